Context: an optimization exercise on an open-source flow, tuned for small area, a short achievable clock period and few clock cycles. The choices shown serve that exercise and are no tape-out recipe. Where RTL was checked, it was by simulation tests only, not by an equivalence proof against the original. The runs stand in the order in which they began. Some may have run side by side, so a run need not build on the results above it, and the first need not be the original design. Not every run is shown, and edits may drop behaviour that the tests do not exercise. Function not checked in run 2: the RTL went through the layout flow alone. No activity file was given, so power comes from the tool's default toggle rates.

## run.sh

```bash
#!/bin/bash
# synth_recipe.tcl (not shown) runs the flow's synth.tcl, then flattens the netlist and writes it again
# the make line also repeats each setting of config.mk as NAME=value (left out here)
make -C /OpenROAD-flow-scripts/flow DESIGN_CONFIG=/design/flow/config.mk WORK_HOME=/design/flow/orfs CLKGATE_MAP_FILE= SYNTH_SCRIPT=/design/flow/synth_recipe.tcl finish
```

## config.mk

```make
export PLATFORM = sky130hd
export DESIGN_NAME = execUnit
export DESIGN_NICKNAME = execUnit
export VERILOG_FILES = /design/flow/design.v
export SDC_FILE = /design/flow/constraint.sdc
export NUM_CORES = 4
export LEC_CHECK = 0
export CAP_MARGIN = 20
export CORE_MARGIN = 2
export CORE_UTILIZATION = 40
export SLEW_MARGIN = 20
```

## constraint.sdc

```tcl
create_clock -name core_clock -period 6.0 [get_ports {iClk}]
set_input_delay 1.2000 -clock core_clock [delete_from_list [all_inputs] [get_ports {iClk}]]
set_output_delay 1.2000 -clock core_clock [all_outputs]
set_load 0.01 [all_outputs]
```

## design.v

```verilog
package execPkg;
	typedef logic [16-1:0]   word_t;
	typedef logic [8-1:0]   byte_t;
	typedef logic [16:0]     aluRes_t;  
	typedef logic [2*16-1:0] dword_t;   
	typedef logic [5-1:0]    shAmt_t;
	typedef logic [5-1:0] divCnt_t;
	typedef enum logic [1:0] {OPSEL_RF, OPSEL_MEM, OPSEL_IMM, OPSEL_TWO} opSel_t;
	typedef enum logic [2:0] {EXEC_NOP, EXEC_ALU, EXEC_SHIFT, EXEC_DIV, EXEC_REMAINDER} execOp_t;
	typedef enum logic [3:0] {
		ALU_ADD, ALU_OR, ALU_ADC, ALU_SBB, ALU_AND, ALU_SUB, ALU_XOR, ALU_CMP,
		ALU_INC, ALU_DEC, ALU_NOT, ALU_NEG, ALU_TEST, ALU_PASS1, ALU_PASS2, ALU_SHL2
	} aluFunc_t;
	typedef enum logic [2:0] {SH_ROL, SH_ROR, SH_RCL, SH_RCR, SH_SHL, SH_SHR, SH_SAL, SH_SAR} shFunc_t;
	typedef enum logic [1:0] {DIV_IDLE, DIV_RUN, DIV_FINISH} divState_t;
endpackage
`timescale 1ns/10ps
module execAlu
(
	input  execPkg::word_t    op1_i,
	input  execPkg::word_t    op2_i,
	input  execPkg::aluFunc_t func_i,
	input  logic     carry_i,
	output execPkg::aluRes_t  res_o
);
	logic   isSub;   
	logic   useCy;   
	logic   cyIn;
	execPkg::word_t  op2Inv;
	logic [16+1:0] sum;  
	always_comb
	begin
		isSub  = (func_i == execPkg::ALU_SBB) || (func_i == execPkg::ALU_SUB) || (func_i == execPkg::ALU_CMP);
		useCy  = (func_i == execPkg::ALU_ADC) || (func_i == execPkg::ALU_SBB);
		op2Inv = isSub ? ~op2_i : op2_i;
		cyIn   = isSub ^ (carry_i & useCy);  
		sum = {1'b0, op1_i, cyIn} + {1'b0, op2Inv, cyIn};
		case (func_i)
			execPkg::ALU_ADD,
			execPkg::ALU_ADC,
			execPkg::ALU_SBB,
			execPkg::ALU_SUB,
			execPkg::ALU_CMP:   res_o = {sum[16+1] ^ isSub, sum[16:1]};  
			execPkg::ALU_OR:    res_o = {1'b0, op1_i | op2_i};
			execPkg::ALU_AND:   res_o = {1'b0, op1_i & op2_i};
			execPkg::ALU_XOR:   res_o = {1'b0, op1_i ^ op2_i};
			execPkg::ALU_INC:   res_o = {1'b0, op1_i} + execPkg::aluRes_t'(1);
			execPkg::ALU_DEC:   res_o = {1'b0, op1_i} - execPkg::aluRes_t'(1);
			execPkg::ALU_NOT:   res_o = {1'b0, ~op1_i};
			execPkg::ALU_NEG:   res_o = {1'b1, ~op1_i} + execPkg::aluRes_t'(1);  
			execPkg::ALU_TEST:  res_o = {1'b0, op1_i & op2_i};
			execPkg::ALU_PASS1: res_o = {1'b0, op1_i};
			execPkg::ALU_PASS2: res_o = {1'b0, op2_i};
			execPkg::ALU_SHL2:  res_o = {1'b0, op2_i} << 2;  
			default:   res_o = '0;
		endcase
	end
endmodule
`timescale 1ns/10ps
module execShifter
(
	input  execPkg::word_t   data_i,
	input  execPkg::shAmt_t  amount_i,
	input  execPkg::shFunc_t func_i,
	input  logic    bw_i,      
	input  logic    carry_i,
	output execPkg::word_t   res_o,
	output logic    carry_o,
	output logic    overflow_o
);
	localparam int W = 16;
	localparam int B = 8;
	execPkg::shAmt_t cnt;
	execPkg::word_t  dataBw;   
	execPkg::word_t  fillL;
	execPkg::word_t  fillR;
	logic [2*W:0] shL;  
	logic [2*W:0] shR;  
	logic   isRight;
	logic   topBit;
	logic   nextBit;
	always_comb
	begin
		isRight = func_i[0];
		if ((func_i == execPkg::SH_RCL) || (func_i == execPkg::SH_RCR))
			cnt = bw_i ? amount_i % execPkg::shAmt_t'(17) : amount_i % execPkg::shAmt_t'(9);
		else
			cnt = bw_i ? {1'b0, amount_i[3:0]} : {2'b0, amount_i[2:0]};
		dataBw = bw_i ? data_i : {data_i[B-1:0], data_i[B-1:0]};
		if (func_i[2])
			fillL = '0;                               
		else
			fillL = func_i[1] ? {carry_i, dataBw[W-1:1]} : dataBw;
		if (func_i[2])
			fillR = func_i[1] ? {W{dataBw[W-1]}} : '0;  
		else
			fillR = func_i[1] ? {dataBw[W-2:0], carry_i} : dataBw;
		shL = {carry_i, dataBw, fillL} << cnt;
		shR = {fillR, dataBw, carry_i} >> cnt;
		if (bw_i)
		begin
			res_o   = isRight ? shR[W:1] : shL[2*W-1:W];
			carry_o = isRight ? shR[0] : shL[2*W];
		end
		else
		begin
			res_o   = {{(W-B){1'b0}}, (isRight ? shR[W:B+1] : shL[W+B-1:W])};
			carry_o = (cnt == '0) ? carry_i : (isRight ? shR[B] : shL[W+B]);  
		end
		topBit  = bw_i ? data_i[W-1] : data_i[B-1];
		nextBit = bw_i ? data_i[W-2] : data_i[B-2];
		case (func_i)
			execPkg::SH_ROR:  overflow_o = topBit ^ data_i[0];
			execPkg::SH_RCR:  overflow_o = topBit ^ carry_i;
			execPkg::SH_SHR:  overflow_o = topBit;
			execPkg::SH_SAR:  overflow_o = 1'b0;
			default: overflow_o = topBit ^ nextBit;  
		endcase
	end
endmodule
`timescale 1ns/10ps
module divCtrl
(
	input  logic iClk,
	input  logic rstN_i,
	input  logic start_i,
	input  logic stall_i,
	input  logic ovf_i,       
	input  logic lastStep_i,
	output logic load_o,
	output logic step_o,
	output logic done_o,
	output logic err_o
);
	execPkg::divState_t state;
	logic      errSeen;  
	assign load_o = (state == execPkg::DIV_IDLE) && start_i;
	assign step_o = (state == execPkg::DIV_RUN) && !stall_i;
	assign done_o = (state == execPkg::DIV_FINISH) && !stall_i;
	assign err_o  = done_o && errSeen;
	always_ff @(posedge iClk or negedge rstN_i)
	begin
		if (!rstN_i)
		begin
			state   <= execPkg::DIV_IDLE;
			errSeen <= 1'b0;
		end
		else
		begin
			case (state)
				execPkg::DIV_IDLE:
				begin
					if (load_o)
					begin
						state   <= ovf_i ? execPkg::DIV_FINISH : execPkg::DIV_RUN;  
						errSeen <= ovf_i;
					end
				end
				execPkg::DIV_RUN:    if (step_o && lastStep_i) state <= execPkg::DIV_FINISH;
				execPkg::DIV_FINISH: if (done_o) state <= execPkg::DIV_IDLE;
				default:    state <= execPkg::DIV_IDLE;
			endcase
		end
	end
endmodule
`timescale 1ns/10ps
module divStepCounter
(
	input  logic iClk,
	input  logic rstN_i,
	input  logic load_i,
	input  logic bw_i,
	input  logic step_i,
	output logic lastStep_o
);
	execPkg::divCnt_t stepsLeft;
	assign lastStep_o = (stepsLeft == execPkg::divCnt_t'(1));
	always_ff @(posedge iClk or negedge rstN_i)
	begin
		if (!rstN_i)
			stepsLeft <= '0;
		else if (load_i)
			stepsLeft <= bw_i ? execPkg::divCnt_t'(16) : execPkg::divCnt_t'(8);
		else if (step_i)
			stepsLeft <= stepsLeft - execPkg::divCnt_t'(1);  
	end
endmodule
`timescale 1ns/10ps
module divDatapath
(
	input  logic   iClk,
	input  logic   rstN_i,
	input  logic   load_i,
	input  logic   step_i,
	input  logic   bw_i,
	input  execPkg::dword_t dividend_i,  
	input  execPkg::word_t  divisor_i,
	output logic   ovf_o,
	output execPkg::word_t  quot_o,
	output execPkg::word_t  rem_o
);
	localparam int W = 16;
	localparam int B = 8;
	execPkg::word_t remQ;
	execPkg::word_t quotQ;    
	execPkg::word_t divisorQ;
	execPkg::word_t hiHalf;
	logic [W:0] trial;  
	assign hiHalf = bw_i ? dividend_i[2*W-1:W] : {{(W-B){1'b0}}, dividend_i[W-1:B]};
	assign ovf_o  = load_i && (hiHalf >= divisor_i);  
	assign trial  = {remQ, quotQ[W-1]} - {1'b0, divisorQ};
	assign quot_o = quotQ;
	assign rem_o  = remQ;
	always_ff @(posedge iClk or negedge rstN_i)
	begin
		if (!rstN_i)
		begin
			remQ     <= '0;
			quotQ    <= '0;
			divisorQ <= '0;
		end
		else if (load_i)
		begin
			remQ     <= hiHalf;
			quotQ    <= bw_i ? dividend_i[W-1:0] : {dividend_i[B-1:0], {B{1'b0}}};
			divisorQ <= divisor_i;
		end
		else if (step_i)
		begin
			remQ  <= trial[W] ? {remQ[W-2:0], quotQ[W-1]} : trial[W-1:0];
			quotQ <= {quotQ[W-2:0], ~trial[W]};
		end
	end
endmodule
`timescale 1ns/10ps
module execUnit
(
	input  logic     iClk,
	input  logic     rstN_i,
	input  execPkg::execOp_t  exec_i,
	input  execPkg::aluFunc_t func_i,    
	input  logic     bw_i,
	input  execPkg::opSel_t   selIn1_i,
	input  execPkg::opSel_t   selIn2_i,
	input  execPkg::word_t    rf1_i,
	input  execPkg::word_t    rf2_i,
	input  execPkg::word_t    mem_i,
	input  execPkg::word_t    imm1_i,
	input  execPkg::word_t    imm2_i,
	input  execPkg::word_t    dx_i,
	input  logic     carry_i,
	input  logic     stall_i,
	output execPkg::word_t    result_o,
	output logic     isZero_o,
	output logic     carry_o,
	output logic     overflow_o,
	output logic     stallD_o,
	output logic     divErr_o
);
	execPkg::word_t   op1;
	execPkg::word_t   op2;
	execPkg::aluRes_t aluRes;
	execPkg::word_t   shRes;
	logic    shCarry;
	logic    shOvf;
	execPkg::byte_t   divisorByte;
	execPkg::word_t   divisor;
	logic    divStart;
	logic    divLoad;
	logic    divStep;
	logic    divDone;
	logic    divErr;
	logic    divOvf;
	logic    lastStep;
	execPkg::word_t   quot;
	execPkg::word_t   rem;
	execPkg::byte_t   remByte;
	execPkg::byte_t   quotByte;
	execPkg::word_t   resultQ;
	execPkg::word_t   remQ;        
	logic    carryQ;
	logic    ovfQ;
	logic    stallDQ;
	logic    divErrQ;
	logic    divBwQ;
	always_comb
	begin
		case (selIn1_i)
			execPkg::OPSEL_RF:  op1 = rf1_i;
			execPkg::OPSEL_MEM: op1 = mem_i;
			execPkg::OPSEL_IMM: op1 = imm2_i;   
			default:   op1 = execPkg::word_t'(2);
		endcase
		case (selIn2_i)
			execPkg::OPSEL_RF:  op2 = rf2_i;
			execPkg::OPSEL_MEM: op2 = mem_i;
			execPkg::OPSEL_IMM: op2 = imm1_i;
			default:   op2 = execPkg::word_t'(2);
		endcase
	end
	assign divisorByte = op1[8-1:0];
	assign divisor     = bw_i ? op1 : {{(16-8){1'b0}}, divisorByte};
	assign divStart    = (exec_i == execPkg::EXEC_DIV) && !stallDQ;  
	assign remByte     = rem[8-1:0];
	assign quotByte    = quot[8-1:0];
	execAlu uAlu (.op1_i(op1), .op2_i(op2), .func_i(func_i), .carry_i(carry_i), .res_o(aluRes));
	execShifter uShifter
	(
		.data_i(op1), .amount_i(rf2_i[5-1:0]), .func_i(execPkg::shFunc_t'(func_i[2:0])),
		.bw_i(bw_i), .carry_i(carry_i), .res_o(shRes), .carry_o(shCarry), .overflow_o(shOvf)
	);
	divCtrl uDivCtrl
	(
		.iClk(iClk), .rstN_i(rstN_i), .start_i(divStart), .stall_i(stall_i), .ovf_i(divOvf),
		.lastStep_i(lastStep), .load_o(divLoad), .step_o(divStep), .done_o(divDone),
		.err_o(divErr)
	);
	divStepCounter uDivCnt
	(
		.iClk(iClk), .rstN_i(rstN_i), .load_i(divLoad), .bw_i(bw_i), .step_i(divStep),
		.lastStep_o(lastStep)
	);
	divDatapath uDivData
	(
		.iClk(iClk), .rstN_i(rstN_i), .load_i(divLoad), .step_i(divStep), .bw_i(bw_i),
		.dividend_i({dx_i, op2}), .divisor_i(divisor), .ovf_o(divOvf), .quot_o(quot),
		.rem_o(rem)
	);
	always_ff @(posedge iClk or negedge rstN_i)
	begin
		if (!rstN_i)
		begin
			resultQ <= '0;
			remQ    <= '0;
			carryQ  <= 1'b0;
			ovfQ    <= 1'b0;
			stallDQ <= 1'b0;
			divErrQ <= 1'b0;
			divBwQ  <= 1'b0;
		end
		else
		begin
			divErrQ <= divErr;  
			if (divStart)
			begin
				stallDQ <= 1'b1;
				divBwQ  <= bw_i;
			end
			if (divDone)
			begin
				stallDQ <= 1'b0;
				remQ    <= rem;
				resultQ <= divBwQ ? quot : {remByte, quotByte};  
			end
			if (exec_i == execPkg::EXEC_ALU)
			begin
				resultQ <= aluRes[16-1:0];
				carryQ  <= aluRes[16];
				ovfQ    <= 1'b0;
			end
			else if (exec_i == execPkg::EXEC_SHIFT)
			begin
				resultQ <= shRes;
				carryQ  <= shCarry;
				ovfQ    <= shOvf;
			end
			else if (exec_i == execPkg::EXEC_REMAINDER)
				resultQ <= remQ;
		end
	end
	assign result_o   = resultQ;
	assign isZero_o   = (resultQ == '0);
	assign carry_o    = carryQ;
	assign overflow_o = ovfQ;
	assign stallD_o   = stallDQ;
	assign divErr_o   = divErrQ;
endmodule
```

==> results of run 1 <==
==> flip-flops by register name (all words and copies together) (netlist names), 2 cells and up <==
name / flops
remQ: 16
resultQ: 16
uDivData.divisorQ: 16
uDivData.quotQ: 16
uDivData.remQ: 16
uDivCnt.stepsLeft: 5
uDivCtrl.state: 2
==> logic make-up (layout without fill, tap and decap cells) <==
logic type | Yosys count | count (layout)
mux | 123 | 123
buf+inv | 244 | 419
flops | 93 | 93
compound gates | 792 | 792
xor+xnor | 68 | 68
simple gates | 724 | 724
other cells | 0 | 1
fa+ha+maj | 90 | 90
==> per-stage QoR <==
step	TNS, ps	area (um2)	setup WS, ps	util [%]	power (W)
floorplan	0	15470	51.57	-	0.003152
global placement	-48.39	18250	-48.39	47.55	0.004280
detailed placement	0	18260	4.948	47.58	0.004325
CTS	0	18550	323.5	48.33	0.004917
global route	0	18550	33.42	48.33	0.005300
finish	0	18550	326.1	48.34	0.004965
==> how the worst max path moves through the flow <==
stage,startpoint,to,slack [ps],cells past startpoint
detailed placement,rf2_i[4],resultQ[12],5,18
floorplan,bw_i,carryQ,50,24
global route,rf2_i[4],resultQ[0],30,18
CTS,rf2_i[4],resultQ[12],320,18
finish,rf2_i[4],resultQ[12],330,19
global placement,rf2_i[4],resultQ[12],-50,18
==> cell usage in the layout (no fill, tap or decap), types with 28 or more instances in the layout <==
cell type and instances:
a211oi_1 48, a21o_1 28, a21oi_1 166, a221oi_1 29
a22oi_1 29, a31oi_1 35, buf_4 194, clkdlybuf4s50_1 128
dfrtp_1 93, ha_1 88, inv_1 58, mux2i_1 87
nand2_1 264, nand3_1 78, nor2_1 167, nor3_1 55
o211ai_1 40, o21ai_0 148, o21ai_1 41, xnor2_1 40
==> routing by layer <==
layer	up-vias	global-route usage (%)	wire, um
met3	260	5.698	6322
met2	1015	62.77	36250
met4	0	21.48	5092
li1	8400	-	-
met5	-	0	0
met1	9038	49.06	32020
==> layout make-up <==
type                    count  area (um2)
diodes                      1       2.502
clock buffers               9       225.2
clock inverters             5       60.06
fillers                  3982       19830
inverters                  72       270.3
multi-input cells        1797       12110
flip-flops and latches     93        2327
well taps                 518       648.1
repair buffers            333        2913
==> power by group through the flow <==
stage | sequential, W | combinational (W) | clock (W)
after floorplan | 0.00104 | 0.00211 | 0
after global placement | 0.00114 | 0.00314 | 0
after detailed placement | 0.00114 | 0.00318 | 0
after CTS | 0.00113 | 0.00320 | 0.000587
after global routing | 0.00117 | 0.00352 | 0.000608
final | 0.00114 | 0.00325 | 0.000577
==> repair_timing <==
action | 4_1_cts | 5_1_grt
resized for setup | 0 | 1
hold buffers | 0 | 0
endpoints found under the setup margin | 0 | 1
hold endpoints to repair | 0 | 0
==> worst min-delay path, stage by stage (launching register included) <==
cell	delay (ps)
dfrtp_1	330
nand2_1	50
nand2_1	50
==> impl_metrics.py, run 1 <==
metrics = {
    "timing": {
        "max_transition_viols_final": 0,
        "final_min_period_over_clock_period_pct": 94.57,
        "slew_headroom_pct": 31.22,
        "fin_worst_skew_ps": 9.100,
        "grt_setup_unrepaired": "false",
        "worst_slew_pin_slew_ps": 1028,
        "final-hold-violation-count": 0,
        "report.final.setup_viol": 0,
        "fmaxAchievable_ghz": 0.1762,
        "final_worst_path_period_need_ps": 5674,
        "final.hold.worst_slack_ps": 465.6,
    },
    "yosys": {
        "netlist-cell-type-count": 117,
        "synthDominantCellAreaShare_pct": 15.04,
        "synthAdderAreaFrac_pct": 7.377,
        "mappedNetlistNets": 2336,
        "ys_async_sr_fraction_pct": 100.0,
        "synth_simple_gate_area_share_pct": 22.04,
        "yosysMostFrequentCell": "nand2_1",
        "synth_top_cells_by_count": "264 x nand2_1, 168 x nor2_1, 166 x a21oi_1",
        "synth_top_cell_by_area": "dfrtp_1",
        "postSynth.topFlopCell": "dfrtp_1",
        "yosys_warnings": 6,
        "netlist_top_cells_area": "dfrtp_1 15%, ha_1 7.1%, nand2_1 6.4%",
        "synth_seq_cells": 93,
        "synth_xor_area_share_pct": 3.996,
        "synthesis.instances": 2134,
        "synth_compound_area_share_pct": 35.55,
        "count_of_flip_flops_with_a_built_in_enable_after_synthesis": 0,
        "muxShareOfSynthArea_pct": 9.035,
        "syn-mean-instance-area_um2": 7.249,
        "netlist_area_um2": 15470,
        "synth_comb_area_leader": "compound AO/OA/AOI/OAI gates",
        "ys_seq_area_share_pct": 15.04,
    },
    "clocking": {
        "cts_max_level": 3,
        "worst_skew_pair_later_pin_latency_ps": 360,
        "cts_setup_buffers": 0,
        "library_cell_used_as_clock_root_buffer": "clkbuf_16",
        "clock_transition_at_the_registers_of_the_reported_paths_ps": 70,
        "clock_tree_from_tritoncts": "built",
        "sinks_on_the_clock_net": 93,
        "cts-root-to-sink-buffers": 2,
        "number_of_buffers_added_by_the_clock_tree_synthesis_step": 9,
    },
    "die": {
        "die_area_um2": 40260,
        "design.core.area_um2": 38380,
        "std_cell_rows": 72,
        "i_o_pin_cnt": 133,
        "die_h_um": 200.7,
        "start_util_pct": 40.31,
        "dieWidth_um": 200.7,
    },
    "power_and_ir_drop": {
        "power.share.combinational_pct": 65.4,
        "p_int_w": 0.002555,
        "pwr-share-clk_pct": 11.6,
        "leakagePower_nw": 7.664,
        "total_switching_power_w": 0.002409,
        "pwr_density_cell_nw_per_um2": 267.6,
        "power.ir.vdd_worst_mv": 0.3224,
        "sw_frac_of_total_pct": 48.53,
        "sequentialPowerShare_pct": 23.0,
    },
    "global_routing": {
        "grt-ovfl-total": 0,
        "grt_pass1_vias": 18240,
        "wire_length_of_the_first_global_routing_pass_mm": 118.7,
        "maximum_number_of_pins_on_one_net_before_global_route_repair": 67,
        "grt_use_total_pct": 38.57,
        "initial_antenna_violation_count": 1,
    },
    "worst_hold_path": {
        "hp-start": "uDivCtrl.errSeen",
        "whs_path_cells": 2,
        "hold-path-endpoint": "uDivCtrl.errSeen",
        "hold_path.class": "reg2reg",
    },
    "layout": {
        "nNetsFinal": 2508,
        "instances_no_fill": 2828,
        "areaGrowthSynthToFinish_pct": 19.93,
        "layout-drive-gt1-share_pct": 14.77,
    },
    "outcome": {
        "status": "complete, no violations",
    },
    "detailed_routing": {
        "wl_per_cell_um": 28.18,
        "dr_total_vias": 18710,
        "post_drt_via_cell_ratio": 6.617,
        "drc_violation_count_after_routing": 0,
        "drt.antenna.violating_nets": 0,
        "drtIter0Drc": 1839,
        "first_pass_iters": 8,
        "detail_route.wirelength_mm": 79.68,
    },
    "worst_setup_path": {
        "required_ps": 6280,
        "rr_endpoint": "uDivData.remQ[14]",
        "worstPathCellList": "clkdlybuf4s50_1, ha_1, inv_1, a21bo_2, a22o_1, ha_1, o21a_1, o21a_1, xnor2_2, buf_4, buf_4, nor4_1, a31o_2, o22a_1, o21ai_1, o21ai_1, mux2i_1, o2111ai_1, and4_1",
        "rr_worst_depth": 15,
        "crit_path_max_fanout": 11,
        "critical_path.reg2reg.startpoint": "uDivData.quotQ[15]",
        "start_kind": "primary input",
        "reg2reg_slack_ps": 1940,
        "worst_path_largest_cell_delay_ps": 580,
        "critPathTopFamily": "compound AO/OA/AOI/OAI gates",
        "cp_data_arrival_time_ps": 5950,
        "setup_crit_path_kind": "in2reg",
        "slowest_stage": "clkdlybuf4s50_1",
        "timing.critical_path.to_type": "flop",
        "timing.critical_path.buf_inv": 4,
    },
    "place": {
        "place.detailed.hpwl_mm": 61.27,
        "place.port_buffers": 132,
        "gp_congestion": 0.9931,
        "dp_cells": 2813,
    },
    "run": {
        "max-cap-violations": 0,
    },
}
Testbench counts, summed over its fixed seeds: cycles 76,949.
==> run 2: changes to the inputs <==
==> design.v (replaced) <==
package execPkg;
	typedef logic [16-1:0]   word_t;
	typedef logic [8-1:0]   byte_t;
	typedef logic [16:0]     aluRes_t;  
	typedef logic [5-1:0]    shAmt_t;
	typedef enum logic [1:0] {OPSEL_RF, OPSEL_MEM, OPSEL_IMM, OPSEL_TWO} opSel_t;
	typedef enum logic [2:0] {EXEC_NOP, EXEC_ALU, EXEC_SHIFT, EXEC_DIV, EXEC_REMAINDER} execOp_t;
	typedef enum logic [3:0] {
		ALU_ADD, ALU_OR, ALU_ADC, ALU_SBB, ALU_AND, ALU_SUB, ALU_XOR, ALU_CMP,
		ALU_INC, ALU_DEC, ALU_NOT, ALU_NEG, ALU_TEST, ALU_PASS1, ALU_PASS2, ALU_SHL2
	} aluFunc_t;
	typedef enum logic [2:0] {SH_ROL, SH_ROR, SH_RCL, SH_RCR, SH_SHL, SH_SHR, SH_SAL, SH_SAR} shFunc_t;
endpackage
`timescale 1ns/10ps
module execAlu
(
	input  execPkg::word_t    op1_i,
	input  execPkg::word_t    op2_i,
	input  execPkg::aluFunc_t func_i,
	input  logic     carry_i,
	output execPkg::aluRes_t  res_o
);
	execPkg::word_t  x;
	execPkg::word_t  y;
	logic   cyIn;
	logic   invCy;   
	logic   isArith;
	logic [16:0] sum;
	always_comb
	begin
		x       = op1_i;
		y       = op2_i;
		cyIn    = 1'b0;
		invCy   = 1'b0;
		isArith = 1'b1;
		case (func_i)
			execPkg::ALU_ADD:   ;
			execPkg::ALU_ADC:   cyIn = carry_i;
			execPkg::ALU_SBB:   begin y = ~op2_i; cyIn = ~carry_i; invCy = 1'b1; end
			execPkg::ALU_SUB,
			execPkg::ALU_CMP:   begin y = ~op2_i; cyIn = 1'b1; invCy = 1'b1; end
			execPkg::ALU_INC:   begin y = '0; cyIn = 1'b1; end
			execPkg::ALU_DEC:   begin y = '1; invCy = 1'b1; end
			execPkg::ALU_NEG:   begin x = '0; y = ~op1_i; cyIn = 1'b1; invCy = 1'b1; end  
			default:   isArith = 1'b0;
		endcase
		sum = {1'b0, x} + {1'b0, y} + {{16{1'b0}}, cyIn};
		case (func_i)
			execPkg::ALU_OR:    res_o = {1'b0, op1_i | op2_i};
			execPkg::ALU_AND,
			execPkg::ALU_TEST:  res_o = {1'b0, op1_i & op2_i};
			execPkg::ALU_XOR:   res_o = {1'b0, op1_i ^ op2_i};
			execPkg::ALU_NOT:   res_o = {1'b0, ~op1_i};
			execPkg::ALU_PASS1: res_o = {1'b0, op1_i};
			execPkg::ALU_PASS2: res_o = {1'b0, op2_i};
			execPkg::ALU_SHL2:  res_o = {op2_i[16-2:0], 2'b00};  
			default:   res_o = {sum[16] ^ invCy, sum[16-1:0]};
		endcase
	end
endmodule
`timescale 1ns/10ps
module execShifter
(
	input  execPkg::word_t   data_i,
	input  execPkg::shAmt_t  amount_i,
	input  execPkg::shFunc_t func_i,
	input  logic    bw_i,      
	input  logic    carry_i,
	output execPkg::word_t   res_o,
	output logic    carry_o,
	output logic    overflow_o
);
	localparam int W = 16;
	localparam int B = 8;
	logic         isRight;
	logic         isRc;
	logic [4:0]   k;      
	logic [4:0]   t;      
	logic [2*W+1:0] src;
	logic [2*W+1:0] sh;
	logic [W+1:0] win;
	execPkg::word_t d;
	execPkg::byte_t d8;
	logic         c;
	logic         topBit;
	logic         nextBit;
	always_comb
	begin
		isRight = func_i[0];
		isRc    = (func_i[2:1] == 2'b01);
		d       = data_i;
		d8      = data_i[B-1:0];
		c       = carry_i;
		if (isRc)
		begin
			if (bw_i)
				k = (amount_i >= 5'd17) ? amount_i - 5'd17 : amount_i;
			else if (amount_i >= 5'd27)
				k = amount_i - 5'd27;
			else if (amount_i >= 5'd18)
				k = amount_i - 5'd18;
			else if (amount_i >= 5'd9)
				k = amount_i - 5'd9;
			else
				k = amount_i;
		end
		else
			k = bw_i ? {1'b0, amount_i[3:0]} : {2'b0, amount_i[2:0]};
		if (isRight)
			t = k;
		else
			t = (bw_i ? 5'd16 : 5'd8) - k;
		src = '0;
		if (bw_i)
		begin
			case (func_i)
				execPkg::SH_ROL: src = {c, d, d, 1'b0};
				execPkg::SH_RCL: src = {c, d, c, d[W-1:1], 1'b0};
				execPkg::SH_SHL,
				execPkg::SH_SAL: src = {c, d, {W{1'b0}}, 1'b0};
				execPkg::SH_ROR: src = {1'b0, d, d, c};
				execPkg::SH_RCR: src = {1'b0, d[W-2:0], c, d, c};
				execPkg::SH_SHR: src = {1'b0, {W{1'b0}}, d, c};
				default:         src = {1'b0, {W{d[W-1]}}, d, c};  
			endcase
		end
		else
		begin
			case (func_i)
				execPkg::SH_ROL: src[2*B+1:0] = {c, d8, d8, 1'b0};
				execPkg::SH_RCL: src[2*B+1:0] = {c, d8, c, d8[B-1:1], 1'b0};
				execPkg::SH_SHL,
				execPkg::SH_SAL: src[2*B+1:0] = {c, d8, {B{1'b0}}, 1'b0};
				execPkg::SH_ROR: src[2*B+1:0] = {1'b0, d8, d8, c};
				execPkg::SH_RCR: src[2*B+1:0] = {1'b0, d8[B-2:0], c, d8, c};
				execPkg::SH_SHR: src[2*B+1:0] = {1'b0, {B{1'b0}}, d8, c};
				default:         src[2*B+1:0] = {1'b0, {B{d8[B-1]}}, d8, c};  
			endcase
		end
		sh  = src >> t;
		win = sh[W+1:0];
		if (bw_i)
		begin
			res_o   = win[W:1];
			carry_o = isRight ? win[0] : win[W+1];
		end
		else
		begin
			res_o   = {{(W-B){1'b0}}, win[B:1]};
			carry_o = isRight ? win[0] : win[B+1];
		end
		topBit  = bw_i ? d[W-1] : d[B-1];
		nextBit = bw_i ? d[W-2] : d[B-2];
		case (func_i)
			execPkg::SH_ROR:  overflow_o = topBit ^ d[0];
			execPkg::SH_RCR:  overflow_o = topBit ^ c;
			execPkg::SH_SHR:  overflow_o = topBit;
			execPkg::SH_SAR:  overflow_o = 1'b0;
			default: overflow_o = topBit ^ nextBit;  
		endcase
	end
endmodule
`timescale 1ns/10ps
module divCtrl
(
	input  logic   bw_i,
	input  execPkg::word_t  op1_i,    
	input  execPkg::word_t  op2_i,    
	input  execPkg::word_t  dx_i,     
	output logic   ovf_o,             
	output execPkg::word_t  divisor_o,
	output execPkg::word_t  remLoad_o,
	output execPkg::word_t  resLoad_o
);
	localparam int W = 16;
	localparam int B = 8;
	assign divisor_o = bw_i ? op1_i : {{(W-B){1'b0}}, op1_i[B-1:0]};
	assign remLoad_o = bw_i ? dx_i : {{(W-B){1'b0}}, op2_i[W-1:B]};
	assign ovf_o     = (remLoad_o >= divisor_o);
	assign resLoad_o = {op2_i[W-1:B], (ovf_o && !bw_i) ? {B{1'b0}} : op2_i[B-1:0]};
endmodule
`timescale 1ns/10ps
module divStepCounter
(
	input  logic iClk,
	input  logic load_i,
	input  logic bw_i,
	input  logic step_i,
	output logic lastStep_o
);
	localparam int WORD_CLKS = 16 / 4;
	localparam int BYTE_CLKS = 8 / 4;
	localparam int CW = (WORD_CLKS > 2) ? $clog2(WORD_CLKS) : 1;
	logic [CW-1:0] left;  
	assign lastStep_o = (left == '0);
	always_ff @(posedge iClk)
	begin
		if (load_i)
			left <= bw_i ? CW'(WORD_CLKS - 1) : CW'(BYTE_CLKS - 1);
		else if (step_i)
			left <= left - CW'(1);
	end
endmodule
`timescale 1ns/10ps
module divDatapath
(
	input  logic   bw_i,
	input  execPkg::word_t  rem_i,
	input  execPkg::word_t  quot_i,
	input  execPkg::word_t  divisor_i,
	output execPkg::word_t  rem_o,
	output execPkg::word_t  quot_o
);
	localparam int W  = 16;
	localparam int B  = 8;
	localparam int RB = 4;
	execPkg::word_t r;
	execPkg::word_t shifted;
	logic [W:0]     trial;   
	logic [RB-1:0]  qBits;
	logic           nb;
	logic           q;
	always_comb
	begin
		r = rem_i;
		for (int i = 0; i < RB; i++)
		begin
			nb      = bw_i ? quot_i[W-1-i] : quot_i[B-1-i];
			shifted = {r[W-2:0], nb};
			trial   = {1'b0, shifted} - {1'b0, divisor_i};
			q       = r[W-1] | ~trial[W];
			r       = q ? trial[W-1:0] : shifted;
			qBits[RB-1-i] = q;
		end
		rem_o = r;
		quot_o[B-1:0] = {quot_i[B-1-RB:0], qBits};
		quot_o[W-1:B] = bw_i ? quot_i[W-1-RB:B-RB] : r[B-1:0];
	end
endmodule
`timescale 1ns/10ps
module execUnit
(
	input  logic     iClk,
	input  logic     rstN_i,
	input  execPkg::execOp_t  exec_i,
	input  execPkg::aluFunc_t func_i,    
	input  logic     bw_i,
	input  execPkg::opSel_t   selIn1_i,
	input  execPkg::opSel_t   selIn2_i,
	input  execPkg::word_t    rf1_i,
	input  execPkg::word_t    rf2_i,
	input  execPkg::word_t    mem_i,
	input  execPkg::word_t    imm1_i,
	input  execPkg::word_t    imm2_i,
	input  execPkg::word_t    dx_i,
	input  logic     carry_i,
	input  logic     stall_i,
	output execPkg::word_t    result_o,
	output logic     isZero_o,
	output logic     carry_o,
	output logic     overflow_o,
	output logic     stallD_o,
	output logic     divErr_o
);
	execPkg::word_t   op1;
	execPkg::word_t   op2;
	execPkg::aluRes_t aluRes;
	execPkg::word_t   shRes;
	logic    shCarry;
	logic    shOvf;
	logic    divOvf;
	execPkg::word_t   divisorIn;
	execPkg::word_t   remLoad;
	execPkg::word_t   resLoad;
	execPkg::word_t   stepRem;
	execPkg::word_t   stepQuot;
	logic    idle;
	logic    divStart;
	logic    divStep;
	logic    lastStep;
	execPkg::word_t   resultQ;     
	execPkg::word_t   remQ;        
	execPkg::word_t   divisorQ;
	logic    carryQ;
	logic    ovfQ;
	logic    stallDQ;
	logic    divErrQ;
	logic    divBwQ;
	always_comb
	begin
		case (selIn1_i)
			execPkg::OPSEL_RF:  op1 = rf1_i;
			execPkg::OPSEL_MEM: op1 = mem_i;
			execPkg::OPSEL_IMM: op1 = imm2_i;   
			default:   op1 = execPkg::word_t'(2);
		endcase
		case (selIn2_i)
			execPkg::OPSEL_RF:  op2 = rf2_i;
			execPkg::OPSEL_MEM: op2 = mem_i;
			execPkg::OPSEL_IMM: op2 = imm1_i;
			default:   op2 = execPkg::word_t'(2);
		endcase
	end
	assign idle     = !stallDQ;
	assign divStart = (exec_i == execPkg::EXEC_DIV) && idle;
	assign divStep  = stallDQ && !stall_i;
	execAlu uAlu (.op1_i(op1), .op2_i(op2), .func_i(func_i), .carry_i(carry_i), .res_o(aluRes));
	execShifter uShifter
	(
		.data_i(op1), .amount_i(rf2_i[5-1:0]), .func_i(execPkg::shFunc_t'(func_i[2:0])),
		.bw_i(bw_i), .carry_i(carry_i), .res_o(shRes), .carry_o(shCarry), .overflow_o(shOvf)
	);
	divCtrl uDivCtrl
	(
		.bw_i(bw_i), .op1_i(op1), .op2_i(op2), .dx_i(dx_i), .ovf_o(divOvf), .divisor_o(divisorIn),
		.remLoad_o(remLoad), .resLoad_o(resLoad)
	);
	divStepCounter uDivCnt
	(
		.iClk(iClk), .load_i(divStart), .bw_i(bw_i), .step_i(divStep), .lastStep_o(lastStep)
	);
	divDatapath uDivData
	(
		.bw_i(divBwQ), .rem_i(remQ), .quot_i(resultQ), .divisor_i(divisorQ), .rem_o(stepRem),
		.quot_o(stepQuot)
	);
	always_ff @(posedge iClk)
	begin
		if (divStart)
		begin
			divisorQ <= divisorIn;
			divBwQ   <= bw_i;
		end
	end
	always_ff @(posedge iClk or negedge rstN_i)
	begin
		if (!rstN_i)
		begin
			resultQ <= '0;
			remQ    <= '0;
			carryQ  <= 1'b0;
			ovfQ    <= 1'b0;
			stallDQ <= 1'b0;
			divErrQ <= 1'b0;
		end
		else
		begin
			divErrQ <= divStart && divOvf;  
			if (divStart)
			begin
				stallDQ <= !divOvf;
				remQ    <= remLoad;
				resultQ <= resLoad;
			end
			if (divStep)
			begin
				remQ    <= stepRem;
				resultQ <= stepQuot;
				if (lastStep)
					stallDQ <= 1'b0;
			end
			if (exec_i == execPkg::EXEC_ALU)
			begin
				carryQ  <= aluRes[16];
				ovfQ    <= 1'b0;
				if (idle)
					resultQ <= aluRes[16-1:0];
			end
			else if (exec_i == execPkg::EXEC_SHIFT)
			begin
				carryQ  <= shCarry;
				ovfQ    <= shOvf;
				if (idle)
					resultQ <= shRes;
			end
			else if ((exec_i == execPkg::EXEC_REMAINDER) && idle)
				resultQ <= remQ;
		end
	end
	assign result_o   = resultQ;
	assign isZero_o   = (resultQ == '0);
	assign carry_o    = carryQ;
	assign overflow_o = ovfQ;
	assign stallD_o   = stallDQ;
	assign divErr_o   = divErrQ;
endmodule
==> run 2 against run 1 <==
Now fails the layout checks on negative setup slack. Final cell count decreased by 2.2%. Utilization is 8.3 points higher. Final area grew 5.2%. Clock skew is 2.3 ps lower. Count of clock-buffer cells in the layout is 2 lower.
==> impl_metrics.py, run 2 <==
metrics = {
    "die": {
        "std_cell_rows": 68,
        "design.core.area_um2": 34460,
        "start_util_pct": 40.61,
        "die_h_um": 191.0,
        "dieWidth_um": 191.0,
        "i_o_pin_cnt": 133,
        "die_area_um2": 36500,
    },
    "detailed_routing": {
        "drtIter0Drc": 1469,
        "detail_route.wirelength_mm": 66.00,
        "wl_per_cell_um": 23.87,
        "first_pass_iters": 6,
        "dr_total_vias": 17000,
        "post_drt_via_cell_ratio": 6.148,
        "drc_violation_count_after_routing": 0,
        "drt.antenna.violating_nets": 0,
    },
    "layout": {
        "instances_no_fill": 2765,
        "nNetsFinal": 2564,
        "layout-drive-gt1-share_pct": 27.66,
        "layout_common_cells": "399 x buf_4, 169 x nand2_1, 135 x nor2_1",
        "antenna-diode-count": 0,
        "reg_top3": "divisorQ (16), remQ (16), resultQ (16)",
        "mostFrequentLayoutCell": "buf_4",
        "final.fill_count": 3314,
        "areaGrowthSynthToFinish_pct": 39.42,
    },
    "clocking": {
        "sinks_on_the_clock_net": 55,
        "worst_skew_pair_later_pin_latency_ps": 310,
        "number_of_buffers_added_by_the_clock_tree_synthesis_step": 5,
        "cts_max_level": 2,
        "postCtsHoldBufs": 0,
        "cts-root-to-sink-buffers": 2,
        "clock_tree_from_tritoncts": "built",
        "library_cell_used_as_clock_root_buffer": "clkbuf_16",
        "clock_transition_at_the_registers_of_the_reported_paths_ps": 80,
    },
    "yosys": {
        "synth_seq_cells": 55,
        "mappedNetlistNets": 2123,
        "netlist_area_um2": 13990,
        "ys_seq_area_share_pct": 10.52,
        "count_of_flip_flops_with_a_built_in_enable_after_synthesis": 19,
        "ys_async_sr_fraction_pct": 65.45,
        "netlist_top_cells_area": "ha_1 12%, mux2i_1 9.9%, dfrtp_1 6.4%",
        "synth_top_cells_by_count": "170 x nand2_1, 142 x a21oi_1, 139 x nor2_1",
        "postSynth.topFlopCell": "dfrtp_1",
        "yosysMostFrequentCell": "nand2_1",
        "synth_top_cell_by_area": "ha_1",
        "netlist-cell-type-count": 97,
        "synthDominantCellAreaShare_pct": 12.25,
        "yosys_warnings": 5,
        "synthesis.instances": 1868,
        "syn-mean-instance-area_um2": 7.491,
    },
    "timing": {
        "fin_worst_skew_ps": 6.762,
        "max_transition_viols_final": 0,
        "report.final.setup_viol": 26,
        "final_worst_path_period_need_ps": 9284,
        "final.hold.worst_slack_ps": 499.2,
        "final_min_period_over_clock_period_pct": 154.7,
        "fmaxAchievable_ghz": 0.1077,
        "worst_slew_pin_slew_ps": 1009,
        "final-hold-violation-count": 0,
        "slew_headroom_pct": 32.02,
        "setup_slack_ps": -3284,
        "finalSetupTns_ps": -81110,
        "grt_setup_unrepaired": "true",
    },
    "worst_setup_path": {
        "setup_crit_path_kind": "reg2reg",
        "timing.critical_path.to_type": "flop",
        "required_ps": 6240,
        "crit_path_max_fanout": 6,
        "timing.critical_path.buf_inv": 8,
        "start_kind": "flop",
        "slowest_stage": "edfxtp_1",
        "worst_path_largest_cell_delay_ps": 420,
        "cp_data_arrival_time_ps": 9530,
        "critPathTopFamily": "compound AO/OA/AOI/OAI gates",
    },
    "run": {
        "max-cap-violations": 0,
    },
    "global_routing": {
        "maximum_number_of_pins_on_one_net_before_global_route_repair": 37,
        "grt_pass1_vias": 16560,
        "initial_antenna_violation_count": 0,
        "wire_length_of_the_first_global_routing_pass_mm": 98.69,
        "grt-ovfl-total": 0,
        "grt_use_total_pct": 35.39,
    },
    "place": {
        "gp_congestion": 1.074,
        "place.detailed.hpwl_mm": 52.90,
        "dp_cells": 2712,
        "place.port_buffers": 132,
    },
    "outcome": {
        "status": "failed layout checks",
        "check-failures": "negative setup slack",
    },
    "worst_hold_path": {
        "hold_path.class": "reg2reg",
    },
}
run 2: cell types whose count changed after synthesis, moves of 32 or more:
cell,delta
dfrtp_1,-57
ha_1,+49
inv_1,+36
mux2_2,+44
mux2i_1,+51
nand2_1,-94
nand3_1,-43
o21ai_0,-32
run 2: logic make-up (layout without fill, tap and decap cells):
group                      after synthesis  after routing  share of synthesized area [%]
AOI/OAI and AO/OA                      648            648                          31.52
xor gates and xnor gates                63             63                          3.943
adders and majority gates              143            143                          13.11
buffers and inverters                  214            656                          6.322
DFF                                     55             55                          10.52
muxes                                  213            213                          16.50
and+or+nand+nor                        532            532                          18.10
run 2: timing repair:
item,in CTS,in global routing
endpoints found under the hold margin,0,0
setup buffers,27,26
pin swaps,26,50
resized for setup,68,72
setup endpoints to repair,26,26
cloned,0,1
run 2: layer usage:
layer | part of all wire, % | global-route usage [%] | routed length, um | up-vias
met4 | 7.5 | 23.17 | 4922 | 0
met1 | 39 | 41.23 | 25530 | 8022
met2 | 47 | 61.26 | 31290 | 830
met3 | 6.5 | 4.002 | 4257 | 220
li1 | - | - | - | 7926
met5 | 0 | 0 | 0 | -
run 2: path summary, 6_finish.rpt:
check	end	from	cells past startpoint	slack [ps]
setup / recovery	remQ[0]	divBwQ	46	-3280
hold / removal	ovfQ	ovfQ	2	500
setup reg to reg	remQ[0]	divBwQ	46	-3280
hold reg to reg	ovfQ	ovfQ	2	500
max in group asynchronous	remQ[4]	rstN_i	1	4400
min in group asynchronous	divErrQ	rstN_i	1	1010
run 2: per-stage QoR:
| stage | worst slack [ps] | utilization, % | cell area (um2) |
|---|---|---|---|
| 3_3_place_gp | -3733 | 53.36 | 18390 |
| 6_report | -3284 | 56.62 | 19510 |
| 3_5_place_dp | -3949 | 53.36 | 18390 |
| 4_1_cts | -3476 | 55.18 | 19010 |
| 2_1_floorplan | -3451 | - | 14170 |
| 5_1_grt | -3638 | 56.62 | 19510 |
run 2: worst register-to-register path, delay by kind of cell, from the launching register on:
family                     cells  cell delay [ps]
AOI/OAI and AO/OA             20             3510
adders and majority gates      5             1410
buffers and inverters          8             1040
DFF                            1              420
muxes                          5             1490
and+or+nand+nor                8             1360
run 2: cell type report:
cell class / instances / area, um2 / area share [%]
clock buffers: 7 / 163.9 / 0.8401
multi-input cells: 1599 / 12330 / 63.21
repair buffers: 551 / 4599 / 23.57
well taps: 455 / 569.3 / 2.918
clock inverters: 1 / 8.758 / 0.04489
flip-flops and latches: 55 / 1471 / 7.542
inverters: 97 / 364.1 / 1.866
Power of run 2 is left out: the tool's default activity adds up to more than one toggle a clock period on the data nets, which glitch-free logic cannot reach.
==> run 3: changes to the inputs <==
--- a/design.v
+++ b/design.v
@@ -22,2 +22,3 @@
 );
+	localparam int W = 16;
 	execPkg::word_t  x;
@@ -26,13 +27,39 @@
 	logic   invCy;   
-	logic   isArith;
-	logic [16:0] sum;
+	execPkg::word_t  p;
+	execPkg::word_t  g;
+	logic [W:0] c;   
+	logic [3:0] tt;
+	logic   isLogic;
+	execPkg::word_t  lg;
+	always_comb
+	begin
+		logic [W-1:0] gg;
+		logic [W-1:0] pp;
+		gg = g;
+		pp = p;
+		gg[0] = g[0] | (p[0] & cyIn);
+		for (int lvl = 1; lvl < W; lvl = lvl * 2)
+		begin
+			for (int i = 0; i < W; i++)
+			begin
+				if ((i / lvl) % 2 == 1)
+				begin
+					int j;
+					j = (i / lvl) * lvl - 1;
+					gg[i] = gg[i] | (pp[i] & gg[j]);
+					pp[i] = pp[i] & pp[j];
+				end
+			end
+		end
+		c[0] = cyIn;
+		for (int i = 1; i <= W; i++)
+			c[i] = gg[i-1];
+	end
 	always_comb
 	begin
-		x       = op1_i;
-		y       = op2_i;
-		cyIn    = 1'b0;
-		invCy   = 1'b0;
-		isArith = 1'b1;
+		x     = op1_i;
+		y     = op2_i;
+		cyIn  = 1'b0;
+		invCy = 1'b0;
 		case (func_i)
-			execPkg::ALU_ADD:   ;
 			execPkg::ALU_ADC:   cyIn = carry_i;
@@ -44,16 +71,25 @@
 			execPkg::ALU_NEG:   begin x = '0; y = ~op1_i; cyIn = 1'b1; invCy = 1'b1; end  
-			default:   isArith = 1'b0;
+			default:   ;
 		endcase
-		sum = {1'b0, x} + {1'b0, y} + {{16{1'b0}}, cyIn};
+		p = x ^ y;
+		g = x & y;
+		isLogic = 1'b1;
 		case (func_i)
-			execPkg::ALU_OR:    res_o = {1'b0, op1_i | op2_i};
+			execPkg::ALU_OR:    tt = 4'b1110;
 			execPkg::ALU_AND,
-			execPkg::ALU_TEST:  res_o = {1'b0, op1_i & op2_i};
-			execPkg::ALU_XOR:   res_o = {1'b0, op1_i ^ op2_i};
-			execPkg::ALU_NOT:   res_o = {1'b0, ~op1_i};
-			execPkg::ALU_PASS1: res_o = {1'b0, op1_i};
-			execPkg::ALU_PASS2: res_o = {1'b0, op2_i};
-			execPkg::ALU_SHL2:  res_o = {op2_i[16-2:0], 2'b00};  
-			default:   res_o = {sum[16] ^ invCy, sum[16-1:0]};
+			execPkg::ALU_TEST:  tt = 4'b1000;
+			execPkg::ALU_XOR:   tt = 4'b0110;
+			execPkg::ALU_NOT:   tt = 4'b0011;
+			execPkg::ALU_PASS1: tt = 4'b1100;
+			execPkg::ALU_PASS2: tt = 4'b1010;
+			default:   begin tt = 4'b0000; isLogic = 1'b0; end
 		endcase
+		for (int i = 0; i < W; i++)
+			lg[i] = tt[{op1_i[i], op2_i[i]}];
+		if (isLogic)
+			res_o = {1'b0, lg};
+		else if (func_i == execPkg::ALU_SHL2)
+			res_o = {op2_i[W-2:0], 2'b00};  
+		else
+			res_o = {c[W] ^ invCy, p ^ c[W-1:0]};
 	end
@@ -76,9 +112,16 @@
 	logic         isRc;
+	logic         isShl;
 	logic [4:0]   k;      
 	logic [4:0]   t;      
-	logic [2*W+1:0] src;
-	logic [2*W+1:0] sh;
-	logic [W+1:0] win;
+	execPkg::word_t upper;
+	execPkg::byte_t upper8;
+	logic [2*W:0] src;
+	logic [2*W:0] s8;
+	logic [2*W:0] s4;
+	logic [2*W:0] s2;
+	logic [2*W:0] s1;
+	logic [W:0]   win;
 	execPkg::word_t d;
 	execPkg::byte_t d8;
+	execPkg::word_t res;
 	logic         c;
@@ -90,2 +133,3 @@
 		isRc    = (func_i[2:1] == 2'b01);
+		isShl   = func_i[2] && !func_i[0];
 		d       = data_i;
@@ -108,39 +152,22 @@
 			k = bw_i ? {1'b0, amount_i[3:0]} : {2'b0, amount_i[2:0]};
-		if (isRight)
+		if (isRight || (k == 5'd0))
 			t = k;
+		else if (isRc)
+			t = (bw_i ? 5'd17 : 5'd9) - k;
 		else
 			t = (bw_i ? 5'd16 : 5'd8) - k;
-		src = '0;
-		if (bw_i)
+		if (isRc)
 		begin
-			case (func_i)
-				execPkg::SH_ROL: src = {c, d, d, 1'b0};
-				execPkg::SH_RCL: src = {c, d, c, d[W-1:1], 1'b0};
-				execPkg::SH_SHL,
-				execPkg::SH_SAL: src = {c, d, {W{1'b0}}, 1'b0};
-				execPkg::SH_ROR: src = {1'b0, d, d, c};
-				execPkg::SH_RCR: src = {1'b0, d[W-2:0], c, d, c};
-				execPkg::SH_SHR: src = {1'b0, {W{1'b0}}, d, c};
-				default:         src = {1'b0, {W{d[W-1]}}, d, c};  
-			endcase
+			upper  = {d[W-2:0], c};
+			upper8 = {d8[B-2:0], c};
 		end
-		else
+		else if (!func_i[2] || isShl)
 		begin
-			case (func_i)
-				execPkg::SH_ROL: src[2*B+1:0] = {c, d8, d8, 1'b0};
-				execPkg::SH_RCL: src[2*B+1:0] = {c, d8, c, d8[B-1:1], 1'b0};
-				execPkg::SH_SHL,
-				execPkg::SH_SAL: src[2*B+1:0] = {c, d8, {B{1'b0}}, 1'b0};
-				execPkg::SH_ROR: src[2*B+1:0] = {1'b0, d8, d8, c};
-				execPkg::SH_RCR: src[2*B+1:0] = {1'b0, d8[B-2:0], c, d8, c};
-				execPkg::SH_SHR: src[2*B+1:0] = {1'b0, {B{1'b0}}, d8, c};
-				default:         src[2*B+1:0] = {1'b0, {B{d8[B-1]}}, d8, c};  
-			endcase
-		end
-		sh  = src >> t;
-		win = sh[W+1:0];
-		if (bw_i)
+			upper  = d;
+			upper8 = d8;
+		end
+		else if (func_i[1])
 		begin
-			res_o   = win[W:1];
-			carry_o = isRight ? win[0] : win[W+1];
+			upper  = {W{d[W-1]}};   
+			upper8 = {B{d8[B-1]}};
 		end
@@ -148,5 +175,18 @@
 		begin
-			res_o   = {{(W-B){1'b0}}, win[B:1]};
-			carry_o = isRight ? win[0] : win[B+1];
+			upper  = '0;            
+			upper8 = '0;
 		end
+		src = {upper, (bw_i ? d[W-1:B] : upper8), d8, c};
+		s8  = t[3] ? (src >> 8) : src;
+		s4  = t[2] ? (s8 >> 4) : s8;
+		s2  = t[1] ? (s4 >> 2) : s4;
+		s1  = t[0] ? (s2 >> 1) : s2;
+		win = t[4] ? src[2*W:W] : s1[W:0];
+		for (int i = 0; i < W; i++)
+			res[i] = win[i+1] & !(isShl && (5'(i) < k));
+		res_o = bw_i ? res : {{(W-B){1'b0}}, res[B-1:0]};
+		if (!isRight && !isRc && (k != 5'd0))
+			carry_o = win[1];
+		else
+			carry_o = win[0];
 		topBit  = bw_i ? d[W-1] : d[B-1];
@@ -190,5 +230,5 @@
 );
-	localparam int WORD_CLKS = 16 / 4;
-	localparam int BYTE_CLKS = 8 / 4;
-	localparam int CW = (WORD_CLKS > 2) ? $clog2(WORD_CLKS) : 1;
+	localparam int WORD_CLKS = 16 / 2;
+	localparam int BYTE_CLKS = 8 / 2;
+	localparam int CW = 3;
 	logic [CW-1:0] left;  
@@ -215,3 +255,3 @@
 	localparam int B  = 8;
-	localparam int RB = 4;
+	localparam int RB = 2;
 	execPkg::word_t r;
--- a/config.mk
+++ b/config.mk
@@ -7,2 +7,3 @@
 export LEC_CHECK = 0
+export ABC_AREA = 1
 export CAP_MARGIN = 20
@@ -10,2 +11,3 @@
 export CORE_UTILIZATION = 40
+export SETUP_SLACK_MARGIN = 1.5
 export SLEW_MARGIN = 20
==> run 3 against run 2 <==
Clock skew rose by 3.6 ps. Fmax rose by 96%. Now clean on timing, DRC and antenna. Register-to-register slack improved by 4600 ps. Via count fell by 21%. Highest routed layer unchanged.
==> impl_metrics.py, run 3 <==
metrics = {
    "clocking": {
        "cts_max_level": 2,
        "worst_skew_pair_later_pin_latency_ps": 310,
        "sinks_on_the_clock_net": 56,
        "library_cell_used_as_clock_root_buffer": "clkbuf_16",
        "cts-root-to-sink-buffers": 2,
        "clock_tree_from_tritoncts": "built",
        "number_of_buffers_added_by_the_clock_tree_synthesis_step": 5,
        "clock_transition_at_the_registers_of_the_reported_paths_ps": 80,
        "postCtsHoldBufs": 0,
    },
    "timing": {
        "final-hold-violation-count": 0,
        "grt_setup_unrepaired": "true",
        "worst_slew_pin_slew_ps": 1098,
        "finalSetupTns_ps": 0,
        "fin_worst_skew_ps": 10.39,
        "fmaxAchievable_ghz": 0.2114,
        "final_min_period_over_clock_period_pct": 78.85,
        "final_worst_path_period_need_ps": 4731,
        "slew_headroom_pct": 26.80,
        "report.final.setup_viol": 0,
        "max_transition_viols_final": 0,
        "setup_slack_ps": 1269,
    },
    "yosys": {
        "synth_top_cells_by_count": "510 x nand2_1, 221 x inv_1, 186 x nand3_1",
        "mappedNetlistNets": 1998,
        "syn-mean-instance-area_um2": 5.829,
        "netlist_area_um2": 10530,
        "synth_seq_cells": 56,
        "count_of_flip_flops_with_a_built_in_enable_after_synthesis": 20,
        "synthesis.instances": 1807,
        "yosysMostFrequentCell": "nand2_1",
        "netlist_top_cells_area": "nand2_1 18%, nand3_1 8.8%, dfrtp_1 8.6%",
        "postSynth.topFlopCell": "dfrtp_1",
        "synth_top_cell_by_area": "nand2_1",
        "synthDominantCellAreaShare_pct": 18.18,
        "ys_seq_area_share_pct": 14.26,
        "netlist-cell-type-count": 56,
        "ys_async_sr_fraction_pct": 64.29,
        "yosys_warnings": 5,
    },
    "layout": {
        "layout_common_cells": "476 x nand2_1, 198 x inv_1, 174 x nand3_1",
        "final.fill_count": 2609,
        "reg_top3": "divisorQ (16), remQ (16), resultQ (16)",
        "areaGrowthSynthToFinish_pct": 35.83,
        "instances_no_fill": 2367,
        "nNetsFinal": 2221,
        "layout.core_utilization_pct": 55.06,
        "layout-drive-gt1-share_pct": 21.37,
        "mostFrequentLayoutCell": "nand2_1",
    },
    "die": {
        "dieWidth_um": 166.3,
        "std_cell_rows": 59,
        "i_o_pin_cnt": 133,
        "design.core.area_um2": 25980,
        "die_area_um2": 27650,
        "die_h_um": 166.3,
        "start_util_pct": 40.53,
    },
    "place": {
        "pre_cts_slack_ps": 337.3,
        "gp_congestion": 0.9729,
        "place.detailed.hpwl_mm": 37.22,
        "place.port_buffers": 132,
        "dp_cells": 2251,
    },
    "power_and_ir_drop": {
        "total_switching_power_w": 0.003430,
        "post-layout-total-power_w": 0.006519,
        "pwr_density_cell_nw_per_um2": 455.7,
        "power.ir.vdd_worst_mv": 0.6914,
        "leakagePower_nw": 6.982,
        "power.share.combinational_pct": 84.3,
        "sw_frac_of_total_pct": 52.62,
        "pwr-share-clk_pct": 4.6,
        "sequentialPowerShare_pct": 11.1,
        "p_int_w": 0.003089,
    },
    "worst_setup_path": {
        "slowest_stage": "dfrtp_1",
        "timing.critical_path.buf_inv": 8,
        "timing.critical_path.to_type": "flop",
        "reg2reg_slack_ps": 1270,
        "setup_crit_path_kind": "reg2reg",
        "crit_path_max_fanout": 8,
        "critPathTopFamily": "compound AO/OA/AOI/OAI gates",
        "worst_path_most_repeated_cell": "nand2_1",
        "start_kind": "flop",
        "worst_path_largest_cell_delay_ps": 420,
        "cp_data_arrival_time_ps": 4970,
        "required_ps": 6240,
    },
    "detailed_routing": {
        "post_drt_via_cell_ratio": 5.702,
        "wl_per_cell_um": 20.23,
        "drt.antenna.violating_nets": 0,
        "drtIter0Drc": 1241,
        "dr_total_vias": 13500,
        "drc_violation_count_after_routing": 0,
        "first_pass_iters": 6,
        "detail_route.wirelength_mm": 47.89,
    },
    "global_routing": {
        "initial_antenna_violation_count": 0,
        "maximum_number_of_pins_on_one_net_before_global_route_repair": 40,
        "wire_length_of_the_first_global_routing_pass_mm": 72.46,
        "grt_pass1_vias": 12910,
        "grt-ovfl-total": 0,
        "grt_use_total_pct": 33.15,
    },
    "worst_hold_path": {
        "hold_path.class": "reg2reg",
    },
    "outcome": {
        "status": "complete, no violations",
    },
    "run": {
        "max-cap-violations": 0,
    },
}
[run 3: cell types whose count changed in the layout (fill, tap and decap cells not counted), moves of 56 or more]
cell | previous run | this run
buf_4 | 399 | 143
inv_1 | 92 | 198
mux2_2 | 56 | 0
mux2i_1 | 130 | 0
nand2_1 | 169 | 476
nand3_1 | 36 | 174
[run 3: stage by stage]
stage / area, um2 / hold slack (ps)
final: 14310 / 567.7
after global routing: 14300 / 577.3
after CTS: 13510 / 567.1
after detailed placement: 12490 / 553.0
after global placement: 12490 / 550.3
after floorplan: 10760 / 503.5
[run 3: final timing paths]
path                                 start         endpoint  depth (start not counted)
setup / recovery               resultQ[15]      resultQ[10]                         36
hold / removal             uDivCnt.left[0]  uDivCnt.left[0]                          1
setup reg to reg               resultQ[15]      resultQ[10]                         36
hold reg to reg            uDivCnt.left[0]  uDivCnt.left[0]                          1
max in group asynchronous           rstN_i          divErrQ                          1
min in group asynchronous           rstN_i       resultQ[2]                          1
[run 3: worst reg2reg max path, delay by kind of cell, from the launching register on]
family,cells,cell delay (ps)
and+or+nand+nor,13,1280
buffers and inverters,8,660
adders and majority gates,3,760
AOI/OAI and AO/OA,12,1520
DFF,1,420
[run 3: timing repair]
action / CTS / global route
gates resized for setup: 143 / 151
pin swaps: 62 / 54
setup buffers: 62 / 41
gates cloned: 3 / 1
setup endpoints to repair: 33 / 33
[run 3: cell type report]
type | count | area [um2] | share of cell area (%)
Timing Repair inverter | 1 | 16.27 | 0.1137
Antenna cell | 1 | 2.502 | 0.01749
Clock inverter | 2 | 12.51 | 0.08746
Timing Repair Buffer | 294 | 2633 | 18.40
Tap cell | 335 | 419.2 | 2.930
Sequential cell | 56 | 1501 | 10.50
Multi-Input combinational cell | 1434 | 8650 | 60.46
Inverter | 238 | 943.4 | 6.594
Clock buffer | 6 | 128.9 | 0.9008
[run 3: power groups by stage]
stage | logic (W) | registers, W | clock network, W
after detailed placement | 0.00373 | 0.000716 | 0
after floorplan | 0.00261 | 0.000650 | 0
after global routing | 0.00594 | 0.000729 | 0.000314
final | 0.00550 | 0.000721 | 0.000300
after global placement | 0.00371 | 0.000716 | 0
after CTS | 0.00460 | 0.000710 | 0.000303
[run 3: cell families (layout without fill, tap and decap cells)]
logic type      count (synthesis)  count (layout)  share of synthesized area (%)
compound gates                419             419                          23.81
xor+xnor                       30              30                          2.495
fa+ha+maj                      79              79                          9.884
buf+inv                       319             541                          12.12
flops                          56              56                          14.26
other cells                     0               1                              0
simple gates                  904             906                          37.44
[run 3: metal layers]
| layer | part of all wire, % | wire length (um) | track usage [%] |
|---|---|---|---|
| met1 | 40 | 19210 | 41.79 |
| met2 | 47 | 22540 | 57.03 |
| met3 | 8.4 | 4004 | 4.766 |
| met4 | 4.4 | 2129 | 13.31 |
| met5 | 0 | 0 | 0 |
Testbench counts for the RTL of run 3, summed over its fixed seeds: cycles 52,440.
==> run 4: changes to the inputs <==
--- a/design.v
+++ b/design.v
@@ -23,12 +23,45 @@
 	localparam int W = 16;
-	execPkg::word_t  x;
-	execPkg::word_t  y;
+	logic   negA;
+	logic   useB;
+	logic   invB;
 	logic   cyIn;
 	logic   invCy;   
+	logic   isArith;
+	logic   isShl2;
+	logic [3:0] tt;  
+	execPkg::word_t  x;
+	execPkg::word_t  y;
 	execPkg::word_t  p;
 	execPkg::word_t  g;
-	logic [W:0] c;   
-	logic [3:0] tt;
-	logic   isLogic;
 	execPkg::word_t  lg;
+	logic [W:0] c;   
+	always_comb
+	begin
+		negA    = 1'b0;
+		useB    = 1'b1;
+		invB    = 1'b0;
+		cyIn    = 1'b0;
+		invCy   = 1'b0;
+		isArith = 1'b1;
+		isShl2  = 1'b0;
+		tt      = 4'b0000;
+		case (func_i)
+			execPkg::ALU_ADD:   ;
+			execPkg::ALU_ADC:   cyIn = carry_i;
+			execPkg::ALU_SBB:   begin invB = 1'b1; cyIn = ~carry_i; invCy = 1'b1; end
+			execPkg::ALU_SUB,
+			execPkg::ALU_CMP:   begin invB = 1'b1; cyIn = 1'b1; invCy = 1'b1; end
+			execPkg::ALU_INC:   begin useB = 1'b0; cyIn = 1'b1; end
+			execPkg::ALU_DEC:   begin useB = 1'b0; invB = 1'b1; invCy = 1'b1; end
+			execPkg::ALU_NEG:   begin negA = 1'b1; useB = 1'b0; cyIn = 1'b1; invCy = 1'b1; end  
+			execPkg::ALU_OR:    begin isArith = 1'b0; tt = 4'b1110; end
+			execPkg::ALU_AND,
+			execPkg::ALU_TEST:  begin isArith = 1'b0; tt = 4'b1000; end
+			execPkg::ALU_XOR:   begin isArith = 1'b0; tt = 4'b0110; end
+			execPkg::ALU_NOT:   begin isArith = 1'b0; tt = 4'b0011; end
+			execPkg::ALU_PASS1: begin isArith = 1'b0; tt = 4'b1100; end
+			execPkg::ALU_PASS2: begin isArith = 1'b0; tt = 4'b1010; end
+			default:   begin isArith = 1'b0; isShl2 = 1'b1; end
+		endcase
+	end
 	always_comb
@@ -37,21 +70,23 @@
 		logic [W-1:0] pp;
+		logic [W-1:0] gn;
+		logic [W-1:0] pn;
+		x  = op1_i ^ {W{negA}};
+		y  = (op2_i & {W{useB}}) ^ {W{invB}};
+		p  = x ^ y;
+		g  = x & y;
 		gg = g;
 		pp = p;
-		gg[0] = g[0] | (p[0] & cyIn);
-		for (int lvl = 1; lvl < W; lvl = lvl * 2)
+		for (int d = 1; d < W; d = d * 2)
 		begin
-			for (int i = 0; i < W; i++)
+			gn = gg;
+			pn = pp;
+			for (int i = d; i < W; i++)
 			begin
-				if ((i / lvl) % 2 == 1)
-				begin
-					int j;
-					j = (i / lvl) * lvl - 1;
-					gg[i] = gg[i] | (pp[i] & gg[j]);
-					pp[i] = pp[i] & pp[j];
-				end
+				gn[i] = gg[i] | (pp[i] & gg[i-d]);
+				pn[i] = pp[i] & pp[i-d];
 			end
+			gg = gn;
+			pp = pn;
 		end
-		c[0] = cyIn;
-		for (int i = 1; i <= W; i++)
-			c[i] = gg[i-1];
+		c = {gg | (pp & {W{cyIn}}), cyIn};
 	end
@@ -59,37 +94,11 @@
 	begin
-		x     = op1_i;
-		y     = op2_i;
-		cyIn  = 1'b0;
-		invCy = 1'b0;
-		case (func_i)
-			execPkg::ALU_ADC:   cyIn = carry_i;
-			execPkg::ALU_SBB:   begin y = ~op2_i; cyIn = ~carry_i; invCy = 1'b1; end
-			execPkg::ALU_SUB,
-			execPkg::ALU_CMP:   begin y = ~op2_i; cyIn = 1'b1; invCy = 1'b1; end
-			execPkg::ALU_INC:   begin y = '0; cyIn = 1'b1; end
-			execPkg::ALU_DEC:   begin y = '1; invCy = 1'b1; end
-			execPkg::ALU_NEG:   begin x = '0; y = ~op1_i; cyIn = 1'b1; invCy = 1'b1; end  
-			default:   ;
-		endcase
-		p = x ^ y;
-		g = x & y;
-		isLogic = 1'b1;
-		case (func_i)
-			execPkg::ALU_OR:    tt = 4'b1110;
-			execPkg::ALU_AND,
-			execPkg::ALU_TEST:  tt = 4'b1000;
-			execPkg::ALU_XOR:   tt = 4'b0110;
-			execPkg::ALU_NOT:   tt = 4'b0011;
-			execPkg::ALU_PASS1: tt = 4'b1100;
-			execPkg::ALU_PASS2: tt = 4'b1010;
-			default:   begin tt = 4'b0000; isLogic = 1'b0; end
-		endcase
 		for (int i = 0; i < W; i++)
 			lg[i] = tt[{op1_i[i], op2_i[i]}];
-		if (isLogic)
-			res_o = {1'b0, lg};
-		else if (func_i == execPkg::ALU_SHL2)
+		res_o = '0;
+		if (isArith)
+			res_o = {c[W] ^ invCy, p ^ c[W-1:0]};
+		else if (isShl2)
 			res_o = {op2_i[W-2:0], 2'b00};  
 		else
-			res_o = {c[W] ^ invCy, p ^ c[W-1:0]};
+			res_o = {1'b0, lg};
 	end
@@ -257,6 +266,11 @@
 	execPkg::word_t r;
-	execPkg::word_t shifted;
-	logic [W:0]     trial;   
+	execPkg::word_t sh;
+	execPkg::word_t dn;      
+	execPkg::word_t p;
+	execPkg::word_t gg;
+	execPkg::word_t pp;
+	execPkg::word_t gn;
+	execPkg::word_t pn;
+	logic [W:0]     c;       
 	logic [RB-1:0]  qBits;
-	logic           nb;
 	logic           q;
@@ -264,11 +278,26 @@
 	begin
-		r = rem_i;
-		for (int i = 0; i < RB; i++)
+		dn = ~divisor_i;
+		r  = rem_i;
+		for (int s = 0; s < RB; s++)
 		begin
-			nb      = bw_i ? quot_i[W-1-i] : quot_i[B-1-i];
-			shifted = {r[W-2:0], nb};
-			trial   = {1'b0, shifted} - {1'b0, divisor_i};
-			q       = r[W-1] | ~trial[W];
-			r       = q ? trial[W-1:0] : shifted;
-			qBits[RB-1-i] = q;
+			sh = {r[W-2:0], (bw_i ? quot_i[W-1-s] : quot_i[B-1-s])};
+			p  = sh ^ dn;
+			gg = sh & dn;
+			pp = p;
+			for (int d = 1; d < W; d = d * 2)
+			begin
+				gn = gg;
+				pn = pp;
+				for (int i = d; i < W; i++)
+				begin
+					gn[i] = gg[i] | (pp[i] & gg[i-d]);
+					pn[i] = pp[i] & pp[i-d];
+				end
+				gg = gn;
+				pp = pn;
+			end
+			c = {gg | pp, 1'b1};  
+			q = r[W-1] | c[W];
+			r = q ? (p ^ c[W-1:0]) : sh;
+			qBits[RB-1-s] = q;
 		end
@@ -374,2 +403,49 @@
 	end
+	execPkg::word_t resultD;
+	execPkg::word_t remD;
+	logic    carryD;
+	logic    ovfD;
+	logic    stallDD;
+	always_comb
+	begin
+		resultD = resultQ;
+		remD    = remQ;
+		carryD  = carryQ;
+		ovfD    = ovfQ;
+		stallDD = stallDQ;
+		if (stallDQ)
+		begin
+			if (!stall_i)
+			begin
+				resultD = stepQuot;
+				remD    = stepRem;
+				stallDD = !lastStep;
+			end
+		end
+		else
+		begin
+			case (exec_i)
+				execPkg::EXEC_ALU:
+				begin
+					resultD = aluRes[16-1:0];
+					carryD  = aluRes[16];
+					ovfD    = 1'b0;
+				end
+				execPkg::EXEC_SHIFT:
+				begin
+					resultD = shRes;
+					carryD  = shCarry;
+					ovfD    = shOvf;
+				end
+				execPkg::EXEC_DIV:
+				begin
+					resultD = resLoad;
+					remD    = remLoad;
+					stallDD = !divOvf;
+				end
+				execPkg::EXEC_REMAINDER: resultD = remQ;
+				default: ;
+			endcase
+		end
+	end
 	always_ff @(posedge iClk or negedge rstN_i)
@@ -387,32 +463,8 @@
 		begin
+			resultQ <= resultD;
+			remQ    <= remD;
+			carryQ  <= carryD;
+			ovfQ    <= ovfD;
+			stallDQ <= stallDD;
 			divErrQ <= divStart && divOvf;  
-			if (divStart)
-			begin
-				stallDQ <= !divOvf;
-				remQ    <= remLoad;
-				resultQ <= resLoad;
-			end
-			if (divStep)
-			begin
-				remQ    <= stepRem;
-				resultQ <= stepQuot;
-				if (lastStep)
-					stallDQ <= 1'b0;
-			end
-			if (exec_i == execPkg::EXEC_ALU)
-			begin
-				carryQ  <= aluRes[16];
-				ovfQ    <= 1'b0;
-				if (idle)
-					resultQ <= aluRes[16-1:0];
-			end
-			else if (exec_i == execPkg::EXEC_SHIFT)
-			begin
-				carryQ  <= shCarry;
-				ovfQ    <= shOvf;
-				if (idle)
-					resultQ <= shRes;
-			end
-			else if ((exec_i == execPkg::EXEC_REMAINDER) && idle)
-				resultQ <= remQ;
 		end
==> flow/run.sh (new file) <==
#!/bin/bash
# The standard layout (standard.sh: standard synthesis, floorplan, power grid, taps,
# placement, CTS, routing), with one change: the buffers that placement puts on every input and
# output port are sky130_fd_sc_hd__buf_2 instead of the resizer's default pick (a delay cell,
# clkdlybuf4s50_1). Every port still gets its own buffer. The full output of make and the tools
# goes to standard_flow.log here; ORFS also keeps each step's log under orfs/logs/.
set -euo pipefail
export BUFFER_PORTS_ARGS="-buffer_cell sky130_fd_sc_hd__buf_2"
bash standard.sh > standard_flow.log 2>&1
==> standard.sh (new file) <==
#!/bin/bash
# synth_recipe.tcl (not shown) runs the flow's synth.tcl, then flattens the netlist and writes it again
# the make line also repeats each setting of config.mk as NAME=value (left out here)
make -C /OpenROAD-flow-scripts/flow DESIGN_CONFIG=/design/flow/config.mk WORK_HOME=/design/flow/orfs CLKGATE_MAP_FILE= SYNTH_SCRIPT=/design/flow/synth_recipe.tcl "${@:-finish}"
--- a/config.mk
+++ b/config.mk
@@ -10,3 +10,3 @@
 export CORE_MARGIN = 2
-export CORE_UTILIZATION = 40
+export CORE_UTILIZATION = 60
 export SETUP_SLACK_MARGIN = 1.5
removed: run.sh
==> run 4 against run 3 <==
Clock power hardly changed. Worst setup slack lost 38 ps. Wire length shrank 10%. Die area shrank 35%. Register-to-register slack got worse by 40 ps.
==> impl_metrics.py, run 4 <==
metrics = {
    "outcome": {
        "status": "complete, no violations",
    },
    "die": {
        "die_h_um": 134.1,
        "die_area_um2": 17970,
        "std_cell_rows": 47,
        "start_util_pct": 61.21,
        "dieWidth_um": 134.1,
        "i_o_pin_cnt": 133,
        "design.core.area_um2": 16580,
    },
    "yosys": {
        "ys_async_sr_fraction_pct": 64.29,
        "count_of_flip_flops_with_a_built_in_enable_after_synthesis": 20,
        "netlist_area_um2": 10150,
        "netlist-cell-type-count": 60,
        "postSynth.topFlopCell": "dfrtp_1",
        "yosys_warnings": 5,
        "synth_top_cell_by_area": "nand2_1",
        "ys_seq_area_share_pct": 14.79,
        "netlist_top_cells_area": "nand2_1 17%, nand3_1 11%, ha_1 9.4%",
        "synthesis.instances": 1740,
        "synth_top_cells_by_count": "448 x nand2_1, 225 x nand3_1, 197 x inv_1",
        "mappedNetlistNets": 1929,
        "syn-mean-instance-area_um2": 5.834,
        "synthDominantCellAreaShare_pct": 16.57,
        "yosysMostFrequentCell": "nand2_1",
        "synth_seq_cells": 56,
    },
    "timing": {
        "setup_slack_ps": 1231,
        "worst_slew_pin_slew_ps": 988.8,
        "final_worst_path_period_need_ps": 4769,
        "report.final.setup_viol": 0,
        "final-hold-violation-count": 0,
        "grt_setup_unrepaired": "true",
        "finalSetupTns_ps": 0,
        "fin_worst_skew_ps": 10.04,
        "final_min_period_over_clock_period_pct": 79.49,
        "max_transition_viols_final": 0,
        "slew_headroom_pct": 33.83,
        "fmaxAchievable_ghz": 0.2097,
    },
    "layout": {
        "reg_top3": "divisorQ (16), remQ (16), resultQ (16)",
        "areaGrowthSynthToFinish_pct": 21.31,
        "layout-drive-gt1-share_pct": 20.18,
        "nNetsFinal": 2091,
        "layout_common_cells": "430 x nand2_1, 210 x nand3_1, 186 x inv_1",
        "layout.core_utilization_pct": 74.26,
        "mostFrequentLayoutCell": "nand2_1",
    },
    "global_routing": {
        "grt_pass1_vias": 11670,
        "grt_use_total_pct": 43.35,
        "wire_length_of_the_first_global_routing_pass_mm": 61.46,
        "maximum_number_of_pins_on_one_net_before_global_route_repair": 37,
        "initial_antenna_violation_count": 1,
        "grt-ovfl-total": 0,
    },
    "worst_setup_path": {
        "worst_path_most_repeated_cell": "nand2_1",
        "timing.critical_path.to_type": "flop",
        "worstPathCellList": "ha_1, nand4_1, nor4_1, nand2_1, nand3_2, nand2_2, nand2_4, clkinvlp_4, nand2_1, o21ai_1, ha_1, a21oi_2, o21ai_1, a21oi_1, nand3_2, a21oi_4, o221ai_4, buf_12, a21oi_2, nand2_1, nand2_1, a21oi_1, a21oi_1",
        "critical_path.startpoint": "remQ[8]",
        "crit_path_max_fanout": 8,
        "required_ps": 6230,
        "cp_data_arrival_time_ps": 5000,
        "slowest_stage": "dfrtp_1",
        "setup_crit_path_kind": "reg2reg",
        "critical_path.reg2reg.startpoint": "remQ[8]",
        "start_kind": "flop",
        "worst_path_largest_cell_delay_ps": 450,
    },
    "power_and_ir_drop": {
        "pwr_density_cell_nw_per_um2": 441.9,
        "power.share.combinational_pct": 81.5,
        "sw_frac_of_total_pct": 56.45,
        "sequentialPowerShare_pct": 12.9,
        "p_int_w": 0.002370,
        "leakagePower_nw": 6.173,
        "power.ir.vdd_worst_mv": 0.5701,
        "total_switching_power_w": 0.003072,
        "pwr-share-clk_pct": 5.6,
    },
    "run": {
        "max-cap-violations": 0,
    },
    "place": {
        "gp_congestion": 1.064,
        "pre_cts_slack_ps": 638.8,
        "place.detailed.hpwl_mm": 31.72,
        "place.port_buffers": 132,
    },
    "detailed_routing": {
        "wl_per_cell_um": 20.22,
        "detail_route.wirelength_mm": 42.95,
        "dr_total_vias": 13530,
        "drc_violation_count_after_routing": 0,
        "drtIter0Drc": 1929,
        "drt.antenna.violating_nets": 0,
        "first_pass_iters": 8,
        "post_drt_via_cell_ratio": 6.369,
    },
    "clocking": {
        "worst_skew_pair_later_pin_latency_ps": 300,
        "sinks_on_the_clock_net": 56,
        "postCtsHoldBufs": 0,
        "clock_tree_from_tritoncts": "built",
        "number_of_buffers_added_by_the_clock_tree_synthesis_step": 5,
        "cts-root-to-sink-buffers": 2,
        "library_cell_used_as_clock_root_buffer": "clkbuf_16",
        "clock_transition_at_the_registers_of_the_reported_paths_ps": 80,
        "cts_max_level": 2,
    },
    "worst_hold_path": {
        "hp-start": "resultQ[3]",
        "hold_path.class": "reg2reg",
    },
}
-- run 4: changes by cell type after synthesis, sizes merged, moves of 16 or more --
cell,delta
inv,-32
nand2,-69
nand3,+33
nor2,+23
xnor2,+16
xor2,+19
-- run 4: cell families (layout without fill, tap and decap cells) --
kind of cell,count (synthesis),in the layout,synth area share (%)
compound gates,378,378,21.41
xor+xnor,65,65,5.756
fa+ha+maj,77,77,9.565
buf+inv,274,436,10.80
flops,56,56,14.79
mux,1,1,0.09861
other cells,0,1,0
simple gates,889,890,37.58
-- run 4: timing repair --
item	CTS	global route
endpoints found under the setup margin	33	33
setup buffers	20	35
resized for setup	51	147
gates cloned	2	2
endpoints found under the hold margin	0	0
pin swaps	14	53
-- run 4: power by group through the flow --
stage / clock, W / sequential, W / combinational, W
after floorplan: 0 / 0.000666 / 0.00229
after global placement: 0 / 0.000691 / 0.00311
after detailed placement: 0 / 0.000696 / 0.00315
after CTS: 0.000300 / 0.000685 / 0.00342
after global routing: 0.000316 / 0.000711 / 0.00468
final: 0.000303 / 0.000704 / 0.00443
-- run 4: cell type report --
class                      count  area (um2)
multi-input combinational   1411        8148
tap                          220       275.3
inverter                     210       817.0
antenna                        1       2.502
sequential                    56        1501
clock inverter                 3       17.52
timing repair buffer         217        1420
fill                        1412        4269
clock buffer                   5       125.1
timing repair inverter         1       7.507
-- run 4: metal layers --
metal | vias to the layer above | share of wire (%) | GRT usage (%)
met5 | - | 0 | 0
met4 | 0 | 7.7 | 24.62
met3 | 242 | 13 | 7.861
met2 | 1124 | 44 | 70.23
met1 | 5962 | 36 | 54.41
li1 | 6200 | - | -
-- run 4: stage by stage --
step	hold WS [ps]	total power, W	cells	area [um2]
after detailed placement	515.2	0.003841	2056	11000
after floorplan	471.7	0.002954	1740	10160
after CTS	533.4	0.004406	2086	11480
after global placement	485.0	0.003797	2056	11000
after global routing	567.5	0.005712	2124	12310
final	529.8	0.005442	2124	12310
-- run 4: worst paths after layout --
kind                                     to  slack (ps)  cells after the start
worst max register to register  resultQ[11]        1230                     23
worst min register to register   resultQ[3]         530                      2
max in group asynchronous        resultQ[3]        4390                      1
worst min-delay path             resultQ[3]         530                      2
worst max-delay path            resultQ[11]        1230                     23
min in group asynchronous          remQ[12]        1010                      1
-- run 4: worst max-delay path: cells and delay by family, from the launching register on --
| family | cells | cell delay, ps |
|---|---|---|
| AND/OR/NAND/NOR | 10 | 1550 |
| AO/OA/AOI/OAI | 9 | 1450 |
| adder cells (fa/ha/maj) | 2 | 830 |
| flip-flops | 1 | 450 |
| buffers and inverters | 2 | 400 |
Testbench counts for the RTL of run 4, summed over its fixed seeds: cycles 52,440.
==> run 5: changes to the inputs <==
--- a/design.v
+++ b/design.v
@@ -37,29 +37,29 @@
 	logic [W:0] c;   
+	logic [3:0] f;
 	always_comb
 	begin
-		negA    = 1'b0;
-		useB    = 1'b1;
-		invB    = 1'b0;
-		cyIn    = 1'b0;
-		invCy   = 1'b0;
-		isArith = 1'b1;
-		isShl2  = 1'b0;
-		tt      = 4'b0000;
-		case (func_i)
-			execPkg::ALU_ADD:   ;
-			execPkg::ALU_ADC:   cyIn = carry_i;
-			execPkg::ALU_SBB:   begin invB = 1'b1; cyIn = ~carry_i; invCy = 1'b1; end
-			execPkg::ALU_SUB,
-			execPkg::ALU_CMP:   begin invB = 1'b1; cyIn = 1'b1; invCy = 1'b1; end
-			execPkg::ALU_INC:   begin useB = 1'b0; cyIn = 1'b1; end
-			execPkg::ALU_DEC:   begin useB = 1'b0; invB = 1'b1; invCy = 1'b1; end
-			execPkg::ALU_NEG:   begin negA = 1'b1; useB = 1'b0; cyIn = 1'b1; invCy = 1'b1; end  
-			execPkg::ALU_OR:    begin isArith = 1'b0; tt = 4'b1110; end
+		f       = func_i;
+		isArith = (f == execPkg::ALU_ADD) || (f == execPkg::ALU_ADC) || (f == execPkg::ALU_SBB) ||
+		          (f == execPkg::ALU_SUB) || (f == execPkg::ALU_CMP) || (f == execPkg::ALU_INC) ||
+		          (f == execPkg::ALU_DEC) || (f == execPkg::ALU_NEG);
+		isShl2  = (f == execPkg::ALU_SHL2);
+		useB    = !f[3];                 
+		invB    = f[0] && !(f[3] && f[1]);  
+		negA    = f[3] && f[1];          
+		invCy   = f[0];                  
+		if (f[3])
+			cyIn = !f[0] || f[1];        
+		else if (f[2])
+			cyIn = 1'b1;                 
+		else
+			cyIn = f[1] && (carry_i ^ f[0]);  
+		case (f)
+			execPkg::ALU_OR:    tt = 4'b1110;
 			execPkg::ALU_AND,
-			execPkg::ALU_TEST:  begin isArith = 1'b0; tt = 4'b1000; end
-			execPkg::ALU_XOR:   begin isArith = 1'b0; tt = 4'b0110; end
-			execPkg::ALU_NOT:   begin isArith = 1'b0; tt = 4'b0011; end
-			execPkg::ALU_PASS1: begin isArith = 1'b0; tt = 4'b1100; end
-			execPkg::ALU_PASS2: begin isArith = 1'b0; tt = 4'b1010; end
-			default:   begin isArith = 1'b0; isShl2 = 1'b1; end
+			execPkg::ALU_TEST:  tt = 4'b1000;
+			execPkg::ALU_XOR:   tt = 4'b0110;
+			execPkg::ALU_NOT:   tt = 4'b0011;
+			execPkg::ALU_PASS1: tt = 4'b1100;
+			execPkg::ALU_PASS2: tt = 4'b1010;
+			default:   tt = 4'b0000;
 		endcase
@@ -228,3 +228,3 @@
 	assign ovf_o     = (remLoad_o >= divisor_o);
-	assign resLoad_o = {op2_i[W-1:B], (ovf_o && !bw_i) ? {B{1'b0}} : op2_i[B-1:0]};
+	assign resLoad_o = bw_i ? op2_i : {(ovf_o ? op2_i[W-1:B] : op2_i[B-1:0]), {B{1'b0}}};
 endmodule
@@ -256,2 +256,3 @@
 	input  logic   bw_i,
+	input  logic   last_i,              
 	input  execPkg::word_t  rem_i,
@@ -282,3 +283,3 @@
 		begin
-			sh = {r[W-2:0], (bw_i ? quot_i[W-1-s] : quot_i[B-1-s])};
+			sh = {r[W-2:0], quot_i[W-1-s]};
 			p  = sh ^ dn;
@@ -304,4 +305,5 @@
 		rem_o = r;
-		quot_o[B-1:0] = {quot_i[B-1-RB:0], qBits};
-		quot_o[W-1:B] = bw_i ? quot_i[W-1-RB:B-RB] : r[B-1:0];
+		quot_o = {quot_i[W-1-RB:0], qBits};
+		if (!bw_i && last_i)
+			quot_o[W-1:B] = r[B-1:0];
 	end
@@ -392,3 +394,3 @@
 	(
-		.bw_i(divBwQ), .rem_i(remQ), .quot_i(resultQ), .divisor_i(divisorQ), .rem_o(stepRem),
+		.bw_i(divBwQ), .last_i(lastStep), .rem_i(remQ), .quot_i(resultQ), .divisor_i(divisorQ), .rem_o(stepRem),
 		.quot_o(stepQuot)
--- a/config.mk
+++ b/config.mk
@@ -10,3 +10,3 @@
 export CORE_MARGIN = 2
-export CORE_UTILIZATION = 60
+export CORE_UTILIZATION = 50
 export SETUP_SLACK_MARGIN = 1.5
==> run 5 against run 4 <==
Final area up 5.2%. First-iteration DRC count down 16%. Global-route usage down 4.6 points. Die area up 20%. Sequential share of layout area down 0.58 points. Clock power up 2%. Critical endpoint is now resultQ[13]. Largest power group unchanged.
==> impl_metrics.py, run 5 <==
metrics = {
    "timing": {
        "worst_slew_pin_slew_ps": 1071,
        "final-hold-violation-count": 0,
        "max_transition_viols_final": 0,
        "grt_setup_unrepaired": "true",
        "fmaxAchievable_ghz": 0.2130,
        "final_worst_path_period_need_ps": 4695,
        "final_min_period_over_clock_period_pct": 78.26,
        "slew_headroom_pct": 28.49,
        "fin_worst_skew_ps": 5.338,
        "finalSetupTns_ps": 0,
        "report.final.setup_viol": 0,
    },
    "detailed_routing": {
        "dr_total_vias": 13500,
        "drc_violation_count_after_routing": 0,
        "drtIter0Drc": 1625,
        "post_drt_via_cell_ratio": 6.152,
        "drt.antenna.violating_nets": 0,
        "first_pass_iters": 6,
        "detail_route.wirelength_mm": 45.43,
        "wl_per_cell_um": 20.70,
    },
    "outcome": {
        "status": "complete, no violations",
    },
    "power_and_ir_drop": {
        "sw_frac_of_total_pct": 55.49,
        "pwr-share-clk_pct": 5.6,
        "sequentialPowerShare_pct": 12.6,
        "leakagePower_nw": 6.298,
        "pwr_density_cell_nw_per_um2": 427.8,
        "p_int_w": 0.002467,
        "power.ir.vdd_worst_mv": 0.2595,
        "total_switching_power_w": 0.003075,
        "power.share.combinational_pct": 81.9,
        "post-layout-total-power_w": 0.005542,
    },
    "global_routing": {
        "wire_length_of_the_first_global_routing_pass_mm": 65.82,
        "grt-ovfl-total": 0,
        "grt_pass1_vias": 11860,
        "maximum_number_of_pins_on_one_net_before_global_route_repair": 60,
        "grt_use_total_pct": 38.70,
        "initial_antenna_violation_count": 0,
    },
    "die": {
        "dieWidth_um": 146.7,
        "start_util_pct": 50.62,
        "i_o_pin_cnt": 133,
        "die_area_um2": 21510,
        "design.core.area_um2": 20100,
        "std_cell_rows": 52,
        "die_h_um": 146.7,
    },
    "yosys": {
        "netlist_top_cells_area": "nand2_1 17%, nand3_1 10%, ha_1 9.3%",
        "ys_seq_area_share_pct": 14.75,
        "synthDominantCellAreaShare_pct": 17.26,
        "count_of_flip_flops_with_a_built_in_enable_after_synthesis": 20,
        "ys_async_sr_fraction_pct": 64.29,
        "synth_seq_cells": 56,
        "synth_top_cell_by_area": "nand2_1",
        "postSynth.topFlopCell": "dfrtp_1",
        "netlist-cell-type-count": 53,
        "synth_top_cells_by_count": "468 x nand2_1, 206 x inv_1, 205 x nand3_1",
        "mappedNetlistNets": 1935,
        "netlist_area_um2": 10180,
        "yosysMostFrequentCell": "nand2_1",
        "yosys_warnings": 5,
        "synthesis.instances": 1746,
        "syn-mean-instance-area_um2": 5.829,
    },
    "place": {
        "postPlaceCellArea_um2": 11170,
        "place.detailed.hpwl_mm": 33.84,
        "place.port_buffers": 132,
        "gp_congestion": 1.006,
    },
    "worst_hold_path": {
        "hold_path.class": "reg2reg",
        "hp-start": "resultQ[0]",
    },
    "worst_setup_path": {
        "timing.critical_path.to_type": "flop",
        "setup_crit_path_kind": "reg2reg",
        "cp_data_arrival_time_ps": 4880,
        "required_ps": 6180,
        "start_kind": "flop",
        "crit_path_max_fanout": 5,
        "worst_path_largest_cell_delay_ps": 430,
        "critical_path.reg2reg.startpoint": "remQ[7]",
        "slowest_stage": "dfrtp_1",
        "worst_path_most_repeated_cell": "nand2_1",
        "critical_path.startpoint": "remQ[7]",
    },
    "clocking": {
        "clock_tree_from_tritoncts": "built",
        "worst_skew_pair_later_pin_latency_ps": 310,
        "number_of_buffers_added_by_the_clock_tree_synthesis_step": 5,
        "sinks_on_the_clock_net": 56,
        "cts-root-to-sink-buffers": 2,
        "clock_transition_at_the_registers_of_the_reported_paths_ps": 80,
        "library_cell_used_as_clock_root_buffer": "clkbuf_16",
        "cts_max_level": 2,
        "postCtsHoldBufs": 0,
    },
    "layout": {
        "final.fill_count": 1897,
        "regArea_um2": 1504,
        "areaGrowthSynthToFinish_pct": 27.29,
        "total_area_of_multi_input_combinational_cells_um2": 8542,
        "nNetsFinal": 2113,
        "antenna-diode-count": 0,
        "layout_common_cells": "436 x nand2_1, 194 x nand3_1, 189 x inv_1",
        "final_cell_area_um2": 12950,
        "layout-drive-gt1-share_pct": 23.12,
        "layout.core_utilization_pct": 64.44,
        "reg_top3": "divisorQ (16), remQ (16), resultQ (16)",
        "mostFrequentLayoutCell": "nand2_1",
    },
    "run": {
        "max-cap-violations": 0,
    },
}
## run 5: cell count changes after synthesis, sizes merged, moves of 5 or more
cell	change
xnor2	-15
inv	+10
a22oi	+11
o211ai	+10
a21oi	+13
o21ai	+18
nor2	-31
and3	+5
nand2	+25
a31oi	-8
nand3	-21
nor3	-15
o22ai	-5
clkbuf	+8
## run 5: metal layers
layer	share of wire (%)	vias to the layer above	track usage, %
met1	38	6171	50.32
met3	11	153	5.063
li1	-	6247	-
met4	5.6	0	19.66
met2	45	933	63.00
met5	0	-	0
## run 5: cell families after synthesis
| family | synth area share, % |
|---|---|
| adder cells (fa/ha/maj) | 9.540 |
| XOR/XNOR | 4.389 |
| flip-flops | 14.75 |
| buffers and inverters | 11.24 |
| AND/OR/NAND/NOR | 36.22 |
| AO/OA/AOI/OAI | 23.86 |
## run 5: what timing repair did
action                                  in CTS  in global routing
setup buffers                               23                 37
endpoints found under the setup margin      33                 33
pin swaps                                   17                 61
endpoints found under the hold margin        0                  0
gates cloned                                 3                  7
gates resized for setup                     85                156
## run 5: power groups by stage
stage	logic [W]	registers, W	clock network [W]
6_report	0.00454	0.000696	0.000310
4_1_cts	0.00352	0.000689	0.000310
5_1_grt	0.00486	0.000706	0.000320
3_5_place_dp	0.00311	0.000680	0
2_1_floorplan	0.00225	0.000659	0
3_3_place_gp	0.00311	0.000671	0
## run 5: worst paths after layout
path | end | slack, ps | cells after the start
setup reg to reg | resultQ[13] | 1300 | 31
setup / recovery | resultQ[13] | 1300 | 31
max in group asynchronous | remQ[8] | 4300 | 1
hold / removal | resultQ[0] | 510 | 2
hold reg to reg | resultQ[0] | 510 | 2
min in group asynchronous | remQ[15] | 1040 | 1
## run 5: cell type report
type | instances | share of cell area [%]
repair buffers | 237 | 12.10
repair inverters | 1 | 0.03863
multi-input cells | 1404 | 65.94
well taps | 270 | 2.608
clock inverters | 1 | 0.06761
clock buffers | 7 | 1.024
flip-flops and latches | 56 | 11.61
inverters | 219 | 6.616
## run 5: stage by stage
step	setup slack, ps	hold WS, ps	instances
2_1_floorplan	1521	472.4	1746
3_3_place_gp	673.5	483.4	2117
3_5_place_dp	475.4	493.5	2117
4_1_cts	1513	510.3	2151
5_1_grt	1033	530.6	2195
6_report	1305	505.9	2195
## run 5: worst max-delay path: cells and delay by family (launching register included)
kind	cells	cell delay, ps
AND/OR/NAND/NOR	17	1870
adder cells (fa/ha/maj)	2	510
AO/OA/AOI/OAI	9	1380
buffers and inverters	3	380
flip-flops	1	430
Testbench counts for the RTL of run 5, summed over its fixed seeds: cycles 52,440.
==> run 6: changes to the inputs <==
==> flow/run.sh (replaced) <==
#!/bin/bash
# The standard layout (standard.sh: standard synthesis, floorplan, power grid, taps,
# placement, CTS, routing), with one change: the buffers that placement puts on every input and
# output port are sky130_fd_sc_hd__buf_1 instead of the resizer's default pick (a delay cell,
# clkdlybuf4s50_1). Every port still gets its own buffer. The full output of make and the tools
# goes to standard_flow.log here; ORFS also keeps each step's log under orfs/logs/.
set -euo pipefail
export BUFFER_PORTS_ARGS="-buffer_cell sky130_fd_sc_hd__buf_1"
bash standard.sh > standard_flow.log 2>&1
--- a/config.mk
+++ b/config.mk
@@ -11,3 +11,3 @@
 export CORE_UTILIZATION = 50
-export SETUP_SLACK_MARGIN = 1.5
+export SETUP_SLACK_MARGIN = 2.0
 export SLEW_MARGIN = 20
==> run 6 against run 5 <==
Critical endpoint is now remQ[8]. Utilization is 8.7 points higher. Critical path depth up 3. Largest power group unchanged. Fmax decreased by 3.0%. Worst hold slack improved by 8.8 ps.
==> impl_metrics.py, run 6 <==
metrics = {
    "yosys": {
        "synth_simple_gate_area_share_pct": 36.22,
        "netlist-cell-type-count": 53,
        "mappedNetlistNets": 1935,
        "synth_compound_area_share_pct": 23.86,
        "synth_xor_area_share_pct": 4.389,
        "muxShareOfSynthArea_pct": 0,
        "syn-mean-instance-area_um2": 5.829,
        "synth_seq_cells": 56,
        "yosys_warnings": 5,
        "count_of_flip_flops_with_a_built_in_enable_after_synthesis": 20,
        "yosysMostFrequentCell": "nand2_1",
        "synth_top_cells_by_count": "468 x nand2_1, 206 x inv_1, 205 x nand3_1",
        "ys_seq_area_share_pct": 14.75,
        "synthesis.instances": 1746,
        "synthAdderAreaFrac_pct": 9.540,
        "synthDominantCellAreaShare_pct": 17.26,
        "netlist_area_um2": 10180,
        "synth_top_cell_by_area": "nand2_1",
        "synth_comb_area_leader": "simple AND/OR/NAND/NOR gates",
        "ys_async_sr_fraction_pct": 64.29,
        "netlist_top_cells_area": "nand2_1 17%, nand3_1 10%, ha_1 9.3%",
        "postSynth.topFlopCell": "dfrtp_1",
    },
    "worst_setup_path": {
        "required_ps": 6260,
        "cp_data_arrival_time_ps": 5100,
        "start_kind": "flop",
        "timing.critical_path.to_type": "flop",
        "slowest_stage": "dfrtp_2",
        "setup_crit_path_kind": "reg2reg",
        "crit_path_max_fanout": 8,
        "critPathTopFamily": "simple AND/OR/NAND/NOR gates",
        "timing.critical_path.buf_inv": 6,
        "worst_path_largest_cell_delay_ps": 450,
    },
    "die": {
        "die_area_um2": 21510,
        "std_cell_rows": 52,
        "start_util_pct": 50.62,
        "design.core.area_um2": 20100,
        "die_h_um": 146.7,
        "i_o_pin_cnt": 133,
        "dieWidth_um": 146.7,
    },
    "layout": {
        "layout.core_utilization_pct": 73.11,
        "areaGrowthSynthToFinish_pct": 44.43,
        "mostFrequentLayoutCell": "nand2_1",
        "final_cell_area_um2": 14700,
        "instances_no_fill": 2324,
        "reg_top3": "divisorQ (16), remQ (16), resultQ (16)",
        "layout-drive-gt1-share_pct": 28.87,
        "nNetsFinal": 2242,
        "final.fill_count": 1629,
        "antenna-diode-count": 0,
        "total_area_of_multi_input_combinational_cells_um2": 9211,
        "regArea_um2": 1513,
        "layout_common_cells": "399 x nand2_1, 192 x buf_4, 170 x inv_1",
    },
    "timing": {
        "final_min_period_over_clock_period_pct": 80.71,
        "fin_worst_skew_ps": 12.90,
        "report.final.setup_viol": 0,
        "slew_headroom_pct": 26.38,
        "final.hold.worst_slack_ps": 514.7,
        "fmaxAchievable_ghz": 0.2065,
        "max_transition_viols_final": 0,
        "final_worst_path_period_need_ps": 4843,
        "grt_setup_unrepaired": "true",
        "worst_slew_pin_slew_ps": 1100,
        "finalSetupTns_ps": 0,
        "final-hold-violation-count": 0,
    },
    "clocking": {
        "cts_max_level": 2,
        "clock_tree_from_tritoncts": "built",
        "sinks_on_the_clock_net": 56,
        "library_cell_used_as_clock_root_buffer": "clkbuf_16",
        "number_of_buffers_added_by_the_clock_tree_synthesis_step": 5,
        "worst_skew_pair_later_pin_latency_ps": 320,
        "postCtsHoldBufs": 0,
        "clock_transition_at_the_registers_of_the_reported_paths_ps": 90,
        "cts-root-to-sink-buffers": 2,
    },
    "power_and_ir_drop": {
        "power.ir.vdd_worst_mv": 0.2513,
        "sequentialPowerShare_pct": 11.9,
        "sw_frac_of_total_pct": 54.83,
        "pwr_density_cell_nw_per_um2": 417.4,
        "power.share.combinational_pct": 82.6,
        "leakagePower_nw": 6.865,
        "p_int_w": 0.002771,
        "pwr-share-clk_pct": 5.5,
        "total_switching_power_w": 0.003364,
    },
    "detailed_routing": {
        "drt.antenna.violating_nets": 0,
        "first_pass_iters": 9,
        "drc_violation_count_after_routing": 0,
        "drtIter0Drc": 1926,
        "detail_route.wirelength_mm": 51.29,
        "dr_total_vias": 14560,
        "post_drt_via_cell_ratio": 6.263,
        "wl_per_cell_um": 22.07,
    },
    "worst_hold_path": {
        "hold_path.class": "reg2reg",
    },
    "place": {
        "place.detailed.hpwl_mm": 34.24,
        "gp_congestion": 1.061,
        "place.port_buffers": 132,
        "dp_cells": 2106,
        "postPlaceCellArea_um2": 11210,
    },
    "outcome": {
        "status": "complete, no violations",
    },
    "global_routing": {
        "grt-ovfl-total": 0,
        "initial_antenna_violation_count": 0,
        "wire_length_of_the_first_global_routing_pass_mm": 72.59,
        "grt_use_total_pct": 42.85,
        "grt_pass1_vias": 12990,
        "maximum_number_of_pins_on_one_net_before_global_route_repair": 60,
    },
    "run": {
        "max-cap-violations": 0,
    },
}
## run 6: cell counts after synthesis
Identical to the previous run, type by type.
## run 6: power groups by stage
| stage | Combinational, W | Sequential, W | Clock [W] |
|---|---|---|---|
| finish | 0.00507 | 0.000728 | 0.000337 |
| global route | 0.00540 | 0.000733 | 0.000346 |
| CTS | 0.00421 | 0.000716 | 0.000334 |
| detailed placement | 0.00332 | 0.000727 | 0 |
| global placement | 0.00330 | 0.000725 | 0 |
| floorplan | 0.00253 | 0.000675 | 0 |
## run 6: layout make-up
cell class	count	share of cell area, %
Timing Repair inverter	2	0.1447
Tap cell	270	2.298
Sequential cell	56	10.29
Multi-Input combinational cell	1407	62.67
Clock buffer	5	0.8512
Inverter	219	6.171
Timing Repair Buffer	362	17.40
Clock inverter	3	0.1788
## run 6: worst reg2reg max path: cells and delay by family (launching register included)
family | cells | cell delay, ps
adder cells (fa/ha/maj) | 2 | 600
flip-flops | 1 | 450
buffers and inverters | 6 | 580
AND/OR/NAND/NOR | 19 | 2080
AO/OA/AOI/OAI | 7 | 1080
## run 6: path summary, 6_finish.rpt
kind | start | end | slack, ps | cells after the start
worst min-delay path | resultQ[6] | resultQ[6] | 510 | 2
worst min register to register | resultQ[6] | resultQ[6] | 510 | 2
worst max-delay path | resultQ[15] | remQ[8] | 1160 | 34
min in group asynchronous | rstN_i | remQ[10] | 940 | 2
worst max register to register | resultQ[15] | remQ[8] | 1160 | 34
max in group asynchronous | rstN_i | resultQ[15] | 4600 | 2
## run 6: through the flow
stage / total power [W] / setup slack (ps)
6_report: 0.006135 / 1157
5_1_grt: 0.006479 / 972.8
4_1_cts: 0.005264 / 1494
3_5_place_dp: 0.004044 / 517.8
3_3_place_gp: 0.004029 / 614.8
2_1_floorplan: 0.003205 / 1795
## run 6: timing repair
| action | 4_1_cts | 5_1_grt |
|---|---|---|
| gates resized for setup | 222 | 210 |
| cloned | 12 | 3 |
| endpoints found under the setup margin | 33 | 33 |
| endpoints found under the hold margin | 0 | 0 |
| pin swaps | 85 | 114 |
| setup buffers | 128 | 67 |
## run 6: logic make-up after synthesis
kind of cell | count (synthesis)
AND/OR/NAND/NOR | 855
buffers and inverters | 291
AO/OA/AOI/OAI | 416
adder cells (fa/ha/maj) | 77
flip-flops | 56
XOR/XNOR | 51
## run 6: routing by layer
metal  track usage (%)  share of wire (%)  vias up  wire, um
li1                  -                  -     6511         -
met1             56.79                 37     6543     19000
met2             67.46                 43     1225     22180
met3             7.594                 12      276      6338
met4             20.73                7.4        0      3776
met5                 0                  0        -         0
==> run 7: changes to the inputs <==
--- a/design.v
+++ b/design.v
@@ -277,2 +277,10 @@
 	logic           q;
+	execPkg::word_t diff;
+	execPkg::word_t shA;     
+	execPkg::word_t shB;     
+	execPkg::word_t g;
+	execPkg::word_t pA;
+	execPkg::word_t gA;
+	execPkg::word_t pB;
+	execPkg::word_t gB;
 	always_comb
@@ -281,7 +289,8 @@
 		r  = rem_i;
+		sh = {rem_i[W-2:0], quot_i[W-1]};
+		p  = sh ^ dn;
+		g  = sh & dn;
 		for (int s = 0; s < RB; s++)
 		begin
-			sh = {r[W-2:0], quot_i[W-1-s]};
-			p  = sh ^ dn;
-			gg = sh & dn;
+			gg = g;
 			pp = p;
@@ -299,6 +308,21 @@
 			end
-			c = {gg | pp, 1'b1};  
-			q = r[W-1] | c[W];
-			r = q ? (p ^ c[W-1:0]) : sh;
+			c    = {gg | pp, 1'b1};
+			diff = p ^ c[W-1:0];
+			q    = r[W-1] | c[W];
 			qBits[RB-1-s] = q;
+			if (s < RB - 1)
+			begin
+				shA = {sh[W-2:0], quot_i[W-2-s]};
+				shB = {diff[W-2:0], quot_i[W-2-s]};
+				pA  = shA ^ dn;
+				gA  = shA & dn;
+				pB  = shB ^ dn;
+				gB  = shB & dn;
+				p   = (pA & {W{!q}}) | (pB & {W{q}});
+				g   = (gA & {W{!q}}) | (gB & {W{q}});
+				r   = q ? diff : sh;
+				sh  = q ? shB : shA;
+			end
+			else
+				r = q ? diff : sh;
 		end
--- a/config.mk
+++ b/config.mk
@@ -10,4 +10,4 @@
 export CORE_MARGIN = 2
-export CORE_UTILIZATION = 50
-export SETUP_SLACK_MARGIN = 2.0
+export CORE_UTILIZATION = 55
+export SETUP_SLACK_MARGIN = 1.5
 export SLEW_MARGIN = 20
==> run 7 against run 6 <==
Still clean on timing, DRC and antenna. Via count is 6.2% higher. Utilization is 5.6 points lower. Global-route usage is 1.7 points higher. Sequential power hardly changed. Area after synthesis is 11% higher. Flip-flop and latch count stayed put. Combinational power is 6.1% lower. Wire length is 1.1% higher. Synthesized cell count is 13% higher. Clock power is 6.2% lower. Non-clock buffer count is 105 lower.
==> impl_metrics.py, run 7 <==
metrics = {
    "power_and_ir_drop": {
        "pwr_density_cell_nw_per_um2": 424.9,
        "power.ir.vdd_worst_mv": 0.2390,
        "leakagePower_nw": 6.718,
    },
    "yosys": {
        "netlist-cell-type-count": 62,
        "postSynth.topFlopCell": "dfrtp_1",
        "synthDominantCellAreaShare_pct": 19.71,
        "ys_seq_area_share_pct": 13.25,
        "muxShareOfSynthArea_pct": 0.08834,
        "synth_top_cells_by_count": "595 x nand2_1, 228 x nand3_1, 225 x inv_1",
        "synth_comb_area_leader": "simple AND/OR/NAND/NOR gates",
        "synth_top_cell_by_area": "nand2_1",
        "synth_xor_area_share_pct": 3.931,
        "synthAdderAreaFrac_pct": 10.23,
        "count_of_flip_flops_with_a_built_in_enable_after_synthesis": 20,
        "synthesis.instances": 1978,
        "yosys_warnings": 5,
        "netlist_top_cells_area": "nand2_1 20%, nand3_1 10%, ha_1 10%",
        "synth_compound_area_share_pct": 20.95,
        "yosysMostFrequentCell": "nand2_1",
        "synth_seq_cells": 56,
        "synth_simple_gate_area_share_pct": 40.18,
        "mappedNetlistNets": 2182,
        "netlist_area_um2": 11330,
        "ys_async_sr_fraction_pct": 64.29,
        "syn-mean-instance-area_um2": 5.728,
    },
    "layout": {
        "reg_top3": "divisorQ (16), remQ (16), resultQ (16)",
        "mostFrequentLayoutCell": "nand2_1",
        "layout-drive-gt1-share_pct": 14.72,
        "antenna-diode-count": 0,
        "final.fill_count": 1882,
        "nNetsFinal": 2377,
        "layout.core_utilization_pct": 67.52,
        "areaGrowthSynthToFinish_pct": 20.57,
        "layout_common_cells": "580 x nand2_1, 212 x inv_1, 208 x nand3_1",
        "final_cell_area_um2": 13660,
    },
    "timing": {
        "finalSetupTns_ps": 0,
        "worst_slew_pin_slew_ps": 993.9,
        "report.final.setup_viol": 0,
        "final-hold-violation-count": 0,
        "max_transition_viols_final": 0,
        "final_worst_path_period_need_ps": 4443,
        "fmaxAchievable_ghz": 0.2251,
        "fin_worst_skew_ps": 11.26,
        "final_min_period_over_clock_period_pct": 74.05,
        "grt_setup_unrepaired": "true",
        "slew_headroom_pct": 33.74,
    },
    "clocking": {
        "clock_transition_at_the_registers_of_the_reported_paths_ps": 80,
        "library_cell_used_as_clock_root_buffer": "clkbuf_16",
        "cts-root-to-sink-buffers": 2,
        "clock_tree_from_tritoncts": "built",
        "number_of_buffers_added_by_the_clock_tree_synthesis_step": 5,
        "sinks_on_the_clock_net": 56,
        "worst_skew_pair_later_pin_latency_ps": 310,
        "cts_max_level": 2,
    },
    "worst_setup_path": {
        "critical_path.reg2reg.startpoint": "remQ[9]",
        "crit_path_max_fanout": 10,
        "reg2reg_slack_ps": 1750,
        "required_ps": 6190,
        "timing.critical_path.to_type": "flop",
        "start_kind": "primary input",
        "setup_crit_path_kind": "in2reg",
        "rr_worst_depth": 20,
        "rr_endpoint": "remQ[8]",
        "cp_data_arrival_time_ps": 4630,
    },
    "global_routing": {
        "initial_antenna_violation_count": 0,
        "grt_use_total_pct": 44.53,
        "global_route.peak_usage_layer": "met2",
        "grt_util_met1_pct": 54.03,
        "met2_usage_pct": 70.86,
        "gr-usage-met3_pct": 9.846,
        "grt-ovfl-total": 0,
        "maximum_number_of_pins_on_one_net_before_global_route_repair": 41,
        "wire_length_of_the_first_global_routing_pass_mm": 76.09,
        "grt_pass1_vias": 13780,
    },
    "place": {
        "place.port_buffers": 132,
        "gp_congestion": 1.089,
        "postPlaceCellArea_um2": 12090,
        "place.detailed.hpwl_mm": 39.27,
    },
    "detailed_routing": {
        "drt.antenna.violating_nets": 0,
        "dr_total_vias": 15450,
        "drtIter0Drc": 1899,
        "drc_violation_count_after_routing": 0,
        "first_pass_iters": 9,
        "wl_per_cell_um": 21.23,
        "post_drt_via_cell_ratio": 6.323,
        "detail_route.wirelength_mm": 51.88,
    },
    "die": {
        "dieWidth_um": 147.5,
        "i_o_pin_cnt": 133,
        "design.core.area_um2": 20230,
        "die_area_um2": 21770,
        "std_cell_rows": 52,
        "start_util_pct": 56.00,
        "die_h_um": 147.5,
    },
    "worst_hold_path": {
        "hold-path-endpoint": "resultQ[10]",
        "hold_path.class": "reg2reg",
        "whs_path_cells": 2,
        "hp-start": "resultQ[10]",
    },
    "outcome": {
        "status": "complete, no violations",
    },
    "run": {
        "max-cap-violations": 0,
    },
}
## run 7: worst max path at each step
| stage | start | to | cells past startpoint |
|---|---|---|---|
| finish | rf2_i[2] | resultQ[4] | 28 |
| global route | rf2_i[2] | resultQ[4] | 28 |
| CTS | rf2_i[2] | resultQ[12] | 28 |
| detailed placement | selIn2_i[1] | resultQ[10] | 25 |
| global placement | selIn2_i[1] | resultQ[14] | 25 |
| floorplan | bw_i | resultQ[8] | 19 |
## run 7: cells by family after synthesis
| kind of cell | after synthesis |
|---|---|
| buffers and inverters | 321 |
| AO/OA/AOI/OAI | 405 |
| flip-flops | 56 |
| adder cells (fa/ha/maj) | 92 |
| multiplexers | 1 |
| AND/OR/NAND/NOR | 1053 |
| XOR/XNOR | 50 |
## run 7: power by group
part | internal (W) | switching, W
sequential | 0.000533 | 0.000198
clock | 0.000159 | 0.000157
combinational | 0.00156 | 0.00320
## run 7: repair_timing
action	CTS	global route
pin swaps	9	66
setup endpoints to repair	20	33
gates cloned	1	13
hold buffers	0	0
resized for setup	49	146
setup buffers	18	62
## run 7: worst max-delay path, cell delays in order
cell,delay [ps]
buf_2,180
clkinv_4,110
ha_2,200
nand2_1,70
nand2_1,120
nand3_1,180
nand2_1,90
nand3_1,80
nand3_1,110
nand2_1,80
nand2_1,80
nand2_4,140
nand3_4,100
nor2_4,140
nor2_4,50
buf_4,150
nand2_2,80
o21ai_4,70
buf_12,150
buf_6,150
nand3_2,100
nand3_1,100
nand3_1,130
nand3_1,120
nand3_1,110
nand4_1,260
nand2_1,230
nand2_1,60
## run 7: area by class of cell
| class | count | area, um2 | share of cell area (%) |
|---|---|---|---|
| Clock buffer | 5 | 125.1 | 0.9158 |
| Clock inverter | 3 | 25.02 | 0.1832 |
| Inverter | 245 | 939.7 | 6.878 |
| Multi-Input combinational cell | 1606 | 9219 | 67.48 |
| Sequential cell | 56 | 1501 | 10.99 |
| Tap cell | 270 | 337.8 | 2.473 |
| Timing Repair Buffer | 257 | 1501 | 10.99 |
| Timing Repair inverter | 2 | 12.51 | 0.09158 |
## run 7: metal layers
| layer | wire length, um | part of all wire [%] | vias up |
|---|---|---|---|
| li1 | - | - | 7028 |
| met1 | 18040 | 35 | 6879 |
| met2 | 22820 | 44 | 1225 |
| met3 | 6569 | 13 | 322 |
| met4 | 4453 | 8.6 | 0 |
| met5 | 0 | 0 | - |
## run 7: per-stage QoR
stage                     total power [W]  cells  setup WS (ps)  hold WS, ps
after global placement           0.004907   2342          405.9        488.9
after CTS                        0.005388   2369           1502        511.8
after floorplan                  0.003863   1978           1548        470.4
final                            0.005805   2444           1557        509.1
after detailed placement         0.004993   2342          440.8        495.5
after global routing             0.006272   2444           1397        551.9
Testbench counts for the RTL of run 7, summed over its fixed seeds: cycles 52,440.
==> run 8: changes to the inputs <==
--- a/design.v
+++ b/design.v
@@ -430,13 +430,17 @@
 	execPkg::word_t resultD;
+	execPkg::word_t resultRest;  
 	execPkg::word_t remD;
 	logic    carryD;
+	logic    carryRest;
 	logic    ovfD;
 	logic    stallDD;
+	logic    aluSel;
 	always_comb
 	begin
-		resultD = resultQ;
-		remD    = remQ;
-		carryD  = carryQ;
-		ovfD    = ovfQ;
-		stallDD = stallDQ;
+		resultRest = resultQ;
+		remD       = remQ;
+		carryRest  = carryQ;
+		ovfD       = ovfQ;
+		stallDD    = stallDQ;
+		aluSel     = 1'b0;
 		if (stallDQ)
@@ -445,5 +449,5 @@
 			begin
-				resultD = stepQuot;
-				remD    = stepRem;
-				stallDD = !lastStep;
+				resultRest = stepQuot;
+				remD       = stepRem;
+				stallDD    = !lastStep;
 			end
@@ -455,5 +459,6 @@
 				begin
-					resultD = aluRes[16-1:0];
-					carryD  = aluRes[16];
-					ovfD    = 1'b0;
+					resultRest = '0;
+					carryRest  = 1'b0;
+					ovfD       = 1'b0;
+					aluSel     = 1'b1;
 				end
@@ -461,5 +466,5 @@
 				begin
-					resultD = shRes;
-					carryD  = shCarry;
-					ovfD    = shOvf;
+					resultRest = shRes;
+					carryRest  = shCarry;
+					ovfD       = shOvf;
 				end
@@ -467,7 +472,7 @@
 				begin
-					resultD = resLoad;
-					remD    = remLoad;
-					stallDD = !divOvf;
+					resultRest = resLoad;
+					remD       = remLoad;
+					stallDD    = !divOvf;
 				end
-				execPkg::EXEC_REMAINDER: resultD = remQ;
+				execPkg::EXEC_REMAINDER: resultRest = remQ;
 				default: ;
@@ -475,2 +480,4 @@
 		end
+		resultD = resultRest | (aluRes[16-1:0] & {16{aluSel}});
+		carryD  = carryRest | (aluRes[16] & aluSel);
 	end
==> run 8 against run 7 <==
Sequential share of layout area rose by 0.45 points. Die area rose by 1.9%. First-iteration DRC count fell by 0.90%. Wire length fell by 11%. Count of clock-buffer cells in the layout did not move. Combinational power fell by 4.6%. Sequential power rose by 6.3%. Power fell by 3.0%. Worst hold slack improved by 23 ps. Register-to-register slack got worse by 50 ps. Area after synthesis rose by 2.0%. Clock power fell by 2%. Critical path type is now reg2reg. Largest power group unchanged.
==> impl_metrics.py, run 8 <==
metrics = {
    "power_and_ir_drop": {
        "leakagePower_nw": 6.700,
        "total_switching_power_w": 0.003419,
        "pwr_density_cell_nw_per_um2": 427.5,
        "sw_frac_of_total_pct": 60.70,
        "sequentialPowerShare_pct": 13.8,
        "p_int_w": 0.002214,
        "power.share.combinational_pct": 80.7,
        "pwr-share-clk_pct": 5.5,
        "power.ir.vdd_worst_mv": 0.2759,
    },
    "timing": {
        "max_transition_viols_final": 0,
        "grt_setup_unrepaired": "false",
        "worst_slew_pin_slew_ps": 1097,
        "fmaxAchievable_ghz": 0.2327,
        "final.hold.worst_slack_ps": 532.4,
        "report.final.setup_viol": 0,
        "final_worst_path_period_need_ps": 4298,
        "slew_headroom_pct": 26.48,
        "finalSetupTns_ps": 0,
        "final-hold-violation-count": 0,
        "final_min_period_over_clock_period_pct": 71.64,
        "fin_worst_skew_ps": 10.81,
    },
    "yosys": {
        "synthDominantCellAreaShare_pct": 17.90,
        "synth_top_cells_by_count": "551 x nand2_1, 269 x nand3_1, 267 x inv_1",
        "netlist_top_cells_area": "nand2_1 18%, nand3_1 12%, ha_1 9.9%",
        "mappedNetlistNets": 2223,
        "yosysMostFrequentCell": "nand2_1",
        "ys_async_sr_fraction_pct": 64.29,
        "postSynth.topFlopCell": "dfrtp_1",
        "syn-mean-instance-area_um2": 5.724,
        "yosys_warnings": 5,
        "ys_seq_area_share_pct": 12.99,
        "synth_seq_cells": 56,
        "count_of_flip_flops_with_a_built_in_enable_after_synthesis": 20,
        "synth_top_cell_by_area": "nand2_1",
        "netlist_area_um2": 11560,
        "synthesis.instances": 2019,
        "netlist-cell-type-count": 61,
    },
    "detailed_routing": {
        "detail_route.wirelength_mm": 46.34,
        "dr_total_vias": 14610,
        "drtIter0Drc": 1882,
        "first_pass_iters": 8,
        "drc_violation_count_after_routing": 0,
        "post_drt_via_cell_ratio": 6.026,
        "drt.antenna.violating_nets": 0,
        "wl_per_cell_um": 19.11,
    },
    "die": {
        "i_o_pin_cnt": 133,
        "std_cell_rows": 53,
        "design.core.area_um2": 20820,
        "dieWidth_um": 149.0,
        "die_area_um2": 22190,
        "start_util_pct": 55.50,
        "die_h_um": 149.0,
    },
    "layout": {
        "antenna-diode-count": 0,
        "layout_common_cells": "543 x nand2_1, 263 x nand3_1, 262 x inv_1",
        "mostFrequentLayoutCell": "nand2_1",
        "nNetsFinal": 2353,
        "final_cell_area_um2": 13170,
        "reg_top3": "divisorQ (16), remQ (16), resultQ (16)",
        "layout.core_utilization_pct": 63.27,
        "areaGrowthSynthToFinish_pct": 14.00,
        "layout-drive-gt1-share_pct": 10.47,
    },
    "clocking": {
        "clock_tree_from_tritoncts": "built",
        "postCtsHoldBufs": 0,
        "cts_max_level": 2,
        "cts-root-to-sink-buffers": 2,
        "number_of_buffers_added_by_the_clock_tree_synthesis_step": 5,
        "sinks_on_the_clock_net": 56,
        "worst_skew_pair_later_pin_latency_ps": 310,
        "library_cell_used_as_clock_root_buffer": "clkbuf_16",
        "clock_transition_at_the_registers_of_the_reported_paths_ps": 80,
    },
    "global_routing": {
        "maximum_number_of_pins_on_one_net_before_global_route_repair": 49,
        "grt_use_total_pct": 39.91,
        "grt-ovfl-total": 0,
        "wire_length_of_the_first_global_routing_pass_mm": 69.66,
        "grt_pass1_vias": 12850,
        "initial_antenna_violation_count": 0,
    },
    "worst_setup_path": {
        "crit_path_end": "resultQ[12]",
        "critical_path.reg2reg.startpoint": "resultQ[15]",
        "start_kind": "flop",
        "reg2reg_slack_ps": 1700,
        "setup_crit_path_kind": "reg2reg",
        "rr_worst_depth": 27,
        "required_ps": 6200,
        "critical_path.startpoint": "resultQ[15]",
        "timing.critical_path.to_type": "flop",
        "crit_path_max_fanout": 17,
        "rr_endpoint": "resultQ[12]",
        "cp_data_arrival_time_ps": 4500,
    },
    "place": {
        "gp_congestion": 1.060,
        "postPlaceCellArea_um2": 12340,
        "place.port_buffers": 132,
        "place.detailed.hpwl_mm": 36.97,
    },
    "run": {
        "max-cap-violations": 0,
    },
    "worst_hold_path": {
        "hold_path.class": "reg2reg",
    },
    "outcome": {
        "status": "complete, no violations",
    },
}
==> run 8: changes by cell type after synthesis, moves of 7 or more <==
cell and delta:
a21oi_1 -15, o211ai_1 +18, nand3_1 +41, a221oi_1 +11, nor3_1 +7, or2_2 +14, nand4_1 -23, nand2_1 -44
inv_1 +42
==> run 8: routing by layer <==
layer / track usage (%) / up-vias / wire [um]
li1: - / 7009 / -
met1: 51.16 / 6620 / 18380
met2: 66.94 / 860 / 20990
met3: 4.526 / 124 / 4390
met4: 19.19 / 0 / 2579
met5: 0 / - / 0
==> run 8: cell families after synthesis <==
family,synth area share (%)
simple gates,39.55
flops,12.99
fa+ha+maj,10.03
xor+xnor,3.714
compound gates,21.18
buf+inv,12.54
==> run 8: power by group through the flow <==
stage          Combinational [W]  Sequential (W)  Clock [W]
6_report                 0.00454        0.000777   0.000311
5_1_grt                  0.00502        0.000778   0.000325
4_1_cts                  0.00427        0.000753   0.000311
3_5_place_dp             0.00419        0.000757          0
3_3_place_gp             0.00412        0.000759          0
2_1_floorplan            0.00317        0.000676          0
==> run 8: layout make-up <==
type                    count  area [um2]
flip-flops and latches     56        1506
clock buffers               5       125.1
clock inverters             3       27.53
multi-input cells        1603        9035
repair buffers            201        1057
fillers                  2088        7649
inverters                 282        1079
well taps                 275       344.1
==> run 8: metrics by stage <==
stage / power (W) / setup slack (ps) / instances
after global routing: 0.006119 / 1472 / 2425
after CTS: 0.005334 / 1515 / 2401
after global placement: 0.004874 / 701.5 / 2387
after floorplan: 0.003845 / 1551 / 2019
after detailed placement: 0.004949 / 549.3 / 2387
final: 0.005632 / 1702 / 2425
==> run 8: repair_timing <==
| action | in CTS | in global routing |
|---|---|---|
| gates resized for setup | 32 | 77 |
| endpoints found under the setup margin | 32 | 33 |
| pin swaps | 2 | 15 |
| cloned | 1 | 2 |
| hold endpoints to repair | 0 | 0 |
| setup buffers | 5 | 21 |
==> run 8: how the worst min path moves through the flow <==
stage,from,end,depth (start not counted)
2_1_floorplan,remQ[15],remQ[15],2
3_3_place_gp,ovfQ,ovfQ,1
3_5_place_dp,ovfQ,ovfQ,1
4_1_cts,ovfQ,ovfQ,1
5_1_grt,ovfQ,ovfQ,1
6_report,ovfQ,ovfQ,1
==> run 8: worst max-delay path, cell delays in order, from the launching register on <==
cell	delay, ps
dfrtp_2	450
buf_4	200
ha_1	230
nand2_1	70
nand2_1	80
a31oi_2	200
o21ai_1	120
nor2_1	200
inv_1	70
a21oi_1	200
nor2_1	70
nor2_1	150
xnor2_1	190
ha_1	280
inv_1	50
nand2_1	60
o21ai_2	110
o21ai_1	140
a21oi_2	190
nand2_2	130
nor2_8	180
nand2_8	140
nand2_1	120
nand3_1	150
nand3_1	180
nand2_1	70
nand2_1	80
nand3_1	80
Testbench counts for the RTL of run 8, summed over its fixed seeds: cycles 52,440.
==> run 9: changes to the inputs <==
--- a/design.v
+++ b/design.v
@@ -437,2 +437,3 @@
 	logic    aluSel;
+	logic    shSel;
 	always_comb
@@ -445,2 +446,3 @@
 		aluSel     = 1'b0;
+		shSel      = 1'b0;
 		if (stallDQ)
@@ -466,5 +468,6 @@
 				begin
-					resultRest = shRes;
-					carryRest  = shCarry;
+					resultRest = '0;
+					carryRest  = 1'b0;
 					ovfD       = shOvf;
+					shSel      = 1'b1;
 				end
@@ -480,4 +483,5 @@
 		end
-		resultD = resultRest | (aluRes[16-1:0] & {16{aluSel}});
-		carryD  = carryRest | (aluRes[16] & aluSel);
+		resultD = resultRest | (aluRes[16-1:0] & {16{aluSel}}) |
+		          (shRes & {16{shSel}});
+		carryD  = carryRest | (aluRes[16] & aluSel) | (shCarry & shSel);
 	end
==> run 9 against run 8 <==
Highest routed layer is now met5. Worst setup slack worse by 81 ps. First-iteration DRC count down 2.7%. Final cell count up 0.21%. Global-route usage up 1.1 points. Critical path depth down 4. Combinational power down 2%. Critical endpoint is now resultQ[14]. Final area about the same. Count of clock-buffer cells in the layout unchanged. Via count up 2.1%. Largest power group unchanged. Still clean on timing, DRC and antenna.
==> impl_metrics.py, run 9 <==
metrics = {
    "outcome": {
        "status": "complete, no violations",
    },
    "worst_hold_path": {
        "whs_path_cells": 2,
        "hold_path.class": "reg2reg",
        "hp-start": "ovfQ",
        "hold-path-endpoint": "ovfQ",
    },
    "yosys": {
        "netlist_area_um2": 11740,
        "yosys_warnings": 5,
        "mappedNetlistNets": 2227,
        "syn-mean-instance-area_um2": 5.801,
        "synth_top_cell_by_area": "nand2_1",
        "yosysMostFrequentCell": "nand2_1",
        "netlist_top_cells_area": "nand2_1 18%, nand3_1 10%, ha_1 9.7%",
        "count_of_flip_flops_with_a_built_in_enable_after_synthesis": 20,
        "synthDominantCellAreaShare_pct": 18.23,
        "synth_seq_cells": 56,
        "ys_async_sr_fraction_pct": 64.29,
        "synth_top_cells_by_count": "570 x nand2_1, 245 x nand3_1, 237 x inv_1",
        "ys_seq_area_share_pct": 12.79,
        "synthesis.instances": 2023,
        "netlist-cell-type-count": 66,
        "postSynth.topFlopCell": "dfrtp_1",
    },
    "power_and_ir_drop": {
        "power.ir.vdd_worst_mv": 0.3354,
        "pwr_density_cell_nw_per_um2": 418.1,
        "leakagePower_nw": 6.505,
    },
    "timing": {
        "final-hold-violation-count": 0,
        "max_transition_viols_final": 0,
        "final_min_period_over_clock_period_pct": 72.98,
        "fin_worst_skew_ps": 16.35,
        "worst_slew_pin_slew_ps": 1072,
        "final_worst_path_period_need_ps": 4379,
        "grt_setup_unrepaired": "true",
        "slew_headroom_pct": 28.50,
        "report.final.setup_viol": 0,
        "finalSetupTns_ps": 0,
        "fmaxAchievable_ghz": 0.2284,
    },
    "layout": {
        "mostFrequentLayoutCell": "nand2_1",
        "reg_top3": "divisorQ (16), remQ (16), resultQ (16)",
        "antenna-diode-count": 0,
        "layout_common_cells": "566 x nand2_1, 241 x nand3_1, 226 x inv_1",
        "instances_no_fill": 2430,
        "layout-drive-gt1-share_pct": 11.04,
        "final.fill_count": 2125,
        "nNetsFinal": 2358,
        "areaGrowthSynthToFinish_pct": 12.14,
    },
    "global_routing": {
        "grt_use_total_pct": 41.03,
        "grt-ovfl-total": 0,
        "initial_antenna_violation_count": 1,
        "grt_pass1_vias": 13310,
        "maximum_number_of_pins_on_one_net_before_global_route_repair": 73,
        "wire_length_of_the_first_global_routing_pass_mm": 72.13,
    },
    "worst_setup_path": {
        "start_kind": "primary input",
        "timing.critical_path.to_type": "flop",
        "cp_data_arrival_time_ps": 4560,
        "crit_path_max_fanout": 10,
        "reg2reg_slack_ps": 1780,
        "setup_crit_path_kind": "in2reg",
        "rr_endpoint": "remQ[13]",
        "required_ps": 6180,
        "critical_path.reg2reg.startpoint": "remQ[3]",
        "rr_worst_depth": 24,
    },
    "clocking": {
        "postCtsHoldBufs": 0,
        "library_cell_used_as_clock_root_buffer": "clkbuf_16",
        "number_of_buffers_added_by_the_clock_tree_synthesis_step": 5,
        "worst_skew_pair_later_pin_latency_ps": 310,
        "cts-root-to-sink-buffers": 2,
        "sinks_on_the_clock_net": 56,
        "clock_transition_at_the_registers_of_the_reported_paths_ps": 80,
        "cts_max_level": 2,
        "clock_tree_from_tritoncts": "built",
    },
    "detailed_routing": {
        "first_pass_iters": 9,
        "drt.antenna.violating_nets": 0,
        "post_drt_via_cell_ratio": 6.141,
        "detail_route.wirelength_mm": 47.99,
        "drtIter0Drc": 1831,
        "dr_total_vias": 14920,
        "drc_violation_count_after_routing": 0,
        "wl_per_cell_um": 19.75,
    },
    "die": {
        "dieWidth_um": 150.1,
        "die_h_um": 150.1,
        "start_util_pct": 56.01,
        "design.core.area_um2": 20960,
        "std_cell_rows": 53,
        "die_area_um2": 22520,
        "i_o_pin_cnt": 133,
    },
    "place": {
        "gp_congestion": 0.9987,
        "place.port_buffers": 132,
        "place.detailed.hpwl_mm": 37.70,
        "dp_cells": 2395,
    },
    "run": {
        "max-cap-violations": 0,
    },
}
-- run 9: layout make-up --
cell class | count | area [um2] | share of cell area (%)
inverter | 262 | 1021 | 7.757
timing repair inverter | 1 | 7.507 | 0.05704
clock buffer | 5 | 125.1 | 0.9507
sequential | 56 | 1501 | 11.41
timing repair buffer | 200 | 1062 | 8.071
tap | 275 | 344.1 | 2.614
multi-input combinational | 1628 | 9072 | 68.93
clock inverter | 3 | 27.53 | 0.2091
-- run 9: cell families (layout without fill, tap and decap cells) --
logic type      after synthesis  count (layout)  share of synthesized area, %
simple gates               1046            1047                         38.90
mux                           1               1                       0.08529
compound gates              440             440                         22.45
xor+xnor                     48              48                         3.646
fa+ha+maj                    92              92                         9.872
buf+inv                     340             471                         12.25
flops                        56              56                         12.79
-- run 9: critical path, cell delays in order --
cell	delay, ps
clkbuf_2	130
inv_1	100
nor2_4	70
buf_8	150
a221oi_2	250
buf_4	190
clkinvlp_4	180
nand2_1	130
o21ai_0	120
ha_1	390
nand2_2	110
nor3_2	100
inv_1	70
nor2_1	130
nand4_1	130
nand3_2	140
nand2_1	60
inv_1	70
nor2_1	40
o21ai_1	140
o2111ai_2	200
a221oi_2	310
nand3_1	130
-- run 9: repair_timing --
item,CTS,global route
gates cloned,0,3
setup buffers,1,23
pin swaps,0,11
gates resized for setup,19,68
endpoints found under the setup margin,16,31
-- run 9: per-stage QoR --
step                      cell area (um2)  utilization, %  setup WS [ps]  hold slack [ps]  power (W)
after global placement              12450           59.41          758.4            491.8   0.004892
final                               13160           62.81           1621            552.8   0.005503
after detailed placement            12460           59.45          813.2            519.5   0.004960
after floorplan                     11740               -           1613            471.7   0.003950
after global routing                13160           62.81           1409            553.0   0.005994
after CTS                           12700           60.63           1506            542.4   0.005306
-- run 9: report_power, final --
group          leakage (nW)  switching, W  internal, W  total, W
Combinational          5.80       0.00301      0.00146   0.00447
Clock                0.0719      0.000161     0.000159  0.000320
Sequential            0.636      0.000182     0.000526  0.000708
Total                  6.50       0.00335      0.00215   0.00550
-- run 9: worst max path at each step --
stage | from | end | cells past startpoint
after detailed placement | selIn2_i[0] | resultQ[13] | 24
after global placement | selIn2_i[0] | resultQ[12] | 22
after CTS | selIn2_i[1] | resultQ[14] | 23
final | selIn2_i[1] | resultQ[14] | 23
after global routing | selIn2_i[1] | resultQ[14] | 23
after floorplan | func_i[1] | resultQ[10] | 24
-- run 9: routing by layer --
metal  up-vias  global-route usage (%)  routed length (um)
met2       945                   68.11               21890
met3       174                   5.396                4879
li1       7067                       -                   -
met1      6734                   51.07               18110
met5         -                       0                  17
met4         2                   23.40                3089
Testbench counts for the RTL of run 9, summed over its fixed seeds: cycles 52,440.
==> run 10: changes to the inputs <==
--- a/design.v
+++ b/design.v
@@ -437,3 +437,2 @@
 	logic    aluSel;
-	logic    shSel;
 	always_comb
@@ -446,3 +445,2 @@
 		aluSel     = 1'b0;
-		shSel      = 1'b0;
 		if (stallDQ)
@@ -468,6 +466,5 @@
 				begin
-					resultRest = '0;
-					carryRest  = 1'b0;
+					resultRest = shRes;
+					carryRest  = shCarry;
 					ovfD       = shOvf;
-					shSel      = 1'b1;
 				end
@@ -483,5 +480,4 @@
 		end
-		resultD = resultRest | (aluRes[16-1:0] & {16{aluSel}}) |
-		          (shRes & {16{shSel}});
-		carryD  = carryRest | (aluRes[16] & aluSel) | (shCarry & shSel);
+		resultD = resultRest | (aluRes[16-1:0] & {16{aluSel}});
+		carryD  = carryRest | (aluRes[16] & aluSel);
 	end
--- a/config.mk
+++ b/config.mk
@@ -11,2 +11,3 @@
 export CORE_UTILIZATION = 55
+export GPL_ROUTABILITY_DRIVEN = 0
 export SETUP_SLACK_MARGIN = 1.5
==> run 10 against run 9 <==
Largest power group unchanged. Flip-flop and latch count stayed put. Die area fell by 1.5%. Non-clock buffer count fell by 11. Combinational power increased by 0.9%. Global-route usage down 2.1 points. Still clean. Largest cell class unchanged.
==> impl_metrics.py, run 10 <==
metrics = {
    "outcome": {
        "status": "complete, no violations",
    },
    "clocking": {
        "cts-root-to-sink-buffers": 2,
        "worst_skew_pair_later_pin_latency_ps": 310,
        "sinks_on_the_clock_net": 56,
        "postCtsHoldBufs": 0,
        "library_cell_used_as_clock_root_buffer": "clkbuf_16",
        "clock_tree_from_tritoncts": "built",
        "number_of_buffers_added_by_the_clock_tree_synthesis_step": 5,
        "cts_max_level": 2,
        "clock_transition_at_the_registers_of_the_reported_paths_ps": 80,
    },
    "place": {
        "place.port_buffers": 132,
        "place.detailed.hpwl_mm": 35.73,
    },
    "yosys": {
        "mappedNetlistNets": 2223,
        "synthDominantCellAreaShare_pct": 17.90,
        "ys_seq_area_share_pct": 12.99,
        "netlist_top_cells_area": "nand2_1 18%, nand3_1 12%, ha_1 9.9%",
        "synth_seq_cells": 56,
        "postSynth.topFlopCell": "dfrtp_1",
        "syn-mean-instance-area_um2": 5.724,
        "synthesis.instances": 2019,
        "ys_async_sr_fraction_pct": 64.29,
        "count_of_flip_flops_with_a_built_in_enable_after_synthesis": 20,
        "yosys_warnings": 5,
        "yosysMostFrequentCell": "nand2_1",
        "netlist-cell-type-count": 61,
        "synth_top_cells_by_count": "551 x nand2_1, 269 x nand3_1, 267 x inv_1",
        "netlist_area_um2": 11560,
        "synth_top_cell_by_area": "nand2_1",
    },
    "global_routing": {
        "grt_use_total_pct": 38.88,
        "initial_antenna_violation_count": 0,
        "grt-ovfl-total": 0,
        "maximum_number_of_pins_on_one_net_before_global_route_repair": 42,
        "wire_length_of_the_first_global_routing_pass_mm": 68.22,
        "grt_pass1_vias": 12840,
    },
    "timing": {
        "final_min_period_over_clock_period_pct": 72.66,
        "worst_slew_pin_slew_ps": 1107,
        "finalSetupTns_ps": 0,
        "max_transition_viols_final": 0,
        "grt_setup_unrepaired": "true",
        "final-hold-violation-count": 0,
        "fmaxAchievable_ghz": 0.2294,
        "slew_headroom_pct": 25.78,
        "final_worst_path_period_need_ps": 4360,
        "fin_worst_skew_ps": 13.14,
        "report.final.setup_viol": 0,
    },
    "worst_setup_path": {
        "critical_path_cell_count": 20,
        "critPathTopFamily": "simple AND/OR/NAND/NOR gates",
        "start_kind": "primary input",
        "worst_path_most_repeated_cell": "nand2_1",
        "slowest_stage": "a2111oi_2",
        "crit_path_max_fanout": 8,
        "timing.critical_path.to_type": "flop",
        "rr_endpoint": "resultQ[12]",
        "reg2reg_slack_ps": 1680,
        "worst_path_largest_cell_delay_ps": 420,
        "rr_worst_depth": 27,
        "required_ps": 6180,
        "setup_crit_path_kind": "in2reg",
        "critical_path.reg2reg.startpoint": "remQ[2]",
        "worstPathCellList": "buf_1, inv_1, nor2_4, buf_12, nand2_1, and3_2, inv_2, nand2_2, ha_1, a21oi_1, o21ai_0, a2111oi_2, nand3_1, buf_4, nor2_4, o22ai_1, a221oi_1, nand2_1, nand2_1, nand3_1",
        "timing.critical_path.buf_inv": 5,
        "cp_data_arrival_time_ps": 4540,
    },
    "run": {
        "max-cap-violations": 0,
    },
    "die": {
        "i_o_pin_cnt": 133,
        "start_util_pct": 55.50,
        "dieWidth_um": 149.0,
        "die_area_um2": 22190,
        "design.core.area_um2": 20820,
        "std_cell_rows": 53,
        "die_h_um": 149.0,
    },
    "power_and_ir_drop": {
        "pwr_density_cell_nw_per_um2": 426.5,
        "leakagePower_nw": 6.648,
        "power.ir.vdd_worst_mv": 0.2995,
        "post-layout-total-power_w": 0.005609,
    },
    "detailed_routing": {
        "dr_total_vias": 14470,
        "wl_per_cell_um": 18.68,
        "detail_route.wirelength_mm": 45.14,
        "drtIter0Drc": 1582,
        "first_pass_iters": 6,
        "post_drt_via_cell_ratio": 5.988,
        "drt.antenna.violating_nets": 0,
        "drc_violation_count_after_routing": 0,
    },
    "layout": {
        "areaGrowthSynthToFinish_pct": 13.79,
        "reg_top3": "divisorQ (16), remQ (16), resultQ (16)",
        "nNetsFinal": 2344,
        "layout_common_cells": "542 x nand2_1, 265 x nand3_1, 261 x inv_1",
        "final.fill_count": 2135,
        "layout-drive-gt1-share_pct": 10.18,
        "mostFrequentLayoutCell": "nand2_1",
        "antenna-diode-count": 0,
    },
    "worst_hold_path": {
        "hp-start": "ovfQ",
        "hold-path-endpoint": "ovfQ",
        "hold_path.class": "reg2reg",
        "whs_path_cells": 1,
    },
}
## run 10: area by class of cell
| class | instances | area (um2) | area share (%) |
|---|---|---|---|
| clock buffer | 5 | 125.1 | 0.9515 |
| tap | 275 | 344.1 | 2.617 |
| multi-input combinational | 1605 | 9076 | 69.02 |
| timing repair buffer | 189 | 980.9 | 7.460 |
| sequential | 56 | 1506 | 11.46 |
| inverter | 282 | 1085 | 8.249 |
| timing repair inverter | 1 | 5.005 | 0.03806 |
| clock inverter | 3 | 27.53 | 0.2093 |
## run 10: cells by family (layout without fill, tap and decap cells)
| logic type | after synthesis | in the layout | share of synthesized area, % |
|---|---|---|---|
| simple gates | 1052 | 1057 | 39.55 |
| compound gates | 407 | 407 | 21.18 |
| buf+inv | 363 | 480 | 12.54 |
| fa+ha+maj | 92 | 92 | 10.03 |
| flops | 56 | 56 | 12.99 |
| xor+xnor | 49 | 49 | 3.714 |
## run 10: per-layer routing
layer,vias to the layer above,GRT usage [%],share of wire [%]
met2,813,65.21,46
met4,0,19.90,6.5
met3,167,5.260,9.7
met5,-,0,0
li1,6993,-,-
met1,6495,48.83,38
## run 10: what timing repair did
| item | in CTS | in global routing |
|---|---|---|
| cloned | 0 | 8 |
| endpoints found under the hold margin | 0 | 0 |
| pin swaps | 1 | 17 |
| gates resized for setup | 28 | 90 |
| setup endpoints to repair | 33 | 33 |
| setup buffers | 2 | 16 |
## run 10: how the worst max path moves through the flow
stage	from	endpoint	slack, ps
after global placement	selIn1_i[0]	resultQ[8]	710
after detailed placement	selIn2_i[0]	resultQ[14]	660
final	selIn1_i[0]	resultQ[15]	1640
after floorplan	func_i[3]	resultQ[14]	1550
after CTS	selIn2_i[0]	resultQ[14]	1510
after global routing	rf2_i[2]	resultQ[15]	1450
## run 10: where the power goes
part / leakage, nW / switching, W / internal [W] / total, W
Combinational: 5.95 / 0.00299 / 0.00152 / 0.00451
Sequential: 0.626 / 0.000246 / 0.000533 / 0.000778
Clock: 0.0719 / 0.000160 / 0.000159 / 0.000320
## run 10: worst register-to-register path, delay by kind of cell, from the launching register on
kind,cells,cell delay (ps)
xor+xnor,1,230
flops,1,530
compound gates,2,280
simple gates,20,2420
buf+inv,2,100
fa+ha+maj,2,640
## run 10: metrics by stage
| step | util (%) | setup slack [ps] | instance area, um2 | instances | hold WS (ps) |
|---|---|---|---|---|---|
| CTS | 60.42 | 1508 | 12580 | 2391 | 541.6 |
| global route | 63.15 | 1449 | 13150 | 2416 | 558.3 |
| global placement | 59.01 | 706.3 | 12290 | 2381 | 522.8 |
| detailed placement | 59.01 | 655.0 | 12290 | 2381 | 523.5 |
| floorplan | - | 1551 | 11560 | 2019 | 470.4 |
| finish | 63.15 | 1640 | 13150 | 2416 | 539.7 |
Testbench counts for the RTL of run 10, summed over its fixed seeds: cycles 52,440.
==> run 11: changes to the inputs <==
--- a/design.v
+++ b/design.v
@@ -82,6 +82,9 @@
 			pn = pp;
-			for (int i = d; i < W; i++)
+			for (int i = 0; i < W; i++)
 			begin
-				gn[i] = gg[i] | (pp[i] & gg[i-d]);
-				pn[i] = pp[i] & pp[i-d];
+				if ((i / d) % 2 == 1)
+				begin
+					gn[i] = gg[i] | (pp[i] & gg[(i / d) * d - 1]);
+					pn[i] = pp[i] & pp[(i / d) * d - 1];
+				end
 			end
--- a/config.mk
+++ b/config.mk
@@ -11,3 +11,2 @@
 export CORE_UTILIZATION = 55
-export GPL_ROUTABILITY_DRIVEN = 0
 export SETUP_SLACK_MARGIN = 1.5
==> run 11 against run 10 <==
Clock power down 4%. Critical endpoint is now resultQ[9]. Final cell count grew 0.54%. Global-route usage grew 3.8 points. Synthesized cell count shrank 2.3%. Worst setup slack worse by 19 ps. Largest cell class unchanged. Sequential power shrank 2%. Area after synthesis down 2.6%.
==> impl_metrics.py, run 11 <==
metrics = {
    "worst_setup_path": {
        "start_kind": "primary input",
        "cp_data_arrival_time_ps": 4560,
        "required_ps": 6180,
        "timing.critical_path.to_type": "flop",
        "crit_path_max_fanout": 11,
        "setup_crit_path_kind": "in2reg",
    },
    "yosys": {
        "synth_seq_cells": 56,
        "yosysMostFrequentCell": "nand2_1",
        "mappedNetlistNets": 2176,
        "ys_seq_area_share_pct": 13.34,
        "netlist-cell-type-count": 55,
        "yosys_warnings": 5,
        "postSynth.topFlopCell": "dfrtp_1",
        "synthDominantCellAreaShare_pct": 18.67,
        "count_of_flip_flops_with_a_built_in_enable_after_synthesis": 20,
        "synthesis.instances": 1972,
        "syn-mean-instance-area_um2": 5.708,
        "ys_async_sr_fraction_pct": 64.29,
        "netlist_top_cells_area": "nand2_1 19%, nand3_1 12%, ha_1 10%",
        "netlist_area_um2": 11260,
        "synth_top_cells_by_count": "560 x nand2_1, 268 x nand3_1, 240 x inv_1",
        "synth_top_cell_by_area": "nand2_1",
    },
    "power_and_ir_drop": {
        "leakagePower_nw": 6.680,
        "pwr-share-clk_pct": 5.6,
        "total_switching_power_w": 0.003240,
        "post-layout-total-power_w": 0.005462,
        "p_int_w": 0.002222,
        "sequentialPowerShare_pct": 14.0,
        "power.ir.vdd_worst_mv": 0.2106,
        "sw_frac_of_total_pct": 59.32,
        "power.share.combinational_pct": 80.4,
        "pwr_density_cell_nw_per_um2": 407.2,
    },
    "global_routing": {
        "met2_usage_pct": 69.98,
        "initial_antenna_violation_count": 0,
        "grt_pass1_vias": 13450,
        "wire_length_of_the_first_global_routing_pass_mm": 72.83,
        "gr-usage-met3_pct": 5.000,
        "grt-ovfl-total": 0,
        "global_route.peak_usage_layer": "met2",
        "maximum_number_of_pins_on_one_net_before_global_route_repair": 42,
        "grt_use_total_pct": 42.65,
        "grt_util_met1_pct": 54.00,
    },
    "detailed_routing": {
        "drtIter0Drc": 2029,
        "first_pass_iters": 7,
        "detail_route.wirelength_mm": 49.34,
        "post_drt_via_cell_ratio": 6.172,
        "wl_per_cell_um": 20.31,
        "drc_violation_count_after_routing": 0,
        "drt.antenna.violating_nets": 0,
        "dr_total_vias": 14990,
    },
    "clocking": {
        "worst_skew_pair_later_pin_latency_ps": 300,
        "cts-root-to-sink-buffers": 2,
        "clock_transition_at_the_registers_of_the_reported_paths_ps": 80,
        "postCtsHoldBufs": 0,
        "number_of_buffers_added_by_the_clock_tree_synthesis_step": 5,
        "sinks_on_the_clock_net": 56,
        "library_cell_used_as_clock_root_buffer": "clkbuf_16",
        "cts_max_level": 2,
        "clock_tree_from_tritoncts": "built",
    },
    "timing": {
        "slew_headroom_pct": 36.80,
        "fmaxAchievable_ghz": 0.2284,
        "fin_worst_skew_ps": 6.127,
        "max_transition_viols_final": 0,
        "setup_slack_ps": 1621,
        "final_min_period_over_clock_period_pct": 72.98,
        "report.final.setup_viol": 0,
        "final_worst_path_period_need_ps": 4379,
        "worst_slew_pin_slew_ps": 948.0,
        "finalSetupTns_ps": 0,
        "grt_setup_unrepaired": "true",
        "final-hold-violation-count": 0,
    },
    "worst_hold_path": {
        "hold_path.class": "reg2reg",
    },
    "layout": {
        "final_cell_area_um2": 13410,
        "layout-drive-gt1-share_pct": 12.51,
        "instances_no_fill": 2429,
        "antenna-diode-count": 0,
        "areaGrowthSynthToFinish_pct": 19.16,
        "mostFrequentLayoutCell": "nand2_1",
        "reg_top3": "divisorQ (16), remQ (16), resultQ (16)",
        "layout_common_cells": "553 x nand2_1, 258 x nand3_1, 229 x inv_1",
        "nNetsFinal": 2362,
    },
    "outcome": {
        "status": "complete, no violations",
    },
    "run": {
        "max-cap-violations": 0,
    },
    "place": {
        "dp_cells": 2337,
        "place.port_buffers": 132,
        "gp_congestion": 1.059,
        "place.detailed.hpwl_mm": 37.94,
        "pre_cts_slack_ps": 614.6,
        "postPlaceCellArea_um2": 12040,
    },
    "die": {
        "dieWidth_um": 147.1,
        "die_h_um": 147.1,
        "std_cell_rows": 52,
        "start_util_pct": 55.81,
        "design.core.area_um2": 20170,
        "i_o_pin_cnt": 133,
        "die_area_um2": 21630,
    },
}
-- run 11: power groups by stage --
stage          logic, W  clock network (W)  registers, W
3_5_place_dp    0.00381                  0      0.000751
5_1_grt         0.00483           0.000318      0.000764
2_1_floorplan   0.00285                  0      0.000672
4_1_cts         0.00388           0.000304      0.000744
6_report        0.00439           0.000307      0.000765
3_3_place_gp    0.00373                  0      0.000747
-- run 11: timing repair --
action,in CTS,in global routing
setup buffers,5,70
gates resized for setup,31,107
pin swaps,4,40
gates cloned,3,6
endpoints found under the setup margin,33,33
hold endpoints to repair,0,0
-- run 11: cell families after synthesis --
group | Yosys count | synth area share, %
buffers and inverters | 327 | 11.49
XOR/XNOR | 48 | 3.901
multiplexers | 2 | 0.1778
adder cells (fa/ha/maj) | 92 | 10.29
AND/OR/NAND/NOR | 1041 | 39.72
AO/OA/AOI/OAI | 406 | 21.07
flip-flops | 56 | 13.34
-- run 11: worst paths after layout --
path,startpoint,endpoint,slack (ps),depth (start not counted)
worst max-delay path,selIn1_i[1],resultQ[9],1620,20
worst min-delay path,ovfQ,ovfQ,570,1
worst max register to register,remQ[2],remQ[12],1700,25
worst min register to register,ovfQ,ovfQ,570,1
max in group asynchronous,rstN_i,remQ[4],4310,1
min in group asynchronous,rstN_i,resultQ[1],1040,1
-- run 11: cell type report --
cell class                 instances  area, um2
clock buffer                       6      128.9
clock inverter                     2      16.27
fill                            1960       6755
inverter                         250      962.2
multi-input combinational       1593       8989
sequential                        56       1508
tap                              270      337.8
timing repair buffer             248       1445
timing repair inverter             4      27.53
-- run 11: through the flow --
stage,hold WS [ps],util (%)
4_1_cts,567.6,61.41
2_1_floorplan,470.4,-
5_1_grt,576.9,66.51
3_5_place_dp,549.5,59.68
6_report,566.0,66.51
3_3_place_gp,554.8,59.66
-- run 11: layer usage --
layer | vias to the layer above | wire (um)
met3 | 253 | 4967
li1 | 6990 | -
met4 | 0 | 3862
met1 | 6679 | 18520
met5 | - | 0
met2 | 1070 | 21990
-- run 11: worst max-delay path, cell delays in order --
cell and delay [ps]:
buf_1 110, inv_1 80, nor2_2 170, buf_4 220
nand2_1 60, and3_1 200, inv_1 190, nand2_1 140
ha_1 340, a21oi_1 140, o21ai_0 150, a2111oi_4 420
nand3_2 170, nor2_4 220, clkbuf_2 190, o22ai_1 80
a221oi_1 260, nand2_1 110, nand2_1 70, nand3_1 60
Testbench counts for the RTL of run 11, summed over its fixed seeds: cycles 52,440.
==> run 12: changes to the inputs <==
--- a/design.v
+++ b/design.v
@@ -82,9 +82,6 @@
 			pn = pp;
-			for (int i = 0; i < W; i++)
+			for (int i = d; i < W; i++)
 			begin
-				if ((i / d) % 2 == 1)
-				begin
-					gn[i] = gg[i] | (pp[i] & gg[(i / d) * d - 1]);
-					pn[i] = pp[i] & pp[(i / d) * d - 1];
-				end
+				gn[i] = gg[i] | (pp[i] & gg[i-d]);
+				pn[i] = pp[i] & pp[i-d];
 			end
--- a/config.mk
+++ b/config.mk
@@ -10,3 +10,3 @@
 export CORE_MARGIN = 2
-export CORE_UTILIZATION = 55
+export CORE_UTILIZATION = 60
 export SETUP_SLACK_MARGIN = 1.5
==> run 12 against run 11 <==
Still clean on timing, DRC and antenna. Area after synthesis grew 2.7%. Final cell count fell by 1.3%. Clock power fell by 2%. Combinational power grew 3%. Wire length is 7.8% lower. Die area is 5.7% lower. Power increased by 2.5%. Utilization up 2.5 points. Global-route usage is 0.22 points lower. Largest cell class unchanged.
==> impl_metrics.py, run 12 <==
metrics = {
    "worst_hold_path": {
        "hp-start": "uDivCnt.left[0]",
        "hold_path.class": "reg2reg",
    },
    "yosys": {
        "synth_top_cell_by_area": "nand2_1",
        "synth_top_cells_by_count": "551 x nand2_1, 269 x nand3_1, 267 x inv_1",
        "netlist-cell-type-count": 61,
        "count_of_flip_flops_with_a_built_in_enable_after_synthesis": 20,
        "netlist_top_cells_area": "nand2_1 18%, nand3_1 12%, ha_1 9.9%",
        "yosys_warnings": 5,
        "mappedNetlistNets": 2223,
        "postSynth.topFlopCell": "dfrtp_1",
        "synthesis.instances": 2019,
        "ys_seq_area_share_pct": 12.99,
        "syn-mean-instance-area_um2": 5.724,
        "synthDominantCellAreaShare_pct": 17.90,
        "yosysMostFrequentCell": "nand2_1",
        "synth_seq_cells": 56,
        "ys_async_sr_fraction_pct": 64.29,
        "netlist_area_um2": 11560,
    },
    "clocking": {
        "clock_tree_from_tritoncts": "built",
        "worst_skew_pair_later_pin_latency_ps": 300,
        "cts-root-to-sink-buffers": 2,
        "sinks_on_the_clock_net": 56,
        "number_of_buffers_added_by_the_clock_tree_synthesis_step": 5,
        "clock_transition_at_the_registers_of_the_reported_paths_ps": 70,
        "postCtsHoldBufs": 0,
        "library_cell_used_as_clock_root_buffer": "clkbuf_16",
        "cts_max_level": 2,
    },
    "global_routing": {
        "wire_length_of_the_first_global_routing_pass_mm": 68.22,
        "grt_use_total_pct": 42.43,
        "initial_antenna_violation_count": 0,
        "grt_pass1_vias": 12800,
        "grt-ovfl-total": 0,
        "maximum_number_of_pins_on_one_net_before_global_route_repair": 49,
    },
    "timing": {
        "final-hold-violation-count": 0,
        "worst_slew_pin_slew_ps": 1043,
        "final_min_period_over_clock_period_pct": 72.50,
        "finalSetupTns_ps": 0,
        "slew_headroom_pct": 30.21,
        "final_worst_path_period_need_ps": 4350,
        "fmaxAchievable_ghz": 0.2299,
        "report.final.setup_viol": 0,
        "fin_worst_skew_ps": 5.626,
        "grt_setup_unrepaired": "true",
        "max_transition_viols_final": 0,
    },
    "detailed_routing": {
        "drt.antenna.violating_nets": 0,
        "drc_violation_count_after_routing": 0,
        "post_drt_via_cell_ratio": 6.154,
        "drtIter0Drc": 1804,
        "first_pass_iters": 8,
        "dr_total_vias": 14760,
        "detail_route.wirelength_mm": 45.47,
        "wl_per_cell_um": 18.96,
    },
    "die": {
        "dieWidth_um": 142.8,
        "design.core.area_um2": 18830,
        "die_area_um2": 20390,
        "std_cell_rows": 50,
        "start_util_pct": 61.37,
        "die_h_um": 142.8,
        "i_o_pin_cnt": 133,
    },
    "layout": {
        "areaGrowthSynthToFinish_pct": 12.40,
        "antenna-diode-count": 0,
        "final.fill_count": 1769,
        "nNetsFinal": 2341,
        "mostFrequentLayoutCell": "nand2_1",
        "layout.core_utilization_pct": 68.98,
        "layout_common_cells": "547 x nand2_1, 262 x inv_1, 261 x nand3_1",
        "reg_top3": "divisorQ (16), remQ (16), resultQ (16)",
        "layout-drive-gt1-share_pct": 9.355,
    },
    "worst_setup_path": {
        "cp_data_arrival_time_ps": 4540,
        "setup_crit_path_kind": "in2reg",
        "required_ps": 6190,
        "crit_path_max_fanout": 13,
        "critical_path.startpoint": "selIn1_i[0]",
        "start_kind": "primary input",
        "critical_path.reg2reg.startpoint": "remQ[2]",
        "timing.critical_path.to_type": "flop",
    },
    "place": {
        "place.port_buffers": 132,
        "place.detailed.hpwl_mm": 35.39,
        "gp_congestion": 1.115,
    },
    "power_and_ir_drop": {
        "power.ir.vdd_worst_mv": 0.2994,
        "pwr_density_cell_nw_per_um2": 431.1,
        "leakagePower_nw": 6.631,
    },
    "outcome": {
        "status": "complete, no violations",
    },
    "run": {
        "max-cap-violations": 0,
    },
}
## run 12: cell types whose count changed after synthesis, moves of 4 or more
cell | previous run | this run
o21ai_0 | 160 | 141
a22o_1 | 0 | 4
inv_1 | 240 | 267
buf_4 | 2 | 6
o21bai_1 | 6 | 1
nor2_2 | 4 | 8
o21ai_1 | 9 | 18
or2_2 | 9 | 16
a221oi_1 | 18 | 25
nand2_1 | 560 | 551
inv_2 | 8 | 12
## run 12: worst max-delay path, cell delays in order
cell        delay [ps]
buf_1              140
inv_1               70
nand2_1            140
clkinvlp_4         150
buf_12             160
nand2_1             90
nand3_2            250
nand2_2            270
ha_1               280
a21oi_1            130
o21ai_0            120
a2111oi_2          370
nand3_1            110
buf_4              210
nor2_4             170
inv_1               70
nand2_1             60
o21ai_0            110
a22oi_1            170
nand3_1             90
nand2_1             70
nand3_1             80
## run 12: area by class of cell
cell class                      count  area [um2]  area share (%)
Multi-Input combinational cell   1605        8994           69.24
Sequential cell                    56        1504           11.58
Inverter                          282        1082           8.333
Timing Repair Buffer              187       942.2           7.254
Tap cell                          260       325.3           2.505
Clock buffer                        7       132.6           1.021
Clock inverter                      1       8.758         0.06743
## run 12: path summary, 6_finish.rpt
check                                  end  cells past startpoint  slack, ps
max in group asynchronous          remQ[1]                      1       4240
min                        uDivCnt.left[0]                      1        560
min in group asynchronous          divErrQ                      1       1040
max reg2reg                    resultQ[11]                     28       1670
max                             resultQ[8]                     22       1650
min reg2reg                uDivCnt.left[0]                      1        560
## run 12: layer usage
metal,GRT usage [%],vias up,wire length (um)
met5,0,-,0
met4,21.05,0,2834
met3,10.33,196,6390
met2,66.75,1085,19300
met1,54.35,6479,16940
li1,-,6998,-
## run 12: cells by family after synthesis
kind of cell	after synthesis	share of synthesized area (%)
simple gates	1052	39.55
compound gates	407	21.18
flops	56	12.99
buf+inv	363	12.54
fa+ha+maj	92	10.03
xor+xnor	49	3.714
## run 12: where the power goes
part	total (W)	switching [W]	internal, W
clock	0.000302	0.000145	0.000157
sequential	0.000764	0.000232	0.000531
combinational	0.00453	0.00303	0.00150
## run 12: timing repair
| action | in CTS | in global routing |
|---|---|---|
| endpoints found under the setup margin | 25 | 33 |
| setup buffers | 1 | 16 |
| pin swaps | 2 | 18 |
| cloned | 1 | 4 |
| gates resized for setup | 26 | 76 |
## run 12: through the flow
step	hold WS [ps]	instance area, um2	power, W	cells	setup WS (ps)
2_1_floorplan	470.4	11560	0.003845	2019	1551
3_3_place_gp	535.6	12280	0.004782	2367	661.4
3_5_place_dp	544.2	12280	0.004898	2367	542.6
4_1_cts	559.1	12550	0.005229	2377	1488
5_1_grt	560.5	12990	0.006047	2398	1399
6_report	564.6	12990	0.005599	2398	1650
Testbench counts for the RTL of run 12, summed over its fixed seeds: cycles 52,440.
==> run 13: changes to the inputs <==
--- a/config.mk
+++ b/config.mk
@@ -10,3 +10,3 @@
 export CORE_MARGIN = 2
-export CORE_UTILIZATION = 60
+export CORE_UTILIZATION = 50
 export SETUP_SLACK_MARGIN = 1.5
==> run 13 against run 12 <==
Combinational power about the same. Register-to-register slack better by 120 ps. Fmax about the same. Power down 0.54%. Area after synthesis unchanged. Final area up 1.5%. Largest cell class unchanged. Highest routed layer unchanged.
==> impl_metrics.py, run 13 <==
metrics = {
    "outcome": {
        "status": "complete, no violations",
    },
    "timing": {
        "slew_headroom_pct": 24.09,
        "finalSetupTns_ps": 0,
        "worst_slew_pin_slew_ps": 1132,
        "max_transition_viols_final": 0,
        "final_min_period_over_clock_period_pct": 72.55,
        "fmaxAchievable_ghz": 0.2297,
        "fin_worst_skew_ps": 10.13,
        "setup_slack_ps": 1647,
        "report.final.setup_viol": 0,
        "final_worst_path_period_need_ps": 4353,
        "final-hold-violation-count": 0,
        "final.hold.worst_slack_ps": 567.5,
        "grt_setup_unrepaired": "false",
    },
    "clocking": {
        "cts_max_level": 2,
        "clock_transition_at_the_registers_of_the_reported_paths_ps": 80,
        "postCtsHoldBufs": 0,
        "library_cell_used_as_clock_root_buffer": "clkbuf_16",
        "number_of_buffers_added_by_the_clock_tree_synthesis_step": 5,
        "worst_skew_pair_later_pin_latency_ps": 300,
        "clock_tree_from_tritoncts": "built",
        "sinks_on_the_clock_net": 56,
        "cts-root-to-sink-buffers": 2,
    },
    "worst_setup_path": {
        "worst_path_largest_cell_delay_ps": 280,
        "cp_data_arrival_time_ps": 4540,
        "timing.critical_path.buf_inv": 5,
        "setup_crit_path_kind": "in2reg",
        "reg2reg_slack_ps": 1790,
        "worst_path_most_repeated_cell": "nand3_1",
        "critPathTopFamily": "simple AND/OR/NAND/NOR gates",
        "start_kind": "primary input",
        "crit_path_max_fanout": 10,
        "required_ps": 6190,
        "timing.critical_path.to_type": "flop",
        "slowest_stage": "ha_1",
    },
    "power_and_ir_drop": {
        "pwr_density_cell_nw_per_um2": 422.3,
        "total_switching_power_w": 0.003382,
        "power.share.combinational_pct": 80.8,
        "sequentialPowerShare_pct": 13.9,
        "pwr-share-clk_pct": 5.3,
        "p_int_w": 0.002186,
        "power.ir.vdd_worst_mv": 0.2691,
        "post-layout-total-power_w": 0.005569,
        "sw_frac_of_total_pct": 60.74,
        "leakagePower_nw": 6.689,
    },
    "die": {
        "std_cell_rows": 55,
        "die_h_um": 156.0,
        "dieWidth_um": 156.0,
        "start_util_pct": 51.04,
        "design.core.area_um2": 22640,
        "die_area_um2": 24340,
        "i_o_pin_cnt": 133,
    },
    "yosys": {
        "netlist-cell-type-count": 61,
        "syn-mean-instance-area_um2": 5.724,
        "yosysMostFrequentCell": "nand2_1",
        "ys_async_sr_fraction_pct": 64.29,
        "synthAdderAreaFrac_pct": 10.03,
        "yosys_warnings": 5,
        "synth_top_cells_by_count": "551 x nand2_1, 269 x nand3_1, 267 x inv_1",
        "synth_compound_area_share_pct": 21.18,
        "muxShareOfSynthArea_pct": 0,
        "ys_seq_area_share_pct": 12.99,
        "synthesis.instances": 2019,
        "count_of_flip_flops_with_a_built_in_enable_after_synthesis": 20,
        "synth_comb_area_leader": "simple AND/OR/NAND/NOR gates",
        "mappedNetlistNets": 2223,
        "synthDominantCellAreaShare_pct": 17.90,
        "synth_xor_area_share_pct": 3.714,
        "netlist_top_cells_area": "nand2_1 18%, nand3_1 12%, ha_1 9.9%",
        "synth_top_cell_by_area": "nand2_1",
        "postSynth.topFlopCell": "dfrtp_1",
        "netlist_area_um2": 11560,
        "synth_seq_cells": 56,
        "synth_simple_gate_area_share_pct": 39.55,
    },
    "detailed_routing": {
        "detail_route.wirelength_mm": 47.86,
        "drtIter0Drc": 1932,
        "dr_total_vias": 14600,
        "wl_per_cell_um": 19.65,
        "drc_violation_count_after_routing": 0,
        "post_drt_via_cell_ratio": 5.991,
        "drt.antenna.violating_nets": 0,
        "first_pass_iters": 7,
    },
    "global_routing": {
        "grt_util_met1_pct": 51.74,
        "wire_length_of_the_first_global_routing_pass_mm": 71.50,
        "grt_use_total_pct": 37.52,
        "global_route.peak_usage_layer": "met2",
        "met2_usage_pct": 57.88,
        "initial_antenna_violation_count": 0,
        "gr-usage-met3_pct": 5.361,
        "grt_pass1_vias": 12780,
        "maximum_number_of_pins_on_one_net_before_global_route_repair": 50,
        "grt-ovfl-total": 0,
    },
    "layout": {
        "layout-drive-gt1-share_pct": 10.46,
        "antenna-diode-count": 0,
        "nNetsFinal": 2354,
        "areaGrowthSynthToFinish_pct": 14.11,
        "mostFrequentLayoutCell": "nand2_1",
        "reg_top3": "divisorQ (16), remQ (16), resultQ (16)",
        "layout_common_cells": "542 x nand2_1, 264 x nand3_1, 262 x inv_1",
    },
    "worst_hold_path": {
        "hold_path.class": "reg2reg",
    },
    "place": {
        "place.detailed.hpwl_mm": 37.70,
        "gp_congestion": 1.055,
        "pre_cts_slack_ps": 479.3,
        "place.port_buffers": 132,
    },
    "run": {
        "max-cap-violations": 0,
    },
}
==> run 13: cell type report <==
cell class | instances | area (um2)
Fill cell | 2401 | 9454
Inverter | 282 | 1076
Tap cell | 285 | 356.6
Timing Repair Buffer | 198 | 1044
Clock buffer | 6 | 128.9
Clock inverter | 2 | 12.51
Sequential cell | 56 | 1506
Multi-Input combinational cell | 1607 | 9062
==> run 13: cell families (layout without fill, tap and decap cells) <==
family | count (synthesis) | after routing
adders and majority gates | 92 | 92
xor gates and xnor gates | 49 | 49
DFF | 56 | 56
AOI/OAI and AO/OA | 407 | 407
and+or+nand+nor | 1052 | 1059
buffers and inverters | 363 | 488
==> run 13: worst paths after layout <==
kind,depth (start not counted),start,endpoint
max in group asynchronous,1,rstN_i,remQ[0]
min,2,carryQ,carryQ
max,27,rf2_i[2],resultQ[13]
min in group asynchronous,1,rstN_i,divErrQ
min reg2reg,2,carryQ,carryQ
max reg2reg,29,remQ[1],resultQ[11]
==> run 13: repair_timing <==
action / CTS / global route
cloned: 0 / 7
endpoints found under the setup margin: 33 / 33
setup buffers: 7 / 13
resized for setup: 31 / 81
pin swaps: 4 / 12
==> run 13: layer usage <==
| metal | vias up | wire length (um) |
|---|---|---|
| met5 | - | 0 |
| met4 | 0 | 2301 |
| met3 | 112 | 4680 |
| met2 | 838 | 20820 |
| met1 | 6629 | 20070 |
| li1 | 7016 | - |
==> run 13: worst reg2reg max path, delay by kind of cell (launching register included) <==
family	cells	cell delay, ps
xor+xnor	1	200
buf+inv	2	100
simple gates	21	2280
compound gates	3	450
flops	1	480
fa+ha+maj	2	570
==> run 13: through the flow <==
step | instance area, um2 | cells | util, %
4_1_cts | 12690 | 2416 | 56.04
3_3_place_gp | 12380 | 2401 | 54.68
6_report | 13190 | 2436 | 58.24
2_1_floorplan | 11560 | 2019 | -
3_5_place_dp | 12380 | 2401 | 54.68
5_1_grt | 13190 | 2436 | 58.24
==> run 13: power by group through the flow <==
stage | clock (W) | sequential, W | combinational, W
2_1_floorplan | 0 | 0.000676 | 0.00317
4_1_cts | 0.000295 | 0.000752 | 0.00425
3_3_place_gp | 0 | 0.000759 | 0.00409
3_5_place_dp | 0 | 0.000759 | 0.00416
5_1_grt | 0.000306 | 0.000779 | 0.00499
6_report | 0.000298 | 0.000772 | 0.00450

-- what the ideal ports hide --
The results above use ideal ports. As a check the final layouts listed here were re-extracted and re-timed, cells and wires unchanged.
Step 1 assumes that a clkbuf_16 drives the clock port and a buf_2 every other input.
Step 2 times the ports against the registers' clock, not the clock port: input delays grow and output delays shrink by t, the midpoint of the rising clock arrivals with the driver on.
a / b / c = ideal ports / drivers / drivers and shift; a / b = the first two.
run | t (ns) | setup WS [ns] | worst register clock-pin slew, ns | worst slew at a driven data input, ns
run 1 | 0.390 | 0.326 / 0.337 / -0.053 | 0.07 / 0.07 | 0.06
run 2 | 0.352 | -3.284 / -3.284 / -3.284 | 0.08 / 0.08 | 0.05
run 3 | 0.343 | 1.269 / 1.269 / 1.157 | 0.08 / 0.08 | 0.06
run 4 | 0.339 | 1.231 / 1.231 / 1.231 | 0.08 / 0.08 | 0.04
run 5 | 0.347 | 1.305 / 1.305 / 1.171 | 0.08 / 0.08 | 0.04
run 6 | 0.359 | 1.157 / 1.157 / 1.157 | 0.09 / 0.09 | 0.07
run 7 | 0.352 | 1.557 / 1.584 / 1.231 | 0.09 / 0.09 | 0.06
run 8 | 0.340 | 1.702 / 1.702 / 1.395 | 0.08 / 0.08 | 0.05
run 9 | 0.350 | 1.621 / 1.645 / 1.296 | 0.09 / 0.09 | 0.04
run 10 | 0.344 | 1.640 / 1.654 / 1.311 | 0.09 / 0.09 | 0.05
run 11 | 0.345 | 1.621 / 1.626 / 1.281 | 0.08 / 0.08 | 0.08
run 12 | 0.335 | 1.650 / 1.663 / 1.328 | 0.07 / 0.07 | 0.04
run 13 | 0.339 | 1.647 / 1.670 / 1.331 | 0.08 / 0.08 | 0.04
With both steps, setup timing fails in run 1, where it was met with ideal ports. The setup slack of run 1, which loses most, moves by +0.011 ns with the drivers and by -0.379 ns with both steps.
